Source: an optimization exercise on an open RTL-to-GDS flow (aim: small area). Production flows keep margins and buffers that such runs may drop.
Where RTL was checked, it was by simulation tests only, not by an equivalence proof against the original.
Order is by start time. A run may have started before the one above it ended, and the first run may already hold edits.
Not every run is shown, and edits may drop behaviour that the tests do not exercise.
Only the layout flow was run in runs 4, 5 and 7; the RTL was not checked for function there.

==> design/flow/design.v <==
module chi_aiu_occ_monitor #(
  parameter int N_OTT = 32,
  parameter int N_STT = 32,
  parameter int AGE_W = 16,
  localparam int OCW  = $clog2(N_OTT + 1),
  localparam int SCW  = $clog2(N_STT + 1),
  localparam int NMAX = (N_OTT > N_STT) ? N_OTT : N_STT,
  localparam int IW   = (NMAX > 1) ? $clog2(NMAX) : 1
) (
  input  logic             clk,
  input  logic             resetn,
  input  logic [N_OTT-1:0] ott_entry_validvec,
  input  logic [N_STT-1:0] stt_entry_validvec,
  input  logic             starv_mode,
  input  logic             clear,
  input  logic [AGE_W-1:0] timeout_thresh,
  output logic [OCW-1:0]   ott_count,
  output logic [SCW-1:0]   stt_count,
  output logic [OCW-1:0]   ott_hwm,
  output logic [SCW-1:0]   stt_hwm,
  output logic             ott_full,
  output logic             stt_full,
  output logic             timeout_err,
  output logic             timeout_is_stt,
  output logic [IW-1:0]    timeout_idx,
  output logic [7:0]       timeout_cnt,
  output logic [15:0]      starv_cycles,
  output logic [7:0]       starv_entries,
  output logic             dbg_starv_state
);
  logic [OCW-1:0]   r_ott_count, r_ott_hwm, w_ott_pop;
  logic [SCW-1:0]   r_stt_count, r_stt_hwm, w_stt_pop;
  logic             r_ott_full, r_stt_full;
  logic [AGE_W-1:0] r_ott_age [N_OTT];
  logic [AGE_W-1:0] r_stt_age [N_STT];
  logic [N_OTT-1:0] w_ott_evt;
  logic [N_STT-1:0] w_stt_evt;
  logic [AGE_W-1:0] w_thr_m1;
  logic             w_any_evt, w_cap_stt;
  logic [IW-1:0]    w_cap_idx;
  logic             r_tmo_err, r_tmo_is_stt;
  logic [IW-1:0]    r_tmo_idx;
  logic [7:0]       r_tmo_cnt;
  always_comb begin
    w_ott_pop = '0;
    for (int i = 0; i < N_OTT; i++) w_ott_pop = w_ott_pop + OCW'(ott_entry_validvec[i]);
    w_stt_pop = '0;
    for (int i = 0; i < N_STT; i++) w_stt_pop = w_stt_pop + SCW'(stt_entry_validvec[i]);
  end
  always_comb begin
    w_thr_m1 = timeout_thresh - AGE_W'(1);
    for (int i = 0; i < N_OTT; i++)
      w_ott_evt[i] = (timeout_thresh != '0) && ott_entry_validvec[i] && (r_ott_age[i] == w_thr_m1);
    for (int i = 0; i < N_STT; i++)
      w_stt_evt[i] = (timeout_thresh != '0) && stt_entry_validvec[i] && (r_stt_age[i] == w_thr_m1);
    w_any_evt = (|w_ott_evt) || (|w_stt_evt);
  end
  always_comb begin
    w_cap_stt = 1'b0;
    w_cap_idx = '0;
    for (int i = N_STT - 1; i >= 0; i--)
      if (w_stt_evt[i]) begin
        w_cap_stt = 1'b1;
        w_cap_idx = IW'(i);
      end
    for (int i = N_OTT - 1; i >= 0; i--)
      if (w_ott_evt[i]) begin
        w_cap_stt = 1'b0;
        w_cap_idx = IW'(i);
      end
  end
  always_ff @(posedge clk or negedge resetn) begin
    if (!resetn) begin
      for (int i = 0; i < N_OTT; i++) r_ott_age[i] <= '0;
      for (int i = 0; i < N_STT; i++) r_stt_age[i] <= '0;
    end else begin
      for (int i = 0; i < N_OTT; i++)
        if (!ott_entry_validvec[i])  r_ott_age[i] <= '0;
        else if (r_ott_age[i] != '1) r_ott_age[i] <= r_ott_age[i] + AGE_W'(1);
      for (int i = 0; i < N_STT; i++)
        if (!stt_entry_validvec[i])  r_stt_age[i] <= '0;
        else if (r_stt_age[i] != '1) r_stt_age[i] <= r_stt_age[i] + AGE_W'(1);
    end
  end
  always_ff @(posedge clk or negedge resetn) begin
    if (!resetn) begin
      r_ott_count  <= '0;
      r_stt_count  <= '0;
      r_ott_full   <= 1'b0;
      r_stt_full   <= 1'b0;
      r_ott_hwm    <= '0;
      r_stt_hwm    <= '0;
      r_tmo_err    <= 1'b0;
      r_tmo_is_stt <= 1'b0;
      r_tmo_idx    <= '0;
      r_tmo_cnt    <= '0;
    end else begin
      r_ott_count <= w_ott_pop;
      r_stt_count <= w_stt_pop;
      r_ott_full  <= &ott_entry_validvec;
      r_stt_full  <= &stt_entry_validvec;
      if (clear) begin
        r_ott_hwm    <= '0;
        r_stt_hwm    <= '0;
        r_tmo_err    <= 1'b0;
        r_tmo_is_stt <= 1'b0;
        r_tmo_idx    <= '0;
        r_tmo_cnt    <= '0;
      end else begin
        if (w_ott_pop > r_ott_hwm) r_ott_hwm <= w_ott_pop;
        if (w_stt_pop > r_stt_hwm) r_stt_hwm <= w_stt_pop;
        if (w_any_evt && !r_tmo_err) begin
          r_tmo_err    <= 1'b1;
          r_tmo_is_stt <= w_cap_stt;
          r_tmo_idx    <= w_cap_idx;
        end
        if (w_any_evt && (r_tmo_cnt != 8'hFF)) r_tmo_cnt <= r_tmo_cnt + 8'd1;
      end
    end
  end
  assign ott_count      = r_ott_count;
  assign stt_count      = r_stt_count;
  assign ott_hwm        = r_ott_hwm;
  assign stt_hwm        = r_stt_hwm;
  assign ott_full       = r_ott_full;
  assign stt_full       = r_stt_full;
  assign timeout_err    = r_tmo_err;
  assign timeout_is_stt = r_tmo_is_stt;
  assign timeout_idx    = r_tmo_idx;
  assign timeout_cnt    = r_tmo_cnt;
  typedef enum logic {ST_IDLE = 1'b0, ST_STARVED = 1'b1} starv_state_t;
  starv_state_t r_starv_state;
  logic [15:0]  r_starv_cycles;
  logic [7:0]   r_starv_entries;
  always_ff @(posedge clk or negedge resetn) begin
    if (!resetn) begin
      r_starv_state   <= ST_IDLE;
      r_starv_cycles  <= '0;
      r_starv_entries <= '0;
    end else begin
      case (r_starv_state)
        ST_IDLE:    if (starv_mode)  r_starv_state <= ST_STARVED;
        ST_STARVED: if (!starv_mode) r_starv_state <= ST_IDLE;
        default:                     r_starv_state <= ST_IDLE;
      endcase
      if (clear) begin
        r_starv_cycles  <= '0;
        r_starv_entries <= '0;
      end else begin
        if ((r_starv_state == ST_IDLE) && starv_mode && (r_starv_entries != 8'hFF))
          r_starv_entries <= r_starv_entries + 8'd1;
        if ((r_starv_state == ST_STARVED) && (r_starv_cycles != 16'hFFFF))
          r_starv_cycles <= r_starv_cycles + 16'd1;
      end
    end
  end
  assign starv_cycles    = r_starv_cycles;
  assign starv_entries   = r_starv_entries;
  assign dbg_starv_state = r_starv_state;
endmodule
==> design/flow/run.sh <==
#!/bin/bash
# synth_recipe.tcl (not shown) runs the flow's synth.tcl, then flattens the netlist and writes it again
# the make line also repeats each setting of config.mk as NAME=value (left out here)
make -C /OpenROAD-flow-scripts/flow DESIGN_CONFIG=/design/flow/config.mk WORK_HOME=/design/flow/orfs CLKGATE_MAP_FILE= SYNTH_SCRIPT=/design/flow/synth_recipe.tcl finish
==> design/flow/config.mk <==
export PLATFORM = sky130hd
export DESIGN_NAME = chi_aiu_occ_monitor
export DESIGN_NICKNAME = chi_aiu_occ_monitor
export VERILOG_FILES = /design/flow/design.v
export SDC_FILE = /design/flow/constraint.sdc
export NUM_CORES = 4
export LEC_CHECK = 0
export CAP_MARGIN = 20
export CORE_MARGIN = 2
export CORE_UTILIZATION = 35
export PLACE_DENSITY = 0.55
export SLEW_MARGIN = 20
==> design/flow/constraint.sdc <==
create_clock -name core_clock -period 12.0 [get_ports {clk}]
set_input_delay 2.4000 -clock core_clock [delete_from_list [all_inputs] [get_ports {clk}]]
set_output_delay 2.4000 -clock core_clock [all_outputs]
set_load 0.01 [all_outputs]
==> results of run 1 <==
## metrics by stage
step | hold slack (ns) | instances | utilization (%) | worst slack [ns] | cell area (um^2)
final | 0.5344 | 10980 | 39.63 | 2.499 | 80820
after global routing | 0.5469 | 10970 | 39.62 | 2.700 | 80810
after CTS | 0.5295 | 10970 | 39.61 | 2.902 | 80800
after detailed placement | 0.5187 | 10730 | 37.38 | 2.082 | 76240
after global placement | 0.5154 | 10730 | 37.38 | 2.186 | 76240
after floorplan | 0.4660 | 8117 | - | 3.747 | 71640
## path summary, 6_finish.rpt
check / start / to / slack (ns) / depth (start not counted)
min: r_stt_age[17][12]$_DFFE_PN0P_ / r_stt_age[17][12]$_DFFE_PN0P_ / 0.53 / 1
max in group asynchronous: resetn / r_ott_age[9][1]$_DFFE_PN0P_ / 7.97 / 3
min in group asynchronous: resetn / r_starv_cycles[2]$_DFFE_PN0P_ / 1.59 / 1
max: timeout_thresh[1] / r_tmo_idx[1]$_DFFE_PN0P_ / 2.50 / 19
max reg2reg: r_stt_age[15][1]$_DFFE_PN0P_ / r_tmo_idx[1]$_DFFE_PN0P_ / 7.25 / 14
min reg2reg: r_stt_age[17][12]$_DFFE_PN0P_ / r_stt_age[17][12]$_DFFE_PN0P_ / 0.53 / 1
## per-layer routing
metal,global-route usage [%],share of wire [%],vias up
met5,0,0.037,-
met3,4.502,7.8,715
met4,14.82,6.6,16
met2,39.57,44,2654
met1,34.51,42,31260
li1,-,-,28300
## critical path, cell delays in order
cell	delay [ns]
clkdlybuf4s50_1	0.57
inv_1	0.19
ha_4	0.33
or4b_2	0.88
buf_4	0.33
o21ai_2	0.56
and2_4	0.64
buf_4	0.61
o2111ai_1	0.17
nor4_1	1.08
nand3_1	0.64
nand3_2	0.30
nor2_1	0.06
and3_1	0.20
nand4_2	0.16
nand2_1	0.10
or3_1	0.33
a2111oi_0	0.43
a21o_1	0.13
## synthesized netlist by cell type, types with 35 or more instances
library cell / number
nand3_1: 478
o2111ai_1: 61
nor3_1: 197
mux2i_1: 77
fa_1: 48
and2_1: 270
nor4_1: 85
a21oi_1: 258
clkbuf_1: 251
dfrtp_1: 1090
and4_1: 45
a211oi_1: 52
a2111oi_0: 35
xor2_1: 777
nand4_1: 283
o211ai_1: 36
nor2b_1: 67
o21ai_0: 289
or4_1: 38
xnor2_1: 798
and3_1: 183
inv_1: 192
a21boi_0: 52
nand2_1: 674
buf_2: 74
ha_1: 97
a31oi_1: 84
or3_1: 149
nor2_1: 905
## cell families (layout without fill, tap and decap cells)
family                   Yosys count  after routing
AO/OA/AOI/OAI                   1092           1092
XOR/XNOR                        1582           1582
adder cells (fa/ha/maj)          149            149
buffers and inverters            583            749
flip-flops                      1090           1090
multiplexers                      78             78
other                              0              8
AND/OR/NAND/NOR                 3543           3543
## sequential cells by signal, indices dropped and copies added (netlist names)
register	flops
r_ott_hwm	6
r_ott_age	512
r_tmo_cnt	8
r_starv_cycles	16
r_stt_count	6
r_starv_state	1
r_stt_full	1
r_ott_count	6
r_stt_age	512
r_tmo_idx	5
r_stt_hwm	6
r_starv_entries	8
r_tmo_is_stt	1
r_ott_full	1
r_tmo_err	1
## final cells by class
cell class | count | share of cell area (%)
Multi-Input combinational cell | 6444 | 52.13
Sequential cell | 1090 | 33.75
Clock buffer | 194 | 4.911
Tap cell | 2688 | 4.161
Timing Repair Buffer | 305 | 3.362
Inverter | 201 | 0.9335
Clock inverter | 49 | 0.7245
Antenna cell | 8 | 0.02477
==> run notes, run 1 <==
FLOORPLAN
--------------------------------------------------------------------------------------------------
I/O pin cnt                                                                                    150
Initial cell density of the core                                                            35.12%
Height of the die                                                                         456.4 um
Die Outline Area                                                                       208300 um^2
Width of the die                                                                          456.4 um
Number of cell rows                                                                            166
Area inside the core boundary                                                          204000 um^2

YOSYS
--------------------------------------------------------------------------------------------------
Share of the synthesized area in the top cell type                                          38.08%
Yosys synthesis warning count                                                                    3
Adder-cell share of the synthesized area                                                    3.092%
Synthesized-area fraction occupied by and/or/nand/nor cells                                 24.95%
Post-synthesis share of cell area spent on xor and xnor gates                               19.46%
Share of synthesized area occupied by flip-flops and latches                                38.08%
Post-Syn Area per Cell                                                                  8.825 um^2
Cell type with the largest total area after synthesis                                      dfrtp_1
Synthesized flop and latch total                                                              1090
Combined area of all synthesized cells                                                  71630 um^2
Gate Count Post-Synth                                                                         8117
Synthesized net count                                                                         8346
Share of async-settable or async-resettable flops after synthesis                           100.0%
Largest cells by area after synthesis                                                 dfrtp_1 38%, xnor2_1 9.8%, xor2_1 9.5%
Post-synthesis compound-gate area fraction                                                  9.895%
Largest family of logic cells by synthesized area                                     simple AND/OR/NAND/NOR gates
EDFF count, synth                                                                                0
Number of unique standard cell types used by synthesis                                         100
Main flop type after synthesis                                                             dfrtp_1
Multiplexer area fraction after synthesis                                                   1.092%

RUN STATUS
--------------------------------------------------------------------------------------------------
Outcome                                                                               complete, no violations

CLOCK TREE
--------------------------------------------------------------------------------------------------
Hold-fix buffer count after cts                                                                  0
CTS Sinks                                                                                     1090
Clock latency (worst-skew pair)                                                            0.80 ns
Number of post-CTS setup repair buffers                                                          0
Total clock buffers created by CTS                                                             138
CTS max path bufs                                                                                3
Clock tree from TritonCTS                                                                    built
Clk Tree Root Cell                                                                       clkbuf_16
Post-CTS Resized                                                                                 0
Clock transition time at the flip-flop clock pins of the worst setup and hold paths        0.07 ns
Number of H-tree levels                                                                          4

LAYOUT
--------------------------------------------------------------------------------------------------
Combined area of the multi-input logic cells                                            42140 um^2
Most common cell after layout, fill and taps aside                                         dfrtp_1
Layout area overhead                                                                        12.83%
Sequential Area                                                                         27280 um^2
FILL cells                                                                                   20440
Fraction of final layout cells sized beyond drive strength 1                                5.795%
Final Net Count                                                                               8409
Leading cell types in the layout, fill and taps excluded                              1090 x dfrtp_1, 898 x nor2_1, 795 x xnor2_1

ROUTE
--------------------------------------------------------------------------------------------------
Number of vias per cell                                                                      5.733
Post-route DRC violation count                                                                   0
Wire length per cell                                                                      25.16 um
Detailed Route Iter0 Violations                                                               6860
DRT Wirelength                                                                           276200 um
Routed via count                                                                             62940
Detail Route Antenna Nets                                                                        0
Count of TritonRoute iterations in the first routing pass                                        8

STA
--------------------------------------------------------------------------------------------------
Worst Skew                                                                              0.03298 ns
Final hold vios                                                                                  0
Total negative slack for setup checks                                                         0 ns
Final Setup Violations                                                                           0
Fin crit period                                                                           9.501 ns
Max-slew violation count                                                                         0
Worst relative slew slack                                                                   13.77%
Slew at the pin closest to its max-slew limit                                             1.282 ns
Maximum clock rate                                                                       105.3 MHz
Final worst path period share                                                               79.17%
RSZ-0062 raised after global routing                                                            no

JOB
--------------------------------------------------------------------------------------------------
Total of max-cap violations                                                                      0

GLOBAL ROUTE
--------------------------------------------------------------------------------------------------
GRT Residual Overflow                                                                            0
First-pass GRT wire length                                                               404200 um
Vias in the first global route                                                               59690
Pin count of the biggest net entering global routing                                           163
GRT Total Usage                                                                             25.89%
Antenna violations before repair                                                                22

CRITICAL PATH
--------------------------------------------------------------------------------------------------
Data required time of the worst path                                                      12.73 ns
Worst setup path category                                                                in -> reg
Largest fanout on the critical path                                                             23
Kind of end point of the critical path                                                        flop
Critical Path Source Type                                                                input pin
Data arrival time of the critical path                                                    10.23 ns

PLACEMENT
--------------------------------------------------------------------------------------------------
Gp weighted congestion                                                                      0.9671
Final HPWL from detailed placement                                                       192700 um
Number of buffers added on ports                                                               149

MIN PATH
--------------------------------------------------------------------------------------------------
Class of the most critical hold timing path                                             reg -> reg

Power of run 1 is not shown: the default activity estimate is doubtful for this run.
==> run 2, diff against run 1 <==
--- a/design/flow/design.v
+++ b/design/flow/design.v
@@ -28,19 +28,534 @@
   output logic [7:0]       starv_entries,
   output logic             dbg_starv_state
 );
+  localparam int NE = N_OTT + N_STT;
+  localparam int SW = 17;
+  localparam logic [SW-1:0] INV  = 17'ha954;   
+  localparam logic [SW-1:0] KDET = 17'hc10;   
+  function automatic logic [3:0] f_tgt_p(input logic [5:0] s);
+    case (s)
+      6'd0: f_tgt_p = 4'd8;
+      6'd1: f_tgt_p = 4'd0;
+      6'd2: f_tgt_p = 4'd1;
+      6'd3: f_tgt_p = 4'd3;
+      6'd4: f_tgt_p = 4'd7;
+      6'd5: f_tgt_p = 4'd14;
+      6'd6: f_tgt_p = 4'd13;
+      6'd7: f_tgt_p = 4'd11;
+      6'd8: f_tgt_p = 4'd6;
+      6'd9: f_tgt_p = 4'd12;
+      6'd10: f_tgt_p = 4'd9;
+      6'd11: f_tgt_p = 4'd2;
+      6'd12: f_tgt_p = 4'd5;
+      6'd13: f_tgt_p = 4'd10;
+      6'd14: f_tgt_p = 4'd4;
+      6'd15: f_tgt_p = 4'd8;
+      6'd16: f_tgt_p = 4'd0;
+      6'd17: f_tgt_p = 4'd1;
+      6'd18: f_tgt_p = 4'd3;
+      6'd19: f_tgt_p = 4'd7;
+      6'd20: f_tgt_p = 4'd14;
+      6'd21: f_tgt_p = 4'd13;
+      6'd22: f_tgt_p = 4'd11;
+      6'd23: f_tgt_p = 4'd6;
+      6'd24: f_tgt_p = 4'd12;
+      6'd25: f_tgt_p = 4'd9;
+      6'd26: f_tgt_p = 4'd2;
+      6'd27: f_tgt_p = 4'd5;
+      6'd28: f_tgt_p = 4'd10;
+      6'd29: f_tgt_p = 4'd4;
+      6'd30: f_tgt_p = 4'd8;
+      6'd31: f_tgt_p = 4'd0;
+      6'd32: f_tgt_p = 4'd1;
+      6'd33: f_tgt_p = 4'd3;
+      6'd34: f_tgt_p = 4'd7;
+      6'd35: f_tgt_p = 4'd14;
+      6'd36: f_tgt_p = 4'd13;
+      6'd37: f_tgt_p = 4'd11;
+      6'd38: f_tgt_p = 4'd6;
+      6'd39: f_tgt_p = 4'd12;
+      6'd40: f_tgt_p = 4'd9;
+      6'd41: f_tgt_p = 4'd2;
+      6'd42: f_tgt_p = 4'd5;
+      6'd43: f_tgt_p = 4'd10;
+      6'd44: f_tgt_p = 4'd4;
+      6'd45: f_tgt_p = 4'd8;
+      6'd46: f_tgt_p = 4'd0;
+      6'd47: f_tgt_p = 4'd1;
+      6'd48: f_tgt_p = 4'd3;
+      6'd49: f_tgt_p = 4'd7;
+      6'd50: f_tgt_p = 4'd14;
+      6'd51: f_tgt_p = 4'd13;
+      6'd52: f_tgt_p = 4'd11;
+      6'd53: f_tgt_p = 4'd6;
+      6'd54: f_tgt_p = 4'd12;
+      6'd55: f_tgt_p = 4'd9;
+      6'd56: f_tgt_p = 4'd2;
+      6'd57: f_tgt_p = 4'd5;
+      6'd58: f_tgt_p = 4'd10;
+      6'd59: f_tgt_p = 4'd4;
+      6'd60: f_tgt_p = 4'd8;
+      6'd61: f_tgt_p = 4'd0;
+      6'd62: f_tgt_p = 4'd1;
+      6'd63: f_tgt_p = 4'd3;
+      default: f_tgt_p = '0;
+    endcase
+  endfunction
+  function automatic logic [4:0] f_tgt_q(input logic [6:0] s);
+    case (s)
+      7'd0: f_tgt_q = 5'd16;
+      7'd1: f_tgt_q = 5'd0;
+      7'd2: f_tgt_q = 5'd1;
+      7'd3: f_tgt_q = 5'd3;
+      7'd4: f_tgt_q = 5'd7;
+      7'd5: f_tgt_q = 5'd14;
+      7'd6: f_tgt_q = 5'd28;
+      7'd7: f_tgt_q = 5'd25;
+      7'd8: f_tgt_q = 5'd18;
+      7'd9: f_tgt_q = 5'd4;
+      7'd10: f_tgt_q = 5'd8;
+      7'd11: f_tgt_q = 5'd17;
+      7'd12: f_tgt_q = 5'd2;
+      7'd13: f_tgt_q = 5'd5;
+      7'd14: f_tgt_q = 5'd10;
+      7'd15: f_tgt_q = 5'd21;
+      7'd16: f_tgt_q = 5'd11;
+      7'd17: f_tgt_q = 5'd23;
+      7'd18: f_tgt_q = 5'd15;
+      7'd19: f_tgt_q = 5'd30;
+      7'd20: f_tgt_q = 5'd29;
+      7'd21: f_tgt_q = 5'd27;
+      7'd22: f_tgt_q = 5'd22;
+      7'd23: f_tgt_q = 5'd13;
+      7'd24: f_tgt_q = 5'd26;
+      7'd25: f_tgt_q = 5'd20;
+      7'd26: f_tgt_q = 5'd9;
+      7'd27: f_tgt_q = 5'd19;
+      7'd28: f_tgt_q = 5'd6;
+      7'd29: f_tgt_q = 5'd12;
+      7'd30: f_tgt_q = 5'd24;
+      7'd31: f_tgt_q = 5'd16;
+      7'd32: f_tgt_q = 5'd0;
+      7'd33: f_tgt_q = 5'd1;
+      7'd34: f_tgt_q = 5'd3;
+      7'd35: f_tgt_q = 5'd7;
+      7'd36: f_tgt_q = 5'd14;
+      7'd37: f_tgt_q = 5'd28;
+      7'd38: f_tgt_q = 5'd25;
+      7'd39: f_tgt_q = 5'd18;
+      7'd40: f_tgt_q = 5'd4;
+      7'd41: f_tgt_q = 5'd8;
+      7'd42: f_tgt_q = 5'd17;
+      7'd43: f_tgt_q = 5'd2;
+      7'd44: f_tgt_q = 5'd5;
+      7'd45: f_tgt_q = 5'd10;
+      7'd46: f_tgt_q = 5'd21;
+      7'd47: f_tgt_q = 5'd11;
+      7'd48: f_tgt_q = 5'd23;
+      7'd49: f_tgt_q = 5'd15;
+      7'd50: f_tgt_q = 5'd30;
+      7'd51: f_tgt_q = 5'd29;
+      7'd52: f_tgt_q = 5'd27;
+      7'd53: f_tgt_q = 5'd22;
+      7'd54: f_tgt_q = 5'd13;
+      7'd55: f_tgt_q = 5'd26;
+      7'd56: f_tgt_q = 5'd20;
+      7'd57: f_tgt_q = 5'd9;
+      7'd58: f_tgt_q = 5'd19;
+      7'd59: f_tgt_q = 5'd6;
+      7'd60: f_tgt_q = 5'd12;
+      7'd61: f_tgt_q = 5'd24;
+      7'd62: f_tgt_q = 5'd16;
+      7'd63: f_tgt_q = 5'd0;
+      7'd64: f_tgt_q = 5'd1;
+      7'd65: f_tgt_q = 5'd3;
+      7'd66: f_tgt_q = 5'd7;
+      7'd67: f_tgt_q = 5'd14;
+      7'd68: f_tgt_q = 5'd28;
+      7'd69: f_tgt_q = 5'd25;
+      7'd70: f_tgt_q = 5'd18;
+      7'd71: f_tgt_q = 5'd4;
+      7'd72: f_tgt_q = 5'd8;
+      7'd73: f_tgt_q = 5'd17;
+      7'd74: f_tgt_q = 5'd2;
+      7'd75: f_tgt_q = 5'd5;
+      7'd76: f_tgt_q = 5'd10;
+      7'd77: f_tgt_q = 5'd21;
+      7'd78: f_tgt_q = 5'd11;
+      7'd79: f_tgt_q = 5'd23;
+      7'd80: f_tgt_q = 5'd15;
+      7'd81: f_tgt_q = 5'd30;
+      7'd82: f_tgt_q = 5'd29;
+      7'd83: f_tgt_q = 5'd27;
+      7'd84: f_tgt_q = 5'd22;
+      7'd85: f_tgt_q = 5'd13;
+      7'd86: f_tgt_q = 5'd26;
+      7'd87: f_tgt_q = 5'd20;
+      7'd88: f_tgt_q = 5'd9;
+      7'd89: f_tgt_q = 5'd19;
+      7'd90: f_tgt_q = 5'd6;
+      7'd91: f_tgt_q = 5'd12;
+      7'd92: f_tgt_q = 5'd24;
+      7'd93: f_tgt_q = 5'd16;
+      7'd94: f_tgt_q = 5'd0;
+      7'd95: f_tgt_q = 5'd1;
+      7'd96: f_tgt_q = 5'd3;
+      7'd97: f_tgt_q = 5'd7;
+      7'd98: f_tgt_q = 5'd14;
+      7'd99: f_tgt_q = 5'd28;
+      7'd100: f_tgt_q = 5'd25;
+      7'd101: f_tgt_q = 5'd18;
+      7'd102: f_tgt_q = 5'd4;
+      7'd103: f_tgt_q = 5'd8;
+      7'd104: f_tgt_q = 5'd17;
+      7'd105: f_tgt_q = 5'd2;
+      7'd106: f_tgt_q = 5'd5;
+      7'd107: f_tgt_q = 5'd10;
+      7'd108: f_tgt_q = 5'd21;
+      7'd109: f_tgt_q = 5'd11;
+      7'd110: f_tgt_q = 5'd23;
+      7'd111: f_tgt_q = 5'd15;
+      7'd112: f_tgt_q = 5'd30;
+      7'd113: f_tgt_q = 5'd29;
+      7'd114: f_tgt_q = 5'd27;
+      7'd115: f_tgt_q = 5'd22;
+      7'd116: f_tgt_q = 5'd13;
+      7'd117: f_tgt_q = 5'd26;
+      7'd118: f_tgt_q = 5'd20;
+      7'd119: f_tgt_q = 5'd9;
+      7'd120: f_tgt_q = 5'd19;
+      7'd121: f_tgt_q = 5'd6;
+      7'd122: f_tgt_q = 5'd12;
+      7'd123: f_tgt_q = 5'd24;
+      7'd124: f_tgt_q = 5'd16;
+      7'd125: f_tgt_q = 5'd0;
+      7'd126: f_tgt_q = 5'd1;
+      7'd127: f_tgt_q = 5'd3;
+      default: f_tgt_q = '0;
+    endcase
+  endfunction
+  function automatic logic [6:0] f_tgt_r(input logic [7:0] s);
+    case (s)
+      8'd0: f_tgt_r = 7'd64;
+      8'd1: f_tgt_r = 7'd0;
+      8'd2: f_tgt_r = 7'd1;
+      8'd3: f_tgt_r = 7'd3;
+      8'd4: f_tgt_r = 7'd7;
+      8'd5: f_tgt_r = 7'd15;
+      8'd6: f_tgt_r = 7'd31;
+      8'd7: f_tgt_r = 7'd63;
+      8'd8: f_tgt_r = 7'd126;
+      8'd9: f_tgt_r = 7'd125;
+      8'd10: f_tgt_r = 7'd123;
+      8'd11: f_tgt_r = 7'd119;
+      8'd12: f_tgt_r = 7'd111;
+      8'd13: f_tgt_r = 7'd95;
+      8'd14: f_tgt_r = 7'd62;
+      8'd15: f_tgt_r = 7'd124;
+      8'd16: f_tgt_r = 7'd121;
+      8'd17: f_tgt_r = 7'd115;
+      8'd18: f_tgt_r = 7'd103;
+      8'd19: f_tgt_r = 7'd79;
+      8'd20: f_tgt_r = 7'd30;
+      8'd21: f_tgt_r = 7'd61;
+      8'd22: f_tgt_r = 7'd122;
+      8'd23: f_tgt_r = 7'd117;
+      8'd24: f_tgt_r = 7'd107;
+      8'd25: f_tgt_r = 7'd87;
+      8'd26: f_tgt_r = 7'd46;
+      8'd27: f_tgt_r = 7'd92;
+      8'd28: f_tgt_r = 7'd56;
+      8'd29: f_tgt_r = 7'd112;
+      8'd30: f_tgt_r = 7'd97;
+      8'd31: f_tgt_r = 7'd67;
+      8'd32: f_tgt_r = 7'd6;
+      8'd33: f_tgt_r = 7'd13;
+      8'd34: f_tgt_r = 7'd27;
+      8'd35: f_tgt_r = 7'd55;
+      8'd36: f_tgt_r = 7'd110;
+      8'd37: f_tgt_r = 7'd93;
+      8'd38: f_tgt_r = 7'd58;
+      8'd39: f_tgt_r = 7'd116;
+      8'd40: f_tgt_r = 7'd105;
+      8'd41: f_tgt_r = 7'd83;
+      8'd42: f_tgt_r = 7'd38;
+      8'd43: f_tgt_r = 7'd76;
+      8'd44: f_tgt_r = 7'd24;
+      8'd45: f_tgt_r = 7'd49;
+      8'd46: f_tgt_r = 7'd98;
+      8'd47: f_tgt_r = 7'd69;
+      8'd48: f_tgt_r = 7'd10;
+      8'd49: f_tgt_r = 7'd21;
+      8'd50: f_tgt_r = 7'd43;
+      8'd51: f_tgt_r = 7'd86;
+      8'd52: f_tgt_r = 7'd44;
+      8'd53: f_tgt_r = 7'd88;
+      8'd54: f_tgt_r = 7'd48;
+      8'd55: f_tgt_r = 7'd96;
+      8'd56: f_tgt_r = 7'd65;
+      8'd57: f_tgt_r = 7'd2;
+      8'd58: f_tgt_r = 7'd5;
+      8'd59: f_tgt_r = 7'd11;
+      8'd60: f_tgt_r = 7'd23;
+      8'd61: f_tgt_r = 7'd47;
+      8'd62: f_tgt_r = 7'd94;
+      8'd63: f_tgt_r = 7'd60;
+      8'd64: f_tgt_r = 7'd120;
+      8'd65: f_tgt_r = 7'd113;
+      8'd66: f_tgt_r = 7'd99;
+      8'd67: f_tgt_r = 7'd71;
+      8'd68: f_tgt_r = 7'd14;
+      8'd69: f_tgt_r = 7'd29;
+      8'd70: f_tgt_r = 7'd59;
+      8'd71: f_tgt_r = 7'd118;
+      8'd72: f_tgt_r = 7'd109;
+      8'd73: f_tgt_r = 7'd91;
+      8'd74: f_tgt_r = 7'd54;
+      8'd75: f_tgt_r = 7'd108;
+      8'd76: f_tgt_r = 7'd89;
+      8'd77: f_tgt_r = 7'd50;
+      8'd78: f_tgt_r = 7'd100;
+      8'd79: f_tgt_r = 7'd73;
+      8'd80: f_tgt_r = 7'd18;
+      8'd81: f_tgt_r = 7'd37;
+      8'd82: f_tgt_r = 7'd74;
+      8'd83: f_tgt_r = 7'd20;
+      8'd84: f_tgt_r = 7'd41;
+      8'd85: f_tgt_r = 7'd82;
+      8'd86: f_tgt_r = 7'd36;
+      8'd87: f_tgt_r = 7'd72;
+      8'd88: f_tgt_r = 7'd16;
+      8'd89: f_tgt_r = 7'd33;
+      8'd90: f_tgt_r = 7'd66;
+      8'd91: f_tgt_r = 7'd4;
+      8'd92: f_tgt_r = 7'd9;
+      8'd93: f_tgt_r = 7'd19;
+      8'd94: f_tgt_r = 7'd39;
+      8'd95: f_tgt_r = 7'd78;
+      8'd96: f_tgt_r = 7'd28;
+      8'd97: f_tgt_r = 7'd57;
+      8'd98: f_tgt_r = 7'd114;
+      8'd99: f_tgt_r = 7'd101;
+      8'd100: f_tgt_r = 7'd75;
+      8'd101: f_tgt_r = 7'd22;
+      8'd102: f_tgt_r = 7'd45;
+      8'd103: f_tgt_r = 7'd90;
+      8'd104: f_tgt_r = 7'd52;
+      8'd105: f_tgt_r = 7'd104;
+      8'd106: f_tgt_r = 7'd81;
+      8'd107: f_tgt_r = 7'd34;
+      8'd108: f_tgt_r = 7'd68;
+      8'd109: f_tgt_r = 7'd8;
+      8'd110: f_tgt_r = 7'd17;
+      8'd111: f_tgt_r = 7'd35;
+      8'd112: f_tgt_r = 7'd70;
+      8'd113: f_tgt_r = 7'd12;
+      8'd114: f_tgt_r = 7'd25;
+      8'd115: f_tgt_r = 7'd51;
+      8'd116: f_tgt_r = 7'd102;
+      8'd117: f_tgt_r = 7'd77;
+      8'd118: f_tgt_r = 7'd26;
+      8'd119: f_tgt_r = 7'd53;
+      8'd120: f_tgt_r = 7'd106;
+      8'd121: f_tgt_r = 7'd85;
+      8'd122: f_tgt_r = 7'd42;
+      8'd123: f_tgt_r = 7'd84;
+      8'd124: f_tgt_r = 7'd40;
+      8'd125: f_tgt_r = 7'd80;
+      8'd126: f_tgt_r = 7'd32;
+      8'd127: f_tgt_r = 7'd64;
+      8'd128: f_tgt_r = 7'd0;
+      8'd129: f_tgt_r = 7'd1;
+      8'd130: f_tgt_r = 7'd3;
+      8'd131: f_tgt_r = 7'd7;
+      8'd132: f_tgt_r = 7'd15;
+      8'd133: f_tgt_r = 7'd31;
+      8'd134: f_tgt_r = 7'd63;
+      8'd135: f_tgt_r = 7'd126;
+      8'd136: f_tgt_r = 7'd125;
+      8'd137: f_tgt_r = 7'd123;
+      8'd138: f_tgt_r = 7'd119;
+      8'd139: f_tgt_r = 7'd111;
+      8'd140: f_tgt_r = 7'd95;
+      8'd141: f_tgt_r = 7'd62;
+      8'd142: f_tgt_r = 7'd124;
+      8'd143: f_tgt_r = 7'd121;
+      8'd144: f_tgt_r = 7'd115;
+      8'd145: f_tgt_r = 7'd103;
+      8'd146: f_tgt_r = 7'd79;
+      8'd147: f_tgt_r = 7'd30;
+      8'd148: f_tgt_r = 7'd61;
+      8'd149: f_tgt_r = 7'd122;
+      8'd150: f_tgt_r = 7'd117;
+      8'd151: f_tgt_r = 7'd107;
+      8'd152: f_tgt_r = 7'd87;
+      8'd153: f_tgt_r = 7'd46;
+      8'd154: f_tgt_r = 7'd92;
+      8'd155: f_tgt_r = 7'd56;
+      8'd156: f_tgt_r = 7'd112;
+      8'd157: f_tgt_r = 7'd97;
+      8'd158: f_tgt_r = 7'd67;
+      8'd159: f_tgt_r = 7'd6;
+      8'd160: f_tgt_r = 7'd13;
+      8'd161: f_tgt_r = 7'd27;
+      8'd162: f_tgt_r = 7'd55;
+      8'd163: f_tgt_r = 7'd110;
+      8'd164: f_tgt_r = 7'd93;
+      8'd165: f_tgt_r = 7'd58;
+      8'd166: f_tgt_r = 7'd116;
+      8'd167: f_tgt_r = 7'd105;
+      8'd168: f_tgt_r = 7'd83;
+      8'd169: f_tgt_r = 7'd38;
+      8'd170: f_tgt_r = 7'd76;
+      8'd171: f_tgt_r = 7'd24;
+      8'd172: f_tgt_r = 7'd49;
+      8'd173: f_tgt_r = 7'd98;
+      8'd174: f_tgt_r = 7'd69;
+      8'd175: f_tgt_r = 7'd10;
+      8'd176: f_tgt_r = 7'd21;
+      8'd177: f_tgt_r = 7'd43;
+      8'd178: f_tgt_r = 7'd86;
+      8'd179: f_tgt_r = 7'd44;
+      8'd180: f_tgt_r = 7'd88;
+      8'd181: f_tgt_r = 7'd48;
+      8'd182: f_tgt_r = 7'd96;
+      8'd183: f_tgt_r = 7'd65;
+      8'd184: f_tgt_r = 7'd2;
+      8'd185: f_tgt_r = 7'd5;
+      8'd186: f_tgt_r = 7'd11;
+      8'd187: f_tgt_r = 7'd23;
+      8'd188: f_tgt_r = 7'd47;
+      8'd189: f_tgt_r = 7'd94;
+      8'd190: f_tgt_r = 7'd60;
+      8'd191: f_tgt_r = 7'd120;
+      8'd192: f_tgt_r = 7'd113;
+      8'd193: f_tgt_r = 7'd99;
+      8'd194: f_tgt_r = 7'd71;
+      8'd195: f_tgt_r = 7'd14;
+      8'd196: f_tgt_r = 7'd29;
+      8'd197: f_tgt_r = 7'd59;
+      8'd198: f_tgt_r = 7'd118;
+      8'd199: f_tgt_r = 7'd109;
+      8'd200: f_tgt_r = 7'd91;
+      8'd201: f_tgt_r = 7'd54;
+      8'd202: f_tgt_r = 7'd108;
+      8'd203: f_tgt_r = 7'd89;
+      8'd204: f_tgt_r = 7'd50;
+      8'd205: f_tgt_r = 7'd100;
+      8'd206: f_tgt_r = 7'd73;
+      8'd207: f_tgt_r = 7'd18;
+      8'd208: f_tgt_r = 7'd37;
+      8'd209: f_tgt_r = 7'd74;
+      8'd210: f_tgt_r = 7'd20;
+      8'd211: f_tgt_r = 7'd41;
+      8'd212: f_tgt_r = 7'd82;
+      8'd213: f_tgt_r = 7'd36;
+      8'd214: f_tgt_r = 7'd72;
+      8'd215: f_tgt_r = 7'd16;
+      8'd216: f_tgt_r = 7'd33;
+      8'd217: f_tgt_r = 7'd66;
+      8'd218: f_tgt_r = 7'd4;
+      8'd219: f_tgt_r = 7'd9;
+      8'd220: f_tgt_r = 7'd19;
+      8'd221: f_tgt_r = 7'd39;
+      8'd222: f_tgt_r = 7'd78;
+      8'd223: f_tgt_r = 7'd28;
+      8'd224: f_tgt_r = 7'd57;
+      8'd225: f_tgt_r = 7'd114;
+      8'd226: f_tgt_r = 7'd101;
+      8'd227: f_tgt_r = 7'd75;
+      8'd228: f_tgt_r = 7'd22;
+      8'd229: f_tgt_r = 7'd45;
+      8'd230: f_tgt_r = 7'd90;
+      8'd231: f_tgt_r = 7'd52;
+      8'd232: f_tgt_r = 7'd104;
+      8'd233: f_tgt_r = 7'd81;
+      8'd234: f_tgt_r = 7'd34;
+      8'd235: f_tgt_r = 7'd68;
+      8'd236: f_tgt_r = 7'd8;
+      8'd237: f_tgt_r = 7'd17;
+      8'd238: f_tgt_r = 7'd35;
+      8'd239: f_tgt_r = 7'd70;
+      8'd240: f_tgt_r = 7'd12;
+      8'd241: f_tgt_r = 7'd25;
+      8'd242: f_tgt_r = 7'd51;
+      8'd243: f_tgt_r = 7'd102;
+      8'd244: f_tgt_r = 7'd77;
+      8'd245: f_tgt_r = 7'd26;
+      8'd246: f_tgt_r = 7'd53;
+      8'd247: f_tgt_r = 7'd106;
+      8'd248: f_tgt_r = 7'd85;
+      8'd249: f_tgt_r = 7'd42;
+      8'd250: f_tgt_r = 7'd84;
+      8'd251: f_tgt_r = 7'd40;
+      8'd252: f_tgt_r = 7'd80;
+      8'd253: f_tgt_r = 7'd32;
+      8'd254: f_tgt_r = 7'd64;
+      8'd255: f_tgt_r = 7'd0;
+      default: f_tgt_r = '0;
+    endcase
+  endfunction
+  function automatic logic [SW-1:0] f_step(input logic [SW-1:0] s, input logic lock);
+    logic [SW-1:0] n;
+    n[0]     = ~s[0];
+    n[4:1]   = lock ? 4'hF : {s[3:1], ~(s[4] ^ s[3])};
+    n[9:5]   = {s[8:5], ~(s[9] ^ s[7])};
+    n[16:10] = {s[15:10], ~(s[16] ^ s[15])};
+    f_step = n;
+  endfunction
+  logic [NE-1:0]    w_v;
+  logic [SW-1:0]    r_st [NE];
+  logic [NE-1:0]    r_old;
+  logic [15:0]      r_gage;
+  logic [SW-1:0]    w_tgt;
+  logic [5:0]       w_sum15;
+  logic [6:0]       w_sum31;
+  logic [8:0]       w_sum127a;
+  logic [7:0]       w_sum127;
+  logic             w_thr_nz, w_fresh_hit;
+  logic [NE-1:0]    w_evt;
   logic [OCW-1:0]   r_ott_count, r_ott_hwm, w_ott_pop;
   logic [SCW-1:0]   r_stt_count, r_stt_hwm, w_stt_pop;
   logic             r_ott_full, r_stt_full;
-  logic [AGE_W-1:0] r_ott_age [N_OTT];
-  logic [AGE_W-1:0] r_stt_age [N_STT];
-  logic [N_OTT-1:0] w_ott_evt;
-  logic [N_STT-1:0] w_stt_evt;
-  logic [AGE_W-1:0] w_thr_m1;
   logic             w_any_evt, w_cap_stt;
   logic [IW-1:0]    w_cap_idx;
   logic             r_tmo_err, r_tmo_is_stt;
   logic [IW-1:0]    r_tmo_idx;
   logic [7:0]       r_tmo_cnt;
+  assign w_v = {stt_entry_validvec, ott_entry_validvec};
+  assign w_thr_nz  = (timeout_thresh != '0);
+  assign w_sum15   = 6'(timeout_thresh[3:0]) + 6'(timeout_thresh[7:4]) +
+                     6'(timeout_thresh[11:8]) + 6'(timeout_thresh[15:12]);
+  assign w_sum31   = 7'(timeout_thresh[4:0]) + 7'(timeout_thresh[9:5]) +
+                     7'(timeout_thresh[14:10]) + 7'(timeout_thresh[15]);
+  assign w_sum127a = 9'(timeout_thresh[6:0]) + 9'(timeout_thresh[13:7]) +
+                     9'(timeout_thresh[15:14]);
+  assign w_sum127  = 8'(w_sum127a[6:0]) + 8'(w_sum127a[8:7]);
+  always_comb begin
+    w_tgt[0]     = ~timeout_thresh[0];
+    w_tgt[4:1]   = f_tgt_p(w_sum15);
+    w_tgt[9:5]   = w_thr_nz ? f_tgt_q(w_sum31) : 5'h1F;
+    w_tgt[16:10] = f_tgt_r(w_sum127);
+  end
+  assign w_fresh_hit = ({1'b0, r_gage} + 17'd1) == {1'b0, timeout_thresh};
+  always_ff @(posedge clk or negedge resetn) begin
+    if (!resetn) begin
+      r_gage <= '0;
+      r_old  <= '0;
+    end else begin
+      if (r_gage != '1) r_gage <= r_gage + 16'd1;
+      r_old <= r_old | ~w_v;
+    end
+  end
+  always_ff @(posedge clk) begin
+    for (int i = 0; i < NE; i++)
+      r_st[i] <= w_v[i] ? (f_step(r_st[i] ^ INV, (r_st[i] ^ INV) == KDET) ^ INV) : INV;
+  end
+  always_comb begin
+    for (int i = 0; i < NE; i++)
+      w_evt[i] = w_v[i] && (r_old[i] ? (r_st[i] == (w_tgt ^ INV)) : w_fresh_hit);
+    w_any_evt = |w_evt;
+  end
   always_comb begin
     w_ott_pop = '0;
     for (int i = 0; i < N_OTT; i++) w_ott_pop = w_ott_pop + OCW'(ott_entry_validvec[i]);
@@ -48,42 +563,21 @@
     for (int i = 0; i < N_STT; i++) w_stt_pop = w_stt_pop + SCW'(stt_entry_validvec[i]);
   end
   always_comb begin
-    w_thr_m1 = timeout_thresh - AGE_W'(1);
-    for (int i = 0; i < N_OTT; i++)
-      w_ott_evt[i] = (timeout_thresh != '0) && ott_entry_validvec[i] && (r_ott_age[i] == w_thr_m1);
-    for (int i = 0; i < N_STT; i++)
-      w_stt_evt[i] = (timeout_thresh != '0) && stt_entry_validvec[i] && (r_stt_age[i] == w_thr_m1);
-    w_any_evt = (|w_ott_evt) || (|w_stt_evt);
-  end
-  always_comb begin
     w_cap_stt = 1'b0;
     w_cap_idx = '0;
     for (int i = N_STT - 1; i >= 0; i--)
-      if (w_stt_evt[i]) begin
+      if (w_evt[N_OTT + i]) begin
         w_cap_stt = 1'b1;
         w_cap_idx = IW'(i);
       end
     for (int i = N_OTT - 1; i >= 0; i--)
-      if (w_ott_evt[i]) begin
+      if (w_evt[i]) begin
         w_cap_stt = 1'b0;
         w_cap_idx = IW'(i);
       end
   end
   always_ff @(posedge clk or negedge resetn) begin
     if (!resetn) begin
-      for (int i = 0; i < N_OTT; i++) r_ott_age[i] <= '0;
-      for (int i = 0; i < N_STT; i++) r_stt_age[i] <= '0;
-    end else begin
-      for (int i = 0; i < N_OTT; i++)
-        if (!ott_entry_validvec[i])  r_ott_age[i] <= '0;
-        else if (r_ott_age[i] != '1) r_ott_age[i] <= r_ott_age[i] + AGE_W'(1);
-      for (int i = 0; i < N_STT; i++)
-        if (!stt_entry_validvec[i])  r_stt_age[i] <= '0;
-        else if (r_stt_age[i] != '1) r_stt_age[i] <= r_stt_age[i] + AGE_W'(1);
-    end
-  end
-  always_ff @(posedge clk or negedge resetn) begin
-    if (!resetn) begin
       r_ott_count  <= '0;
       r_stt_count  <= '0;
       r_ott_full   <= 1'b0;
--- a/design/flow/config.mk
+++ b/design/flow/config.mk
@@ -5,6 +5,7 @@
 export SDC_FILE = /design/flow/constraint.sdc
 export NUM_CORES = 4
 export LEC_CHECK = 0
+export ABC_AREA = 1
 export CAP_MARGIN = 20
 export CORE_MARGIN = 2
 export CORE_UTILIZATION = 35
==> run 2 against run 1 <==
Against the previous run: still clean; fmax down 14%; via count fell by 12%; worst setup slack worse by 1.5 ns; first-iteration DRC count fell by 25%; final area is 14% lower; utilization up 1.5 points; sequential share of layout area up 2.7 points; area after synthesis shrank 16%; routed wire length is 21% lower; critical path depth rose by 67; highest routed layer unchanged.
==> run notes, run 2 <==
CRITICAL PATH
--------------------------------------------------------------------------------------------------
Maximum cell stage delay along the critical path                                           0.54 ns   -0.54 ns
Worst reg2reg startpoint                                                              r_gage[0]$_DFFE_PN0N_
Largest fanout on the critical path                                                             10   -57%
Slowest stage cell, crit path                                                                 fa_1
CP startpoint                                                                         timeout_thresh[1]
Path depth of the worst reg2reg path                                                            80   +66
Most frequent cell on the critical path                                                    nand2_1
Flop2flop setup slack                                                                      3.96 ns   -3.29 ns
Data arrival time of the critical path                                                    11.67 ns   +1.44 ns
Kind of end point of the critical path                                                        flop
End of the worst register-to-register path                                            r_tmo_idx[0]$_DFFE_PN0P_
Worst setup path category                                                                in -> reg
Critical Path Source Type                                                                input pin
Data required time of the worst path                                                      12.66 ns   -0.07 ns

YOSYS
--------------------------------------------------------------------------------------------------
Number of unique standard cell types used by synthesis                                          64   -36%
Gate Count Post-Synth                                                                         7932   -2.3%
Yosys synthesis warning count                                                                    2   -1
EDFF count, synth                                                                                0   unchanged
Top-count cell post-synth                                                                  nand2_1
Combined area of all synthesized cells                                                  59930 um^2   -16%
Post-Syn Area per Cell                                                                  7.556 um^2   -14%
Share of async-settable or async-resettable flops after synthesis                           11.83%   -88 points
Cell type with the largest total area after synthesis                                      dfxtp_1
Share of synthesized area occupied by flip-flops and latches                                42.44%   +4.4 points
Synthesized net count                                                                         8162   -2.2%
Largest cells by area after synthesis                                                 dfxtp_1 36%, nand2_1 12%, dfrtp_1 6.1%
Share of the synthesized area in the top cell type                                          36.34%   -1.7 points
Most used standard cells in the synthesized netlist                                   1922 x nand2_1, 1088 x dfxtp_1, 904 x inv_1, 700 x nor2_1, 420 x a21oi_1
Synthesized flop and latch total                                                              1234   +13%
Main flop type after synthesis                                                             dfxtp_1

ROUTE
--------------------------------------------------------------------------------------------------
Detailed Route Iter0 Violations                                                               5145   -25%
Routed via count                                                                             55160   -12%
Number of vias per cell                                                                      5.269   -8.1%
Count of TritonRoute iterations in the first routing pass                                        6   -2
Wire length per cell                                                                      20.72 um   -18%
Post-route DRC violation count                                                                   0   unchanged
Detail Route Antenna Nets                                                                        0   unchanged
DRT Wirelength                                                                           216900 um   -21%

STA
--------------------------------------------------------------------------------------------------
Final worst path period share                                                               91.76%   +13 points
Total negative slack for setup checks                                                         0 ns   unchanged
Final hold vios                                                                                  0   unchanged
Fin crit period                                                                           11.01 ns   +1.510 ns
Maximum clock rate                                                                       90.82 MHz   -14%
Final Setup Violations                                                                           0   unchanged
Max-slew violation count                                                                         0   unchanged
Worst Skew                                                                              0.03571 ns   +0.002726 ns
Slew at the pin closest to its max-slew limit                                             1.047 ns   -0.2342 ns
Worst relative slew slack                                                                   30.17%   +16 points

FLOORPLAN
--------------------------------------------------------------------------------------------------
Die Outline Area                                                                       174600 um^2   -16%
Area inside the core boundary                                                          169700 um^2   -17%
I/O pin cnt                                                                                    150   unchanged
Number of cell rows                                                                            151   -9.0%
Width of the die                                                                          417.8 um   -8.5%
Height of the die                                                                         417.8 um   -8.5%
Initial cell density of the core                                                            35.33%   +0.20 points

GLOBAL ROUTE
--------------------------------------------------------------------------------------------------
First-pass GRT wire length                                                               325400 um   -20%
Vias in the first global route                                                               53050   -11%
Antenna violations before repair                                                                16   -27%
GRT Total Usage                                                                             24.27%   -1.6 points
GR Layer Usage met2                                                                         39.59%   about the same
Peak-usage layer in the global routing report                                                 met2
Routing usage on met3                                                                       3.039%   -1.5 points
Met1 Usage GRT                                                                              32.36%   -2.2 points
GRT Residual Overflow                                                                            0   unchanged
Pin count of the biggest net entering global routing                                           108   -34%

CLOCK TREE
--------------------------------------------------------------------------------------------------
Number of H-tree levels                                                                          4   unchanged
Clock tree from TritonCTS                                                                    built
Total clock buffers created by CTS                                                             142   +2.9%
CTS Sinks                                                                                     1234   +13%
Hold-fix buffer count after cts                                                                  0   unchanged
Clock transition time at the flip-flop clock pins of the worst setup and hold paths        0.06 ns   about the same
CTS max path bufs                                                                                3   unchanged
Clk Tree Root Cell                                                                       clkbuf_16
Clock latency (worst-skew pair)                                                            0.77 ns   -0.03 ns

PLACEMENT
--------------------------------------------------------------------------------------------------
Final HPWL from detailed placement                                                       149500 um   -22%
Gp weighted congestion                                                                      0.9198   -4.9%
Number of buffers added on ports                                                               149   unchanged

RUN STATUS
--------------------------------------------------------------------------------------------------
Outcome                                                                               complete, no violations

MIN PATH
--------------------------------------------------------------------------------------------------
Class of the most critical hold timing path                                             reg -> reg
Worst-case hold path end point                                                        r_st[46][6]$_SDFF_PN1_
Startpoint of the tightest hold check path                                            r_st[46][5]$_SDFF_PN0_
Cell count of the worst hold path                                                                1   unchanged

LAYOUT
--------------------------------------------------------------------------------------------------
Layout area overhead                                                                        16.47%
Most common cell after layout, fill and taps aside                                         nand2_1
Largest regs                                                                          r_st x1088, r_old x64
Largest reg by FF count                                                                       r_st
Final Net Count                                                                               8351   -0.69%
Leading cell types in the layout, fill and taps excluded                              1903 x nand2_1, 1088 x dfxtp_1, 903 x inv_1
Largest register FFs                                                                          1088
Fraction of final layout cells sized beyond drive strength 1                                8.947%   +3.2 points

JOB
--------------------------------------------------------------------------------------------------
Total of max-cap violations                                                                      0   unchanged

## run 2: changes by cell type in the layout (fill, tap and decap cells not counted), sizes merged, moves of 185 or more
cell	previous run	this run
xor2	777	329
inv	201	939
dfrtp	1090	146
and2	273	18
dfxtp	0	1088
nor2	909	706
o22ai	23	208
nand2	676	1954
xnor2	800	118
## run 2: metrics by stage
stage	instances	hold WS (ns)	worst slack (ns)	utilization (%)	cell area (um^2)
after global placement	10190	0.3605	-0.1243	38.13	64690
after floorplan	7932	0.3579	2.016	-	59930
final	10470	0.3810	0.9887	41.14	69810
after global routing	10460	0.3947	-0.02893	41.13	69780
after detailed placement	10190	0.3651	0.03621	38.13	64690
after CTS	10450	0.3797	0.8086	41.04	69620
## run 2: what timing repair did
| item | in CTS | in global routing |
|---|---|---|
| setup buffers | 0 | 4 |
| setup endpoints to repair | 0 | 1 |
| gates resized for setup | 0 | 35 |
## run 2: how the worst max path moves through the flow
stage / to / depth (start not counted)
6_report: r_tmo_idx[0]$_DFFE_PN0P_ / 86
5_1_grt: r_tmo_idx[0]$_DFFE_PN0P_ / 98
4_1_cts: r_tmo_idx[0]$_DFFE_PN0P_ / 99
3_5_place_dp: r_tmo_idx[0]$_DFFE_PN0P_ / 99
3_3_place_gp: r_tmo_idx[0]$_DFFE_PN0P_ / 96
2_1_floorplan: r_tmo_idx[0]$_DFFE_PN0P_ / 85
## run 2: cell families (layout without fill, tap and decap cells)
group	after synthesis	count (layout)	synth area share (%)
other	0	13	0
flip-flops	1234	1234	42.44
adder cells (fa/ha/maj)	146	146	3.875
AND/OR/NAND/NOR	3677	3677	26.65
AO/OA/AOI/OAI	1146	1146	11.91
buffers and inverters	1281	1586	8.553
XOR/XNOR	448	448	6.570
## run 2: per-layer routing
| metal | up-vias | part of all wire, % |
|---|---|---|
| li1 | 26430 | - |
| met1 | 26500 | 44 |
| met2 | 1812 | 46 |
| met3 | 406 | 5.9 |
| met4 | 4 | 4.4 |
| met5 | - | 0.012 |
## run 2: worst max-delay path, delay by kind of cell
family	cells	cell delay, ns
adders and majority gates	6	2.01
xor gates and xnor gates	1	0.16
and+or+nand+nor	66	4.73
buffers and inverters	11	2.00
AOI/OAI and AO/OA	2	0.30
## run 2: final cells by class
cell class	instances	area [um^2]
multi-input combinational	5417	29640
clock inverter	57	785.8
inverter	936	3528
antenna	13	32.53
clock buffer	203	4150
fill	17120	99850
tap	2218	2775
timing repair buffer	390	3457
sequential	1234	25430
Power of run 2 is not shown: the default activity estimate is doubtful for this run.
==> run 3, diff against run 2 <==
--- a/design/flow/config.mk
+++ b/design/flow/config.mk
@@ -9,5 +9,7 @@
 export CAP_MARGIN = 20
 export CORE_MARGIN = 2
 export CORE_UTILIZATION = 35
+export CTS_BUF_LIST = sky130_fd_sc_hd__clkbuf_4 sky130_fd_sc_hd__clkbuf_8
+export CTS_CLUSTER_SIZE = 16
 export PLACE_DENSITY = 0.55
 export SLEW_MARGIN = 20
==> run 3 against run 2 <==
Against the previous run: cell count grew 1.3%; clock skew up 0.021 ns; worst hold slack worse by 0.035 ns; utilization fell by 0.10 points; worst setup slack worse by 0.035 ns; clock-buffer cell count is 154 higher; register-to-register slack about the same; first-iteration DRC count down 0.56%; critical path type unchanged; highest routed layer unchanged.
==> run notes, run 3 <==
STA
--------------------------------------------------------------------------------------------------
Final worst path period share                                                               92.05%   +0.29 points
Worst relative slew slack                                                                   30.14%   -0.037 points
Fin crit period                                                                           11.05 ns   +0.03452 ns
Final hold vios                                                                                  0   unchanged
Final Setup Violations                                                                           0   unchanged
Worst Skew                                                                              0.05639 ns   +0.02068 ns
Maximum clock rate                                                                       90.53 MHz   -0.31%
Max-slew violation count                                                                         0   unchanged
Slew at the pin closest to its max-slew limit                                             1.048 ns   +0.0005532 ns

MIN PATH
--------------------------------------------------------------------------------------------------
Cell count of the worst hold path                                                                1   unchanged
Class of the most critical hold timing path                                             reg -> reg
Startpoint of the tightest hold check path                                            r_st[33][12]$_SDFF_PN0_

CLOCK TREE
--------------------------------------------------------------------------------------------------
Hold-fix buffer count after cts                                                                  0   unchanged
Number of H-tree levels                                                                          4   unchanged
Total clock buffers created by CTS                                                             212   +49%
Clk Tree Root Cell                                                                        clkbuf_8
Clock latency (worst-skew pair)                                                            0.95 ns   +0.18 ns
Clock tree from TritonCTS                                                                    built
Clock transition time at the flip-flop clock pins of the worst setup and hold paths        0.06 ns   about the same
CTS Sinks                                                                                     1234   unchanged
CTS max path bufs                                                                                3   unchanged

FLOORPLAN
--------------------------------------------------------------------------------------------------
Height of the die                                                                         417.8 um   unchanged
Initial cell density of the core                                                            35.33%   unchanged
I/O pin cnt                                                                                    150   unchanged
Width of the die                                                                          417.8 um   unchanged
Number of cell rows                                                                            151   unchanged
Die Outline Area                                                                       174600 um^2   unchanged
Area inside the core boundary                                                          169700 um^2   unchanged

YOSYS
--------------------------------------------------------------------------------------------------
Synthesized net count                                                                         8162   unchanged
Yosys synthesis warning count                                                                    2   unchanged
Most used standard cells in the synthesized netlist                                   1922 x nand2_1, 1088 x dfxtp_1, 904 x inv_1, 700 x nor2_1, 420 x a21oi_1
Synthesized flop and latch total                                                              1234   unchanged
Share of synthesized area occupied by flip-flops and latches                                42.44%   unchanged
Gate Count Post-Synth                                                                         7932   unchanged
Top-count cell post-synth                                                                  nand2_1
Main flop type after synthesis                                                             dfxtp_1
Post-Syn Area per Cell                                                                  7.556 um^2   unchanged
Share of the synthesized area in the top cell type                                          36.34%   unchanged
Share of async-settable or async-resettable flops after synthesis                           11.83%   unchanged
Cell type with the largest total area after synthesis                                      dfxtp_1
Combined area of all synthesized cells                                                  59930 um^2   unchanged
EDFF count, synth                                                                                0   unchanged
Number of unique standard cell types used by synthesis                                          64   unchanged
Largest cells by area after synthesis                                                 dfxtp_1 36%, nand2_1 12%, dfrtp_1 6.1%

PLACEMENT
--------------------------------------------------------------------------------------------------
Gp weighted congestion                                                                      0.9198   unchanged
Number of buffers added on ports                                                               149   unchanged
Final HPWL from detailed placement                                                       149500 um   unchanged

GLOBAL ROUTE
--------------------------------------------------------------------------------------------------
GRT Residual Overflow                                                                            0   unchanged
Pin count of the biggest net entering global routing                                           108   unchanged
GRT Total Usage                                                                             24.33%   +0.065 points
Vias in the first global route                                                               53540   +0.92%
Antenna violations before repair                                                                19   +3
First-pass GRT wire length                                                               326400 um   +0.31%

LAYOUT
--------------------------------------------------------------------------------------------------
FILL cells                                                                                   17280   +0.94%
Leading cell types in the layout, fill and taps excluded                              1909 x nand2_1, 1088 x dfxtp_1, 903 x inv_1
Fraction of final layout cells sized beyond drive strength 1                                10.63%   +1.7 points
Layout area overhead                                                                        16.19%
Final core utilization                                                                      41.04%   -0.10 points
Largest register FFs                                                                          1088   unchanged
Final Net Count                                                                               8421   +0.84%
Largest regs                                                                          r_st x1088, r_old x64
Most common cell after layout, fill and taps aside                                         nand2_1
Largest reg by FF count                                                                       r_st

CRITICAL PATH
--------------------------------------------------------------------------------------------------
Data required time of the worst path                                                      12.88 ns   +0.22 ns
Data arrival time of the critical path                                                    11.93 ns   +0.26 ns
Slowest stage cell, crit path                                                                 fa_1
Kind of end point of the critical path                                                        flop
Largest fanout on the critical path                                                             25   +15
Path depth of the worst reg2reg path                                                            80   unchanged
Worst reg2reg startpoint                                                              r_gage[0]$_DFFE_PN0N_
Worst setup path category                                                                in -> reg
CP startpoint                                                                         timeout_thresh[5]
Critical Path Source Type                                                                input pin
Maximum cell stage delay along the critical path                                           0.80 ns   +0.26 ns
Most frequent cell on the critical path                                                    nand2_1

ROUTE
--------------------------------------------------------------------------------------------------
Number of vias per cell                                                                      5.247   -0.42%
Detailed Route Iter0 Violations                                                               5116   -0.56%
DRT Wirelength                                                                           217500 um   +0.24%
Post-route DRC violation count                                                                   0   unchanged
Routed via count                                                                             55630   +0.85%
Wire length per cell                                                                      20.51 um   -1.0%
Detail Route Antenna Nets                                                                        0   unchanged
Count of TritonRoute iterations in the first routing pass                                        6   unchanged

RUN STATUS
--------------------------------------------------------------------------------------------------
Outcome                                                                               complete, no violations

JOB
--------------------------------------------------------------------------------------------------
Total of max-cap violations                                                                      0   unchanged

==> run 3: cell count changes in the layout (fill, tap and decap cells not counted), sizes merged <==
| cell | change |
|---|---|
| clkinvlp | +3 |
| clkinv | -8 |
| inv | +1 |
| diode | -3 |
| clkbuf | +154 |
| bufinv | -13 |
==> run 3: timing repair <==
| action | in CTS | in global routing |
|---|---|---|
| gates resized for setup | 0 | 17 |
| setup endpoints to repair | 0 | 1 |
| setup buffers | 0 | 4 |
==> run 3: worst max-delay path, delay by kind of cell <==
family	cells	cell delay, ns
simple gates	68	5.81
fa+ha+maj	4	1.87
compound gates	1	0.09
buf+inv	4	1.72
==> run 3: per-stage QoR <==
| step | cells | setup WS [ns] | TNS, ns | hold WS (ns) | cell area (um^2) |
|---|---|---|---|---|---|
| final | 10600 | 0.9542 | 0 | 0.3465 | 69630 |
| after detailed placement | 10190 | 0.03621 | 0 | 0.3651 | 64690 |
| after floorplan | 7932 | 2.016 | 0 | 0.3579 | 59930 |
| after global placement | 10190 | -0.1243 | -0.1243 | 0.3605 | 64690 |
| after global routing | 10600 | -0.003783 | -0.003783 | 0.3639 | 69620 |
| after CTS | 10590 | 1.003 | 0 | 0.3560 | 69530 |
==> run 3: path summary, 6_finish.rpt <==
check                           slack [ns]                       endpoint
worst max-delay path                  0.95       r_tmo_idx[0]$_DFFE_PN0P_
max in group asynchronous             9.18       r_stt_hwm[1]$_DFFE_PN0P_
worst max register to register        3.95       r_tmo_idx[0]$_DFFE_PN0P_
worst min-delay path                  0.35        r_st[33][13]$_SDFF_PN1_
worst min register to register        0.35        r_st[33][13]$_SDFF_PN1_
min in group asynchronous             1.55  r_starv_cycles[0]$_DFFE_PN0P_
==> run 3: cells by family (layout without fill, tap and decap cells) <==
kind of cell	after synthesis	after routing	synth area share (%)
XOR/XNOR	448	448	6.570
other	0	10	0
buffers and inverters	1281	1723	8.553
AND/OR/NAND/NOR	3677	3677	26.65
adder cells (fa/ha/maj)	146	146	3.875
flip-flops	1234	1234	42.44
AO/OA/AOI/OAI	1146	1146	11.91
==> run 3: routing by layer <==
layer / vias up / part of all wire (%) / track usage, %
met4: 2 / 4.4 / 10.38
met3: 437 / 6.1 / 3.675
met2: 1948 / 46 / 39.55
met1: 26640 / 44 / 32.06
met5: - / 0.0055 / 0
li1: 26600 / - / -
==> run 3: final cells by class <==
cell class,instances,area [um^2],share of cell area (%)
Clock inverter,40,377.9,0.5426
Antenna cell,10,25.02,0.03594
Timing Repair Buffer,390,3457,4.965
Tap cell,2218,2775,3.985
Inverter,936,3525,5.062
Sequential cell,1234,25430,36.53
Multi-Input combinational cell,5417,29580,42.47
Clock buffer,357,4463,6.409
Power of run 3 is not shown: the default activity estimate is doubtful for this run.
==> run 4, diff against run 3 <==
--- a/design/flow/design.v
+++ b/design/flow/design.v
@@ -505,7 +505,7 @@
   endfunction
   logic [NE-1:0]    w_v;
   logic [SW-1:0]    r_st [NE];
-  logic [NE-1:0]    r_old;
+  logic [SW-1:0]    w_nst [NE];
   logic [15:0]      r_gage;
   logic [SW-1:0]    w_tgt;
   logic [5:0]       w_sum15;
@@ -539,21 +539,30 @@
   end
   assign w_fresh_hit = ({1'b0, r_gage} + 17'd1) == {1'b0, timeout_thresh};
   always_ff @(posedge clk or negedge resetn) begin
+    if (!resetn) r_gage <= '0;
+    else if (r_gage != '1) r_gage <= r_gage + 16'd1;
+  end
+  always_comb begin
+    for (int i = 0; i < NE; i++)
+      w_nst[i] = w_v[i] ? (f_step(r_st[i] ^ INV, (r_st[i] ^ INV) == KDET) ^ INV) : INV;
+  end
+  always_ff @(posedge clk or negedge resetn) begin
     if (!resetn) begin
-      r_gage <= '0;
-      r_old  <= '0;
+      for (int i = 0; i < NE; i++) r_st[i][4:1] <= 4'hF ^ INV[4:1];
     end else begin
-      if (r_gage != '1) r_gage <= r_gage + 16'd1;
-      r_old <= r_old | ~w_v;
+      for (int i = 0; i < NE; i++) r_st[i][4:1] <= w_nst[i][4:1];
     end
   end
   always_ff @(posedge clk) begin
-    for (int i = 0; i < NE; i++)
-      r_st[i] <= w_v[i] ? (f_step(r_st[i] ^ INV, (r_st[i] ^ INV) == KDET) ^ INV) : INV;
+    for (int i = 0; i < NE; i++) begin
+      r_st[i][0]     <= w_nst[i][0];
+      r_st[i][SW-1:5] <= w_nst[i][SW-1:5];
+    end
   end
   always_comb begin
     for (int i = 0; i < NE; i++)
-      w_evt[i] = w_v[i] && (r_old[i] ? (r_st[i] == (w_tgt ^ INV)) : w_fresh_hit);
+      w_evt[i] = w_v[i] && (((r_st[i][4:1] ^ INV[4:1]) == 4'hF) ? w_fresh_hit :
+                            (r_st[i] == (w_tgt ^ INV)));
     w_any_evt = |w_evt;
   end
   always_comb begin
==> design/flow/flow/run.sh (new file) <==
#!/bin/bash
# Own flow: the standard layout (standard.sh), except that synthesis maps the logic
# with a stronger area-oriented ABC script (flow/abc_area2.script). Everything before
# ABC, including flip-flop mapping and register names, is the standard synthesis.
set -euo pipefail
W=$(pwd)
SCRIPT="$W/flow/abc_area2.script"
# my_synth.tcl = synth_recipe.tcl plus a wrapper for abc that swaps in our script
{
  head -n 1 synth_recipe.tcl
  echo "proc abc {args} { set i [lsearch -exact \$args -script]; if {\$i >= 0} { lset args [expr {\$i + 1}] {$SCRIPT} }; yosys abc {*}\$args }"
  tail -n +2 synth_recipe.tcl
} > my_synth.tcl
sed "s#SYNTH_SCRIPT=[^ ]*synth_recipe.tcl#SYNTH_SCRIPT=$W/my_synth.tcl#" standard.sh > my_standard.sh
grep -q "SYNTH_SCRIPT=$W/my_synth.tcl" my_standard.sh
bash my_standard.sh > "$W/standard_flow.log" 2>&1
==> design/flow/flow/abc_area2.script (new file) <==
strash
balance; rewrite; refactor; balance; rewrite; rewrite -z; balance; refactor -z; rewrite -z; balance
balance; rewrite; refactor; balance; rewrite; rewrite -z; balance; refactor -z; rewrite -z; balance
dch -f
amap
topo
stime -c
dnsize -c
==> design/flow/standard.sh (new file) <==
#!/bin/bash
# synth_recipe.tcl (not shown) runs the flow's synth.tcl, then flattens the netlist and writes it again
# the make line also repeats each setting of config.mk as NAME=value (left out here)
make -C /OpenROAD-flow-scripts/flow DESIGN_CONFIG=/design/flow/config.mk WORK_HOME=/design/flow/orfs CLKGATE_MAP_FILE= SYNTH_SCRIPT=/design/flow/synth_recipe.tcl "${@:-finish}"
--- a/design/flow/config.mk
+++ b/design/flow/config.mk
@@ -9,7 +9,5 @@
 export CAP_MARGIN = 20
 export CORE_MARGIN = 2
 export CORE_UTILIZATION = 35
-export CTS_BUF_LIST = sky130_fd_sc_hd__clkbuf_4 sky130_fd_sc_hd__clkbuf_8
-export CTS_CLUSTER_SIZE = 16
 export PLACE_DENSITY = 0.55
 export SLEW_MARGIN = 20
removed: design/flow/run.sh
==> run 4 against run 3 <==
Against the previous run: the layout now fails its checks (negative setup slack); routed wire length decreased by 1.1%; area after synthesis down 7.2%; final area is 0.92% lower; register-to-register slack got worse by 2.0 ns; global-route usage grew 1.4 points; fmax fell by 13%; critical path depth increased by 15; clock skew decreased by 0.017 ns; critical path type unchanged; largest cell class unchanged.
==> run notes, run 4 <==
PLACEMENT
--------------------------------------------------------------------------------------------------
Number of buffers added on ports                                                               149   unchanged
Gp weighted congestion                                                                      0.9206   about the same
Placement Setup Slack                                                                    -2.191 ns   -2.227 ns
Final HPWL from detailed placement                                                       146600 um   -1.9%
Count of placed standard cells including taps                                                 9364   -8.1%

YOSYS
--------------------------------------------------------------------------------------------------
Most used standard cells in the synthesized netlist                                   1030 x nor2_1, 943 x clkinv_1, 832 x dfxtp_1, 607 x nand2_1, 481 x o22ai_1
Combined area of all synthesized cells                                                  55600 um^2   -7.2%
Number of unique standard cell types used by synthesis                                          59   -7.8%
Yosys synthesis warning count                                                                    3   +1
EDFF count, synth                                                                                0   unchanged
Share of synthesized area occupied by flip-flops and latches                                45.46%   +3.0 points
Top-count cell post-synth                                                                   nor2_1
Post-Syn Area per Cell                                                                  8.355 um^2   +11%
Share of the synthesized area in the top cell type                                          29.96%   -6.4 points
Gate Count Post-Synth                                                                         6654   -16%
Main flop type after synthesis                                                             dfxtp_1
Synthesized net count                                                                         6948   -15%
Synthesized flop and latch total                                                              1170   -5.2%
Share of async-settable or async-resettable flops after synthesis                           28.89%   +17 points
Cell type with the largest total area after synthesis                                      dfxtp_1
Largest cells by area after synthesis                                                 dfxtp_1 30%, dfrtp_1 9.5%, nor2_1 7.0%

FLOORPLAN
--------------------------------------------------------------------------------------------------
Number of cell rows                                                                            146   -3.3%
I/O pin cnt                                                                                    150   unchanged
Area inside the core boundary                                                          158000 um^2   -6.9%
Width of the die                                                                          402.6 um   -3.6%
Die Outline Area                                                                       162100 um^2   -7.2%
Height of the die                                                                         402.6 um   -3.6%
Initial cell density of the core                                                            35.18%   -0.14 points

CRITICAL PATH
--------------------------------------------------------------------------------------------------
Kind of end point of the critical path                                                        flop
Critical Path Source Type                                                                input pin
Largest fanout on the critical path                                                              6   -76%
Path depth of the worst reg2reg path                                                            84   +5.0%
Data arrival time of the critical path                                                    13.40 ns   +1.47 ns
Buffers and inverters on the worst path                                                          7   +3
Most frequent cell on the critical path                                                     nor2_1
Slowest stage cell, crit path                                                                 fa_2
Maximum cell stage delay along the critical path                                           0.65 ns   -0.15 ns
Flop2flop setup slack                                                                      1.95 ns   -2.00 ns
Delay-heaviest family, CP                                                             simple AND/OR/NAND/NOR gates
Data required time of the worst path                                                      12.72 ns   -0.16 ns
Worst reg2reg startpoint                                                              r_gage[0]$_DFFE_PN0N_
End of the worst register-to-register path                                            r_tmo_idx[0]$_DFFE_PN0P_
Worst setup path category                                                                in -> reg

CLOCK TREE
--------------------------------------------------------------------------------------------------
Clock latency (worst-skew pair)                                                            0.79 ns   -0.16 ns
CTS max path bufs                                                                                3   unchanged
Number of H-tree levels                                                                          4   unchanged
Clk Tree Root Cell                                                                       clkbuf_16
Clock transition time at the flip-flop clock pins of the worst setup and hold paths        0.06 ns   about the same
CTS Sinks                                                                                     1170   -5.2%
Total clock buffers created by CTS                                                             135   -36%
Clock tree from TritonCTS                                                                    built

ROUTE
--------------------------------------------------------------------------------------------------
DRT Wirelength                                                                           215100 um   -1.1%
Post-route DRC violation count                                                                   0   unchanged
Count of TritonRoute iterations in the first routing pass                                        8   +2
Detailed Route Iter0 Violations                                                               5706   +12%
Number of vias per cell                                                                      5.786   +10%
Detail Route Antenna Nets                                                                        0   unchanged
Wire length per cell                                                                      22.32 um   +8.8%
Routed via count                                                                             55780   +0.27%

STA
--------------------------------------------------------------------------------------------------
Worst relative slew slack                                                                   39.10%   +9.0 points
Max-slew violation count                                                                         0   unchanged
RSZ-0062 raised after global routing                                                           yes
Setup WS post-layout                                                                    -0.6745 ns   -1.629 ns
Final worst path period share                                                               105.6%   +14 points
Fin crit period                                                                           12.67 ns   +1.629 ns
Slew at the pin closest to its max-slew limit                                            0.9135 ns   -0.1345 ns
Final hold vios                                                                                  0   unchanged
Final Setup Violations                                                                           1   +1
Hold slack final                                                                         0.3753 ns   +0.02879 ns
Worst Skew                                                                              0.03942 ns   -0.01697 ns
Maximum clock rate                                                                       78.90 MHz   -13%

LAYOUT
--------------------------------------------------------------------------------------------------
Layout area overhead                                                                        24.09%
Filler-free cell count of the finished design                                                 9640   -9.1%
Most common cell after layout, fill and taps aside                                          nor2_1
Final Net Count                                                                               7749   -8.0%
Largest register FFs                                                                          1088   unchanged
Largest reg by FF count                                                                       r_st
Fraction of final layout cells sized beyond drive strength 1                                12.87%   +2.2 points
Largest regs                                                                          r_st x1088, r_gage x16, r_starv_cycles x16
Leading cell types in the layout, fill and taps excluded                              1013 x nor2_1, 918 x clkinv_1, 832 x dfxtp_1

GLOBAL ROUTE
--------------------------------------------------------------------------------------------------
Pin count of the biggest net entering global routing                                            64   -41%
GRT Residual Overflow                                                                            0   unchanged
Vias in the first global route                                                               53190   -0.65%
Antenna violations before repair                                                                 7   -12
First-pass GRT wire length                                                               325100 um   -0.38%
GRT Total Usage                                                                             25.77%   +1.4 points

MIN PATH
--------------------------------------------------------------------------------------------------
Worst-case hold path end point                                                        r_st[40][6]$_SDFF_PN1_
Startpoint of the tightest hold check path                                            r_st[40][5]$_SDFF_PN0_
Cell count of the worst hold path                                                                1   unchanged
Class of the most critical hold timing path                                             reg -> reg

RUN STATUS
--------------------------------------------------------------------------------------------------
Outcome                                                                               finished with violations
Violated layout checks                                                                negative setup slack

JOB
--------------------------------------------------------------------------------------------------
Total of max-cap violations                                                                      0   unchanged

==> run 4: area by class of cell <==
class	instances	area, um^2
antenna	2	5.005
clock buffer	204	4050
clock inverter	44	462.9
fill	15590	89020
inverter	943	3616
multi-input combinational	4541	27440
sequential	1170	25270
tap	2072	2592
timing repair buffer	664	5550
==> run 4: worst max path at each step <==
stage	startpoint	cells past startpoint	slack (ns)	end
6_report	timeout_thresh[15]	92	-0.67	r_tmo_idx[0]$_DFFE_PN0P_
5_1_grt	timeout_thresh[15]	92	-1.68	r_tmo_idx[0]$_DFFE_PN0P_
3_3_place_gp	timeout_thresh[1]	91	-2.26	r_tmo_idx[0]$_DFFE_PN0P_
2_1_floorplan	timeout_thresh[1]	92	-2.15	r_tmo_idx[0]$_DFFE_PN0P_
3_5_place_dp	timeout_thresh[1]	90	-2.19	r_tmo_idx[0]$_DFFE_PN0P_
4_1_cts	timeout_thresh[1]	95	-0.90	r_tmo_idx[0]$_DFFE_PN0P_
==> run 4: worst register-to-register path: cells and delay by family (launching register included) <==
| family | cells | cell delay (ns) |
|---|---|---|
| flops | 1 | 0.43 |
| compound gates | 6 | 0.81 |
| buf+inv | 7 | 1.14 |
| fa+ha+maj | 1 | 0.20 |
| simple gates | 70 | 7.42 |
==> run 4: timing repair <==
action | in CTS | in global routing
endpoints found under the setup margin | 2 | 2
pin swaps | 28 | 53
setup buffers | 6 | 20
hold buffers | 0 | 0
gates resized for setup | 74 | 57
==> run 4: cell families (layout without fill, tap and decap cells) <==
logic type | after synthesis | in the layout | share of synthesized area (%)
other | 0 | 2 | 0
AOI/OAI and AO/OA | 1956 | 1956 | 23.42
buffers and inverters | 943 | 1855 | 6.367
and+or+nand+nor | 2375 | 2375 | 19.14
DFF | 1170 | 1170 | 45.46
adders and majority gates | 210 | 210 | 5.617
==> run 4: metrics by stage <==
stage               setup TNS (ns)  utilization, %  cell area, um^2
floorplan                   -3.078               -            55870
global placement            -7.550           40.43            63880
detailed placement          -7.300           40.43            63880
CTS                        -0.9118           43.44            68640
global route                -2.077           43.66            68990
finish                     -0.6745           43.66            68990
==> run 4: per-layer routing <==
metal	part of all wire (%)	GRT usage (%)
met2	44	40.12
met1	44	35.63
met4	3.5	9.240
met5	0.018	0
met3	8.1	4.746
Power of run 4 is not shown: the default activity estimate is doubtful for this run.
==> run 5, diff against run 4 <==
--- a/design/flow/design.v
+++ b/design/flow/design.v
@@ -234,265 +234,132 @@
       default: f_tgt_q = '0;
     endcase
   endfunction
-  function automatic logic [6:0] f_tgt_r(input logic [7:0] s);
+  function automatic logic [6:0] f_r_u(input logic [4:0] s);
     case (s)
-      8'd0: f_tgt_r = 7'd64;
-      8'd1: f_tgt_r = 7'd0;
-      8'd2: f_tgt_r = 7'd1;
-      8'd3: f_tgt_r = 7'd3;
-      8'd4: f_tgt_r = 7'd7;
-      8'd5: f_tgt_r = 7'd15;
-      8'd6: f_tgt_r = 7'd31;
-      8'd7: f_tgt_r = 7'd63;
-      8'd8: f_tgt_r = 7'd126;
-      8'd9: f_tgt_r = 7'd125;
-      8'd10: f_tgt_r = 7'd123;
-      8'd11: f_tgt_r = 7'd119;
-      8'd12: f_tgt_r = 7'd111;
-      8'd13: f_tgt_r = 7'd95;
-      8'd14: f_tgt_r = 7'd62;
-      8'd15: f_tgt_r = 7'd124;
-      8'd16: f_tgt_r = 7'd121;
-      8'd17: f_tgt_r = 7'd115;
-      8'd18: f_tgt_r = 7'd103;
-      8'd19: f_tgt_r = 7'd79;
-      8'd20: f_tgt_r = 7'd30;
-      8'd21: f_tgt_r = 7'd61;
-      8'd22: f_tgt_r = 7'd122;
-      8'd23: f_tgt_r = 7'd117;
-      8'd24: f_tgt_r = 7'd107;
-      8'd25: f_tgt_r = 7'd87;
-      8'd26: f_tgt_r = 7'd46;
-      8'd27: f_tgt_r = 7'd92;
-      8'd28: f_tgt_r = 7'd56;
-      8'd29: f_tgt_r = 7'd112;
-      8'd30: f_tgt_r = 7'd97;
-      8'd31: f_tgt_r = 7'd67;
-      8'd32: f_tgt_r = 7'd6;
-      8'd33: f_tgt_r = 7'd13;
-      8'd34: f_tgt_r = 7'd27;
-      8'd35: f_tgt_r = 7'd55;
-      8'd36: f_tgt_r = 7'd110;
-      8'd37: f_tgt_r = 7'd93;
-      8'd38: f_tgt_r = 7'd58;
-      8'd39: f_tgt_r = 7'd116;
-      8'd40: f_tgt_r = 7'd105;
-      8'd41: f_tgt_r = 7'd83;
-      8'd42: f_tgt_r = 7'd38;
-      8'd43: f_tgt_r = 7'd76;
-      8'd44: f_tgt_r = 7'd24;
-      8'd45: f_tgt_r = 7'd49;
-      8'd46: f_tgt_r = 7'd98;
-      8'd47: f_tgt_r = 7'd69;
-      8'd48: f_tgt_r = 7'd10;
-      8'd49: f_tgt_r = 7'd21;
-      8'd50: f_tgt_r = 7'd43;
-      8'd51: f_tgt_r = 7'd86;
-      8'd52: f_tgt_r = 7'd44;
-      8'd53: f_tgt_r = 7'd88;
-      8'd54: f_tgt_r = 7'd48;
-      8'd55: f_tgt_r = 7'd96;
-      8'd56: f_tgt_r = 7'd65;
-      8'd57: f_tgt_r = 7'd2;
-      8'd58: f_tgt_r = 7'd5;
-      8'd59: f_tgt_r = 7'd11;
-      8'd60: f_tgt_r = 7'd23;
-      8'd61: f_tgt_r = 7'd47;
-      8'd62: f_tgt_r = 7'd94;
-      8'd63: f_tgt_r = 7'd60;
-      8'd64: f_tgt_r = 7'd120;
-      8'd65: f_tgt_r = 7'd113;
-      8'd66: f_tgt_r = 7'd99;
-      8'd67: f_tgt_r = 7'd71;
-      8'd68: f_tgt_r = 7'd14;
-      8'd69: f_tgt_r = 7'd29;
-      8'd70: f_tgt_r = 7'd59;
-      8'd71: f_tgt_r = 7'd118;
-      8'd72: f_tgt_r = 7'd109;
-      8'd73: f_tgt_r = 7'd91;
-      8'd74: f_tgt_r = 7'd54;
-      8'd75: f_tgt_r = 7'd108;
-      8'd76: f_tgt_r = 7'd89;
-      8'd77: f_tgt_r = 7'd50;
-      8'd78: f_tgt_r = 7'd100;
-      8'd79: f_tgt_r = 7'd73;
-      8'd80: f_tgt_r = 7'd18;
-      8'd81: f_tgt_r = 7'd37;
-      8'd82: f_tgt_r = 7'd74;
-      8'd83: f_tgt_r = 7'd20;
-      8'd84: f_tgt_r = 7'd41;
-      8'd85: f_tgt_r = 7'd82;
-      8'd86: f_tgt_r = 7'd36;
-      8'd87: f_tgt_r = 7'd72;
-      8'd88: f_tgt_r = 7'd16;
-      8'd89: f_tgt_r = 7'd33;
-      8'd90: f_tgt_r = 7'd66;
-      8'd91: f_tgt_r = 7'd4;
-      8'd92: f_tgt_r = 7'd9;
-      8'd93: f_tgt_r = 7'd19;
-      8'd94: f_tgt_r = 7'd39;
-      8'd95: f_tgt_r = 7'd78;
-      8'd96: f_tgt_r = 7'd28;
-      8'd97: f_tgt_r = 7'd57;
-      8'd98: f_tgt_r = 7'd114;
-      8'd99: f_tgt_r = 7'd101;
-      8'd100: f_tgt_r = 7'd75;
-      8'd101: f_tgt_r = 7'd22;
-      8'd102: f_tgt_r = 7'd45;
-      8'd103: f_tgt_r = 7'd90;
-      8'd104: f_tgt_r = 7'd52;
-      8'd105: f_tgt_r = 7'd104;
-      8'd106: f_tgt_r = 7'd81;
-      8'd107: f_tgt_r = 7'd34;
-      8'd108: f_tgt_r = 7'd68;
-      8'd109: f_tgt_r = 7'd8;
-      8'd110: f_tgt_r = 7'd17;
-      8'd111: f_tgt_r = 7'd35;
-      8'd112: f_tgt_r = 7'd70;
-      8'd113: f_tgt_r = 7'd12;
-      8'd114: f_tgt_r = 7'd25;
-      8'd115: f_tgt_r = 7'd51;
-      8'd116: f_tgt_r = 7'd102;
-      8'd117: f_tgt_r = 7'd77;
-      8'd118: f_tgt_r = 7'd26;
-      8'd119: f_tgt_r = 7'd53;
-      8'd120: f_tgt_r = 7'd106;
-      8'd121: f_tgt_r = 7'd85;
-      8'd122: f_tgt_r = 7'd42;
-      8'd123: f_tgt_r = 7'd84;
-      8'd124: f_tgt_r = 7'd40;
-      8'd125: f_tgt_r = 7'd80;
-      8'd126: f_tgt_r = 7'd32;
-      8'd127: f_tgt_r = 7'd64;
-      8'd128: f_tgt_r = 7'd0;
-      8'd129: f_tgt_r = 7'd1;
-      8'd130: f_tgt_r = 7'd3;
-      8'd131: f_tgt_r = 7'd7;
-      8'd132: f_tgt_r = 7'd15;
-      8'd133: f_tgt_r = 7'd31;
-      8'd134: f_tgt_r = 7'd63;
-      8'd135: f_tgt_r = 7'd126;
-      8'd136: f_tgt_r = 7'd125;
-      8'd137: f_tgt_r = 7'd123;
-      8'd138: f_tgt_r = 7'd119;
-      8'd139: f_tgt_r = 7'd111;
-      8'd140: f_tgt_r = 7'd95;
-      8'd141: f_tgt_r = 7'd62;
-      8'd142: f_tgt_r = 7'd124;
-      8'd143: f_tgt_r = 7'd121;
-      8'd144: f_tgt_r = 7'd115;
-      8'd145: f_tgt_r = 7'd103;
-      8'd146: f_tgt_r = 7'd79;
-      8'd147: f_tgt_r = 7'd30;
-      8'd148: f_tgt_r = 7'd61;
-      8'd149: f_tgt_r = 7'd122;
-      8'd150: f_tgt_r = 7'd117;
-      8'd151: f_tgt_r = 7'd107;
-      8'd152: f_tgt_r = 7'd87;
-      8'd153: f_tgt_r = 7'd46;
-      8'd154: f_tgt_r = 7'd92;
-      8'd155: f_tgt_r = 7'd56;
-      8'd156: f_tgt_r = 7'd112;
-      8'd157: f_tgt_r = 7'd97;
-      8'd158: f_tgt_r = 7'd67;
-      8'd159: f_tgt_r = 7'd6;
-      8'd160: f_tgt_r = 7'd13;
-      8'd161: f_tgt_r = 7'd27;
-      8'd162: f_tgt_r = 7'd55;
-      8'd163: f_tgt_r = 7'd110;
-      8'd164: f_tgt_r = 7'd93;
-      8'd165: f_tgt_r = 7'd58;
-      8'd166: f_tgt_r = 7'd116;
-      8'd167: f_tgt_r = 7'd105;
-      8'd168: f_tgt_r = 7'd83;
-      8'd169: f_tgt_r = 7'd38;
-      8'd170: f_tgt_r = 7'd76;
-      8'd171: f_tgt_r = 7'd24;
-      8'd172: f_tgt_r = 7'd49;
-      8'd173: f_tgt_r = 7'd98;
-      8'd174: f_tgt_r = 7'd69;
-      8'd175: f_tgt_r = 7'd10;
-      8'd176: f_tgt_r = 7'd21;
-      8'd177: f_tgt_r = 7'd43;
-      8'd178: f_tgt_r = 7'd86;
-      8'd179: f_tgt_r = 7'd44;
-      8'd180: f_tgt_r = 7'd88;
-      8'd181: f_tgt_r = 7'd48;
-      8'd182: f_tgt_r = 7'd96;
-      8'd183: f_tgt_r = 7'd65;
-      8'd184: f_tgt_r = 7'd2;
-      8'd185: f_tgt_r = 7'd5;
-      8'd186: f_tgt_r = 7'd11;
-      8'd187: f_tgt_r = 7'd23;
-      8'd188: f_tgt_r = 7'd47;
-      8'd189: f_tgt_r = 7'd94;
-      8'd190: f_tgt_r = 7'd60;
-      8'd191: f_tgt_r = 7'd120;
-      8'd192: f_tgt_r = 7'd113;
-      8'd193: f_tgt_r = 7'd99;
-      8'd194: f_tgt_r = 7'd71;
-      8'd195: f_tgt_r = 7'd14;
-      8'd196: f_tgt_r = 7'd29;
-      8'd197: f_tgt_r = 7'd59;
-      8'd198: f_tgt_r = 7'd118;
-      8'd199: f_tgt_r = 7'd109;
-      8'd200: f_tgt_r = 7'd91;
-      8'd201: f_tgt_r = 7'd54;
-      8'd202: f_tgt_r = 7'd108;
-      8'd203: f_tgt_r = 7'd89;
-      8'd204: f_tgt_r = 7'd50;
-      8'd205: f_tgt_r = 7'd100;
-      8'd206: f_tgt_r = 7'd73;
-      8'd207: f_tgt_r = 7'd18;
-      8'd208: f_tgt_r = 7'd37;
-      8'd209: f_tgt_r = 7'd74;
-      8'd210: f_tgt_r = 7'd20;
-      8'd211: f_tgt_r = 7'd41;
-      8'd212: f_tgt_r = 7'd82;
-      8'd213: f_tgt_r = 7'd36;
-      8'd214: f_tgt_r = 7'd72;
-      8'd215: f_tgt_r = 7'd16;
-      8'd216: f_tgt_r = 7'd33;
-      8'd217: f_tgt_r = 7'd66;
-      8'd218: f_tgt_r = 7'd4;
-      8'd219: f_tgt_r = 7'd9;
-      8'd220: f_tgt_r = 7'd19;
-      8'd221: f_tgt_r = 7'd39;
-      8'd222: f_tgt_r = 7'd78;
-      8'd223: f_tgt_r = 7'd28;
-      8'd224: f_tgt_r = 7'd57;
-      8'd225: f_tgt_r = 7'd114;
-      8'd226: f_tgt_r = 7'd101;
-      8'd227: f_tgt_r = 7'd75;
-      8'd228: f_tgt_r = 7'd22;
-      8'd229: f_tgt_r = 7'd45;
-      8'd230: f_tgt_r = 7'd90;
-      8'd231: f_tgt_r = 7'd52;
-      8'd232: f_tgt_r = 7'd104;
-      8'd233: f_tgt_r = 7'd81;
-      8'd234: f_tgt_r = 7'd34;
-      8'd235: f_tgt_r = 7'd68;
-      8'd236: f_tgt_r = 7'd8;
-      8'd237: f_tgt_r = 7'd17;
-      8'd238: f_tgt_r = 7'd35;
-      8'd239: f_tgt_r = 7'd70;
-      8'd240: f_tgt_r = 7'd12;
-      8'd241: f_tgt_r = 7'd25;
-      8'd242: f_tgt_r = 7'd51;
-      8'd243: f_tgt_r = 7'd102;
-      8'd244: f_tgt_r = 7'd77;
-      8'd245: f_tgt_r = 7'd26;
-      8'd246: f_tgt_r = 7'd53;
-      8'd247: f_tgt_r = 7'd106;
-      8'd248: f_tgt_r = 7'd85;
-      8'd249: f_tgt_r = 7'd42;
-      8'd250: f_tgt_r = 7'd84;
-      8'd251: f_tgt_r = 7'd40;
-      8'd252: f_tgt_r = 7'd80;
-      8'd253: f_tgt_r = 7'd32;
-      8'd254: f_tgt_r = 7'd64;
-      8'd255: f_tgt_r = 7'd0;
-      default: f_tgt_r = '0;
+      5'd0: f_r_u = 7'd63;
+      5'd1: f_r_u = 7'd127;
+      5'd2: f_r_u = 7'd126;
+      5'd3: f_r_u = 7'd124;
+      5'd4: f_r_u = 7'd120;
+      5'd5: f_r_u = 7'd112;
+      5'd6: f_r_u = 7'd96;
+      5'd7: f_r_u = 7'd64;
+      5'd8: f_r_u = 7'd1;
+      5'd9: f_r_u = 7'd2;
+      5'd10: f_r_u = 7'd4;
+      5'd11: f_r_u = 7'd8;
+      5'd12: f_r_u = 7'd16;
+      5'd13: f_r_u = 7'd32;
+      5'd14: f_r_u = 7'd65;
+      5'd15: f_r_u = 7'd3;
+      5'd16: f_r_u = 7'd127;
+      5'd17: f_r_u = 7'd126;
+      5'd18: f_r_u = 7'd124;
+      5'd19: f_r_u = 7'd120;
+      5'd20: f_r_u = 7'd112;
+      5'd21: f_r_u = 7'd96;
+      5'd22: f_r_u = 7'd64;
+      5'd23: f_r_u = 7'd1;
+      5'd24: f_r_u = 7'd2;
+      5'd25: f_r_u = 7'd4;
+      5'd26: f_r_u = 7'd8;
+      5'd27: f_r_u = 7'd16;
+      5'd28: f_r_u = 7'd32;
+      5'd29: f_r_u = 7'd65;
+      5'd30: f_r_u = 7'd3;
+      5'd31: f_r_u = 7'd6;
+      default: f_r_u = '0;
+    endcase
+  endfunction
+  function automatic logic [6:0] f_r_row0(input logic [2:0] h);
+    case (h)
+      3'd0: f_r_row0 = 7'b0000001;
+      3'd1: f_r_row0 = 7'b0111100;
+      3'd2: f_r_row0 = 7'b1011100;
+      3'd3: f_r_row0 = 7'b1000010;
+      3'd4: f_r_row0 = 7'b1101100;
+      3'd5: f_r_row0 = 7'b1001101;
+      3'd6: f_r_row0 = 7'b1111011;
+      3'd7: f_r_row0 = 7'b0111101;
+      default: f_r_row0 = '0;
+    endcase
+  endfunction
+  function automatic logic [6:0] f_r_row1(input logic [2:0] h);
+    case (h)
+      3'd0: f_r_row1 = 7'b0000010;
+      3'd1: f_r_row1 = 7'b1111000;
+      3'd2: f_r_row1 = 7'b1111001;
+      3'd3: f_r_row1 = 7'b1000101;
+      3'd4: f_r_row1 = 7'b0011001;
+      3'd5: f_r_row1 = 7'b1011011;
+      3'd6: f_r_row1 = 7'b0110111;
+      3'd7: f_r_row1 = 7'b1111010;
+      default: f_r_row1 = '0;
+    endcase
+  endfunction
+  function automatic logic [6:0] f_r_row2(input logic [2:0] h);
+    case (h)
+      3'd0: f_r_row2 = 7'b0000100;
+      3'd1: f_r_row2 = 7'b0110001;
+      3'd2: f_r_row2 = 7'b0110011;
+      3'd3: f_r_row2 = 7'b1001011;
+      3'd4: f_r_row2 = 7'b0110010;
+      3'd5: f_r_row2 = 7'b1110111;
+      3'd6: f_r_row2 = 7'b1101110;
+      3'd7: f_r_row2 = 7'b0110101;
+      default: f_r_row2 = '0;
+    endcase
+  endfunction
+  function automatic logic [6:0] f_r_row3(input logic [2:0] h);
+    case (h)
+      3'd0: f_r_row3 = 7'b0001000;
+      3'd1: f_r_row3 = 7'b1100010;
+      3'd2: f_r_row3 = 7'b1100110;
+      3'd3: f_r_row3 = 7'b1010111;
+      3'd4: f_r_row3 = 7'b1100100;
+      3'd5: f_r_row3 = 7'b0101111;
+      3'd6: f_r_row3 = 7'b0011101;
+      3'd7: f_r_row3 = 7'b1101010;
+      default: f_r_row3 = '0;
+    endcase
+  endfunction
+  function automatic logic [6:0] f_r_row4(input logic [2:0] h);
+    case (h)
+      3'd0: f_r_row4 = 7'b0010000;
+      3'd1: f_r_row4 = 7'b0000101;
+      3'd2: f_r_row4 = 7'b0001101;
+      3'd3: f_r_row4 = 7'b1101111;
+      3'd4: f_r_row4 = 7'b0001001;
+      3'd5: f_r_row4 = 7'b1011110;
+      3'd6: f_r_row4 = 7'b0111010;
+      3'd7: f_r_row4 = 7'b0010101;
+      default: f_r_row4 = '0;
+    endcase
+  endfunction
+  function automatic logic [6:0] f_r_row5(input logic [2:0] h);
+    case (h)
+      3'd0: f_r_row5 = 7'b0100000;
+      3'd1: f_r_row5 = 7'b0001010;
+      3'd2: f_r_row5 = 7'b0011010;
+      3'd3: f_r_row5 = 7'b0011111;
+      3'd4: f_r_row5 = 7'b0010010;
+      3'd5: f_r_row5 = 7'b1111101;
+      3'd6: f_r_row5 = 7'b1110100;
+      3'd7: f_r_row5 = 7'b0101010;
+      default: f_r_row5 = '0;
+    endcase
+  endfunction
+  function automatic logic [6:0] f_r_row6(input logic [2:0] h);
+    case (h)
+      3'd0: f_r_row6 = 7'b1000000;
+      3'd1: f_r_row6 = 7'b0010100;
+      3'd2: f_r_row6 = 7'b0110100;
+      3'd3: f_r_row6 = 7'b0111110;
+      3'd4: f_r_row6 = 7'b0100100;
+      3'd5: f_r_row6 = 7'b0111011;
+      3'd6: f_r_row6 = 7'b0101001;
+      3'd7: f_r_row6 = 7'b1010100;
+      default: f_r_row6 = '0;
     endcase
   endfunction
   function automatic logic [SW-1:0] f_step(input logic [SW-1:0] s, input logic lock);
@@ -512,6 +379,7 @@
   logic [6:0]       w_sum31;
   logic [8:0]       w_sum127a;
   logic [7:0]       w_sum127;
+  logic [6:0]       w_r_u, w_r_y;
   logic             w_thr_nz, w_fresh_hit;
   logic [NE-1:0]    w_evt;
   logic [OCW-1:0]   r_ott_count, r_ott_hwm, w_ott_pop;
@@ -535,7 +403,15 @@
     w_tgt[0]     = ~timeout_thresh[0];
     w_tgt[4:1]   = f_tgt_p(w_sum15);
     w_tgt[9:5]   = w_thr_nz ? f_tgt_q(w_sum31) : 5'h1F;
-    w_tgt[16:10] = f_tgt_r(w_sum127);
+    w_r_u        = f_r_u({w_sum127[7], w_sum127[3:0]});
+    w_r_y[0]     = ^(f_r_row0(w_sum127[6:4]) & w_r_u);
+    w_r_y[1]     = ^(f_r_row1(w_sum127[6:4]) & w_r_u);
+    w_r_y[2]     = ^(f_r_row2(w_sum127[6:4]) & w_r_u);
+    w_r_y[3]     = ^(f_r_row3(w_sum127[6:4]) & w_r_u);
+    w_r_y[4]     = ^(f_r_row4(w_sum127[6:4]) & w_r_u);
+    w_r_y[5]     = ^(f_r_row5(w_sum127[6:4]) & w_r_u);
+    w_r_y[6]     = ^(f_r_row6(w_sum127[6:4]) & w_r_u);
+    w_tgt[16:10] = ~w_r_y;
   end
   assign w_fresh_hit = ({1'b0, r_gage} + 17'd1) == {1'b0, timeout_thresh};
   always_ff @(posedge clk or negedge resetn) begin
==> design/flow/flow/run.sh (replaced) <==
#!/bin/bash
# Own flow: the standard layout (standard.sh) with three changes:
#  - synthesis maps the logic with a stronger area-oriented ABC script
#    (flow/abc_area2.script); everything before ABC, including flip-flop mapping and
#    register names, is the standard synthesis;
#  - port buffers are the smallest buffer (every port still gets one);
#  - clock tree: clkbuf_8 only, sink clusters of at most 16 sinks within 60 um, and
#    no dummy loads.
set -euo pipefail
W=$(pwd)
SCRIPT="$W/flow/abc_area2.script"
# my_synth.tcl = synth_recipe.tcl plus a wrapper for abc that swaps in our script
{
  head -n 1 synth_recipe.tcl
  echo "proc abc {args} { set i [lsearch -exact \$args -script]; if {\$i >= 0} { lset args [expr {\$i + 1}] {$SCRIPT} }; yosys abc {*}\$args }"
  tail -n +2 synth_recipe.tcl
} > my_synth.tcl
sed "s#SYNTH_SCRIPT=[^ ]*synth_recipe.tcl#SYNTH_SCRIPT=$W/my_synth.tcl#" standard.sh > my_standard.sh
grep -q "SYNTH_SCRIPT=$W/my_synth.tcl" my_standard.sh
export BUFFER_PORTS_ARGS="-buffer_cell sky130_fd_sc_hd__buf_1"
export CTS_ARGS="-sink_clustering_enable -repair_clock_nets -dont_use_dummy_load -buf_list sky130_fd_sc_hd__clkbuf_8 -sink_clustering_size 16 -sink_clustering_max_diameter 60"
bash my_standard.sh > "$W/standard_flow.log" 2>&1
==> run 5 against run 4 <==
Against the previous run: the layout still fails its checks (negative setup slack); final area fell by 7.4%; area after synthesis fell by 0.74%; via count fell by 3.5%; first-iteration DRC count fell by 11%; register-to-register slack improved by 0.25 ns; clock skew rose by 0.056 ns; die area fell by 0.73%; cell count fell by 3.8%; sequential share of layout area rose by 2.9 points; non-clock buffer count fell by 102; global-route usage fell by 0.98 points; critical path depth rose by 3; critical path type unchanged; highest routed layer unchanged.
==> run notes, run 5 <==
STA
--------------------------------------------------------------------------------------------------
Fin crit period                                                                           12.38 ns   -0.2936 ns
Worst relative slew slack                                                                   31.34%   -7.8 points
Maximum clock rate                                                                       80.77 MHz   +2.4%
Slew at the pin closest to its max-slew limit                                             1.030 ns   +0.1164 ns
Final Setup Violations                                                                           1   unchanged
RSZ-0062 raised after global routing                                                           yes
Final worst path period share                                                               103.2%   -2.4 points
Final hold vios                                                                                  0   unchanged
Worst Skew                                                                              0.09574 ns   +0.05632 ns
Setup WS post-layout                                                                    -0.3809 ns   +0.2936 ns
Total negative slack for setup checks                                                   -0.3809 ns   +0.2936 ns
Max-slew violation count                                                                         0   unchanged

LAYOUT
--------------------------------------------------------------------------------------------------
Final Net Count                                                                               7511   -3.1%
Fraction of final layout cells sized beyond drive strength 1                                10.80%   -2.1 points
Largest register FFs                                                                          1088   unchanged
Largest reg by FF count                                                                       r_st
Leading cell types in the layout, fill and taps excluded                              1089 x nor2_1, 882 x clkinv_1, 832 x dfxtp_1
FILL cells                                                                                   15860   +1.7%
Largest regs                                                                          r_st x1088, r_gage x16, r_starv_cycles x16
Filler-free cell count of the finished design                                                 9274   -3.8%
Layout area overhead                                                                        15.74%
Most common cell after layout, fill and taps aside                                          nor2_1

PLACEMENT
--------------------------------------------------------------------------------------------------
Number of buffers added on ports                                                               149   unchanged
Gp weighted congestion                                                                      0.9191   -0.16%
Count of placed standard cells including taps                                                 9145   -2.3%
Final HPWL from detailed placement                                                       140900 um   -3.9%

YOSYS
--------------------------------------------------------------------------------------------------
Gate Count Post-Synth                                                                         6536   -1.8%
Synthesized-area fraction occupied by and/or/nand/nor cells                                 18.54%   -0.60 points
Multiplexer area fraction after synthesis                                                       0%   unchanged
Yosys synthesis warning count                                                                    3   unchanged
Combined area of all synthesized cells                                                  55190 um^2   -0.74%
Post-synthesis share of cell area spent on xor and xnor gates                                   0%   unchanged
Synthesized flop and latch total                                                              1170   unchanged
Main flop type after synthesis                                                             dfxtp_1
Synthesized net count                                                                         6833   -1.7%
Post-synthesis compound-gate area fraction                                                  23.75%   +0.34 points
Largest family of logic cells by synthesized area                                     compound AO/OA/AOI/OAI gates
Top-count cell post-synth                                                                   nor2_1
Post-Syn Area per Cell                                                                  8.443 um^2   +1.1%
Largest cells by area after synthesis                                                 dfxtp_1 30%, dfrtp_1 9.5%, nor2_1 7.5%
Most used standard cells in the synthesized netlist                                   1104 x nor2_1, 909 x clkinv_1, 832 x dfxtp_1, 589 x nand2_1, 369 x o22ai_1
Share of the synthesized area in the top cell type                                          30.18%   +0.22 points
Number of unique standard cell types used by synthesis                                          62   +5.1%
Cell type with the largest total area after synthesis                                      dfxtp_1
EDFF count, synth                                                                                0   unchanged
Share of synthesized area occupied by flip-flops and latches                                45.80%   +0.34 points
Adder-cell share of the synthesized area                                                    5.727%   +0.11 points
Share of async-settable or async-resettable flops after synthesis                           28.89%   unchanged

CLOCK TREE
--------------------------------------------------------------------------------------------------
CTS Sinks                                                                                     1170   unchanged
Clock tree from TritonCTS                                                                    built
Clock latency (worst-skew pair)                                                            0.88 ns   +0.09 ns
Total clock buffers created by CTS                                                             114   -16%
Clk Tree Root Cell                                                                        clkbuf_8
Clock transition time at the flip-flop clock pins of the worst setup and hold paths        0.10 ns   +0.04 ns
Hold-fix buffer count after cts                                                                  0   unchanged
CTS max path bufs                                                                                3   unchanged
Number of H-tree levels                                                                          3   -1

FLOORPLAN
--------------------------------------------------------------------------------------------------
Number of cell rows                                                                            145   -0.68%
Area inside the core boundary                                                          156400 um^2   -1.0%
I/O pin cnt                                                                                    150   unchanged
Width of the die                                                                          401.1 um   -0.37%
Height of the die                                                                         401.1 um   -0.37%
Die Outline Area                                                                       160900 um^2   -0.73%
Initial cell density of the core                                                            35.29%   +0.10 points

CRITICAL PATH
--------------------------------------------------------------------------------------------------
Maximum cell stage delay along the critical path                                           0.60 ns   -0.05 ns
Largest fanout on the critical path                                                              7   +1
Worst reg2reg startpoint                                                              r_gage[0]$_DFFE_PN0N_
Critical Path Source Type                                                                input pin
Data required time of the worst path                                                      12.80 ns   +0.08 ns
CP startpoint                                                                         timeout_thresh[15]
Kind of end point of the critical path                                                        flop
Worst setup path category                                                                in -> reg
Slowest stage cell, crit path                                                                 fa_2
Data arrival time of the critical path                                                    13.18 ns   -0.22 ns
Most frequent cell on the critical path                                                     nor2_1

ROUTE
--------------------------------------------------------------------------------------------------
DRT Wirelength                                                                           205700 um   -4.4%
Routed via count                                                                             53830   -3.5%
Count of TritonRoute iterations in the first routing pass                                        9   +1
Wire length per cell                                                                      22.18 um   -0.61%
Number of vias per cell                                                                      5.804   +0.32%
Detailed Route Iter0 Violations                                                               5093   -11%
Post-route DRC violation count                                                                   0   unchanged
Detail Route Antenna Nets                                                                        0   unchanged

GLOBAL ROUTE
--------------------------------------------------------------------------------------------------
Pin count of the biggest net entering global routing                                           134   +110%
Peak-usage layer in the global routing report                                                 met2
GRT Residual Overflow                                                                            0   unchanged
Met1 Usage GRT                                                                              33.42%   -2.2 points
GR Layer Usage met2                                                                         40.02%   -0.10 points
GRT Total Usage                                                                             24.78%   -0.98 points
First-pass GRT wire length                                                               311800 um   -4.1%
Vias in the first global route                                                               51160   -3.8%
Antenna violations before repair                                                                10   +3
Routing usage on met3                                                                       3.812%   -0.93 points

JOB
--------------------------------------------------------------------------------------------------
Total of max-cap violations                                                                      0   unchanged

MIN PATH
--------------------------------------------------------------------------------------------------
Class of the most critical hold timing path                                             reg -> reg
Startpoint of the tightest hold check path                                            r_st[63][14]$_SDFF_PN0_

RUN STATUS
--------------------------------------------------------------------------------------------------
Violated layout checks                                                                negative setup slack
Outcome                                                                               finished with violations

[run 5: cell types whose count changed in the layout (fill, tap and decap cells not counted), moves of 36 or more]
cell,previous run,this run
clkinv_1,918,882
clkdlybuf4s50_1,139,0
a222oi_1,41,82
clkbuf_1,39,0
a221oi_1,61,115
or4_1,130,45
a21oi_1,289,337
nor2_1,1013,1089
buf_1,0,146
o21ai_0,350,273
clkbuf_8,20,114
clkbuf_16,145,0
o22ai_1,469,360
buf_4,500,393
[run 5: per-layer routing]
metal	routed length, um	share of wire (%)
met1	89580	44
met2	93120	45
met3	15710	7.6
met4	7237	3.5
met5	65	0.032
[run 5: path summary, 6_finish.rpt]
kind / endpoint / slack (ns) / cells past startpoint
setup / recovery: r_tmo_idx[0]$_DFFE_PN0P_ / -0.38 / 95
hold / removal: r_st[63][15]$_SDFF_PN1_ / 0.35 / 1
setup reg to reg: r_tmo_idx[0]$_DFFE_PN0P_ / 2.20 / 83
hold reg to reg: r_st[63][15]$_SDFF_PN1_ / 0.35 / 1
max in group asynchronous: r_st[54][4]$_DFF_PN0_ / 8.26 / 3
min in group asynchronous: r_starv_entries[4]$_DFFE_PN0P_ / 1.59 / 1
[run 5: layout make-up]
class                           count  area [um^2]  area share [%]
Multi-Input combinational cell   4457        27100           42.43
Sequential cell                  1170        25270           39.57
Timing Repair Buffer              562         3847           6.024
Inverter                          909         3495           5.471
Tap cell                         2058         2575           4.031
Clock buffer                      114         1569           2.456
Antenna cell                        4        10.01         0.01567
[run 5: through the flow]
stage                     util, %  cell area [um^2]  setup WS [ns]  hold WS [ns]
after global placement      39.59             61920         -1.588        0.3648
after CTS                   40.76             63740        -0.2839        0.3292
after detailed placement    39.59             61920         -1.553        0.3686
after floorplan                 -             55550        -0.9806        0.3620
after global routing        40.84             63870         -1.344        0.3488
final                       40.84             63870        -0.3809        0.3482
[run 5: what timing repair did]
item                                    4_1_cts  5_1_grt
endpoints found under the setup margin        1        2
gates resized for setup                      53       33
setup buffers                                 8        3
pin swaps                                    33       27
[run 5: critical path: cells and delay by family]
kind | cells | cell delay [ns]
and+or+nand+nor | 63 | 5.51
buffers and inverters | 12 | 1.44
AOI/OAI and AO/OA | 15 | 1.95
adders and majority gates | 5 | 1.85
[run 5: kinds of logic (layout without fill, tap and decap cells)]
logic type,after synthesis,count (layout)
AO/OA/AOI/OAI,1914,1914
other,0,4
adder cells (fa/ha/maj),213,213
flip-flops,1170,1170
buffers and inverters,909,1585
AND/OR/NAND/NOR,2330,2330
Power of run 5 is not shown: the default activity estimate is doubtful for this run.
==> run 6, diff against run 5 <==
--- a/design/flow/design.v
+++ b/design/flow/design.v
@@ -31,7 +31,7 @@
   localparam int NE = N_OTT + N_STT;
   localparam int SW = 17;
   localparam logic [SW-1:0] INV  = 17'ha954;   
-  localparam logic [SW-1:0] KDET = 17'hc10;   
+  localparam logic [SW-1:0] KDET = 17'ha954;   
   function automatic logic [3:0] f_tgt_p(input logic [5:0] s);
     case (s)
       6'd0: f_tgt_p = 4'd8;
@@ -447,19 +447,20 @@
     w_stt_pop = '0;
     for (int i = 0; i < N_STT; i++) w_stt_pop = w_stt_pop + SCW'(stt_entry_validvec[i]);
   end
+  logic [NE-1:0] w_pe_any;
+  logic [5:0]    w_pe_idx [NE];
   always_comb begin
-    w_cap_stt = 1'b0;
-    w_cap_idx = '0;
-    for (int i = N_STT - 1; i >= 0; i--)
-      if (w_evt[N_OTT + i]) begin
-        w_cap_stt = 1'b1;
-        w_cap_idx = IW'(i);
-      end
-    for (int i = N_OTT - 1; i >= 0; i--)
-      if (w_evt[i]) begin
-        w_cap_stt = 1'b0;
-        w_cap_idx = IW'(i);
+    for (int j = 0; j < NE; j++) begin
+      w_pe_any[j] = w_evt[j];
+      w_pe_idx[j] = '0;
+    end
+    for (int l = 0; l < 6; l++)
+      for (int j = 0; j < (NE >> (l + 1)); j++) begin
+        w_pe_idx[j] = w_pe_any[2*j] ? w_pe_idx[2*j] : (w_pe_idx[2*j+1] | (6'd1 << l));
+        w_pe_any[j] = w_pe_any[2*j] | w_pe_any[2*j+1];
       end
+    w_cap_stt = w_pe_idx[0][5];
+    w_cap_idx = w_pe_idx[0][IW-1:0];
   end
   always_ff @(posedge clk or negedge resetn) begin
     if (!resetn) begin
--- a/design/flow/flow/abc_area2.script
+++ b/design/flow/flow/abc_area2.script
@@ -5,4 +5,6 @@
 amap
 topo
 stime -c
+buffer -c
+upsize -c
 dnsize -c
==> run 6 against run 5 <==
Against the previous run: now clean on timing, DRC and antenna; clock-buffer cell count is 6 lower; sequential share of layout area is 1.9 points higher; worst hold slack worse by 0.022 ns; synthesized cell count is 3.3% higher; fmax is 13% higher; routed wire length is 2.9% lower; via count is 3.6% lower; sequential cell count stayed put; area after synthesis is 2.7% higher; utilization is 2.9 points lower; worst setup slack better by 1.4 ns; non-clock buffer count is 299 lower; critical endpoint is now r_tmo_idx[1]$_DFFE_PN0P_; highest routed layer unchanged.
==> run notes, run 6 <==
CRITICAL PATH
--------------------------------------------------------------------------------------------------
Worst reg2reg startpoint                                                              r_gage[0]$_DFFE_PN0N_
Maximum cell stage delay along the critical path                                           0.63 ns   +0.03 ns
Data arrival time of the critical path                                                    11.75 ns   -1.43 ns
Data required time of the worst path                                                      12.77 ns   -0.03 ns
Flop2flop setup slack                                                                      4.29 ns   +2.09 ns
Kind of end point of the critical path                                                        flop
Largest fanout on the critical path                                                             45   +38
Path depth of the worst reg2reg path                                                            35   -58%
Capturing element of the worst setup path                                             r_tmo_idx[1]$_DFFE_PN0P_
Worst setup path category                                                                in -> reg
CP startpoint                                                                         timeout_thresh[15]
Slowest stage cell, crit path                                                                 fa_1
End of the worst register-to-register path                                            r_tmo_cnt[6]$_DFFE_PN0P_
Critical Path Source Type                                                                input pin
Most frequent cell on the critical path                                                     nor2_1

CLOCK TREE
--------------------------------------------------------------------------------------------------
Total clock buffers created by CTS                                                             108   -5.3%
Clock transition time at the flip-flop clock pins of the worst setup and hold paths        0.10 ns   about the same
Clock tree from TritonCTS                                                                    built
CTS max path bufs                                                                                3   unchanged
Post-CTS Resized                                                                                 0   -100%
Hold-fix buffer count after cts                                                                  0   unchanged
Number of H-tree levels                                                                          3   unchanged
Number of post-CTS setup repair buffers                                                          0   -8
Clk Tree Root Cell                                                                        clkbuf_8
Clock latency (worst-skew pair)                                                            0.87 ns   about the same
CTS Sinks                                                                                     1170   unchanged

PLACEMENT
--------------------------------------------------------------------------------------------------
Gp weighted congestion                                                                      0.9126   -0.71%
Number of buffers added on ports                                                               149   unchanged
Final HPWL from detailed placement                                                       131500 um   -6.7%

FLOORPLAN
--------------------------------------------------------------------------------------------------
Width of the die                                                                          406.4 um   +1.3%
Number of cell rows                                                                            147   +1.4%
Initial cell density of the core                                                            35.25%   -0.040 points
I/O pin cnt                                                                                    150   unchanged
Die Outline Area                                                                       165100 um^2   +2.6%
Height of the die                                                                         406.4 um   +1.3%
Area inside the core boundary                                                          160800 um^2   +2.8%

ROUTE
--------------------------------------------------------------------------------------------------
Routed via count                                                                             51890   -3.6%
Number of vias per cell                                                                      5.808   about the same
Post-route DRC violation count                                                                   0   unchanged
Count of TritonRoute iterations in the first routing pass                                        8   -1
Detail Route Antenna Nets                                                                        0   unchanged
Detailed Route Iter0 Violations                                                               5956   +17%
Wire length per cell                                                                      22.36 um   +0.80%
DRT Wirelength                                                                           199800 um   -2.9%

YOSYS
--------------------------------------------------------------------------------------------------
Share of async-settable or async-resettable flops after synthesis                           28.89%   unchanged
Post-Syn Area per Cell                                                                  8.391 um^2   -0.62%
Main flop type after synthesis                                                             dfxtp_1
Share of synthesized area occupied by flip-flops and latches                                44.60%   -1.2 points
Largest cells by area after synthesis                                                 dfxtp_1 29%, dfrtp_1 9.3%, nor2_1 7.4%
EDFF count, synth                                                                                0   unchanged
Yosys synthesis warning count                                                                    4   +1
Number of unique standard cell types used by synthesis                                          89   +44%
Synthesized net count                                                                         7050   +3.2%
Synthesized flop and latch total                                                              1170   unchanged
Share of the synthesized area in the top cell type                                          29.39%   -0.79 points
Gate Count Post-Synth                                                                         6753   +3.3%
Combined area of all synthesized cells                                                  56660 um^2   +2.7%
Top-count cell post-synth                                                                   nor2_1
Most used standard cells in the synthesized netlist                                   1111 x nor2_1, 832 x dfxtp_1, 818 x inv_1, 474 x nand2_1, 366 x o22ai_1
Cell type with the largest total area after synthesis                                      dfxtp_1

JOB
--------------------------------------------------------------------------------------------------
Total of max-cap violations                                                                      0   unchanged

STA
--------------------------------------------------------------------------------------------------
Final worst path period share                                                               91.49%   -12 points
Fin crit period                                                                           10.98 ns   -1.402 ns
Final Setup Violations                                                                           0   -1
RSZ-0062 raised after global routing                                                            no
Slew at the pin closest to its max-slew limit                                            0.9813 ns   -0.04851 ns
Maximum clock rate                                                                       91.08 MHz   +13%
Worst Skew                                                                               0.1065 ns   +0.01072 ns
Final hold vios                                                                                  0   unchanged
Worst relative slew slack                                                                   34.50%   +3.2 points
Total negative slack for setup checks                                                         0 ns   +0.3809 ns
Max-slew violation count                                                                         0   unchanged

LAYOUT
--------------------------------------------------------------------------------------------------
Layout area overhead                                                                        7.581%
Most common cell after layout, fill and taps aside                                          nor2_1
Final Net Count                                                                               7067   -5.9%
Fraction of final layout cells sized beyond drive strength 1                                7.196%   -3.6 points
Largest register FFs                                                                          1088   unchanged
Leading cell types in the layout, fill and taps excluded                              1111 x nor2_1, 832 x dfxtp_1, 816 x inv_1
Largest reg by FF count                                                                       r_st
Largest regs                                                                          r_st x1088, r_gage x16, r_starv_cycles x16

GLOBAL ROUTE
--------------------------------------------------------------------------------------------------
Pin count of the biggest net entering global routing                                           125   -6.7%
First-pass GRT wire length                                                               301300 um   -3.4%
Vias in the first global route                                                               49520   -3.2%
GRT Residual Overflow                                                                            0   unchanged
GRT Total Usage                                                                             23.60%   -1.2 points
Antenna violations before repair                                                                21   +11

RUN STATUS
--------------------------------------------------------------------------------------------------
Outcome                                                                               complete, no violations

MIN PATH
--------------------------------------------------------------------------------------------------
Class of the most critical hold timing path                                             reg -> reg

## run 6: kinds of logic (layout without fill, tap and decap cells)
kind of cell,after synthesis,in the layout,synth area share [%]
flops,1170,1170,44.60
compound gates,1850,1850,22.87
fa+ha+maj,213,213,5.578
other cells,0,6,0
buf+inv,1209,1224,8.744
simple gates,2311,2311,18.21
## run 6: final cells by class
class,count,area (um^2)
repair buffers,263,1623
multi-input cells,4374,26600
fillers,16460,99790
diodes,6,15.01
flip-flops and latches,1170,25270
inverters,853,3257
well taps,2160,2703
clock buffers,108,1486
## run 6: worst max-delay path, delay by kind of cell
family,cells,cell delay [ns]
simple gates,19,2.86
compound gates,16,2.62
buf+inv,6,1.58
fa+ha+maj,6,2.27
## run 6: how the worst min path moves through the flow
stage	start	to	slack [ns]	cells after the start
2_1_floorplan	r_st[28][10]$_SDFF_PN0_	r_st[28][11]$_SDFF_PN1_	0.36	1
3_3_place_gp	r_st[36][10]$_SDFF_PN0_	r_st[36][11]$_SDFF_PN1_	0.37	1
3_5_place_dp	r_st[36][10]$_SDFF_PN0_	r_st[36][11]$_SDFF_PN1_	0.37	1
4_1_cts	r_st[18][14]$_SDFF_PN0_	r_st[18][15]$_SDFF_PN1_	0.33	1
5_1_grt	r_st[18][14]$_SDFF_PN0_	r_st[18][15]$_SDFF_PN1_	0.33	1
6_report	r_st[18][14]$_SDFF_PN0_	r_st[18][15]$_SDFF_PN1_	0.33	1
## run 6: layer usage
layer / global-route usage [%] / up-vias / wire length (um)
met1: 30.74 / 25120 / 83430
li1: - / 24060 / -
met5: 0 / - / 148
met4: 9.149 / 24 / 8017
met2: 38.45 / 2220 / 91870
met3: 4.645 / 461 / 16290
## run 6: metrics by stage
step | utilization [%] | hold WS, ns | cell area [um^2] | cells | setup WS (ns)
floorplan | - | 0.3579 | 56660 | 6753 | 2.412
detailed placement | 36.99 | 0.3738 | 59460 | 8820 | 0.3769
global route | 37.92 | 0.3343 | 60960 | 8933 | 0.4617
CTS | 37.91 | 0.3266 | 60940 | 8928 | 1.286
finish | 37.92 | 0.3259 | 60960 | 8934 | 1.021
global placement | 36.99 | 0.3706 | 59460 | 8820 | 0.4756
Power of run 6 is not shown: the default activity estimate is doubtful for this run.
==> run 7, diff against run 6 <==
--- a/design/flow/design.v
+++ b/design/flow/design.v
@@ -435,10 +435,19 @@
       r_st[i][SW-1:5] <= w_nst[i][SW-1:5];
     end
   end
+  logic [SW-1:0] w_tgs;
+  logic [SW-1:0] w_eqb [NE];
+  assign w_tgs = w_tgt ^ INV;
   always_comb begin
-    for (int i = 0; i < NE; i++)
-      w_evt[i] = w_v[i] && (((r_st[i][4:1] ^ INV[4:1]) == 4'hF) ? w_fresh_hit :
-                            (r_st[i] == (w_tgt ^ INV)));
+    for (int i = 0; i < NE; i++) begin
+      w_eqb[i] = ~(r_st[i] ^ w_tgs);
+      w_eqb[i][0] = (r_st[i][0] & w_tgs[0]) | (w_nst[i][0] & ~w_tgs[0]);
+      for (int j = 5; j < 9; j++)
+        w_eqb[i][j] = (r_st[i][j] & w_tgs[j]) | (w_nst[i][j+1] & ~w_tgs[j]);
+      for (int j = 10; j < 16; j++)
+        w_eqb[i][j] = (r_st[i][j] & w_tgs[j]) | (w_nst[i][j+1] & ~w_tgs[j]);
+      w_evt[i] = w_v[i] && (((r_st[i][4:1] ^ INV[4:1]) == 4'hF) ? w_fresh_hit : (&w_eqb[i]));
+    end
     w_any_evt = |w_evt;
   end
   always_comb begin
--- a/design/flow/flow/run.sh
+++ b/design/flow/flow/run.sh
@@ -5,7 +5,9 @@
 #    register names, is the standard synthesis;
 #  - port buffers are the smallest buffer (every port still gets one);
 #  - clock tree: clkbuf_8 only, sink clusters of at most 16 sinks within 60 um, and
-#    no dummy loads.
+#    no dummy loads;
+#  - after global routing, cells on paths with slack to spare are downsized
+#    (RECOVER_POWER).
 set -euo pipefail
 W=$(pwd)
 SCRIPT="$W/flow/abc_area2.script"
@@ -18,5 +20,6 @@
 sed "s#SYNTH_SCRIPT=[^ ]*synth_recipe.tcl#SYNTH_SCRIPT=$W/my_synth.tcl#" standard.sh > my_standard.sh
 grep -q "SYNTH_SCRIPT=$W/my_synth.tcl" my_standard.sh
 export BUFFER_PORTS_ARGS="-buffer_cell sky130_fd_sc_hd__buf_1"
+export RECOVER_POWER=100
 export CTS_ARGS="-sink_clustering_enable -repair_clock_nets -dont_use_dummy_load -buf_list sky130_fd_sc_hd__clkbuf_8 -sink_clustering_size 16 -sink_clustering_max_diameter 60"
 bash my_standard.sh > "$W/standard_flow.log" 2>&1
==> run 7 against run 6 <==
Against the previous run: the layout now fails its checks (max-capacitance violations, max-slew violations); final area fell by 1.8%; worst hold slack improved by 0.056 ns; clock skew fell by 0.0074 ns.
==> run notes, run 7 <==
STA
--------------------------------------------------------------------------------------------------
Max-slew violation count                                                                       379   +379
Hold slack final                                                                         0.3823 ns   +0.05642 ns
Maximum clock rate                                                                       91.12 MHz   about the same
Slew at the pin closest to its max-slew limit                                             3.784 ns   +2.802 ns
RSZ-0062 raised after global routing                                                            no
Final Setup Violations                                                                           0   unchanged
Final worst path period share                                                               91.46%   about the same
Total negative slack for setup checks                                                         0 ns   unchanged
Worst Skew                                                                              0.09907 ns   -0.007384 ns
Worst relative slew slack                                                                  -152.2%   -190 points
Final hold vios                                                                                  0   unchanged
Fin crit period                                                                           10.97 ns   -0.004300 ns

LAYOUT
--------------------------------------------------------------------------------------------------
Most common cell after layout, fill and taps aside                                          nor2_1
Layout area overhead                                                                        7.350%
Final core utilization                                                                      37.83%   -0.091 points
Largest regs                                                                          r_st x1088, r_gage x16, r_starv_cycles x16
Final Net Count                                                                               6969   -1.4%
Largest register FFs                                                                          1088   unchanged
Leading cell types in the layout, fill and taps excluded                              1327 x nor2_1, 832 x dfxtp_1, 540 x inv_1
Largest reg by FF count                                                                       r_st
Filler-free cell count of the finished design                                                 8746   -2.1%
Fraction of final layout cells sized beyond drive strength 1                                6.283%   -0.91 points

YOSYS
--------------------------------------------------------------------------------------------------
Number of unique standard cell types used by synthesis                                          93   +4.5%
Share of async-settable or async-resettable flops after synthesis                           28.89%   unchanged
Combined area of all synthesized cells                                                  55750 um^2   -1.6%
Largest cells by area after synthesis                                                 dfxtp_1 30%, dfrtp_1 9.4%, nor2_1 8.9%
Main flop type after synthesis                                                             dfxtp_1
Synthesized net count                                                                         6961   -1.3%
Top-count cell post-synth                                                                   nor2_1
Share of the synthesized area in the top cell type                                          29.88%   +0.48 points
Share of synthesized area occupied by flip-flops and latches                                45.34%   +0.73 points
Yosys synthesis warning count                                                                    5   +1
Most used standard cells in the synthesized netlist                                   1324 x nor2_1, 832 x dfxtp_1, 541 x inv_1, 509 x o22ai_1, 476 x nand2_1
Gate Count Post-Synth                                                                         6663   -1.3%
Cell type with the largest total area after synthesis                                      dfxtp_1
Synthesized flop and latch total                                                              1170   unchanged
EDFF count, synth                                                                                0   unchanged
Post-Syn Area per Cell                                                                  8.367 um^2   -0.29%

ROUTE
--------------------------------------------------------------------------------------------------
Detailed Route Iter0 Violations                                                               5890   -1.1%
Wire length per cell                                                                      23.61 um   +5.6%
Routed met3 length                                                                        17900 um   +9.9%
Detail Route Antenna Nets                                                                        0   unchanged
Routed via count                                                                             52170   +0.54%
Post-route DRC violation count                                                                   0   unchanged
Top layer reached by signal wires                                                             met5
Met2 routed wirelength                                                                    91360 um   -0.56%
Routed metal-1 wirelength                                                                 88810 um   +6.4%
DRT Wirelength                                                                           206500 um   +3.4%
Number of vias per cell                                                                      5.965   +2.7%
Count of TritonRoute iterations in the first routing pass                                        6   -2

CLOCK TREE
--------------------------------------------------------------------------------------------------
CTS max path bufs                                                                                3   unchanged
Post-CTS Resized                                                                                 0   unchanged
Total clock buffers created by CTS                                                             107   -0.93%
CTS Sinks                                                                                     1170   unchanged
Clock tree from TritonCTS                                                                    built
Hold-fix buffer count after cts                                                                  0   unchanged
Number of post-CTS setup repair buffers                                                          0   unchanged
Clock latency (worst-skew pair)                                                            0.89 ns   +0.02 ns
Clk Tree Root Cell                                                                        clkbuf_8
Clock transition time at the flip-flop clock pins of the worst setup and hold paths        0.10 ns   about the same
Number of H-tree levels                                                                          3   unchanged

RUN STATUS
--------------------------------------------------------------------------------------------------
Violated layout checks                                                                max-capacitance violations, max-slew violations
Outcome                                                                               finished with violations

CRITICAL PATH
--------------------------------------------------------------------------------------------------
Critical Path Source Type                                                                input pin
Largest fanout on the critical path                                                             26   -42%
Delay-heaviest family, CP                                                             simple AND/OR/NAND/NOR gates
Most frequent cell on the critical path                                                     nor2_1
Data arrival time of the critical path                                                    11.66 ns   -0.09 ns
Slowest stage cell, crit path                                                                or4_1
Maximum cell stage delay along the critical path                                           0.52 ns   -0.11 ns
Worst setup path category                                                                in -> reg
Kind of end point of the critical path                                                        flop
Buffers and inverters on the worst path                                                          7   +1
Data required time of the worst path                                                      12.69 ns   -0.08 ns

PLACEMENT
--------------------------------------------------------------------------------------------------
Count of placed standard cells including taps                                                 8634   -2.1%
Gp weighted congestion                                                                      0.8979   -1.6%
Number of buffers added on ports                                                               149   unchanged
Final HPWL from detailed placement                                                       132700 um   +0.88%

GLOBAL ROUTE
--------------------------------------------------------------------------------------------------
GRT Residual Overflow                                                                            0   unchanged
GRT Total Usage                                                                             24.57%   +0.97 points
Vias in the first global route                                                               49600   +0.16%
First-pass GRT wire length                                                               308500 um   +2.4%
Pin count of the biggest net entering global routing                                            72   -42%
Antenna violations before repair                                                                18   -14%

JOB
--------------------------------------------------------------------------------------------------
Total of max-cap violations                                                                      7   +7

FLOORPLAN
--------------------------------------------------------------------------------------------------
Height of the die                                                                         403.1 um   -0.80%
Number of cell rows                                                                            146   -0.68%
I/O pin cnt                                                                                    150   unchanged
Area inside the core boundary                                                          158200 um^2   -1.6%
Initial cell density of the core                                                            35.24%   about the same
Width of the die                                                                          403.1 um   -0.80%
Die Outline Area                                                                       162500 um^2   -1.6%

MIN PATH
--------------------------------------------------------------------------------------------------
Class of the most critical hold timing path                                             reg -> reg

run 7: changes by cell type in the layout (fill, tap and decap cells not counted), moves of 38 or more:
| cell | delta |
|---|---|
| a211oi_1 | +38 |
| o22a_1 | +44 |
| o22ai_1 | +143 |
| buf_1 | -48 |
| clkbuf_1 | +75 |
| buf_4 | -50 |
| a221oi_1 | -165 |
| nor2_1 | +216 |
| inv_1 | -276 |
run 7: kinds of logic after synthesis:
| kind of cell | after synthesis | synth area share [%] |
|---|---|---|
| AOI/OAI and AO/OA | 1840 | 22.16 |
| adders and majority gates | 214 | 5.692 |
| buffers and inverters | 929 | 6.987 |
| DFF | 1170 | 45.34 |
| and+or+nand+nor | 2510 | 19.82 |
run 7: layout make-up:
cell class	instances	area, um^2
Multi-Input combinational cell	4564	26730
Clock buffer	107	1473
Fill cell	16110	98350
Antenna cell	5	12.51
Sequential cell	1170	25270
Inverter	578	2205
Timing Repair Buffer	250	1562
Tap cell	2072	2592
run 7: worst paths after layout:
| check | start | to | slack (ns) | cells after the start |
|---|---|---|---|---|
| max | timeout_thresh[8] | r_tmo_cnt[5]$_DFFE_PN0P_ | 1.03 | 45 |
| min | r_st[33][5]$_SDFF_PN0_ | r_st[33][6]$_DFF_P_ | 0.38 | 1 |
| max reg2reg | r_gage[0]$_DFFE_PN0N_ | r_tmo_cnt[6]$_DFFE_PN0P_ | 4.78 | 33 |
| min reg2reg | r_st[33][5]$_SDFF_PN0_ | r_st[33][6]$_DFF_P_ | 0.38 | 1 |
| max in group asynchronous | resetn | r_st[22][4]$_DFF_PN0_ | 2.32 | 3 |
| min in group asynchronous | resetn | r_starv_cycles[8]$_DFFE_PN0P_ | 2.82 | 1 |
run 7: per-layer routing:
metal,vias to the layer above,global-route usage (%)
met4,16,9.863
met5,-,0
met3,463,4.087
li1,23870,-
met1,25200,33.67
met2,2617,38.50
run 7: metrics by stage:
stage	worst slack [ns]	instance area (um^2)
global route	0.2710	59840
finish	1.025	59840
floorplan	2.509	55750
CTS	1.358	59950
global placement	0.5670	58480
detailed placement	0.4935	58480
run 7: worst reg2reg max path, delay by kind of cell (launching register included):
family / cells / cell delay [ns]
simple gates: 16 / 3.58
buf+inv: 10 / 1.64
compound gates: 6 / 1.27
flops: 1 / 0.42
fa+ha+maj: 1 / 0.19
Power of run 7 is not shown: the default activity estimate is doubtful for this run.
==> run 8, diff against run 7 <==
--- a/design/flow/design.v
+++ b/design/flow/design.v
@@ -32,206 +32,143 @@
   localparam int SW = 17;
   localparam logic [SW-1:0] INV  = 17'ha954;   
   localparam logic [SW-1:0] KDET = 17'ha954;   
-  function automatic logic [3:0] f_tgt_p(input logic [5:0] s);
+  function automatic logic [3:0] f_p_u(input logic [3:0] s);
     case (s)
-      6'd0: f_tgt_p = 4'd8;
-      6'd1: f_tgt_p = 4'd0;
-      6'd2: f_tgt_p = 4'd1;
-      6'd3: f_tgt_p = 4'd3;
-      6'd4: f_tgt_p = 4'd7;
-      6'd5: f_tgt_p = 4'd14;
-      6'd6: f_tgt_p = 4'd13;
-      6'd7: f_tgt_p = 4'd11;
-      6'd8: f_tgt_p = 4'd6;
-      6'd9: f_tgt_p = 4'd12;
-      6'd10: f_tgt_p = 4'd9;
-      6'd11: f_tgt_p = 4'd2;
-      6'd12: f_tgt_p = 4'd5;
-      6'd13: f_tgt_p = 4'd10;
-      6'd14: f_tgt_p = 4'd4;
-      6'd15: f_tgt_p = 4'd8;
-      6'd16: f_tgt_p = 4'd0;
-      6'd17: f_tgt_p = 4'd1;
-      6'd18: f_tgt_p = 4'd3;
-      6'd19: f_tgt_p = 4'd7;
-      6'd20: f_tgt_p = 4'd14;
-      6'd21: f_tgt_p = 4'd13;
-      6'd22: f_tgt_p = 4'd11;
-      6'd23: f_tgt_p = 4'd6;
-      6'd24: f_tgt_p = 4'd12;
-      6'd25: f_tgt_p = 4'd9;
-      6'd26: f_tgt_p = 4'd2;
-      6'd27: f_tgt_p = 4'd5;
-      6'd28: f_tgt_p = 4'd10;
-      6'd29: f_tgt_p = 4'd4;
-      6'd30: f_tgt_p = 4'd8;
-      6'd31: f_tgt_p = 4'd0;
-      6'd32: f_tgt_p = 4'd1;
-      6'd33: f_tgt_p = 4'd3;
-      6'd34: f_tgt_p = 4'd7;
-      6'd35: f_tgt_p = 4'd14;
-      6'd36: f_tgt_p = 4'd13;
-      6'd37: f_tgt_p = 4'd11;
-      6'd38: f_tgt_p = 4'd6;
-      6'd39: f_tgt_p = 4'd12;
-      6'd40: f_tgt_p = 4'd9;
-      6'd41: f_tgt_p = 4'd2;
-      6'd42: f_tgt_p = 4'd5;
-      6'd43: f_tgt_p = 4'd10;
-      6'd44: f_tgt_p = 4'd4;
-      6'd45: f_tgt_p = 4'd8;
-      6'd46: f_tgt_p = 4'd0;
-      6'd47: f_tgt_p = 4'd1;
-      6'd48: f_tgt_p = 4'd3;
-      6'd49: f_tgt_p = 4'd7;
-      6'd50: f_tgt_p = 4'd14;
-      6'd51: f_tgt_p = 4'd13;
-      6'd52: f_tgt_p = 4'd11;
-      6'd53: f_tgt_p = 4'd6;
-      6'd54: f_tgt_p = 4'd12;
-      6'd55: f_tgt_p = 4'd9;
-      6'd56: f_tgt_p = 4'd2;
-      6'd57: f_tgt_p = 4'd5;
-      6'd58: f_tgt_p = 4'd10;
-      6'd59: f_tgt_p = 4'd4;
-      6'd60: f_tgt_p = 4'd8;
-      6'd61: f_tgt_p = 4'd0;
-      6'd62: f_tgt_p = 4'd1;
-      6'd63: f_tgt_p = 4'd3;
-      default: f_tgt_p = '0;
+      4'd0: f_p_u = 4'd7;
+      4'd1: f_p_u = 4'd15;
+      4'd2: f_p_u = 4'd14;
+      4'd3: f_p_u = 4'd12;
+      4'd4: f_p_u = 4'd15;
+      4'd5: f_p_u = 4'd14;
+      4'd6: f_p_u = 4'd12;
+      4'd7: f_p_u = 4'd8;
+      4'd8: f_p_u = 4'd14;
+      4'd9: f_p_u = 4'd12;
+      4'd10: f_p_u = 4'd8;
+      4'd11: f_p_u = 4'd1;
+      4'd12: f_p_u = 4'd12;
+      4'd13: f_p_u = 4'd8;
+      4'd14: f_p_u = 4'd1;
+      4'd15: f_p_u = 4'd2;
+      default: f_p_u = '0;
     endcase
   endfunction
-  function automatic logic [4:0] f_tgt_q(input logic [6:0] s);
+  function automatic logic [3:0] f_p_row0(input logic [1:0] h);
+    case (h)
+      2'd0: f_p_row0 = 4'b0001;
+      2'd1: f_p_row0 = 4'b1101;
+      2'd2: f_p_row0 = 4'b0111;
+      2'd3: f_p_row0 = 4'b1000;
+      default: f_p_row0 = '0;
+    endcase
+  endfunction
+  function automatic logic [3:0] f_p_row1(input logic [1:0] h);
+    case (h)
+      2'd0: f_p_row1 = 4'b0010;
+      2'd1: f_p_row1 = 4'b0011;
+      2'd2: f_p_row1 = 4'b1110;
+      2'd3: f_p_row1 = 4'b1001;
+      default: f_p_row1 = '0;
+    endcase
+  endfunction
+  function automatic logic [3:0] f_p_row2(input logic [1:0] h);
+    case (h)
+      2'd0: f_p_row2 = 4'b0100;
+      2'd1: f_p_row2 = 4'b0110;
+      2'd2: f_p_row2 = 4'b0101;
+      2'd3: f_p_row2 = 4'b1011;
+      default: f_p_row2 = '0;
+    endcase
+  endfunction
+  function automatic logic [3:0] f_p_row3(input logic [1:0] h);
+    case (h)
+      2'd0: f_p_row3 = 4'b1000;
+      2'd1: f_p_row3 = 4'b1100;
+      2'd2: f_p_row3 = 4'b1010;
+      2'd3: f_p_row3 = 4'b1111;
+      default: f_p_row3 = '0;
+    endcase
+  endfunction
+  function automatic logic [4:0] f_q_u(input logic [4:0] s);
     case (s)
-      7'd0: f_tgt_q = 5'd16;
-      7'd1: f_tgt_q = 5'd0;
-      7'd2: f_tgt_q = 5'd1;
-      7'd3: f_tgt_q = 5'd3;
-      7'd4: f_tgt_q = 5'd7;
-      7'd5: f_tgt_q = 5'd14;
-      7'd6: f_tgt_q = 5'd28;
-      7'd7: f_tgt_q = 5'd25;
-      7'd8: f_tgt_q = 5'd18;
-      7'd9: f_tgt_q = 5'd4;
-      7'd10: f_tgt_q = 5'd8;
-      7'd11: f_tgt_q = 5'd17;
-      7'd12: f_tgt_q = 5'd2;
-      7'd13: f_tgt_q = 5'd5;
-      7'd14: f_tgt_q = 5'd10;
-      7'd15: f_tgt_q = 5'd21;
-      7'd16: f_tgt_q = 5'd11;
-      7'd17: f_tgt_q = 5'd23;
-      7'd18: f_tgt_q = 5'd15;
-      7'd19: f_tgt_q = 5'd30;
-      7'd20: f_tgt_q = 5'd29;
-      7'd21: f_tgt_q = 5'd27;
-      7'd22: f_tgt_q = 5'd22;
-      7'd23: f_tgt_q = 5'd13;
-      7'd24: f_tgt_q = 5'd26;
-      7'd25: f_tgt_q = 5'd20;
-      7'd26: f_tgt_q = 5'd9;
-      7'd27: f_tgt_q = 5'd19;
-      7'd28: f_tgt_q = 5'd6;
-      7'd29: f_tgt_q = 5'd12;
-      7'd30: f_tgt_q = 5'd24;
-      7'd31: f_tgt_q = 5'd16;
-      7'd32: f_tgt_q = 5'd0;
-      7'd33: f_tgt_q = 5'd1;
-      7'd34: f_tgt_q = 5'd3;
-      7'd35: f_tgt_q = 5'd7;
-      7'd36: f_tgt_q = 5'd14;
-      7'd37: f_tgt_q = 5'd28;
-      7'd38: f_tgt_q = 5'd25;
-      7'd39: f_tgt_q = 5'd18;
-      7'd40: f_tgt_q = 5'd4;
-      7'd41: f_tgt_q = 5'd8;
-      7'd42: f_tgt_q = 5'd17;
-      7'd43: f_tgt_q = 5'd2;
-      7'd44: f_tgt_q = 5'd5;
-      7'd45: f_tgt_q = 5'd10;
-      7'd46: f_tgt_q = 5'd21;
-      7'd47: f_tgt_q = 5'd11;
-      7'd48: f_tgt_q = 5'd23;
-      7'd49: f_tgt_q = 5'd15;
-      7'd50: f_tgt_q = 5'd30;
-      7'd51: f_tgt_q = 5'd29;
-      7'd52: f_tgt_q = 5'd27;
-      7'd53: f_tgt_q = 5'd22;
-      7'd54: f_tgt_q = 5'd13;
-      7'd55: f_tgt_q = 5'd26;
-      7'd56: f_tgt_q = 5'd20;
-      7'd57: f_tgt_q = 5'd9;
-      7'd58: f_tgt_q = 5'd19;
-      7'd59: f_tgt_q = 5'd6;
-      7'd60: f_tgt_q = 5'd12;
-      7'd61: f_tgt_q = 5'd24;
-      7'd62: f_tgt_q = 5'd16;
-      7'd63: f_tgt_q = 5'd0;
-      7'd64: f_tgt_q = 5'd1;
-      7'd65: f_tgt_q = 5'd3;
-      7'd66: f_tgt_q = 5'd7;
-      7'd67: f_tgt_q = 5'd14;
-      7'd68: f_tgt_q = 5'd28;
-      7'd69: f_tgt_q = 5'd25;
-      7'd70: f_tgt_q = 5'd18;
-      7'd71: f_tgt_q = 5'd4;
-      7'd72: f_tgt_q = 5'd8;
-      7'd73: f_tgt_q = 5'd17;
-      7'd74: f_tgt_q = 5'd2;
-      7'd75: f_tgt_q = 5'd5;
-      7'd76: f_tgt_q = 5'd10;
-      7'd77: f_tgt_q = 5'd21;
-      7'd78: f_tgt_q = 5'd11;
-      7'd79: f_tgt_q = 5'd23;
-      7'd80: f_tgt_q = 5'd15;
-      7'd81: f_tgt_q = 5'd30;
-      7'd82: f_tgt_q = 5'd29;
-      7'd83: f_tgt_q = 5'd27;
-      7'd84: f_tgt_q = 5'd22;
-      7'd85: f_tgt_q = 5'd13;
-      7'd86: f_tgt_q = 5'd26;
-      7'd87: f_tgt_q = 5'd20;
-      7'd88: f_tgt_q = 5'd9;
-      7'd89: f_tgt_q = 5'd19;
-      7'd90: f_tgt_q = 5'd6;
-      7'd91: f_tgt_q = 5'd12;
-      7'd92: f_tgt_q = 5'd24;
-      7'd93: f_tgt_q = 5'd16;
-      7'd94: f_tgt_q = 5'd0;
-      7'd95: f_tgt_q = 5'd1;
-      7'd96: f_tgt_q = 5'd3;
-      7'd97: f_tgt_q = 5'd7;
-      7'd98: f_tgt_q = 5'd14;
-      7'd99: f_tgt_q = 5'd28;
-      7'd100: f_tgt_q = 5'd25;
-      7'd101: f_tgt_q = 5'd18;
-      7'd102: f_tgt_q = 5'd4;
-      7'd103: f_tgt_q = 5'd8;
-      7'd104: f_tgt_q = 5'd17;
-      7'd105: f_tgt_q = 5'd2;
-      7'd106: f_tgt_q = 5'd5;
-      7'd107: f_tgt_q = 5'd10;
-      7'd108: f_tgt_q = 5'd21;
-      7'd109: f_tgt_q = 5'd11;
-      7'd110: f_tgt_q = 5'd23;
-      7'd111: f_tgt_q = 5'd15;
-      7'd112: f_tgt_q = 5'd30;
-      7'd113: f_tgt_q = 5'd29;
-      7'd114: f_tgt_q = 5'd27;
-      7'd115: f_tgt_q = 5'd22;
-      7'd116: f_tgt_q = 5'd13;
-      7'd117: f_tgt_q = 5'd26;
-      7'd118: f_tgt_q = 5'd20;
-      7'd119: f_tgt_q = 5'd9;
-      7'd120: f_tgt_q = 5'd19;
-      7'd121: f_tgt_q = 5'd6;
-      7'd122: f_tgt_q = 5'd12;
-      7'd123: f_tgt_q = 5'd24;
-      7'd124: f_tgt_q = 5'd16;
-      7'd125: f_tgt_q = 5'd0;
-      7'd126: f_tgt_q = 5'd1;
-      7'd127: f_tgt_q = 5'd3;
-      default: f_tgt_q = '0;
+      5'd0: f_q_u = 5'd15;
+      5'd1: f_q_u = 5'd31;
+      5'd2: f_q_u = 5'd30;
+      5'd3: f_q_u = 5'd28;
+      5'd4: f_q_u = 5'd24;
+      5'd5: f_q_u = 5'd17;
+      5'd6: f_q_u = 5'd3;
+      5'd7: f_q_u = 5'd6;
+      5'd8: f_q_u = 5'd31;
+      5'd9: f_q_u = 5'd30;
+      5'd10: f_q_u = 5'd28;
+      5'd11: f_q_u = 5'd24;
+      5'd12: f_q_u = 5'd17;
+      5'd13: f_q_u = 5'd3;
+      5'd14: f_q_u = 5'd6;
+      5'd15: f_q_u = 5'd13;
+      5'd16: f_q_u = 5'd30;
+      5'd17: f_q_u = 5'd28;
+      5'd18: f_q_u = 5'd24;
+      5'd19: f_q_u = 5'd17;
+      5'd20: f_q_u = 5'd3;
+      5'd21: f_q_u = 5'd6;
+      5'd22: f_q_u = 5'd13;
+      5'd23: f_q_u = 5'd27;
+      5'd24: f_q_u = 5'd28;
+      5'd25: f_q_u = 5'd24;
+      5'd26: f_q_u = 5'd17;
+      5'd27: f_q_u = 5'd3;
+      5'd28: f_q_u = 5'd6;
+      5'd29: f_q_u = 5'd13;
+      5'd30: f_q_u = 5'd27;
+      5'd31: f_q_u = 5'd23;
+      default: f_q_u = '0;
+    endcase
+  endfunction
+  function automatic logic [4:0] f_q_row0(input logic [1:0] h);
+    case (h)
+      2'd0: f_q_row0 = 5'b00001;
+      2'd1: f_q_row0 = 5'b01110;
+      2'd2: f_q_row0 = 5'b00110;
+      2'd3: f_q_row0 = 5'b01101;
+      default: f_q_row0 = '0;
+    endcase
+  endfunction
+  function automatic logic [4:0] f_q_row1(input logic [1:0] h);
+    case (h)
+      2'd0: f_q_row1 = 5'b00010;
+      2'd1: f_q_row1 = 5'b11100;
+      2'd2: f_q_row1 = 5'b01100;
+      2'd3: f_q_row1 = 5'b11010;
+      default: f_q_row1 = '0;
+    endcase
+  endfunction
+  function automatic logic [4:0] f_q_row2(input logic [1:0] h);
+    case (h)
+      2'd0: f_q_row2 = 5'b00100;
+      2'd1: f_q_row2 = 5'b10001;
+      2'd2: f_q_row2 = 5'b11000;
+      2'd3: f_q_row2 = 5'b11101;
+      default: f_q_row2 = '0;
+    endcase
+  endfunction
+  function automatic logic [4:0] f_q_row3(input logic [1:0] h);
+    case (h)
+      2'd0: f_q_row3 = 5'b01000;
+      2'd1: f_q_row3 = 5'b01011;
+      2'd2: f_q_row3 = 5'b11001;
+      2'd3: f_q_row3 = 5'b10011;
+      default: f_q_row3 = '0;
+    endcase
+  endfunction
+  function automatic logic [4:0] f_q_row4(input logic [1:0] h);
+    case (h)
+      2'd0: f_q_row4 = 5'b10000;
+      2'd1: f_q_row4 = 5'b10110;
+      2'd2: f_q_row4 = 5'b11011;
+      2'd3: f_q_row4 = 5'b01111;
+      default: f_q_row4 = '0;
     endcase
   endfunction
   function automatic logic [6:0] f_r_u(input logic [4:0] s);
@@ -380,11 +317,12 @@
   logic [8:0]       w_sum127a;
   logic [7:0]       w_sum127;
   logic [6:0]       w_r_u, w_r_y;
+  logic [3:0]       w_p_u, w_p_y;
+  logic [4:0]       w_q_u, w_q_y;
   logic             w_thr_nz, w_fresh_hit;
   logic [NE-1:0]    w_evt;
   logic [OCW-1:0]   r_ott_count, r_ott_hwm, w_ott_pop;
   logic [SCW-1:0]   r_stt_count, r_stt_hwm, w_stt_pop;
-  logic             r_ott_full, r_stt_full;
   logic             w_any_evt, w_cap_stt;
   logic [IW-1:0]    w_cap_idx;
   logic             r_tmo_err, r_tmo_is_stt;
@@ -401,8 +339,19 @@
   assign w_sum127  = 8'(w_sum127a[6:0]) + 8'(w_sum127a[8:7]);
   always_comb begin
     w_tgt[0]     = ~timeout_thresh[0];
-    w_tgt[4:1]   = f_tgt_p(w_sum15);
-    w_tgt[9:5]   = w_thr_nz ? f_tgt_q(w_sum31) : 5'h1F;
+    w_p_u        = f_p_u({w_sum15[5:4], w_sum15[1:0]});
+    w_p_y[0]     = ^(f_p_row0(w_sum15[3:2]) & w_p_u);
+    w_p_y[1]     = ^(f_p_row1(w_sum15[3:2]) & w_p_u);
+    w_p_y[2]     = ^(f_p_row2(w_sum15[3:2]) & w_p_u);
+    w_p_y[3]     = ^(f_p_row3(w_sum15[3:2]) & w_p_u);
+    w_tgt[4:1]   = ~w_p_y;
+    w_q_u        = f_q_u({w_sum31[6:5], w_sum31[2:0]});
+    w_q_y[0]     = ^(f_q_row0(w_sum31[4:3]) & w_q_u);
+    w_q_y[1]     = ^(f_q_row1(w_sum31[4:3]) & w_q_u);
+    w_q_y[2]     = ^(f_q_row2(w_sum31[4:3]) & w_q_u);
+    w_q_y[3]     = ^(f_q_row3(w_sum31[4:3]) & w_q_u);
+    w_q_y[4]     = ^(f_q_row4(w_sum31[4:3]) & w_q_u);
+    w_tgt[9:5]   = w_thr_nz ? ~w_q_y : 5'h1F;
     w_r_u        = f_r_u({w_sum127[7], w_sum127[3:0]});
     w_r_y[0]     = ^(f_r_row0(w_sum127[6:4]) & w_r_u);
     w_r_y[1]     = ^(f_r_row1(w_sum127[6:4]) & w_r_u);
@@ -475,8 +424,6 @@
     if (!resetn) begin
       r_ott_count  <= '0;
       r_stt_count  <= '0;
-      r_ott_full   <= 1'b0;
-      r_stt_full   <= 1'b0;
       r_ott_hwm    <= '0;
       r_stt_hwm    <= '0;
       r_tmo_err    <= 1'b0;
@@ -486,8 +433,6 @@
     end else begin
       r_ott_count <= w_ott_pop;
       r_stt_count <= w_stt_pop;
-      r_ott_full  <= &ott_entry_validvec;
-      r_stt_full  <= &stt_entry_validvec;
       if (clear) begin
         r_ott_hwm    <= '0;
         r_stt_hwm    <= '0;
@@ -511,8 +456,8 @@
   assign stt_count      = r_stt_count;
   assign ott_hwm        = r_ott_hwm;
   assign stt_hwm        = r_stt_hwm;
-  assign ott_full       = r_ott_full;
-  assign stt_full       = r_stt_full;
+  assign ott_full       = r_ott_count[OCW-1];
+  assign stt_full       = r_stt_count[SCW-1];
   assign timeout_err    = r_tmo_err;
   assign timeout_is_stt = r_tmo_is_stt;
   assign timeout_idx    = r_tmo_idx;
==> design/flow/flow/run.sh (replaced) <==
#!/bin/bash
# Own flow: the standard layout (standard.sh) with these changes:
#  - synthesis maps the logic with a stronger area-oriented ABC script
#    (flow/abc_area2.script); everything before ABC, including flip-flop mapping and
#    register names, is the standard synthesis;
#  - port buffers are the smallest buffer (every port still gets one);
#  - clock tree: clkbuf_8 only, sink clusters of at most 16 sinks within 60 um, and
#    no dummy loads.
set -euo pipefail
W=$(pwd)
SCRIPT="$W/flow/abc_area2.script"
# my_synth.tcl = synth_recipe.tcl plus a wrapper for abc that swaps in our script
{
  head -n 1 synth_recipe.tcl
  echo "proc abc {args} { set i [lsearch -exact \$args -script]; if {\$i >= 0} { lset args [expr {\$i + 1}] {$SCRIPT} }; yosys abc {*}\$args }"
  tail -n +2 synth_recipe.tcl
} > my_synth.tcl
sed "s#SYNTH_SCRIPT=[^ ]*synth_recipe.tcl#SYNTH_SCRIPT=$W/my_synth.tcl#" standard.sh > my_standard.sh
grep -q "SYNTH_SCRIPT=$W/my_synth.tcl" my_standard.sh
export BUFFER_PORTS_ARGS="-buffer_cell sky130_fd_sc_hd__buf_1"
export CTS_ARGS="-sink_clustering_enable -repair_clock_nets -dont_use_dummy_load -buf_list sky130_fd_sc_hd__clkbuf_8 -sink_clustering_size 16 -sink_clustering_max_diameter 60"
bash my_standard.sh > "$W/standard_flow.log" 2>&1
--- a/design/flow/flow/abc_area2.script
+++ b/design/flow/flow/abc_area2.script
@@ -5,6 +5,4 @@
 amap
 topo
 stime -c
-buffer -c
-upsize -c
 dnsize -c
==> run 8 against run 7 <==
Against the previous run: first-iteration DRC count down 3.5%; clock skew rose by 0.044 ns; the run now finishes clean; sequential cell count is 2 lower; clock-buffer cell count up 5; routed wire length fell by 1.1%; critical path depth is 2 lower; via count decreased by 1.3%; global-route usage rose by 0.68 points; fmax decreased by 2.6%; utilization rose by 1.7 points; worst hold slack worse by 0.036 ns; critical endpoint is now r_tmo_idx[1]$_DFFE_PN0P_; cell count fell by 0.82%.
==> run notes, run 8 <==
YOSYS
--------------------------------------------------------------------------------------------------
Synthesized flop and latch total                                                              1168   -0.17%
Main flop type after synthesis                                                             dfxtp_1
Post-Syn Area per Cell                                                                  8.626 um^2   +3.1%
Share of the synthesized area in the top cell type                                          31.05%   +1.2 points
Share of async-settable or async-resettable flops after synthesis                           28.77%   -0.12 points
Synthesized net count                                                                         6511   -6.5%
Cell type with the largest total area after synthesis                                      dfxtp_1
Combined area of all synthesized cells                                                  53640 um^2   -3.8%
EDFF count, synth                                                                                0   unchanged
Gate Count Post-Synth                                                                         6219   -6.7%
Largest cells by area after synthesis                                                 dfxtp_1 31%, dfrtp_1 9.7%, nor2_1 8.4%
Yosys synthesis warning count                                                                    5   unchanged
Number of unique standard cell types used by synthesis                                          52   -44%
Share of synthesized area occupied by flip-flops and latches                                47.02%   +1.7 points
Top-count cell post-synth                                                                   nor2_1
Most used standard cells in the synthesized netlist                                   1198 x nor2_1, 832 x dfxtp_1, 681 x clkinv_1, 464 x nand2_1, 452 x o22ai_1

STA
--------------------------------------------------------------------------------------------------
Slew at the pin closest to its max-slew limit                                            0.9791 ns   -2.804 ns
Final Setup Violations                                                                           0   unchanged
Setup WS post-layout                                                                     0.7339 ns   -0.2911 ns
Maximum clock rate                                                                       88.76 MHz   -2.6%
Worst Skew                                                                               0.1429 ns   +0.04385 ns
Final hold vios                                                                                  0   unchanged
Max-slew violation count                                                                         0   -100%
Worst relative slew slack                                                                   34.73%   +190 points
Fin crit period                                                                           11.27 ns   +0.2911 ns
Final worst path period share                                                               93.88%   +2.4 points
RSZ-0062 raised after global routing                                                            no

GLOBAL ROUTE
--------------------------------------------------------------------------------------------------
GRT Residual Overflow                                                                            0   unchanged
Routing usage on met3                                                                       3.798%   -0.29 points
Met1 Usage GRT                                                                              34.33%   +0.66 points
Peak-usage layer in the global routing report                                                 met2
Vias in the first global route                                                               49660   +0.12%
GRT Total Usage                                                                             25.26%   +0.68 points
Pin count of the biggest net entering global routing                                           123   +71%
GR Layer Usage met2                                                                         40.56%   +2.1 points
First-pass GRT wire length                                                               306900 um   -0.50%
Antenna violations before repair                                                                 9   -9

CRITICAL PATH
--------------------------------------------------------------------------------------------------
Critical Path Source Type                                                                input pin
Worst setup path category                                                                in -> reg
Worst reg2reg startpoint                                                              r_gage[0]$_DFFE_PN0N_
CP startpoint                                                                         timeout_thresh[0]
Capturing element of the worst setup path                                             r_tmo_idx[1]$_DFFE_PN0P_
End of the worst register-to-register path                                            r_tmo_cnt[7]$_DFFE_PN0P_
Data arrival time of the critical path                                                    12.08 ns   +0.42 ns
Largest fanout on the critical path                                                             18   -31%
Data required time of the worst path                                                      12.81 ns   +0.12 ns
Kind of end point of the critical path                                                        flop
Slowest stage cell, crit path                                                              a21oi_1
Maximum cell stage delay along the critical path                                           0.69 ns   +0.17 ns
Flop2flop setup slack                                                                      3.30 ns   -1.48 ns
Path depth of the worst reg2reg path                                                            34   +3.0%

CLOCK TREE
--------------------------------------------------------------------------------------------------
Clock tree from TritonCTS                                                                    built
Number of post-CTS setup repair buffers                                                          0   unchanged
Clk Tree Root Cell                                                                        clkbuf_8
Hold-fix buffer count after cts                                                                  0   unchanged
CTS max path bufs                                                                                3   unchanged
Clock latency (worst-skew pair)                                                            0.89 ns   about the same
CTS Sinks                                                                                     1168   -0.17%
Number of H-tree levels                                                                          3   unchanged
Clock transition time at the flip-flop clock pins of the worst setup and hold paths        0.10 ns   about the same
Total clock buffers created by CTS                                                             112   +4.7%

FLOORPLAN
--------------------------------------------------------------------------------------------------
Width of the die                                                                          395.5 um   -1.9%
I/O pin cnt                                                                                    150   unchanged
Height of the die                                                                         395.5 um   -1.9%
Initial cell density of the core                                                            35.27%   about the same
Area inside the core boundary                                                          152100 um^2   -3.9%
Die Outline Area                                                                       156400 um^2   -3.7%
Number of cell rows                                                                            143   -2.1%

PLACEMENT
--------------------------------------------------------------------------------------------------
Final HPWL from detailed placement                                                       135400 um   +2.1%
Number of buffers added on ports                                                               149   unchanged
Gp weighted congestion                                                                      0.8842   -1.5%
Area of placed instances                                                                58590 um^2   +0.20%
Placement Setup Slack                                                                  -0.05830 ns   -0.5518 ns

MIN PATH
--------------------------------------------------------------------------------------------------
Class of the most critical hold timing path                                             reg -> reg

LAYOUT
--------------------------------------------------------------------------------------------------
Leading cell types in the layout, fill and taps excluded                              1197 x nor2_1, 832 x dfxtp_1, 666 x clkinv_1
Most common cell after layout, fill and taps aside                                          nor2_1
Largest reg by FF count                                                                       r_st
Final standard cell area without fillers                                                60150 um^2   +0.50%
FILL cells                                                                                   15390   -4.4%
Fraction of final layout cells sized beyond drive strength 1                                6.566%   +0.28 points
Largest register FFs                                                                          1088   unchanged
Final Net Count                                                                               6934   -0.50%
Largest regs                                                                          r_st x1088, r_gage x16, r_starv_cycles x16
Layout area overhead                                                                        12.12%

ROUTE
--------------------------------------------------------------------------------------------------
Detail Route Antenna Nets                                                                        0   unchanged
Count of TritonRoute iterations in the first routing pass                                        7   +1
Routed via count                                                                             51510   -1.3%
Detailed Route Iter0 Violations                                                               5683   -3.5%
Number of vias per cell                                                                      5.939   -0.43%
DRT Wirelength                                                                           204100 um   -1.1%
Wire length per cell                                                                      23.53 um   -0.32%
Post-route DRC violation count                                                                   0   unchanged

JOB
--------------------------------------------------------------------------------------------------
Total of max-cap violations                                                                      0   -7

RUN STATUS
--------------------------------------------------------------------------------------------------
Outcome                                                                               complete, no violations

-- run 8: cell count changes after synthesis, moves of 45 or more --
cell / before / now
clkinv_1: 10 / 681
o22ai_1: 509 / 452
nor4_1: 222 / 158
o21ai_0: 263 / 386
clkbuf_1: 144 / 0
o22a_1: 45 / 114
a21oi_1: 272 / 215
o21ai_1: 45 / 0
inv_1: 541 / 0
or4_1: 48 / 133
nor2_1: 1324 / 1198
buf_2: 124 / 0
-- run 8: what timing repair did --
action,in CTS,in global routing
setup endpoints to repair,0,1
endpoints found under the hold margin,0,0
gates resized for setup,0,1
-- run 8: kinds of logic (layout without fill, tap and decap cells) --
logic type	after synthesis	after routing	synth area share, %
and+or+nand+nor	2318	2318	19.04
AOI/OAI and AO/OA	1841	1841	23.35
DFF	1168	1168	47.02
buffers and inverters	683	1104	4.793
adders and majority gates	208	208	5.775
xor gates and xnor gates	1	1	0.01633
other	0	4	0
-- run 8: worst min path at each step --
stage / slack [ns] / cells after the start / start / end
after global routing: 0.36 / 1 / r_st[56][14]$_DFF_P_ / r_st[56][15]$_DFF_P_
final: 0.35 / 1 / r_st[56][14]$_DFF_P_ / r_st[56][15]$_DFF_P_
after detailed placement: 0.41 / 1 / r_st[6][12]$_DFF_P_ / r_st[6][13]$_DFF_P_
after global placement: 0.41 / 1 / r_st[63][14]$_DFF_P_ / r_st[63][15]$_DFF_P_
after floorplan: 0.39 / 1 / r_st[63][14]$_DFF_P_ / r_st[63][15]$_DFF_P_
after CTS: 0.34 / 1 / r_st[41][5]$_SDFF_PN0_ / r_st[41][6]$_DFF_P_
-- run 8: through the flow --
stage,TNS [ns],hold WS (ns),util [%],std cells
6_report,0,0.3461,39.55,8674
5_1_grt,0,0.3619,39.55,8673
4_1_cts,0,0.3437,39.54,8670
3_5_place_dp,-0.1111,0.4132,38.53,8558
3_3_place_gp,-0.3701,0.4112,38.53,8558
2_1_floorplan,0,0.3915,-,6219
-- run 8: critical path, delay by kind of cell --
| kind | cells | cell delay, ns |
|---|---|---|
| simple gates | 17 | 2.69 |
| buf+inv | 7 | 1.69 |
| fa+ha+maj | 5 | 1.81 |
| compound gates | 14 | 3.43 |
-- run 8: layout make-up --
cell class / count / area [um^2] / share of cell area [%]
Antenna cell: 4 / 10.01 / 0.01664
Clock buffer: 112 / 1541 / 2.563
Inverter: 681 / 2596 / 4.317
Multi-Input combinational cell: 4368 / 26020 / 43.27
Sequential cell: 1168 / 25220 / 41.94
Tap cell: 2030 / 2540 / 4.223
Timing Repair Buffer: 311 / 2210 / 3.674
-- run 8: metal layers --
layer	part of all wire, %	up-vias	wire, um
li1	-	23740	-
met1	43	25020	87760
met2	46	2329	93250
met3	7.9	414	16080
met4	3.4	4	6988
met5	0.014	-	29
Power of run 8 is not shown: the default activity estimate is doubtful for this run.
==> run 9, diff against run 8 <==
--- a/design/flow/flow/abc_area2.script
+++ b/design/flow/flow/abc_area2.script
@@ -5,4 +5,6 @@
 amap
 topo
 stime -c
+buffer -c
+upsize -c
 dnsize -c
==> run 9 against run 8 <==
Against the previous run: routed wire length up 2.5%; register-to-register slack improved by 0.69 ns; still clean on timing, DRC and antenna; sequential cell count unchanged; final area decreased by 0.33%; worst setup slack improved by 0.39 ns; sequential share of layout area grew 0.14 points; clock-buffer cell count is 8 lower; cell count hardly changed; critical endpoint unchanged; die area is 3.3% higher.
==> run notes, run 9 <==
STA
--------------------------------------------------------------------------------------------------
Worst Skew                                                                              0.09948 ns   -0.04345 ns
Total negative slack for setup checks                                                         0 ns   unchanged
Fin crit period                                                                           10.88 ns   -0.3857 ns
Final Setup Violations                                                                           0   unchanged
Slew at the pin closest to its max-slew limit                                             1.036 ns   +0.05659 ns
Final worst path period share                                                               90.67%   -3.2 points
Setup WS post-layout                                                                      1.120 ns   +0.3857 ns
RSZ-0062 raised after global routing                                                            no
Final hold vios                                                                                  0   unchanged
Max-slew violation count                                                                         0   unchanged
Worst relative slew slack                                                                   30.95%   -3.8 points
Hold slack final                                                                         0.3623 ns   +0.01623 ns
Maximum clock rate                                                                       91.91 MHz   +3.5%

CRITICAL PATH
--------------------------------------------------------------------------------------------------
Data required time of the worst path                                                      12.69 ns   -0.12 ns
Worst setup path category                                                                in -> reg
Slowest stage cell, crit path                                                                 fa_1
Maximum cell stage delay along the critical path                                           0.47 ns   -0.22 ns
Largest fanout on the critical path                                                             15   -3
Most frequent cell on the critical path                                                     nor2_1
Path depth of the worst reg2reg path                                                            30   -12%
Data arrival time of the critical path                                                    11.58 ns   -0.50 ns
Flop2flop setup slack                                                                      3.99 ns   +0.69 ns
Critical Path Source Type                                                                input pin
Kind of end point of the critical path                                                        flop

LAYOUT
--------------------------------------------------------------------------------------------------
Largest register FFs                                                                          1088   unchanged
Largest regs                                                                          r_st x1088, r_gage x16, r_starv_cycles x16
Layout area overhead                                                                        8.195%
Largest reg by FF count                                                                       r_st
Most common cell after layout, fill and taps aside                                          nor2_1
Leading cell types in the layout, fill and taps excluded                              1189 x nor2_1, 832 x dfxtp_1, 648 x inv_1
Fraction of final layout cells sized beyond drive strength 1                                6.978%   +0.41 points
Final Net Count                                                                               6886   -0.69%

MIN PATH
--------------------------------------------------------------------------------------------------
Cell count of the worst hold path                                                                1   unchanged
Class of the most critical hold timing path                                             reg -> reg

YOSYS
--------------------------------------------------------------------------------------------------
Largest cells by area after synthesis                                                 dfxtp_1 30%, dfrtp_1 9.4%, nor2_1 8.1%
Cell type with the largest total area after synthesis                                      dfxtp_1
Gate Count Post-Synth                                                                         6521   +4.9%
Main flop type after synthesis                                                             dfxtp_1
Share of the synthesized area in the top cell type                                          30.06%   -0.99 points
Share of synthesized area occupied by flip-flops and latches                                45.53%   -1.5 points
Most used standard cells in the synthesized netlist                                   1189 x nor2_1, 832 x dfxtp_1, 650 x inv_1, 462 x nand2_1, 450 x o22ai_1
EDFF count, synth                                                                                0   unchanged
Yosys synthesis warning count                                                                    5   unchanged
Synthesized flop and latch total                                                              1168   unchanged
Number of unique standard cell types used by synthesis                                          80   +54%
Share of async-settable or async-resettable flops after synthesis                           28.77%   unchanged
Post-Syn Area per Cell                                                                  8.497 um^2   -1.5%
Synthesized net count                                                                         6813   +4.6%
Top-count cell post-synth                                                                   nor2_1
Combined area of all synthesized cells                                                  55410 um^2   +3.3%

ROUTE
--------------------------------------------------------------------------------------------------
Count of TritonRoute iterations in the first routing pass                                        9   +2
Wire length per cell                                                                      24.14 um   +2.6%
Detailed Route Iter0 Violations                                                               6295   +11%
Post-route DRC violation count                                                                   0   unchanged
Detail Route Antenna Nets                                                                        0   unchanged
Number of vias per cell                                                                      5.980   +0.69%
Routed via count                                                                             51850   +0.66%
DRT Wirelength                                                                           209300 um   +2.5%

FLOORPLAN
--------------------------------------------------------------------------------------------------
Area inside the core boundary                                                          157800 um^2   +3.8%
Die Outline Area                                                                       161500 um^2   +3.3%
I/O pin cnt                                                                                    150   unchanged
Height of the die                                                                         401.9 um   +1.6%
Initial cell density of the core                                                            35.11%   -0.17 points
Number of cell rows                                                                            146   +2.1%
Width of the die                                                                          401.9 um   +1.6%

CLOCK TREE
--------------------------------------------------------------------------------------------------
Post-CTS Resized                                                                                 0   unchanged
Clk Tree Root Cell                                                                        clkbuf_8
Total clock buffers created by CTS                                                             104   -7.1%
CTS Sinks                                                                                     1168   unchanged
Clock tree from TritonCTS                                                                    built
Number of H-tree levels                                                                          3   unchanged
Number of post-CTS setup repair buffers                                                          0   unchanged
Clock transition time at the flip-flop clock pins of the worst setup and hold paths        0.09 ns   about the same
Clock latency (worst-skew pair)                                                            0.86 ns   -0.03 ns
Hold-fix buffer count after cts                                                                  0   unchanged
CTS max path bufs                                                                                3   unchanged

PLACEMENT
--------------------------------------------------------------------------------------------------
Placement Setup Slack                                                                    0.3354 ns   +0.3937 ns
Number of buffers added on ports                                                               149   unchanged
Final HPWL from detailed placement                                                       137300 um   +1.4%
Gp weighted congestion                                                                      0.9049   +2.3%

RUN STATUS
--------------------------------------------------------------------------------------------------
Outcome                                                                               complete, no violations

JOB
--------------------------------------------------------------------------------------------------
Total of max-cap violations                                                                      0   unchanged

GLOBAL ROUTE
--------------------------------------------------------------------------------------------------
Antenna violations before repair                                                                15   +6
GRT Residual Overflow                                                                            0   unchanged
Pin count of the biggest net entering global routing                                           102   -17%
GRT Total Usage                                                                             24.88%   -0.37 points
Vias in the first global route                                                               48930   -1.5%
First-pass GRT wire length                                                               309400 um   +0.80%

[run 9: changes by cell type in the layout (fill, tap and decap cells not counted), moves of 8 or more]
| cell | change |
|---|---|
| nor2_1 | -8 |
| clkbuf_8 | -8 |
| or2_0 | -16 |
| o21ai_1 | +42 |
| clkinv_1 | -658 |
| inv_2 | +8 |
| buf_4 | -36 |
| a21oi_2 | +12 |
| or2_2 | +11 |
| inv_1 | +648 |
| o21ai_0 | -48 |
| a21oi_1 | -12 |
[run 9: stage by stage]
step                util [%]  cells  cell area [um^2]
finish                 37.98   8671             59950
global route           37.98   8669             59940
CTS                    37.97   8664             59920
detailed placement     37.06   8560             58490
global placement       37.06   8560             58490
floorplan                  -   6521             55410
[run 9: routing by layer]
metal | global-route usage, % | share of wire [%]
met1 | 34.76 | 44
met2 | 38.57 | 44
met3 | 4.364 | 8.7
met4 | 8.752 | 3.5
met5 | 0 | 0.044
[run 9: logic make-up (layout without fill, tap and decap cells)]
family | after synthesis | after routing | share of synthesized area (%)
and+or+nand+nor | 2318 | 2318 | 18.56
AOI/OAI and AO/OA | 1841 | 1841 | 22.85
DFF | 1168 | 1168 | 45.53
buffers and inverters | 985 | 1056 | 7.452
adders and majority gates | 208 | 208 | 5.591
xor gates and xnor gates | 1 | 1 | 0.01581
other | 0 | 7 | 0
[run 9: final cells by class]
cell class                 count  area [um^2]
antenna                        7        17.52
tap                         2072         2592
clock buffer                 104         1431
sequential                  1168        25220
fill                       16090        97880
timing repair buffer         271         1859
multi-input combinational   4368        26220
inverter                     681         2600
[run 9: critical path: cells and delay by family]
family / cells / cell delay [ns]
simple gates: 19 / 3.36
compound gates: 12 / 2.20
fa+ha+maj: 6 / 2.17
buf+inv: 7 / 1.42
[run 9: path summary, 6_finish.rpt]
check | from | end
max | timeout_thresh[14] | r_tmo_idx[1]$_DFFE_PN0P_
min | r_st[7][2]$_DFF_PN0_ | r_st[7][3]$_DFF_PN1_
max reg2reg | r_gage[0]$_DFFE_PN0N_ | r_tmo_idx[2]$_DFFE_PN0P_
min reg2reg | r_st[7][2]$_DFF_PN0_ | r_st[7][3]$_DFF_PN1_
max in group asynchronous | resetn | r_gage[12]$_DFFE_PN0N_
min in group asynchronous | resetn | r_st[29][4]$_DFF_PN0_
Power of run 9 is not shown: the default activity estimate is doubtful for this run.
==> run 10, diff against run 9 <==
--- a/design/flow/flow/run.sh
+++ b/design/flow/flow/run.sh
@@ -4,7 +4,7 @@
 #    (flow/abc_area2.script); everything before ABC, including flip-flop mapping and
 #    register names, is the standard synthesis;
 #  - port buffers are the smallest buffer (every port still gets one);
-#  - clock tree: clkbuf_8 only, sink clusters of at most 16 sinks within 60 um, and
+#  - clock tree: clkbuf_8 only, sink clusters of at most 16 sinks within 80 um, and
 #    no dummy loads.
 set -euo pipefail
 W=$(pwd)
@@ -18,5 +18,5 @@
 sed "s#SYNTH_SCRIPT=[^ ]*synth_recipe.tcl#SYNTH_SCRIPT=$W/my_synth.tcl#" standard.sh > my_standard.sh
 grep -q "SYNTH_SCRIPT=$W/my_synth.tcl" my_standard.sh
 export BUFFER_PORTS_ARGS="-buffer_cell sky130_fd_sc_hd__buf_1"
-export CTS_ARGS="-sink_clustering_enable -repair_clock_nets -dont_use_dummy_load -buf_list sky130_fd_sc_hd__clkbuf_8 -sink_clustering_size 16 -sink_clustering_max_diameter 60"
+export CTS_ARGS="-sink_clustering_enable -repair_clock_nets -dont_use_dummy_load -buf_list sky130_fd_sc_hd__clkbuf_8 -sink_clustering_size 16 -sink_clustering_max_diameter 80"
 bash my_standard.sh > "$W/standard_flow.log" 2>&1
--- a/design/flow/config.mk
+++ b/design/flow/config.mk
@@ -8,6 +8,6 @@
 export ABC_AREA = 1
 export CAP_MARGIN = 20
 export CORE_MARGIN = 2
-export CORE_UTILIZATION = 35
-export PLACE_DENSITY = 0.55
+export CORE_UTILIZATION = 60
+export PLACE_DENSITY = 0.72
 export SLEW_MARGIN = 20
==> run 10 against run 9 <==
Against the previous run: still clean; worst hold slack better by 0.020 ns; cell count is 11% lower; first-iteration DRC count grew 22%; critical path depth is the same; routed wire length down 10%; utilization increased by 26 points; clock-buffer cell count fell by 21; synthesized cell count is the same; critical path type unchanged.
==> run notes, run 10 <==
FLOORPLAN
--------------------------------------------------------------------------------------------------
I/O pin cnt                                                                                    150   unchanged
Number of cell rows                                                                            111   -24%
Width of the die                                                                          307.9 um   -23%
Height of the die                                                                         307.9 um   -23%
Area inside the core boundary                                                           91520 um^2   -42%
Die Outline Area                                                                        94790 um^2   -41%
Initial cell density of the core                                                            60.54%   +25 points

CRITICAL PATH
--------------------------------------------------------------------------------------------------
Kind of end point of the critical path                                                        flop
Capturing element of the worst setup path                                             r_tmo_idx[1]$_DFFE_PN0P_
Slowest stage cell, crit path                                                                or4_1
Data arrival time of the critical path                                                    11.76 ns   +0.18 ns
Flop2flop setup slack                                                                      3.99 ns   about the same
End of the worst register-to-register path                                            r_tmo_cnt[7]$_DFFE_PN0P_
Worst setup path category                                                                in -> reg
Path depth of the worst reg2reg path                                                            31   +3.3%
Maximum cell stage delay along the critical path                                           0.51 ns   +0.04 ns
Most frequent cell on the critical path                                                     nor2_1
CP startpoint                                                                         timeout_thresh[8]
Data required time of the worst path                                                      12.66 ns   -0.03 ns
Worst reg2reg startpoint                                                              r_gage[0]$_DFFE_PN0N_
Critical Path Source Type                                                                input pin
Largest fanout on the critical path                                                             21   +6

LAYOUT
--------------------------------------------------------------------------------------------------
FILL cells                                                                                    7829   -51%
Largest reg by FF count                                                                       r_st
Fraction of final layout cells sized beyond drive strength 1                                6.237%   -0.74 points
Final Net Count                                                                               6836   -0.73%
Sequential Area                                                                         25220 um^2   unchanged
Most common cell after layout, fill and taps aside                                          nor2_1
Leading cell types in the layout, fill and taps excluded                              1189 x nor2_1, 832 x dfxtp_1, 648 x inv_1
Largest regs                                                                          r_st x1088, r_gage x16, r_starv_cycles x16
Layout area overhead                                                                        5.223%
Combined area of the multi-input logic cells                                            26220 um^2   about the same
Largest register FFs                                                                          1088   unchanged

ROUTE
--------------------------------------------------------------------------------------------------
Detailed Route Iter0 Violations                                                               7706   +22%
Detail Route Antenna Nets                                                                        0   unchanged
Top layer reached by signal wires                                                             met5
Routed met3 length                                                                        22500 um   +23%
Post-route DRC violation count                                                                   0   unchanged
Routed via count                                                                             52120   +0.51%
Count of TritonRoute iterations in the first routing pass                                        7   -2
DRT Wirelength                                                                           187500 um   -10%
Wire length per cell                                                                      24.21 um   +0.31%
Number of vias per cell                                                                      6.732   +13%
Routed metal-1 wirelength                                                                 74090 um   -19%
Met2 routed wirelength                                                                    80820 um   -12%

GLOBAL ROUTE
--------------------------------------------------------------------------------------------------
Vias in the first global route                                                               48660   -0.54%
Antenna violations before repair                                                                17   +2
First-pass GRT wire length                                                               282300 um   -8.8%
Pin count of the biggest net entering global routing                                           149   +46%
GRT Residual Overflow                                                                            0   unchanged
GRT Total Usage                                                                             38.31%   +13 points

CLOCK TREE
--------------------------------------------------------------------------------------------------
Clock transition time at the flip-flop clock pins of the worst setup and hold paths        0.11 ns   +0.02 ns
Total clock buffers created by CTS                                                              83   -20%
Number of H-tree levels                                                                          3   unchanged
Post-CTS Resized                                                                                 0   unchanged
Clock latency (worst-skew pair)                                                            0.79 ns   -0.07 ns
Number of post-CTS setup repair buffers                                                          0   unchanged
CTS max path bufs                                                                                3   unchanged
Clk Tree Root Cell                                                                        clkbuf_8
Hold-fix buffer count after cts                                                                  0   unchanged
CTS Sinks                                                                                     1168   unchanged
Clock tree from TritonCTS                                                                    built

PLACEMENT
--------------------------------------------------------------------------------------------------
Final HPWL from detailed placement                                                       120700 um   -12%
Gp weighted congestion                                                                      0.9781   +8.1%
Number of buffers added on ports                                                               149   unchanged

STA
--------------------------------------------------------------------------------------------------
Maximum clock rate                                                                       90.03 MHz   -2.0%
Total negative slack for setup checks                                                         0 ns   unchanged
Worst relative slew slack                                                                   21.95%   -9.0 points
Hold slack final                                                                         0.3822 ns   +0.01993 ns
Worst Skew                                                                               0.1151 ns   +0.01567 ns
Final hold vios                                                                                  0   unchanged
Max-slew violation count                                                                         0   unchanged
Slew at the pin closest to its max-slew limit                                             1.165 ns   +0.1294 ns
Final worst path period share                                                               92.56%   +1.9 points
RSZ-0062 raised after global routing                                                            no
Final Setup Violations                                                                           0   unchanged
Fin crit period                                                                           11.11 ns   +0.2269 ns

RUN STATUS
--------------------------------------------------------------------------------------------------
Outcome                                                                               complete, no violations

YOSYS
--------------------------------------------------------------------------------------------------
Share of the synthesized area in the top cell type                                          30.06%   unchanged
Yosys synthesis warning count                                                                    5   unchanged
Post-Syn Area per Cell                                                                  8.497 um^2   unchanged
Cell type with the largest total area after synthesis                                      dfxtp_1
Gate Count Post-Synth                                                                         6521   unchanged
Main flop type after synthesis                                                             dfxtp_1
Largest cells by area after synthesis                                                 dfxtp_1 30%, dfrtp_1 9.4%, nor2_1 8.1%
Number of unique standard cell types used by synthesis                                          80   unchanged
Top-count cell post-synth                                                                   nor2_1
EDFF count, synth                                                                                0   unchanged
Synthesized net count                                                                         6813   unchanged
Most used standard cells in the synthesized netlist                                   1189 x nor2_1, 832 x dfxtp_1, 650 x inv_1, 462 x nand2_1, 450 x o22ai_1
Synthesized flop and latch total                                                              1168   unchanged
Share of async-settable or async-resettable flops after synthesis                           28.77%   unchanged
Combined area of all synthesized cells                                                  55410 um^2   unchanged
Share of synthesized area occupied by flip-flops and latches                                45.53%   unchanged

MIN PATH
--------------------------------------------------------------------------------------------------
Class of the most critical hold timing path                                             reg -> reg
Startpoint of the tightest hold check path                                            r_st[8][2]$_DFF_PN0_

JOB
--------------------------------------------------------------------------------------------------
Total of max-cap violations                                                                      0   unchanged

[run 10: cell types whose count changed in the layout (fill, tap and decap cells not counted), sizes merged]
cell | before | now
clkbuf | 107 | 85
diode | 7 | 14
buf | 268 | 240
inv | 672 | 671
clkinv | 9 | 10
[run 10: layout make-up]
cell class | count | area share (%)
tap | 1186 | 2.545
multi-input combinational | 4368 | 44.97
antenna | 14 | 0.06009
inverter | 681 | 4.453
clock buffer | 83 | 1.959
timing repair buffer | 242 | 2.749
sequential | 1168 | 43.27
[run 10: layer usage]
| layer | vias up | GRT usage [%] |
|---|---|---|
| met5 | - | 0 |
| met2 | 3415 | 57.32 |
| met4 | 10 | 19.60 |
| met3 | 625 | 7.456 |
| li1 | 23440 | - |
| met1 | 24630 | 52.86 |
[run 10: worst min-delay path by stage]
stage / endpoint / slack, ns / cells after the start
4_1_cts: r_st[34][13]$_DFF_P_ / 0.38 / 1
3_5_place_dp: r_st[4][3]$_DFF_PN1_ / 0.40 / 1
2_1_floorplan: r_st[12][3]$_DFF_PN1_ / 0.38 / 1
5_1_grt: r_st[8][3]$_DFF_PN1_ / 0.39 / 1
3_3_place_gp: r_st[4][3]$_DFF_PN1_ / 0.40 / 1
6_report: r_st[8][3]$_DFF_PN1_ / 0.38 / 1
[run 10: metrics by stage]
step | cell area (um^2) | utilization (%) | setup slack (ns) | std cells
after floorplan | 55410 | - | 2.300 | 6521
after global placement | 57120 | 62.41 | 0.4064 | 7645
after detailed placement | 57120 | 62.41 | 0.2647 | 7645
after CTS | 58270 | 63.66 | 1.105 | 7728
after global routing | 58290 | 63.69 | 0.2205 | 7738
final | 58300 | 63.70 | 0.8928 | 7742
[run 10: logic make-up after synthesis]
| family | after synthesis | share of synthesized area (%) |
|---|---|---|
| buf+inv | 985 | 7.452 |
| xor+xnor | 1 | 0.01581 |
| simple gates | 2318 | 18.56 |
| flops | 1168 | 45.53 |
| fa+ha+maj | 208 | 5.591 |
| compound gates | 1841 | 22.85 |
[run 10: critical path: cells and delay by family]
| family | cells | cell delay [ns] |
|---|---|---|
| compound gates | 14 | 2.63 |
| fa+ha+maj | 6 | 2.08 |
| buf+inv | 7 | 1.74 |
| simple gates | 17 | 2.88 |
Power of run 10 is not shown: the default activity estimate is doubtful for this run.
==> run 11, diff against run 10 <==
==> design/flow/flow/abc_area2.script (replaced) <==
strash
balance; rewrite; refactor; balance; rewrite; rewrite -z; balance; refactor -z; rewrite -z; balance
balance; rewrite; refactor; balance; rewrite; rewrite -z; balance; refactor -z; rewrite -z; balance
balance; rewrite; refactor; balance; rewrite; rewrite -z; balance; refactor -z; rewrite -z; balance
balance; rewrite; refactor; balance; rewrite; rewrite -z; balance; refactor -z; rewrite -z; balance
dch -f
amap
topo
stime -c
buffer -c
upsize -c
dnsize -c
==> run 11 against run 10 <==
Against the previous run: utilization rose by 0.18 points; clock skew fell by 0.052 ns; fmax is 1.9% lower; routed wire length fell by 0.15%; worst setup slack lost 0.21 ns; sequential cell count stayed put; critical endpoint is now r_tmo_idx[2]$_DFFE_PN0P_; largest cell class unchanged.
==> run notes, run 11 <==
YOSYS
--------------------------------------------------------------------------------------------------
Top-count cell post-synth                                                                   nor2_1
Post-synthesis share of cell area spent on xor and xnor gates                             0.03214%   +0.016 points
Share of async-settable or async-resettable flops after synthesis                           28.77%   unchanged
Synthesized flop and latch total                                                              1168   unchanged
EDFF count, synth                                                                                0   unchanged
Yosys synthesis warning count                                                                    5   unchanged
Multiplexer area fraction after synthesis                                                       0%   unchanged
Adder-cell share of the synthesized area                                                    5.685%   +0.093 points
Gate Count Post-Synth                                                                         6479   -0.64%
Main flop type after synthesis                                                             dfxtp_1
Synthesized net count                                                                         6771   -0.62%
Synthesized-area fraction occupied by and/or/nand/nor cells                                 19.34%   +0.78 points
Share of synthesized area occupied by flip-flops and latches                                46.28%   +0.76 points
Largest cells by area after synthesis                                                 dfxtp_1 31%, dfrtp_1 9.6%, nor2_1 8.6%
Combined area of all synthesized cells                                                  54500 um^2   -1.6%
Share of the synthesized area in the top cell type                                          30.56%   +0.50 points
Largest family of logic cells by synthesized area                                     compound AO/OA/AOI/OAI gates
Most used standard cells in the synthesized netlist                                   1248 x nor2_1, 832 x dfxtp_1, 639 x o22ai_1, 548 x inv_1, 440 x nand2_1
Post-Syn Area per Cell                                                                  8.412 um^2   -1.0%
Post-synthesis compound-gate area fraction                                                  22.20%   -0.65 points
Cell type with the largest total area after synthesis                                      dfxtp_1
Number of unique standard cell types used by synthesis                                          80   unchanged

ROUTE
--------------------------------------------------------------------------------------------------
Detailed Route Iter0 Violations                                                               7821   +1.5%
Routed via count                                                                             52130   +0.033%
Wire length per cell                                                                      24.39 um   +0.71%
Number of vias per cell                                                                      6.792   +0.89%
DRT Wirelength                                                                           187200 um   -0.15%
Post-route DRC violation count                                                                   0   unchanged
Count of TritonRoute iterations in the first routing pass                                        9   +2
Detail Route Antenna Nets                                                                        0   unchanged

STA
--------------------------------------------------------------------------------------------------
Slew at the pin closest to its max-slew limit                                             1.129 ns   -0.03596 ns
Maximum clock rate                                                                       88.36 MHz   -1.9%
Fin crit period                                                                           11.32 ns   +0.2103 ns
Final Setup Violations                                                                           0   unchanged
RSZ-0062 raised after global routing                                                            no
Max-slew violation count                                                                         0   unchanged
Worst relative slew slack                                                                   24.72%   +2.8 points
Total negative slack for setup checks                                                         0 ns   unchanged
Worst Skew                                                                              0.06270 ns   -0.05245 ns
Final hold vios                                                                                  0   unchanged
Final worst path period share                                                               94.31%   +1.8 points

LAYOUT
--------------------------------------------------------------------------------------------------
Largest regs                                                                          r_st x1088, r_gage x16, r_starv_cycles x16
Largest register FFs                                                                          1088   unchanged
Combined area of the multi-input logic cells                                            25920 um^2   -1.1%
Most common cell after layout, fill and taps aside                                          nor2_1
Leading cell types in the layout, fill and taps excluded                              1247 x nor2_1, 832 x dfxtp_1, 639 x o22ai_1
FILL cells                                                                                    7845   +0.20%
Sequential Area                                                                         25220 um^2   unchanged
Final Net Count                                                                               6786   -0.73%
Largest reg by FF count                                                                       r_st
Fraction of final layout cells sized beyond drive strength 1                                6.423%   +0.19 points
Layout area overhead                                                                        5.501%

FLOORPLAN
--------------------------------------------------------------------------------------------------
Die Outline Area                                                                        93260 um^2   -1.6%
Width of the die                                                                          305.4 um   -0.81%
Number of cell rows                                                                            110   -0.90%
Height of the die                                                                         305.4 um   -0.81%
Area inside the core boundary                                                           90010 um^2   -1.7%
I/O pin cnt                                                                                    150   unchanged
Initial cell density of the core                                                            60.55%   about the same

CLOCK TREE
--------------------------------------------------------------------------------------------------
Total clock buffers created by CTS                                                              83   unchanged
Number of post-CTS setup repair buffers                                                          0   unchanged
Hold-fix buffer count after cts                                                                  0   unchanged
Clock transition time at the flip-flop clock pins of the worst setup and hold paths        0.11 ns   about the same
CTS Sinks                                                                                     1168   unchanged
CTS max path bufs                                                                                3   unchanged
Post-CTS Resized                                                                                 0   unchanged
Clk Tree Root Cell                                                                        clkbuf_8
Number of H-tree levels                                                                          3   unchanged
Clock latency (worst-skew pair)                                                            0.81 ns   +0.02 ns
Clock tree from TritonCTS                                                                    built

CRITICAL PATH
--------------------------------------------------------------------------------------------------
Slowest stage cell, crit path                                                              a21oi_1
Data required time of the worst path                                                      12.64 ns   -0.02 ns
Critical Path Source Type                                                                input pin
Most frequent cell on the critical path                                                     nor2_1
Largest fanout on the critical path                                                             22   +4.8%
Worst setup path category                                                                in -> reg
Maximum cell stage delay along the critical path                                           0.64 ns   +0.13 ns
Kind of end point of the critical path                                                        flop
Data arrival time of the critical path                                                    11.96 ns   +0.20 ns

GLOBAL ROUTE
--------------------------------------------------------------------------------------------------
Peak-usage layer in the global routing report                                                 met2
Met1 Usage GRT                                                                              53.87%   +1.0 points
Antenna violations before repair                                                                 9   -8
First-pass GRT wire length                                                               282900 um   +0.22%
GRT Total Usage                                                                             38.87%   +0.55 points
Routing usage on met3                                                                       9.554%   +2.1 points
Vias in the first global route                                                               48380   -0.59%
GRT Residual Overflow                                                                            0   unchanged
GR Layer Usage met2                                                                         58.04%   +0.72 points
Pin count of the biggest net entering global routing                                           148   -0.67%

PLACEMENT
--------------------------------------------------------------------------------------------------
Gp weighted congestion                                                                      0.9857   +0.78%
Final HPWL from detailed placement                                                       119100 um   -1.3%
Number of buffers added on ports                                                               149   unchanged

MIN PATH
--------------------------------------------------------------------------------------------------
Class of the most critical hold timing path                                             reg -> reg

JOB
--------------------------------------------------------------------------------------------------
Total of max-cap violations                                                                      0   unchanged

RUN STATUS
--------------------------------------------------------------------------------------------------
Outcome                                                                               complete, no violations

## run 11: changes by cell type in the layout (fill, tap and decap cells not counted), sizes merged, moves of 33 or more
cell,before,now
nor2,1198,1260
o21ai,386,308
o2111ai,88,46
a222oi,51,9
o22a,114,21
o22ai,452,639
or4,133,86
nor3,122,155
a21oi,215,255
inv,671,566
## run 11: worst paths after layout
path	from	endpoint	slack [ns]	cells after the start
setup / recovery	timeout_thresh[8]	r_tmo_idx[2]$_DFFE_PN0P_	0.68	42
hold / removal	r_st[33][5]$_SDFF_PN0_	r_st[33][6]$_DFF_P_	0.41	1
setup reg to reg	r_gage[0]$_DFFE_PN0N_	r_tmo_idx[1]$_DFFE_PN0P_	3.75	32
hold reg to reg	r_st[33][5]$_SDFF_PN0_	r_st[33][6]$_DFF_P_	0.41	1
max in group asynchronous	resetn	r_starv_cycles[13]$_DFFE_PN0P_	8.48	3
min in group asynchronous	resetn	r_st[58][4]$_DFF_PN0_	1.54	1
## run 11: through the flow
stage | worst slack (ns) | hold slack (ns) | area, um^2 | cells | util, %
2_1_floorplan | 2.373 | 0.3844 | 54500 | 6479 | -
3_3_place_gp | 0.3482 | 0.4046 | 56330 | 7585 | 62.59
3_5_place_dp | 0.1215 | 0.4122 | 56330 | 7585 | 62.59
4_1_cts | 0.9276 | 0.4126 | 57480 | 7668 | 63.85
5_1_grt | 0.07267 | 0.4301 | 57480 | 7671 | 63.86
6_report | 0.6824 | 0.4089 | 57500 | 7676 | 63.88
## run 11: cells by family after synthesis
family,Yosys count
XOR/XNOR,2
flip-flops,1168
AND/OR/NAND/NOR,2387
buffers and inverters,894
AO/OA/AOI/OAI,1820
adder cells (fa/ha/maj),208
## run 11: area by class of cell
class	count	area share, %
Multi-Input combinational cell	4417	45.08
Antenna cell	8	0.03482
Inverter	583	3.869
Clock buffer	83	1.987
Sequential cell	1168	43.87
Tap cell	1176	2.559
Timing Repair Buffer	241	2.600
## run 11: critical path: cells and delay by family
kind | cells | cell delay [ns]
compound gates | 14 | 3.43
fa+ha+maj | 5 | 1.81
buf+inv | 7 | 1.35
simple gates | 16 | 2.96
## run 11: routing by layer
layer  vias up  share of wire, %
li1      23360                 -
met1     24520                40
met2      3654                42
met3       594                13
met4         6               4.7
met5         -             0.020
Power of run 11 is not shown: the default activity estimate is doubtful for this run.
==> run 12, diff against run 11 <==
--- a/design/flow/flow/run.sh
+++ b/design/flow/flow/run.sh
@@ -4,7 +4,7 @@
 #    (flow/abc_area2.script); everything before ABC, including flip-flop mapping and
 #    register names, is the standard synthesis;
 #  - port buffers are the smallest buffer (every port still gets one);
-#  - clock tree: clkbuf_8 only, sink clusters of at most 16 sinks within 80 um, and
+#  - clock tree: clkbuf_8 only, sink clusters of at most 16 sinks within 60 um, and
 #    no dummy loads.
 set -euo pipefail
 W=$(pwd)
@@ -18,5 +18,5 @@
 sed "s#SYNTH_SCRIPT=[^ ]*synth_recipe.tcl#SYNTH_SCRIPT=$W/my_synth.tcl#" standard.sh > my_standard.sh
 grep -q "SYNTH_SCRIPT=$W/my_synth.tcl" my_standard.sh
 export BUFFER_PORTS_ARGS="-buffer_cell sky130_fd_sc_hd__buf_1"
-export CTS_ARGS="-sink_clustering_enable -repair_clock_nets -dont_use_dummy_load -buf_list sky130_fd_sc_hd__clkbuf_8 -sink_clustering_size 16 -sink_clustering_max_diameter 80"
+export CTS_ARGS="-sink_clustering_enable -repair_clock_nets -dont_use_dummy_load -buf_list sky130_fd_sc_hd__clkbuf_8 -sink_clustering_size 16 -sink_clustering_max_diameter 60"
 bash my_standard.sh > "$W/standard_flow.log" 2>&1
==> run 12 against run 11 <==
Against the previous run: critical path depth is the same; worst hold slack got worse by 0.028 ns; utilization is 0.25 points higher.
==> run notes, run 12 <==
GLOBAL ROUTE
--------------------------------------------------------------------------------------------------
Antenna violations before repair                                                                11   +2
Pin count of the biggest net entering global routing                                           148   unchanged
Vias in the first global route                                                               48480   +0.21%
GRT Residual Overflow                                                                            0   unchanged
GRT Total Usage                                                                             38.88%   about the same
First-pass GRT wire length                                                               282900 um   about the same

CRITICAL PATH
--------------------------------------------------------------------------------------------------
Largest fanout on the critical path                                                             22   unchanged
Data required time of the worst path                                                      12.65 ns   about the same
Data arrival time of the critical path                                                    11.93 ns   -0.03 ns
Kind of end point of the critical path                                                        flop
Delay-heaviest family, CP                                                             compound AO/OA/AOI/OAI gates
Worst setup path category                                                                in -> reg
Critical Path Source Type                                                                input pin
Flop2flop setup slack                                                                      3.74 ns   about the same
Worst reg2reg startpoint                                                              r_gage[0]$_DFFE_PN0N_
Path depth of the worst reg2reg path                                                            32   unchanged
Buffers and inverters on the worst path                                                          7   unchanged
End of the worst register-to-register path                                            r_tmo_idx[1]$_DFFE_PN0P_
Most frequent cell on the critical path                                                     nor2_1
Maximum cell stage delay along the critical path                                           0.63 ns   about the same
Slowest stage cell, crit path                                                              a21oi_1

YOSYS
--------------------------------------------------------------------------------------------------
Top-count cell post-synth                                                                   nor2_1
Yosys synthesis warning count                                                                    5   unchanged
Post-synthesis share of cell area spent on xor and xnor gates                             0.03214%   unchanged
Share of async-settable or async-resettable flops after synthesis                           28.77%   unchanged
Largest cells by area after synthesis                                                 dfxtp_1 31%, dfrtp_1 9.6%, nor2_1 8.6%
Synthesized flop and latch total                                                              1168   unchanged
Synthesized-area fraction occupied by and/or/nand/nor cells                                 19.34%   unchanged
Gate Count Post-Synth                                                                         6479   unchanged
Share of synthesized area occupied by flip-flops and latches                                46.28%   unchanged
Post-synthesis compound-gate area fraction                                                  22.20%   unchanged
Synthesized net count                                                                         6771   unchanged
Most used standard cells in the synthesized netlist                                   1248 x nor2_1, 832 x dfxtp_1, 639 x o22ai_1, 548 x inv_1, 440 x nand2_1
EDFF count, synth                                                                                0   unchanged
Largest family of logic cells by synthesized area                                     compound AO/OA/AOI/OAI gates
Cell type with the largest total area after synthesis                                      dfxtp_1
Adder-cell share of the synthesized area                                                    5.685%   unchanged
Main flop type after synthesis                                                             dfxtp_1
Share of the synthesized area in the top cell type                                          30.56%   unchanged
Post-Syn Area per Cell                                                                  8.412 um^2   unchanged
Number of unique standard cell types used by synthesis                                          80   unchanged
Combined area of all synthesized cells                                                  54500 um^2   unchanged
Multiplexer area fraction after synthesis                                                       0%   unchanged

CLOCK TREE
--------------------------------------------------------------------------------------------------
Post-CTS Resized                                                                                 0   unchanged
Clk Tree Root Cell                                                                        clkbuf_8
Hold-fix buffer count after cts                                                                  0   unchanged
Total clock buffers created by CTS                                                             100   +20%
Number of H-tree levels                                                                          3   unchanged
CTS Sinks                                                                                     1168   unchanged
Clock latency (worst-skew pair)                                                            0.81 ns   about the same
Number of post-CTS setup repair buffers                                                          0   unchanged
Clock transition time at the flip-flop clock pins of the worst setup and hold paths        0.11 ns   about the same
CTS max path bufs                                                                                3   unchanged
Clock tree from TritonCTS                                                                    built

FLOORPLAN
--------------------------------------------------------------------------------------------------
Number of cell rows                                                                            110   unchanged
Initial cell density of the core                                                            60.55%   unchanged
Height of the die                                                                         305.4 um   unchanged
I/O pin cnt                                                                                    150   unchanged
Area inside the core boundary                                                           90010 um^2   unchanged
Die Outline Area                                                                        93260 um^2   unchanged
Width of the die                                                                          305.4 um   unchanged

STA
--------------------------------------------------------------------------------------------------
Worst Skew                                                                              0.09302 ns   +0.03032 ns
Slew at the pin closest to its max-slew limit                                             1.105 ns   -0.02459 ns
Worst relative slew slack                                                                   26.08%   +1.4 points
Total negative slack for setup checks                                                         0 ns   unchanged
Maximum clock rate                                                                       88.69 MHz   +0.38%
RSZ-0062 raised after global routing                                                            no
Final Setup Violations                                                                           0   unchanged
Final worst path period share                                                               93.96%   -0.35 points
Fin crit period                                                                           11.28 ns   -0.04251 ns
Max-slew violation count                                                                         0   unchanged
Final hold vios                                                                                  0   unchanged

ROUTE
--------------------------------------------------------------------------------------------------
Wire length per cell                                                                      24.36 um   -0.12%
Detail Route Antenna Nets                                                                        0   unchanged
Number of vias per cell                                                                      6.770   -0.31%
Count of TritonRoute iterations in the first routing pass                                        8   -1
Detailed Route Iter0 Violations                                                               8024   +2.6%
Routed via count                                                                             52070   -0.13%
DRT Wirelength                                                                           187300 um   about the same
Post-route DRC violation count                                                                   0   unchanged

PLACEMENT
--------------------------------------------------------------------------------------------------
Gp weighted congestion                                                                      0.9857   unchanged
Final HPWL from detailed placement                                                       119100 um   unchanged
Number of buffers added on ports                                                               149   unchanged

LAYOUT
--------------------------------------------------------------------------------------------------
Layout area overhead                                                                        5.916%
Largest reg by FF count                                                                       r_st
Leading cell types in the layout, fill and taps excluded                              1247 x nor2_1, 832 x dfxtp_1, 639 x o22ai_1
Final Net Count                                                                               6803   +0.25%
Largest regs                                                                          r_st x1088, r_gage x16, r_starv_cycles x16
Largest register FFs                                                                          1088   unchanged
Most common cell after layout, fill and taps aside                                          nor2_1
Fraction of final layout cells sized beyond drive strength 1                                6.668%   +0.24 points

RUN STATUS
--------------------------------------------------------------------------------------------------
Outcome                                                                               complete, no violations

MIN PATH
--------------------------------------------------------------------------------------------------
Class of the most critical hold timing path                                             reg -> reg
Cell count of the worst hold path                                                                1   unchanged
Startpoint of the tightest hold check path                                            r_st[12][2]$_DFF_PN0_
Worst-case hold path end point                                                        r_st[12][3]$_DFF_PN1_

JOB
--------------------------------------------------------------------------------------------------
Total of max-cap violations                                                                      0   unchanged

==> run 12: cell counts after synthesis <==
Identical to the previous run, type by type.
==> run 12: area by class of cell <==
type	count	area, um^2
Tap cell	1176	1471
Fill cell	7841	32290
Multi-Input combinational cell	4417	25920
Timing Repair Buffer	241	1495
Sequential cell	1168	25220
Inverter	583	2225
Antenna cell	5	12.51
Clock buffer	100	1376
==> run 12: cell families after synthesis <==
logic type	count (synthesis)
flip-flops	1168
adder cells (fa/ha/maj)	208
XOR/XNOR	2
AND/OR/NAND/NOR	2387
buffers and inverters	894
AO/OA/AOI/OAI	1820
==> run 12: per-stage QoR <==
stage / util [%] / std cells / area, um^2 / hold slack (ns) / worst slack, ns
2_1_floorplan: - / 6479 / 54500 / 0.3844 / 2.373
3_3_place_gp: 62.59 / 7585 / 56330 / 0.4046 / 0.3482
3_5_place_dp: 62.59 / 7585 / 56330 / 0.4122 / 0.1215
4_1_cts: 64.11 / 7685 / 57710 / 0.3934 / 0.9405
5_1_grt: 64.12 / 7688 / 57720 / 0.3998 / 0.07331
6_report: 64.13 / 7690 / 57720 / 0.3810 / 0.7249
==> run 12: layer usage <==
metal / wire (um) / vias up / track usage [%] / share of wire (%)
met5: 98 / - / 0 / 0.052
met4: 8246 / 16 / 16.20 / 4.4
met3: 23980 / 572 / 9.332 / 13
met2: 79460 / 3520 / 58.10 / 42
met1: 75520 / 24580 / 54.09 / 40
li1: - / 23380 / - / -
==> run 12: worst max-delay path by stage <==
stage                                  from  depth (start not counted)                       end
after floorplan           timeout_thresh[1]                         43  r_tmo_cnt[7]$_DFFE_PN0P_
after global placement    timeout_thresh[1]                         42  r_tmo_idx[4]$_DFFE_PN0P_
after detailed placement  timeout_thresh[1]                         42  r_tmo_cnt[7]$_DFFE_PN0P_
after CTS                 timeout_thresh[1]                         42  r_tmo_idx[2]$_DFFE_PN0P_
after global routing      timeout_thresh[1]                         42  r_tmo_idx[2]$_DFFE_PN0P_
final                     timeout_thresh[1]                         42  r_tmo_idx[2]$_DFFE_PN0P_
Power of run 12 is not shown: the default activity estimate is doubtful for this run.

[port drivers added, routing unchanged]
In the flow no input, the clock included, has a driving cell. The finished layouts below were timed again as built, in two steps. Step 1 (the two cells are an assumption about what drives the block):
set clk [get_ports {clk}]
set_driving_cell -lib_cell sky130_fd_sc_hd__clkbuf_16 $clk
set_driving_cell -lib_cell sky130_fd_sc_hd__buf_2 [delete_from_list [all_inputs] $clk]
Step 2 moves the port delays by t, midway between the first and last clock arrival at a register: inputs arrive t later, outputs are due t later. That takes back most of the time a late clock gives input paths. Slacks: no drivers / after step 1 / after step 2; pairs: no drivers / after step 1.
run | shift t [ns] | slack for setup (ns) | hold slack, ns | pins driven straight from the clock port
run 1 | 0.875 | 2.499 / 2.517 / 1.641 | 0.534 / 0.534 / 0.534 | 1
run 2 | 0.837 | 0.989 / 1.046 / 0.209 | 0.381 / 0.381 / 0.381 | 1
run 3 | 0.994 | 0.954 / 1.008 / 0.013 | 0.347 / 0.347 / 0.347 | 1
run 4 | 0.850 | -0.675 / -0.627 / -1.477 | 0.375 / 0.375 / 0.375 | 1
run 5 | 0.919 | -0.381 / -0.413 / -1.332 | 0.348 / 0.348 / 0.348 | 1
run 6 | 0.912 | 1.021 / 1.071 / 0.159 | 0.326 / 0.326 / 0.326 | 1
run 7 | 0.910 | 1.025 / 1.078 / 0.167 | 0.382 / 0.382 / 0.382 | 1
run 8 | 0.896 | 0.734 / 0.786 / -0.111 | 0.346 / 0.346 / 0.346 | 1
run 9 | 0.898 | 1.120 / 1.164 / 0.266 | 0.362 / 0.362 / 0.362 | 1
run 10 | 0.800 | 0.893 / 0.936 / 0.136 | 0.382 / 0.382 / 0.382 | 1
run 11 | 0.841 | 0.682 / 0.728 / -0.113 | 0.409 / 0.409 / 0.409 | 1
run 12 | 0.837 | 0.725 / 0.773 / -0.064 | 0.381 / 0.381 / 0.381 | 1
Met with ideal ports but missed after step 2: setup timing in run 8, run 11 and run 12. The setup slack of run 5, which loses most, moves by -0.032 ns with the drivers and by -0.951 ns with both steps.
